This is an optimization exercise on Yosys and OpenROAD, whose aim is small area and a short achievable clock period, not a production implementation. Where RTL was checked, it was by simulation tests only, not by an equivalence proof against the original. Runs are listed by start time; runs that overlapped did not see each other's results, and the first one shown may already differ from the original design. Not every run is shown, and edits may drop behaviour that the tests do not exercise. The RTL of runs 2 and 4 was laid out without a check of its function.

$ cat flow/config.mk
export PLATFORM = sky130hd
export DESIGN_NAME = port_sgdma
export DESIGN_NICKNAME = port_sgdma
export VERILOG_FILES = /design/flow/design.v
export SDC_FILE = /design/flow/constraint.sdc
export NUM_CORES = 4
export LEC_CHECK = 0
export CAP_MARGIN = 20
export CORE_MARGIN = 2
export CORE_UTILIZATION = 40
export SLEW_MARGIN = 20
$ cat flow/constraint.sdc
create_clock -name core_clock -period 5.0 [get_ports {i_clk}]
set_input_delay 1.0000 -clock core_clock [delete_from_list [all_inputs] [get_ports {i_clk}]]
set_output_delay 1.0000 -clock core_clock [all_outputs]
set_load 0.01 [all_outputs]
$ cat flow/design.v
package port_dma_pkg;
    localparam int DATA_W = 32;
    localparam int ADDR_W = 16;
    localparam int CNT_W  = 7;
    localparam int PORT_W = 4;
    localparam int HDR_LEN_LSB = 7;
    localparam int HDR_LEN_MSB = 17;
    localparam int HDR_ROUTE_W = 7;
    localparam int CELL_BYTES_LOG2 = 4;
    localparam int FP_INIT_ENTRIES = 128;
    localparam int FP_DEPTH        = 256;
    localparam int DESC_W = ADDR_W + CNT_W + HDR_ROUTE_W;
    typedef logic [DATA_W-1:0] data_t;
    typedef logic [ADDR_W-1:0] addr_t;
    typedef logic [CNT_W-1:0]  cnt_t;
    typedef logic [PORT_W-1:0] port_t;
    typedef logic [DESC_W-1:0] desc_t;
    typedef enum logic [2:0] {
        WR_IDLE,
        WR_REQUEST,
        WR_WAIT_READY,
        WR_HEADER,
        WR_BODY,
        WR_DONE
    } writer_state_t;
    typedef enum logic [1:0] {
        RF_IDLE,
        RF_ASK,
        RF_HOLD
    } refill_state_t;
endpackage
`timescale 1ns/100ps
module free_ptr_list #(
    parameter port_dma_pkg::port_t P_PORT = '0
) (
    input  logic                i_clk,
    input  logic                i_rst_n,
    input  logic                i_locked,
    input  logic                i_pop,
    input  logic                i_fp_wr_en,
    input  port_dma_pkg::addr_t i_fp_wr_dat,
    input  logic                i_pkt_start,
    input  port_dma_pkg::cnt_t  i_pkt_cells,
    input  logic                i_mmu_malloc_done,
    output port_dma_pkg::addr_t o_addr,
    output logic                o_empty,
    output logic                o_aply_req,
    output port_dma_pkg::cnt_t  o_length
);
    localparam int PTR_W  = $clog2(port_dma_pkg::FP_DEPTH);
    localparam int IDX_W  = $clog2(port_dma_pkg::FP_INIT_ENTRIES);
    localparam int FILL_W = IDX_W + 1;
    localparam int PAD_W  = port_dma_pkg::ADDR_W - port_dma_pkg::PORT_W - IDX_W;
    port_dma_pkg::addr_t mem [port_dma_pkg::FP_DEPTH];
    logic [PTR_W-1:0]    wr_ptr;
    logic [PTR_W-1:0]    rd_ptr;
    logic [PTR_W:0]      used;
    logic                full;
    logic [FILL_W-1:0]   fill_cnt;
    logic                fill_busy;
    port_dma_pkg::addr_t fill_addr;
    logic                push;
    port_dma_pkg::addr_t push_dat;
    logic                pull;
    port_dma_pkg::refill_state_t rf_state;
    logic                        pend_vld;
    port_dma_pkg::cnt_t          pend_cells;
    logic                        take_pend;
    logic                        park;
    assign fill_busy = (fill_cnt != FILL_W'(port_dma_pkg::FP_INIT_ENTRIES));
    assign fill_addr = {P_PORT, {PAD_W{1'b0}}, fill_cnt[IDX_W-1:0]};
    always_ff @(posedge i_clk or negedge i_rst_n) begin
        if (!i_rst_n) begin
            fill_cnt <= '0;
        end else if (fill_busy && push) begin
            fill_cnt <= fill_cnt + 1'b1;
        end
    end
    assign push     = fill_busy ? (i_locked && !full) : (i_fp_wr_en && !full);
    assign push_dat = fill_busy ? fill_addr : i_fp_wr_dat;
    assign pull     = i_pop && !o_empty;
    assign full    = (used == (PTR_W + 1)'(port_dma_pkg::FP_DEPTH));
    assign o_empty = (used == '0);
    assign o_addr  = mem[rd_ptr];
    always_ff @(posedge i_clk) begin
        if (push) begin
            mem[wr_ptr] <= push_dat;
        end
    end
    always_ff @(posedge i_clk or negedge i_rst_n) begin
        if (!i_rst_n) begin
            wr_ptr <= '0;
            rd_ptr <= '0;
            used   <= '0;
        end else begin
            if (push) begin
                wr_ptr <= wr_ptr + 1'b1;
            end
            if (pull) begin
                rd_ptr <= rd_ptr + 1'b1;
            end
            case ({push, pull})
                2'b10:   used <= used + 1'b1;
                2'b01:   used <= used - 1'b1;
                default: used <= used;
            endcase
        end
    end
    assign take_pend = (rf_state == port_dma_pkg::RF_IDLE) && pend_vld;
    assign park      = i_pkt_start && !((rf_state == port_dma_pkg::RF_IDLE) && !pend_vld);
    always_ff @(posedge i_clk or negedge i_rst_n) begin
        if (!i_rst_n) begin
            pend_vld <= 1'b0;
        end else if (park) begin
            pend_vld <= 1'b1;
        end else if (take_pend) begin
            pend_vld <= 1'b0;
        end
    end
    always_ff @(posedge i_clk) begin
        if (park) begin
            pend_cells <= i_pkt_cells;
        end
    end
    always_ff @(posedge i_clk or negedge i_rst_n) begin
        if (!i_rst_n) begin
            rf_state <= port_dma_pkg::RF_IDLE;
            o_length <= '0;
        end else begin
            case (rf_state)
                port_dma_pkg::RF_IDLE: begin
                    if (pend_vld) begin
                        o_length <= pend_cells;
                        rf_state <= port_dma_pkg::RF_ASK;
                    end else if (i_pkt_start) begin
                        o_length <= i_pkt_cells;
                        rf_state <= port_dma_pkg::RF_ASK;
                    end
                end
                port_dma_pkg::RF_ASK: begin
                    rf_state <= port_dma_pkg::RF_HOLD;
                end
                port_dma_pkg::RF_HOLD: begin
                    if (i_mmu_malloc_done) begin
                        rf_state <= port_dma_pkg::RF_IDLE;
                    end
                end
                default: begin
                    rf_state <= port_dma_pkg::RF_IDLE;
                end
            endcase
        end
    end
    assign o_aply_req = (rf_state != port_dma_pkg::RF_IDLE);
endmodule
`timescale 1ns/100ps
module cell_writer (
    input  logic                i_clk,
    input  logic                i_rst_n,
    input  logic                i_locked,
    input  logic                i_empty,
    input  port_dma_pkg::data_t i_dat,
    input  port_dma_pkg::addr_t i_fp_addr,
    input  logic                i_fp_empty,
    input  logic                i_cb_full,
    input  logic                i_mmu_wr_ready,
    output logic                o_rd_en,
    output logic                o_fp_pop,
    output logic                o_mmu_wr_req,
    output logic                o_mmu_wr_en,
    output port_dma_pkg::addr_t o_mmu_wr_addr,
    output port_dma_pkg::data_t o_mmu_wr_dat,
    output logic                o_mmu_wr_done,
    output port_dma_pkg::desc_t o_cb_din,
    output logic                o_cb_wr_en,
    output logic                o_pkt_start,
    output port_dma_pkg::cnt_t  o_pkt_cells
);
    localparam int LEN_W = port_dma_pkg::HDR_LEN_MSB - port_dma_pkg::HDR_LEN_LSB + 1;
    localparam int FRAC_W = port_dma_pkg::CELL_BYTES_LOG2;
    port_dma_pkg::writer_state_t state;
    port_dma_pkg::cnt_t          body_left;
    logic [LEN_W-1:0]            hdr_len;
    logic [LEN_W-1:0]            len_cells;
    port_dma_pkg::cnt_t          hdr_cells;
    logic                        src_ready;
    logic                        start_ok;
    logic                        hdr_pop;
    logic                        cell_pop;
    assign hdr_len = i_dat[port_dma_pkg::HDR_LEN_MSB:port_dma_pkg::HDR_LEN_LSB];
    assign len_cells = (hdr_len >> FRAC_W)
                     + LEN_W'(|hdr_len[FRAC_W-1:0]);
    assign hdr_cells = port_dma_pkg::cnt_t'(len_cells + LEN_W'(1));
    assign src_ready = !i_empty && !i_fp_empty;
    assign start_ok  = i_locked && src_ready && !i_cb_full;
    assign hdr_pop  = (state == port_dma_pkg::WR_HEADER) && src_ready;
    assign cell_pop = hdr_pop || ((state == port_dma_pkg::WR_BODY) && src_ready);
    assign o_rd_en  = cell_pop;
    assign o_fp_pop = cell_pop;
    assign o_mmu_wr_req = (state == port_dma_pkg::WR_REQUEST);
    assign o_pkt_start = hdr_pop;
    assign o_pkt_cells = hdr_cells;
    always_ff @(posedge i_clk or negedge i_rst_n) begin
        if (!i_rst_n) begin
            state         <= port_dma_pkg::WR_IDLE;
            body_left     <= '0;
            o_mmu_wr_en   <= 1'b0;
            o_cb_wr_en    <= 1'b0;
            o_mmu_wr_done <= 1'b0;
        end else begin
            o_mmu_wr_en   <= cell_pop;
            o_cb_wr_en    <= hdr_pop;
            o_mmu_wr_done <= (state == port_dma_pkg::WR_DONE);
            case (state)
                port_dma_pkg::WR_IDLE: begin
                    if (start_ok) begin
                        state <= port_dma_pkg::WR_REQUEST;
                    end
                end
                port_dma_pkg::WR_REQUEST: begin
                    state <= port_dma_pkg::WR_WAIT_READY;
                end
                port_dma_pkg::WR_WAIT_READY: begin
                    if (i_mmu_wr_ready) begin
                        state <= port_dma_pkg::WR_HEADER;
                    end
                end
                port_dma_pkg::WR_HEADER: begin
                    if (hdr_pop) begin
                        body_left <= hdr_cells - 1'b1;
                        if (hdr_cells == port_dma_pkg::cnt_t'(1)) begin
                            state <= port_dma_pkg::WR_DONE;
                        end else begin
                            state <= port_dma_pkg::WR_BODY;
                        end
                    end
                end
                port_dma_pkg::WR_BODY: begin
                    if (cell_pop) begin
                        body_left <= body_left - 1'b1;
                        if (body_left == port_dma_pkg::cnt_t'(1)) begin
                            state <= port_dma_pkg::WR_DONE;
                        end
                    end
                end
                port_dma_pkg::WR_DONE: begin
                    state <= port_dma_pkg::WR_IDLE;
                end
                default: begin
                    state <= port_dma_pkg::WR_IDLE;
                end
            endcase
        end
    end
    always_ff @(posedge i_clk) begin
        if (cell_pop) begin
            o_mmu_wr_addr <= i_fp_addr;
            o_mmu_wr_dat  <= i_dat;
        end
        if (hdr_pop) begin
            o_cb_din <= {i_fp_addr, hdr_cells, i_dat[port_dma_pkg::HDR_ROUTE_W-1:0]};
        end
    end
endmodule
`timescale 1ns/100ps
module port_sgdma #(
    parameter port_dma_pkg::port_t P_PORT = 4'd3
) (
    input  logic                i_clk,
    input  logic                i_rst_n,
    input  logic                i_locked,
    input  port_dma_pkg::data_t i_dat,
    input  logic                i_empty,
    output logic                o_rd_en,
    output port_dma_pkg::desc_t o_cb_din,
    output logic                o_cb_wr_en,
    input  logic                i_cb_full,
    output logic                o_mmu_wr_req,
    output port_dma_pkg::port_t o_sram_sel,
    output logic                o_mmu_wr_en,
    output port_dma_pkg::addr_t o_mmu_wr_addr,
    output port_dma_pkg::data_t o_mmu_wr_dat,
    output logic                o_mmu_wr_done,
    input  logic                i_mmu_wr_ready,
    input  logic                i_mmu_malloc_done,
    input  logic                i_fp_wr_en,
    input  port_dma_pkg::addr_t i_fp_wr_dat,
    output logic                o_aply_req,
    output port_dma_pkg::cnt_t  o_length
);
    port_dma_pkg::addr_t fp_addr;
    logic                fp_empty;
    logic                fp_pop;
    logic                pkt_start;
    port_dma_pkg::cnt_t  pkt_cells;
    assign o_sram_sel = P_PORT;
    free_ptr_list #(
        .P_PORT (P_PORT)
    ) u_fp (
        .i_clk             (i_clk),
        .i_rst_n           (i_rst_n),
        .i_locked          (i_locked),
        .i_pop             (fp_pop),
        .i_fp_wr_en        (i_fp_wr_en),
        .i_fp_wr_dat       (i_fp_wr_dat),
        .i_pkt_start       (pkt_start),
        .i_pkt_cells       (pkt_cells),
        .i_mmu_malloc_done (i_mmu_malloc_done),
        .o_addr            (fp_addr),
        .o_empty           (fp_empty),
        .o_aply_req        (o_aply_req),
        .o_length          (o_length)
    );
    cell_writer u_wr (
        .i_clk          (i_clk),
        .i_rst_n        (i_rst_n),
        .i_locked       (i_locked),
        .i_empty        (i_empty),
        .i_dat          (i_dat),
        .i_fp_addr      (fp_addr),
        .i_fp_empty     (fp_empty),
        .i_cb_full      (i_cb_full),
        .i_mmu_wr_ready (i_mmu_wr_ready),
        .o_rd_en        (o_rd_en),
        .o_fp_pop       (fp_pop),
        .o_mmu_wr_req   (o_mmu_wr_req),
        .o_mmu_wr_en    (o_mmu_wr_en),
        .o_mmu_wr_addr  (o_mmu_wr_addr),
        .o_mmu_wr_dat   (o_mmu_wr_dat),
        .o_mmu_wr_done  (o_mmu_wr_done),
        .o_cb_din       (o_cb_din),
        .o_cb_wr_en     (o_cb_wr_en),
        .o_pkt_start    (pkt_start),
        .o_pkt_cells    (pkt_cells)
    );
endmodule
$ cat flow/run.sh
#!/bin/bash
# synth_recipe.tcl (not shown) runs the flow's synth.tcl, then flattens the netlist and writes it again
# the make line also repeats each setting of config.mk as NAME=value (left out here)
make -C /OpenROAD-flow-scripts/flow DESIGN_CONFIG=/design/flow/config.mk WORK_HOME=/design/flow/orfs CLKGATE_MAP_FILE= SYNTH_SCRIPT=/design/flow/synth_recipe.tcl finish
==> flow_summary.json, run 1 <==
{
  "root_buffer": "clkbuf_16",
  "final_cells": 14000,
  "wl_per_cell_um": 33.8,
  "syn_inst": 7456,
  "relSlewSlack": 0.0865,
  "syn_to_final_growth_pct": 16.0,
  "cts_max_level": 5,
  "dp_hpwl_mm": 293,
  "multi_input_area_um2": 33900,
  "ys_ff_latch": 4237,
  "worstMarginPinSlew_ns": 1.36,
  "fmax_ghz": 0.207,
  "cts_tree": "done",
  "post-route-min-period_ns": 4.83,
  "hold_violations": 0,
  "skew_ns": 0.0798,
  "antenna_found_initial": 27,
  "syn-cell-area_um2": 163000,
  "grt_pass1_wl_mm": 659,
  "core_um2": 406000,
  "cp_max_fo": 38,
  "setup_viol": 0,
  "drc": 0,
  "synthDistinctLibCells": 78,
  "avgSynthCellArea_um2": 21.9,
  "overflow": 0,
  "vias_per_cell": 5.97,
  "required_ns": 5.63,
  "hold_buffers": 0,
  "finalWirelength_mm": 474,
  "io_pins": 151,
  "synth_top_cell_by_area": "edfxtp_1",
  "min_period_over_period": 0.966,
  "grt_usage": 0.225,
  "clockBufferDepth": 4,
  "r2r_start": "u_fp.rd_ptr[1]$_DFFE_PN0P_",
  "synth_top_cell_area_share": 0.769,
  "grt_max_degree": 145,
  "clock_latency_ns": 1.02,
  "drtAntennaViolNets": 0,
  "seq_area_um2": 127000,
  "grt_pass1_vias": 82700,
  "nets": 8319,
  "firstDrtPassIters": 8,
  "dieArea_um2": 413000,
  "synth-edff-count": 4181,
  "num_rows": 234,
  "ys_warn_count": 2,
  "die_x_um": 643,
  "r2r_cells": 6,
  "maxSlewViolCount": 0,
  "ctsResizeCount": 0,
  "maxCapViolCount": 0,
  "cts_buffers": 435,
  "ys_seq_area_frac": 0.778,
  "path_class": "flip-flop to flip-flop",
  "num_vias": 83800,
  "cts_setup_buffers": 0,
  "crit_path_end_kind": "flip-flop",
  "synth-async-reset-ratio": 0.0132,
  "status": "complete, no violations",
  "cp-start-kind": "flip-flop",
  "gp_congestion": 0.877,
  "rsz0062_at_grt": "false",
  "synth_area_leaders": "edfxtp_1 (77%), mux4_2 (12%), mux2i_1 (2.3%)",
  "cts.clk_slew.worst_paths_ns": 0.06,
  "drt_iter0_markers": 12100,
  "start_util": 0.402,
  "r2r_slack_ns": 0.17,
  "die_y_um": 643,
  "nFillCells": 33300,
  "cts.sinks": 4237,
  "io_buffers": 146,
  "hp-class": "primary input to async pin",
  "post-place-cells": 13200,
  "drive_gt1_frac": 0.267,
  "worstPathArrival_ns": 5.46,
  "r2r_end": "u_wr.o_cb_din[22]$_DFFE_PP_",
  "synth_ff_type": "edfxtp_1"
}
==> state kept, by name, summed over array words and instances, names as in the netlist, 2 cells and up <==
signal and flops:
u_fp.rf_state 2, u_wr.o_cb_din 30, u_fp.wr_ptr 8, u_fp.fill_cnt 8
u_fp.rd_ptr 8, u_fp.o_length 7, u_fp.mem 4096, u_wr.body_left 7
u_fp.pend_cells 7, u_wr.o_mmu_wr_dat 32, u_fp.used 9, u_wr.state 3
u_wr.o_mmu_wr_addr 16
==> synth_stat cells (57+ instances only) <==
cell type / instances
edfxtp_1: 4181
mux4_2: 885
mux2i_1: 373
nor2_1: 316
a22oi_1: 159
clkbuf_1: 154
a21oi_1: 125
buf_2: 114
nand2_1: 114
o21ai_0: 87
a221oi_1: 83
o22ai_1: 65
buf_6: 60
a211oi_1: 57
==> cells in the final DEF (no fill, tap or decap), types with 10 or more instances in the layout <==
master | netlist | layout
bufinv_16 | 0 | 50
clkinv_1 | 0 | 105
nor2_2 | 0 | 85
mux2i_1 | 373 | 373
buf_4 | 56 | 560
clkbuf_16 | 0 | 441
clkinv_2 | 0 | 76
buf_12 | 2 | 78
o31ai_1 | 13 | 12
a221oi_1 | 83 | 83
nand2b_1 | 15 | 10
nand3_1 | 53 | 39
mux4_1 | 30 | 30
o22ai_1 | 65 | 65
a211oi_1 | 57 | 56
nand2_1 | 114 | 112
nand3_2 | 0 | 14
xor2_1 | 11 | 11
nor2b_1 | 21 | 18
mux4_2 | 885 | 885
o221ai_1 | 47 | 47
o21ai_0 | 87 | 85
xnor2_1 | 27 | 27
nor2_1 | 316 | 228
dfrtp_1 | 56 | 48
a22oi_1 | 159 | 159
a22o_1 | 43 | 43
a31oi_1 | 23 | 23
inv_1 | 22 | 19
ha_1 | 21 | 21
a21oi_1 | 125 | 125
clkdlybuf4s50_1 | 0 | 145
clkbuf_1 | 154 | 85
nand4_1 | 15 | 15
nor3_1 | 32 | 32
edfxtp_1 | 4181 | 4181
clkinvlp_4 | 0 | 11
==> layout make-up <==
cell class,instances,area share
diodes,8,0.000106
clock buffers,534,0.0605
clock inverters,267,0.0151
inverters,23,0.000502
multi-input cells,2758,0.179
flip-flops and latches,4237,0.671
well taps,5428,0.0359
repair buffers,786,0.0384
==> per-layer routing <==
layer / global-route usage / vias to the layer above / wire length (µm)
li1: - / 33200 / -
met5: 0 / - / 39
met1: 0.317 / 45300 / 189000
met4: 0.0789 / 6 / 18400
met2: 0.351 / 4683 / 221000
met3: 0.0444 / 715 / 46600
==> stage by stage <==
stage	utilization	worst slack [ns]	hold slack (ns)	TNS, ns	cell area (µm²)
after floorplan	-	-0.721	0.441	-830.25	163000
after global placement	0.431	0.162	0.467	0	175000
after detailed placement	0.431	0.291	0.478	0	175000
after CTS	0.466	0.273	0.0661	0	189000
after global routing	0.466	0.221	0.122	0	189000
final	0.466	0.170	0.0856	0	189000
==> worst max-delay path, cell delays in order (launching register included) <==
cell and delay [ns]:
dfrtp_4 1.11, buf_4 0.64, mux4_2 0.40, a22oi_1 0.46, a31oi_1 0.35, o31ai_1 0.96
o32ai_1 0.43
==> logic make-up (layout without fill, tap and decap cells) <==
group           count (synthesis)  count (layout)  share of synthesized area
other cells                     2              12                  0.0000460
xor+xnor                       38              38                    0.00204
compound gates                776             776                     0.0335
mux                          1297            1297                      0.150
fa+ha+maj                      23              23                    0.00179
buf+inv                       463            1610                     0.0176
simple gates                  620             620                     0.0168
flops                        4237            4237                      0.778
==> how the worst max path moves through the flow <==
stage                                 start                               end  slack (ns)  cells past startpoint
2_1_floorplan  u_fp.fill_cnt[0]$_DFFE_PN0P_          u_fp.mem[0][0]$_DFFE_PP_       -0.72                      7
3_3_place_gp     u_fp.rd_ptr[1]$_DFFE_PN0P_  u_wr.o_mmu_wr_addr[10]$_DFFE_PP_        0.16                      8
3_5_place_dp     u_fp.rd_ptr[1]$_DFFE_PN0P_  u_wr.o_mmu_wr_addr[10]$_DFFE_PP_        0.29                      8
4_1_cts          u_fp.rd_ptr[1]$_DFFE_PN0P_  u_wr.o_mmu_wr_addr[10]$_DFFE_PP_        0.27                      8
5_1_grt          u_fp.rd_ptr[1]$_DFFE_PN0P_   u_wr.o_mmu_wr_addr[0]$_DFFE_PP_        0.22                      9
6_report         u_fp.rd_ptr[1]$_DFFE_PN0P_       u_wr.o_cb_din[22]$_DFFE_PP_        0.17                      6
Power of run 1 is not shown: the default activity estimate is doubtful for this run.
==> run 2, diff against run 1 <==
==> flow/design.v (replaced) <==
package port_dma_pkg;
    localparam int DATA_W = 32;
    localparam int ADDR_W = 16;
    localparam int CNT_W  = 7;
    localparam int PORT_W = 4;
    localparam int HDR_LEN_LSB = 7;
    localparam int HDR_LEN_MSB = 17;
    localparam int HDR_ROUTE_W = 7;
    localparam int CELL_BYTES_LOG2 = 4;
    localparam int FP_INIT_ENTRIES = 128;
    localparam int FP_DEPTH        = 256;
    localparam int DESC_W = ADDR_W + CNT_W + HDR_ROUTE_W;
    typedef logic [DATA_W-1:0] data_t;
    typedef logic [ADDR_W-1:0] addr_t;
    typedef logic [CNT_W-1:0]  cnt_t;
    typedef logic [PORT_W-1:0] port_t;
    typedef logic [DESC_W-1:0] desc_t;
    typedef enum logic [2:0] {
        WR_IDLE,
        WR_REQUEST,
        WR_WAIT_READY,
        WR_HEADER,
        WR_BODY,
        WR_DONE
    } writer_state_t;
    typedef enum logic [1:0] {
        RF_IDLE,
        RF_ASK,
        RF_HOLD
    } refill_state_t;
endpackage
`timescale 1ns/100ps
module free_ptr_list #(
    parameter port_dma_pkg::port_t P_PORT = '0
) (
    input  logic                i_clk,
    input  logic                i_rst_n,
    input  logic                i_locked,
    input  logic                i_pop,
    input  logic                i_fp_wr_en,
    input  port_dma_pkg::addr_t i_fp_wr_dat,
    input  logic                i_pkt_start,
    input  port_dma_pkg::cnt_t  i_pkt_cells,
    input  logic                i_mmu_malloc_done,
    output port_dma_pkg::addr_t o_addr,
    output logic                o_nempty,
    output logic                o_nempty_nxt,
    output logic                o_aply_req,
    output port_dma_pkg::cnt_t  o_length
);
    localparam int DEPTH  = port_dma_pkg::FP_DEPTH;
    localparam int AW     = port_dma_pkg::ADDR_W;
    localparam int PTR_W  = $clog2(DEPTH);
    localparam int IDX_W  = $clog2(port_dma_pkg::FP_INIT_ENTRIES);
    localparam int PAD_W  = AW - port_dma_pkg::PORT_W - IDX_W;
    localparam int HALF_W = PTR_W / 2;
    localparam int NGRP   = 1 << HALF_W;
    logic [DEPTH-1:0][AW-1:0] term;
    logic [PTR_W-1:0]    wr_ptr;
    logic [PTR_W-1:0]    rd_ptr;
    logic [PTR_W-1:0]    wr_inc;
    logic [PTR_W-1:0]    rd_inc;
    logic                full;
    logic                filling;
    logic                push;
    logic                pull;
    port_dma_pkg::addr_t push_dat;
    logic                hold;
    logic                pend_vld;
    port_dma_pkg::cnt_t  pend_cells;
    logic                take_pend;
    logic                park;
    always_ff @(posedge i_clk or negedge i_rst_n) begin
        if (!i_rst_n) begin
            filling <= 1'b1;
        end else if (filling && i_locked && (wr_ptr == PTR_W'(port_dma_pkg::FP_INIT_ENTRIES - 1))) begin
            filling <= 1'b0;
        end
    end
    assign push     = filling ? i_locked : (i_fp_wr_en && !full);
    assign push_dat = filling ? {P_PORT, {PAD_W{1'b0}}, wr_ptr[IDX_W-1:0]} : i_fp_wr_dat;
    assign pull     = i_pop;
    assign wr_inc = wr_ptr + 1'b1;
    assign rd_inc = rd_ptr + 1'b1;
    logic [NGRP-1:0] wr_hi, wr_lo;
    always_comb begin
        for (int k = 0; k < NGRP; k++) begin
            wr_hi[k] = (wr_ptr[PTR_W-1:HALF_W] == HALF_W'(k));
            wr_lo[k] = (wr_ptr[HALF_W-1:0]     == HALF_W'(k));
        end
    end
    logic [NGRP-1:0] rd_hi, rd_lo;
    always_ff @(posedge i_clk or negedge i_rst_n) begin
        if (!i_rst_n) begin
            rd_hi <= NGRP'(1);
            rd_lo <= NGRP'(1);
        end else if (pull) begin
            rd_lo <= {rd_lo[NGRP-2:0], rd_lo[NGRP-1]};
            if (rd_lo[NGRP-1]) begin
                rd_hi <= {rd_hi[NGRP-2:0], rd_hi[NGRP-1]};
            end
        end
    end
    logic [NGRP-1:0][AW-1:0] grp;
    for (genvar i = 0; i < DEPTH; i++) begin : g_slot
        logic [AW-1:0] q;
        always_ff @(posedge i_clk) begin
            if (push && wr_hi[i/NGRP] && wr_lo[i%NGRP]) begin
                q <= push_dat;
            end
        end
        assign term[i] = q & {AW{rd_lo[i%NGRP]}};
    end
    always_comb begin
        for (int j = 0; j < NGRP; j++) begin
            grp[j] = '0;
            for (int k = 0; k < NGRP; k++) begin
                grp[j] = grp[j] | term[j*NGRP+k];
            end
        end
        o_addr = '0;
        for (int j = 0; j < NGRP; j++) begin
            o_addr = o_addr | (grp[j] & {AW{rd_hi[j]}});
        end
    end
    always_comb begin
        if (push && !pull) begin
            o_nempty_nxt = 1'b1;
        end else if (pull && !push) begin
            o_nempty_nxt = (rd_inc != wr_ptr);
        end else begin
            o_nempty_nxt = o_nempty;
        end
    end
    always_ff @(posedge i_clk or negedge i_rst_n) begin
        if (!i_rst_n) begin
            wr_ptr   <= '0;
            rd_ptr   <= '0;
            o_nempty <= 1'b0;
            full     <= 1'b0;
        end else begin
            if (push) begin
                wr_ptr <= wr_inc;
            end
            if (pull) begin
                rd_ptr <= rd_inc;
            end
            o_nempty <= o_nempty_nxt;
            if (push && !pull) begin
                full <= (wr_inc == rd_ptr);
            end else if (pull && !push) begin
                full <= 1'b0;
            end
        end
    end
    assign take_pend = !o_aply_req && pend_vld;
    assign park      = i_pkt_start && (o_aply_req || pend_vld);
    always_ff @(posedge i_clk or negedge i_rst_n) begin
        if (!i_rst_n) begin
            pend_vld <= 1'b0;
        end else if (park) begin
            pend_vld <= 1'b1;
        end else if (take_pend) begin
            pend_vld <= 1'b0;
        end
    end
    always_ff @(posedge i_clk) begin
        if (park) begin
            pend_cells <= i_pkt_cells;
        end
    end
    always_ff @(posedge i_clk or negedge i_rst_n) begin
        if (!i_rst_n) begin
            o_aply_req <= 1'b0;
            hold       <= 1'b0;
            o_length   <= '0;
        end else begin
            if (!o_aply_req) begin
                if (pend_vld) begin
                    o_length   <= pend_cells;
                    o_aply_req <= 1'b1;
                end else if (i_pkt_start) begin
                    o_length   <= i_pkt_cells;
                    o_aply_req <= 1'b1;
                end
            end else if (!hold) begin
                hold <= 1'b1;
            end else if (i_mmu_malloc_done) begin
                hold       <= 1'b0;
                o_aply_req <= 1'b0;
            end
        end
    end
endmodule
`timescale 1ns/100ps
module cell_writer (
    input  logic                i_clk,
    input  logic                i_rst_n,
    input  logic                i_locked,
    input  logic                i_empty,
    input  port_dma_pkg::data_t i_dat,
    input  port_dma_pkg::addr_t i_fp_addr,
    input  logic                i_fp_nempty,
    input  logic                i_fp_nempty_nxt,
    input  logic                i_cb_full,
    input  logic                i_mmu_wr_ready,
    output logic                o_rd_en,
    output logic                o_fp_pop,
    output logic                o_mmu_wr_req,
    output logic                o_mmu_wr_en,
    output port_dma_pkg::addr_t o_mmu_wr_addr,
    output port_dma_pkg::data_t o_mmu_wr_dat,
    output logic                o_mmu_wr_done,
    output port_dma_pkg::desc_t o_cb_din,
    output logic                o_cb_wr_en,
    output logic                o_pkt_start,
    output port_dma_pkg::cnt_t  o_pkt_cells
);
    localparam int LEN_W = port_dma_pkg::HDR_LEN_MSB - port_dma_pkg::HDR_LEN_LSB + 1;
    localparam int FRAC_W = port_dma_pkg::CELL_BYTES_LOG2;
    localparam int CNT_W = port_dma_pkg::CNT_W;
    logic               st_req;
    logic               st_wait;
    logic               st_hdr;
    logic               st_body;
    logic               st_done;
    logic               st_idle;
    logic               hdr_nxt;
    logic               body_nxt;
    logic               pop_ok;
    port_dma_pkg::cnt_t body_left;
    logic [LEN_W-1:0]   hdr_len;
    logic [CNT_W-1:0]   len_cells;
    port_dma_pkg::cnt_t hdr_cells;
    port_dma_pkg::cnt_t cb_cells;
    logic               src_ready;
    logic               start_ok;
    logic               hdr_pop;
    logic               cell_pop;
    assign hdr_len = i_dat[port_dma_pkg::HDR_LEN_MSB:port_dma_pkg::HDR_LEN_LSB];
    assign len_cells = hdr_len[FRAC_W +: CNT_W] + CNT_W'(|hdr_len[FRAC_W-1:0]);
    assign hdr_cells = len_cells + 1'b1;
    assign st_idle   = !(st_req || st_wait || st_hdr || st_body || st_done);
    assign src_ready = !i_empty && i_fp_nempty;
    assign start_ok  = i_locked && src_ready && !i_cb_full;
    assign hdr_pop  = st_hdr && src_ready;
    assign cell_pop = pop_ok && !i_empty;
    assign o_rd_en  = cell_pop;
    assign o_fp_pop = cell_pop;
    assign o_mmu_wr_req = st_req;
    assign o_pkt_start = hdr_pop;
    assign o_pkt_cells = hdr_cells;
    assign hdr_nxt  = (st_wait && i_mmu_wr_ready) || (st_hdr && !src_ready);
    assign body_nxt = (hdr_pop && (len_cells != '0))
                   || (st_body && !(src_ready && (body_left == CNT_W'(1))));
    always_ff @(posedge i_clk or negedge i_rst_n) begin
        if (!i_rst_n) begin
            st_req        <= 1'b0;
            st_wait       <= 1'b0;
            st_hdr        <= 1'b0;
            st_body       <= 1'b0;
            pop_ok        <= 1'b0;
            st_done       <= 1'b0;
            body_left     <= '0;
            o_mmu_wr_en   <= 1'b0;
            o_cb_wr_en    <= 1'b0;
            o_mmu_wr_done <= 1'b0;
        end else begin
            o_mmu_wr_en   <= cell_pop;
            o_cb_wr_en    <= hdr_pop;
            o_mmu_wr_done <= st_done;
            st_req  <= st_idle && start_ok;
            st_wait <= st_req || (st_wait && !i_mmu_wr_ready);
            st_hdr  <= hdr_nxt;
            st_body <= body_nxt;
            pop_ok  <= (hdr_nxt || body_nxt) && i_fp_nempty_nxt;
            st_done <= (hdr_pop && (len_cells == '0))
                    || (st_body && src_ready && (body_left == CNT_W'(1)));
            if (hdr_pop) begin
                body_left <= len_cells;
            end else if (cell_pop) begin
                body_left <= body_left - 1'b1;
            end
        end
    end
    always_ff @(posedge i_clk) begin
        o_mmu_wr_addr <= i_fp_addr;
        o_mmu_wr_dat  <= i_dat;
        cb_cells      <= hdr_cells;
    end
    assign o_cb_din = {o_mmu_wr_addr, cb_cells, o_mmu_wr_dat[port_dma_pkg::HDR_ROUTE_W-1:0]};
endmodule
`timescale 1ns/100ps
module port_sgdma #(
    parameter port_dma_pkg::port_t P_PORT = 4'd3
) (
    input  logic                i_clk,
    input  logic                i_rst_n,
    input  logic                i_locked,
    input  port_dma_pkg::data_t i_dat,
    input  logic                i_empty,
    output logic                o_rd_en,
    output port_dma_pkg::desc_t o_cb_din,
    output logic                o_cb_wr_en,
    input  logic                i_cb_full,
    output logic                o_mmu_wr_req,
    output port_dma_pkg::port_t o_sram_sel,
    output logic                o_mmu_wr_en,
    output port_dma_pkg::addr_t o_mmu_wr_addr,
    output port_dma_pkg::data_t o_mmu_wr_dat,
    output logic                o_mmu_wr_done,
    input  logic                i_mmu_wr_ready,
    input  logic                i_mmu_malloc_done,
    input  logic                i_fp_wr_en,
    input  port_dma_pkg::addr_t i_fp_wr_dat,
    output logic                o_aply_req,
    output port_dma_pkg::cnt_t  o_length
);
    port_dma_pkg::addr_t fp_addr;
    logic                fp_nempty;
    logic                fp_nempty_nxt;
    logic                fp_pop;
    logic                pkt_start;
    port_dma_pkg::cnt_t  pkt_cells;
    assign o_sram_sel = P_PORT;
    free_ptr_list #(
        .P_PORT (P_PORT)
    ) u_fp (
        .i_clk             (i_clk),
        .i_rst_n           (i_rst_n),
        .i_locked          (i_locked),
        .i_pop             (fp_pop),
        .i_fp_wr_en        (i_fp_wr_en),
        .i_fp_wr_dat       (i_fp_wr_dat),
        .i_pkt_start       (pkt_start),
        .i_pkt_cells       (pkt_cells),
        .i_mmu_malloc_done (i_mmu_malloc_done),
        .o_addr            (fp_addr),
        .o_nempty          (fp_nempty),
        .o_nempty_nxt      (fp_nempty_nxt),
        .o_aply_req        (o_aply_req),
        .o_length          (o_length)
    );
    cell_writer u_wr (
        .i_clk          (i_clk),
        .i_rst_n        (i_rst_n),
        .i_locked       (i_locked),
        .i_empty        (i_empty),
        .i_dat          (i_dat),
        .i_fp_addr      (fp_addr),
        .i_fp_nempty    (fp_nempty),
        .i_fp_nempty_nxt (fp_nempty_nxt),
        .i_cb_full      (i_cb_full),
        .i_mmu_wr_ready (i_mmu_wr_ready),
        .o_rd_en        (o_rd_en),
        .o_fp_pop       (fp_pop),
        .o_mmu_wr_req   (o_mmu_wr_req),
        .o_mmu_wr_en    (o_mmu_wr_en),
        .o_mmu_wr_addr  (o_mmu_wr_addr),
        .o_mmu_wr_dat   (o_mmu_wr_dat),
        .o_mmu_wr_done  (o_mmu_wr_done),
        .o_cb_din       (o_cb_din),
        .o_cb_wr_en     (o_cb_wr_en),
        .o_pkt_start    (pkt_start),
        .o_pkt_cells    (pkt_cells)
    );
endmodule
--- a/flow/config.mk
+++ b/flow/config.mk
@@ -7,5 +7,9 @@
 export LEC_CHECK = 0
 export CAP_MARGIN = 20
 export CORE_MARGIN = 2
-export CORE_UTILIZATION = 40
+export CORE_UTILIZATION = 55
+export CTS_CLUSTER_DIAMETER = 100
+export CTS_CLUSTER_SIZE = 30
+export SETUP_SLACK_MARGIN = 2.3
 export SLEW_MARGIN = 20
+export TNS_END_PERCENT = 10
==> run 2 against run 1 <==
  * Still clean on timing, DRC and antenna
  * Worst setup slack gained 1.3 ns
  * Clock skew shrank 0.014 ns
  * Register-to-register slack gained 1.3 ns
  * Maximum frequency grew 35%
  * Critical endpoint is now u_wr.o_mmu_wr_addr[3]$_DFF_P_
==> flow_summary.json, run 2 <==
{
  "wl_per_cell_um": 41.9,
  "synth-adder-area-share": 0.00113,
  "hp-class": "primary input to async pin",
  "ys_ff_latch": 4235,
  "fin_tns_setup_ns": 0,
  "ys_seq_area_frac": 0.825,
  "hold_violations": 0,
  "synth_xor_area_frac": 0.00241,
  "worstMarginPinSlew_ns": 1.36,
  "num_vias": 91200,
  "grt_usage": 0.360,
  "vias_per_cell": 7.21,
  "dieArea_um2": 282000,
  "min_period_over_period": 0.716,
  "die_x_um": 531,
  "crit_start": "u_fp.rd_lo[10]$_DFFE_PN0P_",
  "skew_ns": 0.0654,
  "synth_compound_area_frac": 0.119,
  "clock_latency_ns": 0.93,
  "r2r_start": "u_fp.rd_lo[10]$_DFFE_PN0P_",
  "r2r_end": "u_wr.o_mmu_wr_addr[3]$_DFF_P_",
  "grt_max_degree": 145,
  "required_ns": 5.80,
  "die_y_um": 531,
  "root_buffer": "clkbuf_16",
  "final_cell_mix": "edfxtp_1 (4,103), a22oi_1 (1,086), buf_4 (614), a22o_1 (478), a221oi_1 (353)",
  "cts.clk_slew.worst_paths_ns": 0.11,
  "num_rows": 193,
  "avgSynthCellArea_um2": 18.6,
  "core_um2": 276000,
  "cts_buffers": 165,
  "path_cells": "buf_12 > a22oi_2 > nand4_1 > o21ai_1 > buf_4 > nand4_1 > or4_1",
  "final_common_cell": "edfxtp_1",
  "fin_area_um2": 174000,
  "path_class": "flip-flop to flip-flop",
  "synth_ff_type": "edfxtp_1",
  "grt_pass1_vias": 84300,
  "synth_top_cell_area_share": 0.806,
  "r2r_cells": 7,
  "cp-start-kind": "flip-flop",
  "drt_iter0_markers": 16100,
  "io_buffers": 146,
  "setup_viol": 0,
  "syn-cell-area_um2": 153000,
  "fin_util": 0.630,
  "io_pins": 151,
  "grt_pass1_wl_mm": 704,
  "r2r_slack_ns": 1.42,
  "gp_congestion": 0.902,
  "synth-async-reset-ratio": 0.0182,
  "synth_area_leaders": "edfxtp_1 (81%), a22oi_1 (5.5%), a22o_1 (2.7%)",
  "clockBufferDepth": 4,
  "finalWirelength_mm": 530,
  "placed_area_um2": 163000,
  "overflow": 0,
  "drc": 0,
  "synth-edff-count": 4103,
  "synth_comb_area_leader": "compound AO/OA/AOI/OAI gates",
  "dp_hpwl_mm": 284,
  "cts_max_level": 4,
  "rsz0062_at_grt": "true",
  "max_flop_register": "u_fp.g_slot.q",
  "crit_path_end_kind": "flip-flop",
  "relSlewSlack": 0.0964,
  "syn_to_final_growth_pct": 13.9,
  "post-route-min-period_ns": 3.58,
  "antenna_found_initial": 38,
  "fmax_ghz": 0.280,
  "slowest_stage": "or4_1",
  "worstPathArrival_ns": 4.37,
  "maxCapViolCount": 0,
  "crit_path_max_incr_delay_ns": 0.72,
  "cts_tree": "done",
  "synth_top_cell_by_area": "edfxtp_1",
  "hold_ws_ns": 0.162,
  "maxSlewViolCount": 0,
  "nets": 8922,
  "cp_max_fo": 52,
  "status": "complete, no violations",
  "largest_reg_flops": 4096,
  "synth_simple_gate_area_frac": 0.0323,
  "start_util": 0.553,
  "cts.sinks": 4235,
  "endpoint": "u_wr.o_mmu_wr_addr[3]$_DFF_P_",
  "ys_warn_count": 2,
  "drtAntennaViolNets": 0,
  "reg_top3": "u_fp.g_slot.q (4096), u_wr.o_mmu_wr_dat (32)",
  "drive_gt1_frac": 0.186,
  "synthTopCellsByCount": "edfxtp_1 (4,103), a22oi_1 (1,121), a22o_1 (478)",
  "firstDrtPassIters": 8,
  "synth_most_common_cell": "edfxtp_1",
  "synthDistinctLibCells": 53,
  "synthMuxAreaShare": 0.00210,
  "syn_inst": 8227,
  "hold_buffers": 0,
  "crit_path_frequent_cell": "nand4_1"
}
## run 2: changes by cell type after synthesis, moves of 57 or more
cell / change
nand4_1: +230
clkbuf_1: +103
a21oi_1: -113
o21ai_0: +113
mux4_2: -885
a211oi_1: -57
edfxtp_1: -78
a22oi_1: +962
buf_1: +85
a221oi_1: +368
a22o_1: +435
mux2i_1: -369
nand3_1: +243
o22ai_1: -62
## run 2: worst min path at each step
stage                           startpoint                            to  slack [ns]  cells past startpoint
global placement    u_wr.st_done$_DFF_PN0_  u_wr.o_mmu_wr_done$_DFF_PN0_        0.37                      0
finish                             i_rst_n  u_wr.o_mmu_wr_done$_DFF_PN0_        0.16                      1
floorplan           u_wr.st_done$_DFF_PN0_  u_wr.o_mmu_wr_done$_DFF_PN0_        0.36                      0
detailed placement  u_wr.st_done$_DFF_PN0_  u_wr.o_mmu_wr_done$_DFF_PN0_        0.39                      0
global route                       i_rst_n  u_wr.o_mmu_wr_done$_DFF_PN0_        0.21                      1
CTS                                i_rst_n     u_fp.o_aply_req$_DFF_PN0_        0.14                      1
## run 2: what timing repair did
action	CTS	global route
resized for setup	346	300
endpoints found under the setup margin	4468	2410
cloned	30	21
pin swaps	84	141
hold endpoints to repair	0	0
setup buffers	156	84
## run 2: per-stage QoR
step,setup WS [ns],cells
finish,1.42,12700
global route,1.62,12600
CTS,1.68,12500
detailed placement,0.740,12100
global placement,0.705,12100
floorplan,1.28,8229
## run 2: area by class of cell
type | instances | area [µm²]
Tap cell | 3705 | 4640
Inverter | 13 | 53.8
Clock inverter | 12 | 154
Clock buffer | 234 | 4490
Multi-Input combinational cell | 3411 | 26700
Antenna cell | 14 | 35.0
Fill cell | 19200 | 102000
Timing Repair Buffer | 1027 | 11800
Sequential cell | 4235 | 126000
## run 2: cell families after synthesis
logic type / count (synthesis)
multiplexers: 29
AND/OR/NAND/NOR: 997
buffers and inverters: 583
AO/OA/AOI/OAI: 2325
other: 2
flip-flops: 4235
adder cells (fa/ha/maj): 14
XOR/XNOR: 42
## run 2: critical path: cells and delay by family (launching register included)
kind            cells  cell delay, ns
compound gates      2            0.58
flops               1            0.58
simple gates        3            1.67
buf+inv             2            0.41
## run 2: routing by layer
| layer | share of wire | vias to the layer above | global-route usage |
|---|---|---|---|
| li1 | - | 35600 | - |
| met4 | 0.053 | 36 | 0.160 |
| met2 | 0.45 | 7022 | 0.543 |
| met5 | 0.00055 | - | 0 |
| met3 | 0.13 | 1003 | 0.0787 |
| met1 | 0.36 | 47600 | 0.507 |
Power of run 2 is not shown: the default activity estimate is doubtful for this run.
==> run 3, diff against run 2 <==
--- a/flow/design.v
+++ b/flow/design.v
@@ -61,6 +61,9 @@
     logic [PTR_W-1:0]    wr_inc;
     logic [PTR_W-1:0]    rd_inc;
     logic                full;
+    logic [PTR_W:0]      used;
+    logic                near0;
+    logic                near1;
     logic                filling;
     logic                push;
     logic                pull;
@@ -89,19 +92,27 @@
             wr_lo[k] = (wr_ptr[HALF_W-1:0]     == HALF_W'(k));
         end
     end
-    logic [NGRP-1:0] rd_hi, rd_lo;
+    localparam int NBANK = 4;
+    localparam int BK_W  = $clog2(NBANK);
+    localparam int ROWS  = DEPTH / NBANK;
+    localparam int ROW_W = $clog2(ROWS);
+    localparam int RH_W  = ROW_W / 2;
+    localparam int RL_W  = ROW_W - RH_W;
+    localparam int NRH   = 1 << RH_W;
+    localparam int NRL   = 1 << RL_W;
+    logic [NRH-1:0] rs_hi;
+    logic [NRL-1:0] rs_lo;
     always_ff @(posedge i_clk or negedge i_rst_n) begin
         if (!i_rst_n) begin
-            rd_hi <= NGRP'(1);
-            rd_lo <= NGRP'(1);
-        end else if (pull) begin
-            rd_lo <= {rd_lo[NGRP-2:0], rd_lo[NGRP-1]};
-            if (rd_lo[NGRP-1]) begin
-                rd_hi <= {rd_hi[NGRP-2:0], rd_hi[NGRP-1]};
+            rs_hi <= NRH'(1);
+            rs_lo <= NRL'(2);
+        end else if (pull && (rd_ptr[BK_W-1:0] == {BK_W{1'b1}})) begin
+            rs_lo <= {rs_lo[NRL-2:0], rs_lo[NRL-1]};
+            if (rs_lo[NRL-1]) begin
+                rs_hi <= {rs_hi[NRH-2:0], rs_hi[NRH-1]};
             end
         end
     end
-    logic [NGRP-1:0][AW-1:0] grp;
     for (genvar i = 0; i < DEPTH; i++) begin : g_slot
         logic [AW-1:0] q;
         always_ff @(posedge i_clk) begin
@@ -109,35 +120,70 @@
                 q <= push_dat;
             end
         end
-        assign term[i] = q & {AW{rd_lo[i%NGRP]}};
+        assign term[i] = q & {AW{rs_lo[(i/NBANK)%NRL]}};
     end
+    logic [NBANK-1:0][AW-1:0] bank_out;
     always_comb begin
-        for (int j = 0; j < NGRP; j++) begin
-            grp[j] = '0;
-            for (int k = 0; k < NGRP; k++) begin
-                grp[j] = grp[j] | term[j*NGRP+k];
+        for (int bk = 0; bk < NBANK; bk++) begin
+            bank_out[bk] = '0;
+            for (int h = 0; h < NRH; h++) begin
+                logic [AW-1:0] part;
+                part = '0;
+                for (int l = 0; l < NRL; l++) begin
+                    part = part | term[(h*NRL+l)*NBANK+bk];
+                end
+                bank_out[bk] = bank_out[bk] | (part & {AW{rs_hi[h]}});
             end
         end
-        o_addr = '0;
-        for (int j = 0; j < NGRP; j++) begin
-            o_addr = o_addr | (grp[j] & {AW{rd_hi[j]}});
+    end
+    logic wr_near;
+    assign wr_near = pull ? near1 : near0;
+    logic [NBANK-1:0][AW-1:0] hd;
+    for (genvar bk = 0; bk < NBANK; bk++) begin : g_bank
+        logic hit;
+        logic popb;
+        assign hit  = push && wr_near && (wr_ptr[BK_W-1:0] == BK_W'(bk));
+        assign popb = pull && (rd_ptr[BK_W-1:0] == BK_W'(bk));
+        always_ff @(posedge i_clk) begin
+            if (hit) begin
+                hd[bk] <= push_dat;
+            end else if (popb) begin
+                hd[bk] <= bank_out[bk];
+            end
         end
     end
+    assign o_addr = hd[rd_ptr[BK_W-1:0]];
+    logic inc, dec;
+    logic full_nxt, near0_nxt, near1_nxt;
+    assign inc = push && !pull;
+    assign dec = pull && !push;
     always_comb begin
-        if (push && !pull) begin
+        if (inc) begin
             o_nempty_nxt = 1'b1;
-        end else if (pull && !push) begin
-            o_nempty_nxt = (rd_inc != wr_ptr);
+            full_nxt     = (used == (PTR_W + 1)'(DEPTH - 1));
+            near0_nxt    = (used < (PTR_W + 1)'(NBANK - 1));
+            near1_nxt    = (used < (PTR_W + 1)'(NBANK));
+        end else if (dec) begin
+            o_nempty_nxt = (used != (PTR_W + 1)'(1));
+            full_nxt     = 1'b0;
+            near0_nxt    = (used < (PTR_W + 1)'(NBANK + 1));
+            near1_nxt    = (used > (PTR_W + 1)'(1)) && (used < (PTR_W + 1)'(NBANK + 2));
         end else begin
             o_nempty_nxt = o_nempty;
+            full_nxt     = full;
+            near0_nxt    = near0;
+            near1_nxt    = near1;
         end
     end
     always_ff @(posedge i_clk or negedge i_rst_n) begin
         if (!i_rst_n) begin
             wr_ptr   <= '0;
             rd_ptr   <= '0;
+            used     <= '0;
             o_nempty <= 1'b0;
             full     <= 1'b0;
+            near0    <= 1'b1;
+            near1    <= 1'b0;
         end else begin
             if (push) begin
                 wr_ptr <= wr_inc;
@@ -145,12 +191,15 @@
             if (pull) begin
                 rd_ptr <= rd_inc;
             end
-            o_nempty <= o_nempty_nxt;
-            if (push && !pull) begin
-                full <= (wr_inc == rd_ptr);
-            end else if (pull && !push) begin
-                full <= 1'b0;
+            if (inc) begin
+                used <= used + 1'b1;
+            end else if (dec) begin
+                used <= used - 1'b1;
             end
+            o_nempty <= o_nempty_nxt;
+            full     <= full_nxt;
+            near0    <= near0_nxt;
+            near1    <= near1_nxt;
         end
     end
     assign take_pend = !o_aply_req && pend_vld;
--- a/flow/config.mk
+++ b/flow/config.mk
@@ -7,9 +7,9 @@
 export LEC_CHECK = 0
 export CAP_MARGIN = 20
 export CORE_MARGIN = 2
-export CORE_UTILIZATION = 55
+export CORE_UTILIZATION = 60
 export CTS_CLUSTER_DIAMETER = 100
 export CTS_CLUSTER_SIZE = 30
-export SETUP_SLACK_MARGIN = 2.3
+export SETUP_SLACK_MARGIN = 2.6
 export SLEW_MARGIN = 20
-export TNS_END_PERCENT = 10
+export TNS_END_PERCENT = 5
==> run 3 against run 2 <==
  * Die area down 6.8%
  * Hold slack worse by 0.11 ns
  * First-iteration DRC count fell by 5.2%
  * Count of clock-buffer cells in the layout increased by 8
  * Final area about the same
  * Largest cell class unchanged
  * Wire length is 8.6% lower
  * Synthesized cell count up 2.6%
  * Register-to-register slack better by 0.43 ns
  * Critical path type unchanged
  * Non-clock buffer count fell by 132
  * Via count down 1.3%
  * Cell count is 1.9% lower
  * Still clean
  * Utilization grew 4.8 points
==> flow_summary.json, run 3 <==
{
  "fmax_ghz": 0.317,
  "slowest_stage": "dfrtp_4",
  "drive_gt1_frac": 0.174,
  "cts.sinks": 4288,
  "path_class": "flip-flop to flip-flop",
  "synthTopCellsByCount": "edfxtp_1 (4,167), a22oi_1 (2,304), nand4_1 (581)",
  "gp_congestion": 0.923,
  "cts_buffers": 161,
  "path_cells": "buf_12 > bufbuf_16 > a22oi_1 > nand4_1 > a22oi_2 > nand4_1 > mux2_2",
  "root_buffer": "clkbuf_16",
  "cts_max_level": 4,
  "synth_ff_type": "edfxtp_1",
  "hold_ws_ns": 0.0500,
  "crit_path_max_incr_delay_ns": 0.61,
  "synth_top_cell_by_area": "edfxtp_1",
  "worstMarginPinSlew_ns": 1.10,
  "finalWirelength_mm": 484,
  "cp_max_fo": 10,
  "required_ns": 5.67,
  "syn_inst": 8439,
  "grt_usage": 0.351,
  "synth-edff-count": 4167,
  "cts.clk_slew.worst_paths_ns": 0.12,
  "cp-start-kind": "flip-flop",
  "maxCapViolCount": 0,
  "io_buffers": 146,
  "ys_warn_count": 2,
  "hold_violations": 0,
  "synthDistinctLibCells": 56,
  "min_period_over_period": 0.630,
  "dp_hpwl_mm": 274,
  "cts_tree": "done",
  "hold_buffers": 0,
  "overflow": 0,
  "grt_pass1_wl_mm": 651,
  "drtAntennaViolNets": 0,
  "status": "complete, no violations",
  "antenna_found_initial": 20,
  "drc": 0,
  "reg_top3": "u_fp.g_slot.q (4096), u_fp.hd (64), u_wr.o_mmu_wr_dat (32)",
  "synth-async-reset-ratio": 0.0154,
  "num_rows": 186,
  "largest_reg_flops": 4096,
  "crit_path_frequent_cell": "nand4_1",
  "final_cell_mix": "edfxtp_1 (4,167), a22oi_1 (2,044), nand4_1 (581), buf_4 (508), a22oi_2 (260)",
  "relSlewSlack": 0.263,
  "crit_start": "u_fp.rs_lo[3]$_DFFE_PN0P_",
  "placed_area_um2": 164000,
  "die_x_um": 513,
  "die_y_um": 513,
  "syn_to_final_growth_pct": 12.2,
  "worstPathArrival_ns": 3.82,
  "nets": 8984,
  "final_common_cell": "edfxtp_1",
  "ys_seq_area_frac": 0.823,
  "grt_pass1_vias": 83100,
  "start_util": 0.605,
  "syn-cell-area_um2": 155000,
  "crit_path_end_kind": "flip-flop",
  "r2r_start": "u_fp.rs_lo[3]$_DFFE_PN0P_",
  "num_vias": 90100,
  "vias_per_cell": 7.26,
  "avgSynthCellArea_um2": 18.4,
  "synth_area_leaders": "edfxtp_1 (80%), a22oi_1 (11%), nand4_1 (2.3%)",
  "dieArea_um2": 263000,
  "hp-class": "primary input to async pin",
  "firstDrtPassIters": 8,
  "ys_ff_latch": 4288,
  "clockBufferDepth": 3,
  "post-route-min-period_ns": 3.15,
  "skew_ns": 0.0317,
  "setup_viol": 0,
  "synth_top_cell_area_share": 0.805,
  "max_flop_register": "u_fp.g_slot.q",
  "rsz0062_at_grt": "true",
  "maxSlewViolCount": 0,
  "synth_most_common_cell": "edfxtp_1",
  "fin_area_um2": 174000,
  "io_pins": 151,
  "wl_per_cell_um": 39.0,
  "grt_max_degree": 155,
  "core_um2": 257000,
  "fin_tns_setup_ns": 0,
  "clock_latency_ns": 0.90,
  "drt_iter0_markers": 15200
}
## run 3: changes by cell type in the layout (fill, tap and decap cells not counted), sizes merged, moves of 194 or more
cell and delta:
a22oi +1183, a22o -478, a221oi -477, nand4 +336, nand3 -278, o21ai -194
## run 3: layout make-up
type | count | area (µm²)
Timing Repair Buffer | 895 | 9880
Clock inverter | 14 | 179
Antenna cell | 24 | 60.1
Tap cell | 3384 | 4230
Multi-Input combinational cell | 3521 | 27400
Sequential cell | 4288 | 128000
Timing Repair inverter | 6 | 30.0
Clock buffer | 242 | 4420
Inverter | 35 | 196
Fill cell | 16800 | 82700
## run 3: kinds of logic after synthesis
| group | count (synthesis) | synth area share |
|---|---|---|
| other | 2 | 0.0000483 |
| AND/OR/NAND/NOR | 998 | 0.0351 |
| multiplexers | 107 | 0.00891 |
| AO/OA/AOI/OAI | 2357 | 0.113 |
| flip-flops | 4288 | 0.823 |
| adder cells (fa/ha/maj) | 21 | 0.00167 |
| buffers and inverters | 632 | 0.0163 |
| XOR/XNOR | 34 | 0.00192 |
## run 3: per-layer routing
| metal | track usage | wire length (µm) |
|---|---|---|
| met5 | 0 | 23 |
| met4 | 0.133 | 20900 |
| met3 | 0.0812 | 58300 |
| met2 | 0.524 | 220000 |
| met1 | 0.511 | 185000 |
## run 3: worst paths after layout
check	depth (start not counted)	slack (ns)	to
max	7	1.85	u_fp.hd[48]$_DFFE_PP_
min	1	0.05	u_fp.near1$_DFFE_PN0P_
max reg2reg	7	1.85	u_fp.hd[48]$_DFFE_PP_
min reg2reg	0	0.41	u_wr.o_mmu_wr_done$_DFF_PN0_
max in group asynchronous	2	4.00	u_fp.rs_lo[4]$_DFFE_PN0P_
min in group core_clock	1	0.26	u_wr.o_mmu_wr_dat[10]$_DFF_P_
## run 3: repair_timing
item                       4_1_cts  5_1_grt
resized for setup              226      392
setup buffers                   89      104
gates cloned                     8       39
pin swaps                       51      216
setup endpoints to repair     7628     6901
## run 3: critical path: cells and delay by family, from the launching register on
kind,cells,cell delay [ns]
AOI/OAI and AO/OA,2,0.73
and+or+nand+nor,2,0.66
DFF,1,0.61
buffers and inverters,2,0.51
muxes,1,0.38
## run 3: per-stage QoR
stage                     cells  setup WS [ns]   util
after floorplan            8441           1.04      -
after global placement    11900          0.647  0.638
after detailed placement  11900          0.588  0.638
after CTS                 12200           1.99  0.665
after global routing      12400           1.96  0.678
final                     12400           1.85  0.678
Power of run 3 is not shown: the default activity estimate is doubtful for this run.
==> run 4, diff against run 3 <==
--- a/flow/design.v
+++ b/flow/design.v
@@ -53,80 +53,104 @@
     localparam int PTR_W  = $clog2(DEPTH);
     localparam int IDX_W  = $clog2(port_dma_pkg::FP_INIT_ENTRIES);
     localparam int PAD_W  = AW - port_dma_pkg::PORT_W - IDX_W;
-    localparam int HALF_W = PTR_W / 2;
-    localparam int NGRP   = 1 << HALF_W;
-    logic [DEPTH-1:0][AW-1:0] term;
-    logic [PTR_W-1:0]    wr_ptr;
-    logic [PTR_W-1:0]    rd_ptr;
-    logic [PTR_W-1:0]    wr_inc;
-    logic [PTR_W-1:0]    rd_inc;
-    logic                full;
-    logic [PTR_W:0]      used;
-    logic                near0;
-    logic                near1;
+    localparam int WL_W   = PTR_W / 2;
+    localparam int WH_W   = PTR_W - WL_W;
+    localparam int NWL    = 1 << WL_W;
+    localparam int NWH    = 1 << WH_W;
+    localparam int NBANK  = 4;
+    localparam int BK_W   = $clog2(NBANK);
+    localparam int ROWS   = DEPTH / NBANK;
+    localparam int ROW_W  = $clog2(ROWS);
+    localparam int RH_W   = ROW_W / 2;
+    localparam int RL_W   = ROW_W - RH_W;
+    localparam int NRH    = 1 << RH_W;
+    localparam int NRL    = 1 << RL_W;
     logic                filling;
     logic                push;
     logic                pull;
     port_dma_pkg::addr_t push_dat;
+    logic                full;
+    logic                near0;
+    logic                near1;
     logic                hold;
     logic                pend_vld;
     port_dma_pkg::cnt_t  pend_cells;
     logic                take_pend;
     logic                park;
+    logic [PTR_W-1:0] wr_ptr;
+    logic [NWH-1:0]   wr_hi;
+    logic [NWL-1:0]   wr_lo;
     always_ff @(posedge i_clk or negedge i_rst_n) begin
         if (!i_rst_n) begin
-            filling <= 1'b1;
-        end else if (filling && i_locked && (wr_ptr == PTR_W'(port_dma_pkg::FP_INIT_ENTRIES - 1))) begin
-            filling <= 1'b0;
+            wr_ptr <= '0;
+        end else if (push) begin
+            wr_ptr <= wr_ptr + 1'b1;
         end
     end
-    assign push     = filling ? i_locked : (i_fp_wr_en && !full);
-    assign push_dat = filling ? {P_PORT, {PAD_W{1'b0}}, wr_ptr[IDX_W-1:0]} : i_fp_wr_dat;
-    assign pull     = i_pop;
-    assign wr_inc = wr_ptr + 1'b1;
-    assign rd_inc = rd_ptr + 1'b1;
-    logic [NGRP-1:0] wr_hi, wr_lo;
     always_comb begin
-        for (int k = 0; k < NGRP; k++) begin
-            wr_hi[k] = (wr_ptr[PTR_W-1:HALF_W] == HALF_W'(k));
-            wr_lo[k] = (wr_ptr[HALF_W-1:0]     == HALF_W'(k));
+        for (int k = 0; k < NWH; k++) begin
+            wr_hi[k] = (wr_ptr[PTR_W-1:WL_W] == WH_W'(k));
+        end
+        for (int k = 0; k < NWL; k++) begin
+            wr_lo[k] = (wr_ptr[WL_W-1:0] == WL_W'(k));
         end
     end
-    localparam int NBANK = 4;
-    localparam int BK_W  = $clog2(NBANK);
-    localparam int ROWS  = DEPTH / NBANK;
-    localparam int ROW_W = $clog2(ROWS);
-    localparam int RH_W  = ROW_W / 2;
-    localparam int RL_W  = ROW_W - RH_W;
-    localparam int NRH   = 1 << RH_W;
-    localparam int NRL   = 1 << RL_W;
-    logic [NRH-1:0] rs_hi;
-    logic [NRL-1:0] rs_lo;
+    logic [NBANK-1:0] rd_bk;
+    always_ff @(posedge i_clk or negedge i_rst_n) begin
+        if (!i_rst_n) begin
+            rd_bk <= NBANK'(1);
+        end else if (pull) begin
+            rd_bk <= {rd_bk[NBANK-2:0], rd_bk[NBANK-1]};
+        end
+    end
+    logic [NRH-1:0]            rs_hi;
+    logic [NBANK-1:0][NRL-1:0] rs_lo;
     always_ff @(posedge i_clk or negedge i_rst_n) begin
         if (!i_rst_n) begin
             rs_hi <= NRH'(1);
-            rs_lo <= NRL'(2);
-        end else if (pull && (rd_ptr[BK_W-1:0] == {BK_W{1'b1}})) begin
-            rs_lo <= {rs_lo[NRL-2:0], rs_lo[NRL-1]};
-            if (rs_lo[NRL-1]) begin
-                rs_hi <= {rs_hi[NRH-2:0], rs_hi[NRH-1]};
+        end else if (pull && rd_bk[NBANK-1] && rs_lo[0][NRL-1]) begin
+            rs_hi <= {rs_hi[NRH-2:0], rs_hi[NRH-1]};
+        end
+    end
+    for (genvar bk = 0; bk < NBANK; bk++) begin : g_rs
+        always_ff @(posedge i_clk or negedge i_rst_n) begin
+            if (!i_rst_n) begin
+                rs_lo[bk] <= NRL'(2);
+            end else if (pull && rd_bk[NBANK-1]) begin
+                rs_lo[bk] <= {rs_lo[bk][NRL-2:0], rs_lo[bk][NRL-1]};
             end
         end
     end
+    logic [IDX_W-1:0] fill_idx;
+    assign fill_idx = wr_ptr[IDX_W-1:0];
+    always_ff @(posedge i_clk or negedge i_rst_n) begin
+        if (!i_rst_n) begin
+            filling <= 1'b1;
+        end else if (filling && i_locked
+                     && (wr_ptr == PTR_W'(port_dma_pkg::FP_INIT_ENTRIES - 1))) begin
+            filling <= 1'b0;
+        end
+    end
+    assign push     = filling ? i_locked : (i_fp_wr_en && !full);
+    assign push_dat = filling ? {P_PORT, {PAD_W{1'b0}}, fill_idx} : i_fp_wr_dat;
+    assign pull     = i_pop;
+    logic [NWH-1:0] push_hi;
+    assign push_hi = wr_hi & {NWH{push}};
+    logic [DEPTH-1:0][AW-1:0] term;
     for (genvar i = 0; i < DEPTH; i++) begin : g_slot
         logic [AW-1:0] q;
         always_ff @(posedge i_clk) begin
-            if (push && wr_hi[i/NGRP] && wr_lo[i%NGRP]) begin
+            if (push_hi[i/NWL] && wr_lo[i%NWL]) begin
                 q <= push_dat;
             end
         end
-        assign term[i] = q & {AW{rs_lo[(i/NBANK)%NRL]}};
+        assign term[i] = q & {AW{rs_lo[i%NBANK][(i/NBANK)%NRL]}};
     end
     logic [NBANK-1:0][AW-1:0] bank_out;
     always_comb begin
         for (int bk = 0; bk < NBANK; bk++) begin
             bank_out[bk] = '0;
-            for (int h = 0; h < NRH; h++) begin
+            for (int h = 0; h < NRH; h++) begin : g_part
                 logic [AW-1:0] part;
                 part = '0;
                 for (int l = 0; l < NRL; l++) begin
@@ -143,7 +167,7 @@
         logic hit;
         logic popb;
         assign hit  = push && wr_near && (wr_ptr[BK_W-1:0] == BK_W'(bk));
-        assign popb = pull && (rd_ptr[BK_W-1:0] == BK_W'(bk));
+        assign popb = pull && rd_bk[bk];
         always_ff @(posedge i_clk) begin
             if (hit) begin
                 hd[bk] <= push_dat;
@@ -152,12 +176,29 @@
             end
         end
     end
-    assign o_addr = hd[rd_ptr[BK_W-1:0]];
-    logic inc, dec;
-    logic full_nxt, near0_nxt, near1_nxt;
+    always_comb begin
+        o_addr = '0;
+        for (int bk = 0; bk < NBANK; bk++) begin
+            o_addr = o_addr | (hd[bk] & {AW{rd_bk[bk]}});
+        end
+    end
+    logic           inc, dec;
+    logic [PTR_W:0] used_lag;
+    logic [PTR_W:0] used;
+    logic           inc_q, dec_q;
+    logic           full_nxt, near0_nxt, near1_nxt;
     assign inc = push && !pull;
     assign dec = pull && !push;
     always_comb begin
+        if (inc_q) begin
+            used = used_lag + 1'b1;
+        end else if (dec_q) begin
+            used = used_lag - 1'b1;
+        end else begin
+            used = used_lag;
+        end
+    end
+    always_comb begin
         if (inc) begin
             o_nempty_nxt = 1'b1;
             full_nxt     = (used == (PTR_W + 1)'(DEPTH - 1));
@@ -177,25 +218,17 @@
     end
     always_ff @(posedge i_clk or negedge i_rst_n) begin
         if (!i_rst_n) begin
-            wr_ptr   <= '0;
-            rd_ptr   <= '0;
-            used     <= '0;
+            used_lag <= '0;
+            inc_q    <= 1'b0;
+            dec_q    <= 1'b0;
             o_nempty <= 1'b0;
             full     <= 1'b0;
             near0    <= 1'b1;
             near1    <= 1'b0;
         end else begin
-            if (push) begin
-                wr_ptr <= wr_inc;
-            end
-            if (pull) begin
-                rd_ptr <= rd_inc;
-            end
-            if (inc) begin
-                used <= used + 1'b1;
-            end else if (dec) begin
-                used <= used - 1'b1;
-            end
+            used_lag <= used;
+            inc_q    <= inc;
+            dec_q    <= dec;
             o_nempty <= o_nempty_nxt;
             full     <= full_nxt;
             near0    <= near0_nxt;
@@ -289,6 +322,15 @@
     assign hdr_len = i_dat[port_dma_pkg::HDR_LEN_MSB:port_dma_pkg::HDR_LEN_LSB];
     assign len_cells = hdr_len[FRAC_W +: CNT_W] + CNT_W'(|hdr_len[FRAC_W-1:0]);
     assign hdr_cells = len_cells + 1'b1;
+    logic len_zero;
+    logic len_one;
+    logic frac;
+    logic [CNT_W-1:0] len_hi;
+    assign frac     = |hdr_len[FRAC_W-1:0];
+    assign len_hi   = hdr_len[FRAC_W +: CNT_W];
+    assign len_zero = frac ? (&len_hi) : (len_hi == '0);
+    assign len_one  = frac ? (len_hi == '0) : (len_hi == CNT_W'(1));
+    logic last;
     assign st_idle   = !(st_req || st_wait || st_hdr || st_body || st_done);
     assign src_ready = !i_empty && i_fp_nempty;
     assign start_ok  = i_locked && src_ready && !i_cb_full;
@@ -300,8 +342,8 @@
     assign o_pkt_start = hdr_pop;
     assign o_pkt_cells = hdr_cells;
     assign hdr_nxt  = (st_wait && i_mmu_wr_ready) || (st_hdr && !src_ready);
-    assign body_nxt = (hdr_pop && (len_cells != '0))
-                   || (st_body && !(src_ready && (body_left == CNT_W'(1))));
+    assign body_nxt = (hdr_pop && !len_zero)
+                   || (st_body && !(src_ready && last));
     always_ff @(posedge i_clk or negedge i_rst_n) begin
         if (!i_rst_n) begin
             st_req        <= 1'b0;
@@ -311,6 +353,7 @@
             pop_ok        <= 1'b0;
             st_done       <= 1'b0;
             body_left     <= '0;
+            last          <= 1'b0;
             o_mmu_wr_en   <= 1'b0;
             o_cb_wr_en    <= 1'b0;
             o_mmu_wr_done <= 1'b0;
@@ -323,12 +366,14 @@
             st_hdr  <= hdr_nxt;
             st_body <= body_nxt;
             pop_ok  <= (hdr_nxt || body_nxt) && i_fp_nempty_nxt;
-            st_done <= (hdr_pop && (len_cells == '0))
-                    || (st_body && src_ready && (body_left == CNT_W'(1)));
+            st_done <= (hdr_pop && len_zero)
+                    || (st_body && src_ready && last);
             if (hdr_pop) begin
                 body_left <= len_cells;
+                last      <= len_one;
             end else if (cell_pop) begin
                 body_left <= body_left - 1'b1;
+                last      <= (body_left == CNT_W'(2));
             end
         end
     end
==> flow/flow/run.sh (new file) <==
#!/bin/bash
# Standard layout, unchanged; each tool's output is in orfs/logs and standard.log.
bash standard.sh > standard.log 2>&1
==> flow/standard.sh (new file) <==
#!/bin/bash
# synth_recipe.tcl (not shown) runs the flow's synth.tcl, then flattens the netlist and writes it again
# the make line also repeats each setting of config.mk as NAME=value (left out here)
make -C /OpenROAD-flow-scripts/flow DESIGN_CONFIG=/design/flow/config.mk WORK_HOME=/design/flow/orfs CLKGATE_MAP_FILE= SYNTH_SCRIPT=/design/flow/synth_recipe.tcl "${@:-finish}"
--- a/flow/config.mk
+++ b/flow/config.mk
@@ -7,7 +7,7 @@
 export LEC_CHECK = 0
 export CAP_MARGIN = 20
 export CORE_MARGIN = 2
-export CORE_UTILIZATION = 60
+export CORE_UTILIZATION = 55
 export CTS_CLUSTER_DIAMETER = 100
 export CTS_CLUSTER_SIZE = 30
 export SETUP_SLACK_MARGIN = 2.6
removed: flow/run.sh
==> run 4 against run 3 <==
  * Global-route usage fell by 2.3 points
  * First-iteration DRC count down 3.2%
  * Flip-flop and latch count increased by 29
  * Critical endpoint is now u_fp.hd[63]$_DFFE_PP_
  * Cell count increased by 5.2%
  * Maximum frequency grew 5.6%
  * Hold slack better by 0.10 ns
  * Non-clock buffer count grew 122
  * Utilization fell by 4.7 points
  * Count of clock-buffer cells in the layout is 19 higher
  * Sequential share of layout area decreased by 1.1 points
  * Worst setup slack improved by 0.17 ns
  * Register-to-register slack better by 0.17 ns
==> flow_summary.json, run 4 <==
{
  "fin_area_um2": 178000,
  "drtAntennaViolNets": 0,
  "rsz0062_at_grt": "true",
  "die_y_um": 537,
  "ys_seq_area_frac": 0.823,
  "synth_ff_type": "edfxtp_1",
  "fin_util": 0.631,
  "status": "complete, no violations",
  "hold_violations": 0,
  "slowest_stage": "dfrtp_4",
  "syn_to_final_growth_pct": 14.1,
  "ys_warn_count": 2,
  "dp_hpwl_mm": 259,
  "io_pins": 151,
  "cp_max_fo": 16,
  "cts_tree": "done",
  "firstDrtPassIters": 8,
  "synth-async-reset-ratio": 0.0220,
  "io_buffers": 146,
  "cts.sinks": 4317,
  "worstMarginPinSlew_ns": 1.27,
  "syn-cell-area_um2": 156000,
  "hp-class": "primary input to async pin",
  "worstPathArrival_ns": 3.65,
  "drc": 0,
  "synth-edff-count": 4167,
  "core_um2": 283000,
  "fin_tns_setup_ns": 0,
  "cts_buffers": 170,
  "gp_congestion": 0.887,
  "grt_pass1_vias": 85500,
  "antenna_found_initial": 22,
  "setup_viol": 0,
  "max_flop_register": "u_fp.g_slot.q",
  "synthTopCellsByCount": "edfxtp_1 (4,167), a22oi_1 (2,337), nand4_1 (586)",
  "root_buffer": "clkbuf_16",
  "maxSlewViolCount": 0,
  "wl_per_cell_um": 38.1,
  "crit_path_max_incr_delay_ns": 0.60,
  "grt_pass1_wl_mm": 667,
  "maxCapViolCount": 0,
  "nets": 9269,
  "synth_top_cell_area_share": 0.800,
  "clock_latency_ns": 0.93,
  "synth_most_common_cell": "edfxtp_1",
  "path_class": "flip-flop to flip-flop",
  "num_vias": 91500,
  "crit_path_end_kind": "flip-flop",
  "final_common_cell": "edfxtp_1",
  "cts.clk_slew.worst_paths_ns": 0.11,
  "skew_ns": 0.0484,
  "drive_gt1_frac": 0.187,
  "dieArea_um2": 289000,
  "overflow": 0,
  "synthDistinctLibCells": 70,
  "finalWirelength_mm": 498,
  "syn_inst": 8617,
  "fmax_ghz": 0.335,
  "avgSynthCellArea_um2": 18.1,
  "ys_ff_latch": 4317,
  "nFillCells": 19700,
  "relSlewSlack": 0.153,
  "cts_max_level": 4,
  "die_x_um": 537,
  "cp-start-kind": "flip-flop",
  "synth_area_leaders": "edfxtp_1 (80%), a22oi_1 (11%), nand4_1 (2.3%)",
  "drt_iter0_markers": 14700,
  "min_period_over_period": 0.597,
  "path_cells": "buf_6 > buf_6 > a22oi_2 > nand4_1 > a22oi_2 > nand4_1 > nor2_1 > a21oi_1",
  "required_ns": 5.67,
  "final_cell_mix": "edfxtp_1 (4,167), a22oi_1 (1,971), nand4_1 (586), buf_4 (520), a22oi_2 (366)",
  "start_util": 0.553,
  "clockBufferDepth": 4,
  "post-route-min-period_ns": 2.98,
  "grt_max_degree": 177,
  "vias_per_cell": 7.01,
  "r2r_cells": 8,
  "grt_usage": 0.328,
  "largest_reg_flops": 4096,
  "num_rows": 195,
  "synth_top_cell_by_area": "edfxtp_1",
  "reg_top3": "u_fp.g_slot.q (4096), u_fp.hd (64)",
  "placed_area_um2": 165000
}
run 4: cell count changes in the layout (fill, tap and decap cells not counted), moves of 16 or more:
cell             before   now
a22oi_2             260   366
nor2_1              121   217
dlygate4sd2_1         1    88
clkdlybuf4s50_1     137    51
a22oi_1            2044  1971
a21oi_1              16    73
buf_6                60   106
buf_16               27    61
nand2_1              48    72
mux2_4               21     0
dfrtp_4              16    35
mux2_2               60    41
nor2_4               35    17
mux4_2               16     0
run 4: kinds of logic (layout without fill, tap and decap cells):
| group | count (synthesis) | count (layout) | share of synthesized area |
|---|---|---|---|
| flip-flops | 4317 | 4317 | 0.823 |
| AO/OA/AOI/OAI | 2457 | 2457 | 0.117 |
| AND/OR/NAND/NOR | 1104 | 1105 | 0.0375 |
| buffers and inverters | 641 | 1317 | 0.0163 |
| multiplexers | 53 | 53 | 0.00372 |
| XOR/XNOR | 29 | 29 | 0.00167 |
| adder cells (fa/ha/maj) | 14 | 14 | 0.00110 |
| other | 2 | 22 | 0.0000480 |
run 4: stage by stage:
stage                     cells  worst slack, ns  hold slack [ns]
after global routing      13100             2.08            0.183
after detailed placement  12400            0.579            0.394
after CTS                 12900             2.19            0.174
final                     13100             2.02            0.154
after floorplan            8619             1.30            0.355
after global placement    12400            0.666            0.384
run 4: repair_timing:
item / CTS / global route
hold buffers: 0 / 0
endpoints found under the setup margin: 7956 / 6411
gates resized for setup: 417 / 435
pin swaps: 176 / 292
setup buffers: 159 / 126
cloned: 32 / 42
run 4: per-layer routing:
metal / global-route usage / vias up / part of all wire
met3: 0.0511 / 916 / 0.11
li1: - / 37000 / -
met5: 0 / - / 0.00020
met4: 0.148 / 14 / 0.055
met1: 0.462 / 47600 / 0.37
met2: 0.511 / 6037 / 0.47
run 4: cell type report:
| class | instances | area (µm²) | share of cell area |
|---|---|---|---|
| multi-input cells | 3662 | 27900 | 0.157 |
| repair inverters | 2 | 15.0 | 0.0000842 |
| diodes | 18 | 45.0 | 0.000253 |
| well taps | 3743 | 4680 | 0.0263 |
| clock buffers | 261 | 4710 | 0.0264 |
| flip-flops and latches | 4317 | 129000 | 0.722 |
| inverters | 30 | 184 | 0.00103 |
| clock inverters | 7 | 63.8 | 0.000358 |
| repair buffers | 1017 | 11900 | 0.0668 |
run 4: path summary, 6_finish.rpt:
kind,from,end,slack [ns]
min in group core_clock,i_dat[7],u_wr.o_mmu_wr_dat[7]$_DFF_P_,0.22
worst min-delay path,i_rst_n,u_fp.o_aply_req$_DFF_PN0_,0.15
worst max register to register,u_fp.rs_lo[31]$_DFFE_PN0P_,u_fp.hd[63]$_DFFE_PP_,2.02
max in group asynchronous,i_rst_n,u_fp.used_lag[1]$_DFF_PN0_,3.75
worst min register to register,u_wr.st_done$_DFF_PN0_,u_wr.o_mmu_wr_done$_DFF_PN0_,0.43
worst max-delay path,u_fp.rs_lo[31]$_DFFE_PN0P_,u_fp.hd[63]$_DFFE_PP_,2.02
run 4: worst max-delay path: cells and delay by family (launching register included):
kind                   cells  cell delay [ns]
AND/OR/NAND/NOR            3             1.12
AO/OA/AOI/OAI              3             0.62
flip-flops                 1             0.60
buffers and inverters      2             0.38
Power of run 4 is not shown: the default activity estimate is doubtful for this run.
==> run 5, diff against run 4 <==
--- a/flow/design.v
+++ b/flow/design.v
@@ -235,8 +235,9 @@
             near1    <= near1_nxt;
         end
     end
-    assign take_pend = !o_aply_req && pend_vld;
-    assign park      = i_pkt_start && (o_aply_req || pend_vld);
+    logic aply;
+    assign take_pend = !aply && pend_vld;
+    assign park      = i_pkt_start && (aply || pend_vld);
     always_ff @(posedge i_clk or negedge i_rst_n) begin
         if (!i_rst_n) begin
             pend_vld <= 1'b0;
@@ -254,22 +255,31 @@
     always_ff @(posedge i_clk or negedge i_rst_n) begin
         if (!i_rst_n) begin
             o_aply_req <= 1'b0;
+        end else if (o_aply_req) begin
+            o_aply_req <= !(hold && i_mmu_malloc_done);
+        end else begin
+            o_aply_req <= pend_vld || i_pkt_start;
+        end
+    end
+    always_ff @(posedge i_clk or negedge i_rst_n) begin
+        if (!i_rst_n) begin
+            aply       <= 1'b0;
             hold       <= 1'b0;
             o_length   <= '0;
         end else begin
-            if (!o_aply_req) begin
+            if (!aply) begin
                 if (pend_vld) begin
                     o_length   <= pend_cells;
-                    o_aply_req <= 1'b1;
+                    aply <= 1'b1;
                 end else if (i_pkt_start) begin
                     o_length   <= i_pkt_cells;
-                    o_aply_req <= 1'b1;
+                    aply <= 1'b1;
                 end
             end else if (!hold) begin
                 hold <= 1'b1;
             end else if (i_mmu_malloc_done) begin
                 hold       <= 1'b0;
-                o_aply_req <= 1'b0;
+                aply <= 1'b0;
             end
         end
     end
@@ -310,6 +320,7 @@
     logic               hdr_nxt;
     logic               body_nxt;
     logic               pop_ok;
+    logic               pop_ok_o;
     port_dma_pkg::cnt_t body_left;
     logic [LEN_W-1:0]   hdr_len;
     logic [CNT_W-1:0]   len_cells;
@@ -336,9 +347,10 @@
     assign start_ok  = i_locked && src_ready && !i_cb_full;
     assign hdr_pop  = st_hdr && src_ready;
     assign cell_pop = pop_ok && !i_empty;
-    assign o_rd_en  = cell_pop;
+    assign o_rd_en  = pop_ok_o && !i_empty;
     assign o_fp_pop = cell_pop;
-    assign o_mmu_wr_req = st_req;
+    logic req_o;
+    assign o_mmu_wr_req = req_o;
     assign o_pkt_start = hdr_pop;
     assign o_pkt_cells = hdr_cells;
     assign hdr_nxt  = (st_wait && i_mmu_wr_ready) || (st_hdr && !src_ready);
@@ -347,10 +359,12 @@
     always_ff @(posedge i_clk or negedge i_rst_n) begin
         if (!i_rst_n) begin
             st_req        <= 1'b0;
+            req_o         <= 1'b0;
             st_wait       <= 1'b0;
             st_hdr        <= 1'b0;
             st_body       <= 1'b0;
             pop_ok        <= 1'b0;
+            pop_ok_o      <= 1'b0;
             st_done       <= 1'b0;
             body_left     <= '0;
             last          <= 1'b0;
@@ -362,10 +376,13 @@
             o_cb_wr_en    <= hdr_pop;
             o_mmu_wr_done <= st_done;
             st_req  <= st_idle && start_ok;
+            req_o   <= !(st_req || st_wait || st_hdr || st_body || st_done) && i_locked
+                    && !i_empty && i_fp_nempty && !i_cb_full;
             st_wait <= st_req || (st_wait && !i_mmu_wr_ready);
             st_hdr  <= hdr_nxt;
             st_body <= body_nxt;
             pop_ok  <= (hdr_nxt || body_nxt) && i_fp_nempty_nxt;
+            pop_ok_o <= (hdr_nxt && i_fp_nempty_nxt) || (body_nxt && i_fp_nempty_nxt);
             st_done <= (hdr_pop && len_zero)
                     || (st_body && src_ready && last);
             if (hdr_pop) begin
==> flow/flow/run.sh (replaced) <==
#!/bin/bash
# Standard layout, with plain buf_4 cells as the port buffers that
# buffer_ports places on every input and output.
# Each tool's output is in orfs/logs; make's output is in standard.log.
export BUFFER_PORTS_ARGS="-buffer_cell sky130_fd_sc_hd__buf_4"
bash standard.sh > standard.log 2>&1
--- a/flow/config.mk
+++ b/flow/config.mk
@@ -8,8 +8,8 @@
 export CAP_MARGIN = 20
 export CORE_MARGIN = 2
 export CORE_UTILIZATION = 55
-export CTS_CLUSTER_DIAMETER = 100
-export CTS_CLUSTER_SIZE = 30
-export SETUP_SLACK_MARGIN = 2.6
+export CTS_CLUSTER_DIAMETER = 80
+export CTS_CLUSTER_SIZE = 25
+export SETUP_SLACK_MARGIN = 2.8
 export SLEW_MARGIN = 20
 export TNS_END_PERCENT = 5
==> run 5 against run 4 <==
  * Still clean on timing, DRC and antenna
  * Non-clock buffer count rose by 90
  * Largest cell class unchanged
  * Flip-flop and latch count rose by 3
  * Cell count rose by 0.63%
  * Hold slack got worse by 0.045 ns
==> flow_summary.json, run 5 <==
{
  "post-route-min-period_ns": 2.90,
  "die_y_um": 537,
  "final_cell_mix": "edfxtp_1 (4,167), a22oi_1 (1,993), buf_4 (641), nand4_1 (580), a22oi_2 (347)",
  "cts.clk_slew.worst_paths_ns": 0.10,
  "cp-start-kind": "flip-flop",
  "r2r_end": "u_fp.g_slot[134].q[9]$_DFFE_PP_",
  "clock_latency_ns": 0.95,
  "maxCapViolCount": 0,
  "gp_congestion": 0.884,
  "clockBufferDepth": 4,
  "min_period_over_period": 0.581,
  "required_ns": 5.61,
  "rsz0062_at_grt": "true",
  "nets": 9346,
  "ys_seq_area_frac": 0.822,
  "syn-cell-area_um2": 157000,
  "synthDistinctLibCells": 57,
  "firstDrtPassIters": 6,
  "avgSynthCellArea_um2": 18.3,
  "synth_top_cell_by_area": "edfxtp_1",
  "cts.sinks": 4320,
  "placed_area_um2": 164000,
  "nFillCells": 19300,
  "relSlewSlack": 0.301,
  "cts_tree": "done",
  "grt_max_degree": 198,
  "hold_violations": 0,
  "num_rows": 195,
  "r2r_start": "u_fp.wr_ptr[7]$_DFFE_PN0P_",
  "final_common_cell": "edfxtp_1",
  "vias_per_cell": 7.05,
  "ys_ff_latch": 4320,
  "start_util": 0.554,
  "cts_buffers": 202,
  "hp-class": "primary input to async pin",
  "root_buffer": "clkbuf_16",
  "grt_pass1_wl_mm": 672,
  "path_class": "flip-flop to flip-flop",
  "core_um2": 283000,
  "largest_reg_flops": 4096,
  "fmax_ghz": 0.344,
  "io_buffers": 146,
  "drc": 0,
  "grt_usage": 0.332,
  "drtAntennaViolNets": 0,
  "hold_buffers": 0,
  "antenna_found_initial": 20,
  "r2r_cells": 5,
  "fin_area_um2": 182000,
  "synth_top_cell_area_share": 0.800,
  "cts_max_level": 4,
  "synth-edff-count": 4167,
  "synth-async-reset-ratio": 0.0227,
  "reg_top3": "u_fp.g_slot.q (4096), u_fp.hd (64)",
  "fin_tns_setup_ns": 0,
  "drt_iter0_markers": 15600,
  "maxSlewViolCount": 0,
  "setup_viol": 0,
  "drive_gt1_frac": 0.224,
  "crit_path_end_kind": "flip-flop",
  "synth_area_leaders": "edfxtp_1 (80%), a22oi_1 (11%), nand4_1 (2.3%)",
  "finalWirelength_mm": 506,
  "die_x_um": 537,
  "grt_pass1_vias": 85600,
  "worstMarginPinSlew_ns": 1.05,
  "ys_warn_count": 2,
  "synthTopCellsByCount": "edfxtp_1 (4,167), a22oi_1 (2,340), nand4_1 (580)",
  "overflow": 0,
  "syn_inst": 8547,
  "fin_util": 0.645,
  "dp_hpwl_mm": 262,
  "r2r_slack_ns": 2.10,
  "io_pins": 151,
  "num_vias": 92600,
  "syn_to_final_growth_pct": 16.4,
  "synth_ff_type": "edfxtp_1",
  "max_flop_register": "u_fp.g_slot.q",
  "skew_ns": 0.0502,
  "status": "complete, no violations",
  "synth_most_common_cell": "edfxtp_1",
  "worstPathArrival_ns": 3.51,
  "wl_per_cell_um": 38.5,
  "cp_max_fo": 16,
  "dieArea_um2": 289000
}
## run 5: cell types whose count changed after synthesis, moves of 5 or more
cell and change:
mux2_2 +64, nor2_1 -70, clkbuf_1 -12, nand4_1 -6, buf_1 +9, a21oi_1 -67
buf_2 -8, o21ai_0 -6, and3_1 +7, xnor2_1 +10, nor3_1 +5
## run 5: cell families after synthesis
| group | count (synthesis) | share of synthesized area |
|---|---|---|
| buf+inv | 629 | 0.0158 |
| mux | 117 | 0.00832 |
| fa+ha+maj | 14 | 0.00110 |
| simple gates | 1041 | 0.0360 |
| xor+xnor | 34 | 0.00190 |
| compound gates | 2390 | 0.115 |
| flops | 4320 | 0.822 |
| other cells | 2 | 0.0000480 |
## run 5: cell type report
| cell class | count | area (µm²) | share of cell area |
|---|---|---|---|
| well taps | 3743 | 4680 | 0.0257 |
| clock inverters | 30 | 315 | 0.00173 |
| flip-flops and latches | 4320 | 129000 | 0.708 |
| clock buffers | 290 | 5660 | 0.0311 |
| inverters | 31 | 180 | 0.000989 |
| multi-input cells | 3603 | 28700 | 0.158 |
| diodes | 3 | 7.51 | 0.0000412 |
| repair inverters | 12 | 70.1 | 0.000385 |
| repair buffers | 1107 | 13600 | 0.0749 |
## run 5: routing by layer
metal | GRT usage | vias up | wire (µm)
met2 | 0.508 | 6371 | 233000
met5 | 0 | - | 143
met4 | 0.146 | 22 | 26400
met3 | 0.0638 | 888 | 58500
li1 | - | 37200 | -
met1 | 0.470 | 48100 | 188000
## run 5: through the flow
| step | setup WS (ns) | instances | hold WS [ns] |
|---|---|---|---|
| final | 2.10 | 13100 | 0.109 |
| after global routing | 2.07 | 13100 | 0.154 |
| after CTS | 2.20 | 13000 | 0.0811 |
| after detailed placement | 0.693 | 12300 | 0.375 |
| after global placement | 0.668 | 12300 | 0.365 |
| after floorplan | 1.04 | 8549 | 0.355 |
## run 5: how the worst max path moves through the flow
stage / start / to / depth (start not counted)
2_1_floorplan: i_fp_wr_dat[3] / u_fp.hd[19]$_DFFE_PP_ / 3
3_3_place_gp: i_fp_wr_en / u_fp.g_slot[89].q[8]$_DFFE_PP_ / 7
3_5_place_dp: i_fp_wr_en / u_fp.g_slot[89].q[13]$_DFFE_PP_ / 7
4_1_cts: u_fp.rs_lo[0]$_DFFE_PN0P_ / u_fp.hd[11]$_DFFE_PP_ / 6
5_1_grt: u_fp.wr_ptr[7]$_DFFE_PN0P_ / u_fp.g_slot[187].q[2]$_DFFE_PP_ / 5
6_report: u_fp.wr_ptr[7]$_DFFE_PN0P_ / u_fp.g_slot[134].q[9]$_DFFE_PP_ / 5
## run 5: critical path, stage by stage (launching register included)
cell	delay (ns)
dfrtp_1	0.71
nor2b_1	0.68
nand2_2	0.37
buf_4	0.33
nor2_1	0.12
buf_4	0.32
## run 5: timing repair
item / CTS / global route
gates resized for setup: 453 / 521
gates cloned: 35 / 61
pin swaps: 162 / 289
setup buffers: 301 / 121
setup endpoints to repair: 8380 / 7206
Power of run 5 is not shown: the default activity estimate is doubtful for this run.
==> run 6, diff against run 5 <==
--- a/flow/design.v
+++ b/flow/design.v
@@ -61,10 +61,6 @@
     localparam int BK_W   = $clog2(NBANK);
     localparam int ROWS   = DEPTH / NBANK;
     localparam int ROW_W  = $clog2(ROWS);
-    localparam int RH_W   = ROW_W / 2;
-    localparam int RL_W   = ROW_W - RH_W;
-    localparam int NRH    = 1 << RH_W;
-    localparam int NRL    = 1 << RL_W;
     logic                filling;
     logic                push;
     logic                pull;
@@ -78,23 +74,9 @@
     logic                take_pend;
     logic                park;
     logic [PTR_W-1:0] wr_ptr;
-    logic [NWH-1:0]   wr_hi;
-    logic [NWL-1:0]   wr_lo;
-    always_ff @(posedge i_clk or negedge i_rst_n) begin
-        if (!i_rst_n) begin
-            wr_ptr <= '0;
-        end else if (push) begin
-            wr_ptr <= wr_ptr + 1'b1;
-        end
-    end
-    always_comb begin
-        for (int k = 0; k < NWH; k++) begin
-            wr_hi[k] = (wr_ptr[PTR_W-1:WL_W] == WH_W'(k));
-        end
-        for (int k = 0; k < NWL; k++) begin
-            wr_lo[k] = (wr_ptr[WL_W-1:0] == WL_W'(k));
-        end
-    end
+    logic             wr_q;
+    logic [PTR_W-1:0] wr_slot_q;
+    assign wr_ptr = wr_slot_q + PTR_W'(wr_q);
     logic [NBANK-1:0] rd_bk;
     always_ff @(posedge i_clk or negedge i_rst_n) begin
         if (!i_rst_n) begin
@@ -103,21 +85,18 @@
             rd_bk <= {rd_bk[NBANK-2:0], rd_bk[NBANK-1]};
         end
     end
-    logic [NRH-1:0]            rs_hi;
-    logic [NBANK-1:0][NRL-1:0] rs_lo;
+    logic [ROWS-1:0] rs;
+    logic [ROWS-1:0] rs0;
     always_ff @(posedge i_clk or negedge i_rst_n) begin
         if (!i_rst_n) begin
-            rs_hi <= NRH'(1);
-        end else if (pull && rd_bk[NBANK-1] && rs_lo[0][NRL-1]) begin
-            rs_hi <= {rs_hi[NRH-2:0], rs_hi[NRH-1]};
-        end
-    end
-    for (genvar bk = 0; bk < NBANK; bk++) begin : g_rs
-        always_ff @(posedge i_clk or negedge i_rst_n) begin
-            if (!i_rst_n) begin
-                rs_lo[bk] <= NRL'(2);
-            end else if (pull && rd_bk[NBANK-1]) begin
-                rs_lo[bk] <= {rs_lo[bk][NRL-2:0], rs_lo[bk][NRL-1]};
+            rs  <= ROWS'(2);
+            rs0 <= ROWS'(2);
+        end else begin
+            if (pull && rd_bk[NBANK-1]) begin
+                rs <= {rs[ROWS-2:0], rs[ROWS-1]};
+            end
+            if (pull && rd_bk[NBANK-2]) begin
+                rs0 <= {rs0[ROWS-2:0], rs0[ROWS-1]};
             end
         end
     end
@@ -134,34 +113,62 @@
     assign push     = filling ? i_locked : (i_fp_wr_en && !full);
     assign push_dat = filling ? {P_PORT, {PAD_W{1'b0}}, fill_idx} : i_fp_wr_dat;
     assign pull     = i_pop;
-    logic [NWH-1:0] push_hi;
-    assign push_hi = wr_hi & {NWH{push}};
+    logic [AW-1:0] push_q;
+    always_ff @(posedge i_clk or negedge i_rst_n) begin
+        if (!i_rst_n) begin
+            wr_q      <= 1'b0;
+            wr_slot_q <= '0;
+        end else begin
+            wr_q      <= push;
+            wr_slot_q <= wr_ptr;
+        end
+    end
+    always_ff @(posedge i_clk) begin
+        push_q <= push_dat;
+    end
+    logic [NWH-1:0] wq_hi;
+    logic [NWL-1:0] wq_lo;
+    always_comb begin
+        for (int k = 0; k < NWH; k++) begin
+            wq_hi[k] = wr_q && (wr_slot_q[PTR_W-1:WL_W] == WH_W'(k));
+        end
+        for (int k = 0; k < NWL; k++) begin
+            wq_lo[k] = (wr_slot_q[WL_W-1:0] == WL_W'(k));
+        end
+    end
     logic [DEPTH-1:0][AW-1:0] term;
     for (genvar i = 0; i < DEPTH; i++) begin : g_slot
         logic [AW-1:0] q;
         always_ff @(posedge i_clk) begin
-            if (push_hi[i/NWL] && wr_lo[i%NWL]) begin
-                q <= push_dat;
+            if (wq_hi[i/NWL] && wq_lo[i%NWL]) begin
+                q <= push_q;
             end
         end
-        assign term[i] = q & {AW{rs_lo[i%NBANK][(i/NBANK)%NRL]}};
+        assign term[i] = q & {AW{(i % NBANK == 0) ? rs0[i/NBANK] : rs[i/NBANK]}};
     end
-    logic [NBANK-1:0][AW-1:0] bank_out;
+    logic [NBANK-1:0][1:0][AW-1:0] bank_out;
     always_comb begin
         for (int bk = 0; bk < NBANK; bk++) begin
-            bank_out[bk] = '0;
-            for (int h = 0; h < NRH; h++) begin : g_part
-                logic [AW-1:0] part;
-                part = '0;
-                for (int l = 0; l < NRL; l++) begin
-                    part = part | term[(h*NRL+l)*NBANK+bk];
+            for (int hf = 0; hf < 2; hf++) begin
+                bank_out[bk][hf] = '0;
+                for (int r = hf * ROWS / 2; r < (hf + 1) * ROWS / 2; r++) begin
+                    bank_out[bk][hf] = bank_out[bk][hf] | term[r*NBANK+bk];
                 end
-                bank_out[bk] = bank_out[bk] | (part & {AW{rs_hi[h]}});
             end
         end
     end
     logic wr_near;
     assign wr_near = pull ? near1 : near0;
+    logic [NBANK-1:0][1:0][AW-1:0] bank_q;
+    logic [AW-1:0]            push_qq;
+    logic                     byp_q;
+    logic                     byp_nxt;
+    logic                     byp2_q;
+    logic                     byp2_nxt;
+    always_ff @(posedge i_clk) begin
+        bank_q  <= bank_out;
+        push_qq <= push_q;
+    end
     logic [NBANK-1:0][AW-1:0] hd;
     for (genvar bk = 0; bk < NBANK; bk++) begin : g_bank
         logic hit;
@@ -172,7 +179,7 @@
             if (hit) begin
                 hd[bk] <= push_dat;
             end else if (popb) begin
-                hd[bk] <= bank_out[bk];
+                hd[bk] <= byp_q ? push_q : (byp2_q ? push_qq : (bank_q[bk][0] | bank_q[bk][1]));
             end
         end
     end
@@ -198,6 +205,10 @@
             used = used_lag;
         end
     end
+    assign byp_nxt  = push && (pull ? (used == (PTR_W + 1)'(NBANK + 1))
+                                    : (used == (PTR_W + 1)'(NBANK)));
+    assign byp2_nxt = wr_q && (pull ? (used == (PTR_W + 1)'(NBANK + 2))
+                                    : (used == (PTR_W + 1)'(NBANK + 1)));
     always_comb begin
         if (inc) begin
             o_nempty_nxt = 1'b1;
@@ -219,6 +230,8 @@
     always_ff @(posedge i_clk or negedge i_rst_n) begin
         if (!i_rst_n) begin
             used_lag <= '0;
+            byp_q    <= 1'b0;
+            byp2_q   <= 1'b0;
             inc_q    <= 1'b0;
             dec_q    <= 1'b0;
             o_nempty <= 1'b0;
@@ -227,6 +240,8 @@
             near1    <= 1'b0;
         end else begin
             used_lag <= used;
+            byp_q    <= byp_nxt;
+            byp2_q   <= byp2_nxt;
             inc_q    <= inc;
             dec_q    <= dec;
             o_nempty <= o_nempty_nxt;
==> run 6 against run 5 <==
  * Flip-flop and latch count grew 251
  * Still clean
  * Critical path type unchanged
  * Wire length grew 9.4%
  * Largest cell class unchanged
  * Maximum frequency grew 9.7%
  * Via count grew 4.3%
  * Area after synthesis grew 4.0%
  * Clock skew shrank 0.0065 ns
  * Critical path depth is the same
==> flow_summary.json, run 6 <==
{
  "syn_to_final_growth_pct": 11.8,
  "dieArea_um2": 300000,
  "synth_ff_type": "edfxtp_1",
  "hp-class": "primary input to async pin",
  "synth-edff-count": 4167,
  "crit_path_end_kind": "flip-flop",
  "finalWirelength_mm": 554,
  "gp_congestion": 0.884,
  "avgSynthCellArea_um2": 18.3,
  "dp_hpwl_mm": 312,
  "nets": 9388,
  "min_period_over_period": 0.529,
  "synth_area_leaders": "edfxtp_1 (77%), a22oi_1 (7.2%), dfrtp_1 (2.8%)",
  "rsz0062_at_grt": "true",
  "syn-cell-area_um2": 163000,
  "hold_buffers": 0,
  "grt_pass1_wl_mm": 735,
  "skew_ns": 0.0436,
  "overflow": 0,
  "maxSlewViolCount": 0,
  "die_y_um": 548,
  "cp-start-kind": "flip-flop",
  "final_cell_mix": "edfxtp_1 (4,167), a22oi_1 (1,564), buf_4 (652), a221oi_1 (285), nand3_1 (265)",
  "path_class": "flip-flop to flip-flop",
  "root_buffer": "clkbuf_16",
  "hold_violations": 0,
  "io_buffers": 146,
  "syn_inst": 8874,
  "max_flop_register": "u_fp.g_slot.q",
  "firstDrtPassIters": 7,
  "reg_top3": "u_fp.g_slot.q (4096), u_fp.bank_q (128)",
  "synth_top_cell_area_share": 0.769,
  "synth_most_common_cell": "edfxtp_1",
  "die_x_um": 548,
  "fmax_ghz": 0.378,
  "synth-async-reset-ratio": 0.0413,
  "r2r_end": "u_fp.bank_q[97]$_DFF_P_",
  "setup_viol": 0,
  "maxCapViolCount": 0,
  "num_rows": 199,
  "relSlewSlack": 0.156,
  "cts_tree": "done",
  "synthDistinctLibCells": 63,
  "r2r_start": "u_fp.rs[22]$_DFFE_PN0P_",
  "cts.sinks": 4571,
  "grt_pass1_vias": 88300,
  "post-route-min-period_ns": 2.65,
  "ys_warn_count": 2,
  "final_common_cell": "edfxtp_1",
  "core_um2": 294000,
  "largest_reg_flops": 4096,
  "required_ns": 5.77,
  "io_pins": 151,
  "num_vias": 96600,
  "grt_usage": 0.356,
  "synthTopCellsByCount": "edfxtp_1 (4,167), a22oi_1 (1,569), clkbuf_1 (458)",
  "start_util": 0.553,
  "drt_iter0_markers": 17600,
  "clock_latency_ns": 0.97,
  "cts_max_level": 4,
  "worstPathArrival_ns": 3.42,
  "cts_buffers": 210,
  "ys_seq_area_frac": 0.825,
  "grt_max_degree": 166,
  "ys_ff_latch": 4571,
  "fin_tns_setup_ns": 0,
  "worstMarginPinSlew_ns": 1.27,
  "drive_gt1_frac": 0.178,
  "antenna_found_initial": 51,
  "r2r_slack_ns": 2.35,
  "drtAntennaViolNets": 0,
  "cts.clk_slew.worst_paths_ns": 0.10,
  "drc": 0,
  "cp_max_fo": 33,
  "r2r_cells": 5,
  "clockBufferDepth": 4,
  "status": "complete, no violations",
  "synth_top_cell_by_area": "edfxtp_1",
  "nFillCells": 21000,
  "vias_per_cell": 7.18,
  "wl_per_cell_um": 41.2
}
-- run 6: changes by cell type after synthesis, sizes merged, moves of 94 or more --
cell    before   now
a22oi     2340  1569
nand4      580   264
a221oi       0   312
a22o         1   257
nand3       22   275
dfxtp       55   215
or4          3   130
dfrtp       90   184
-- run 6: final cells by class --
class / count / area [µm²] / area share
well taps: 3919 / 4900 / 0.0269
repair buffers: 831 / 8090 / 0.0445
clock inverters: 26 / 273 / 0.00150
multi-input cells: 3659 / 27900 / 0.153
flip-flops and latches: 4571 / 134000 / 0.739
diodes: 32 / 80.1 / 0.000440
inverters: 48 / 184 / 0.00101
clock buffers: 364 / 6100 / 0.0335
-- run 6: worst max-delay path by stage --
stage | slack [ns] | from | end
2_1_floorplan | 2.12 | i_dat[9] | u_fp.o_length[5]$_DFFE_PN0P_
3_3_place_gp | 1.04 | i_empty | u_fp.hd[38]$_DFFE_PP_
3_5_place_dp | 0.99 | i_empty | u_fp.hd[37]$_DFFE_PP_
4_1_cts | 2.39 | u_wr.pop_ok_o$_DFF_PN0_ | o_rd_en
5_1_grt | 2.37 | u_fp.rs0[58]$_DFFE_PN0P_ | u_fp.bank_q[22]$_DFF_P_
6_report | 2.35 | u_fp.rs[22]$_DFFE_PN0P_ | u_fp.bank_q[97]$_DFF_P_
-- run 6: kinds of logic (layout without fill, tap and decap cells) --
logic type	after synthesis	count (layout)	synth area share
buf+inv	647	1269	0.0157
fa+ha+maj	12	12	0.000907
simple gates	1188	1189	0.0392
other cells	2	36	0.0000462
mux	144	144	0.00992
flops	4571	4571	0.825
compound gates	2282	2282	0.108
xor+xnor	28	28	0.00151
-- run 6: per-layer routing --
metal	GRT usage	part of all wire
met2	0.541	0.45
met3	0.0854	0.13
met5	0.000475	0.00046
met1	0.511	0.37
met4	0.119	0.040
-- run 6: timing repair --
item / CTS / global route
pin swaps: 34 / 47
hold endpoints to repair: 0 / 0
gates cloned: 4 / 8
endpoints found under the setup margin: 3621 / 4010
setup buffers: 69 / 171
resized for setup: 119 / 238
-- run 6: per-stage QoR --
| stage | instance area, µm² | util | instances | worst slack (ns) | hold slack [ns] |
|---|---|---|---|---|---|
| finish | 182000 | 0.619 | 13500 | 2.35 | 0.0866 |
| global route | 182000 | 0.619 | 13400 | 2.37 | 0.106 |
| CTS | 179000 | 0.609 | 13200 | 2.39 | 0.0904 |
| detailed placement | 171000 | 0.582 | 12800 | 0.994 | 0.374 |
| global placement | 171000 | 0.581 | 12800 | 1.04 | 0.370 |
| floorplan | 163000 | - | 8876 | 2.12 | 0.355 |
-- run 6: worst max-delay path: stages, from the launching register on --
cell and delay [ns]:
dfrtp_2 0.65, buf_12 0.33, a22o_1 0.25, a221oi_1 0.25, nand3_1 0.24, or4_1 0.69
Power of run 6 is not shown: the default activity estimate is doubtful for this run.
==> run 7, diff against run 6 <==
--- a/flow/design.v
+++ b/flow/design.v
@@ -57,7 +57,7 @@
     localparam int WH_W   = PTR_W - WL_W;
     localparam int NWL    = 1 << WL_W;
     localparam int NWH    = 1 << WH_W;
-    localparam int NBANK  = 4;
+    localparam int NBANK  = 8;
     localparam int BK_W   = $clog2(NBANK);
     localparam int ROWS   = DEPTH / NBANK;
     localparam int ROW_W  = $clog2(ROWS);
==> run 7 against run 6 <==
  * Critical path type unchanged
  * Worst setup slack worse by 0.15 ns
  * Non-clock buffer count down 168
  * First-iteration DRC count down 5.6%
  * Now fails the layout checks on slew limit
  * Highest routed layer unchanged
==> flow_summary.json, run 7 <==
{
  "ys_ff_latch": 4703,
  "synth-adder-area-share": 0.000887,
  "synth_most_common_cell": "edfxtp_1",
  "dp_hpwl_mm": 314,
  "hp-class": "primary input to flip-flop",
  "dieArea_um2": 307000,
  "synth_compound_area_frac": 0.124,
  "drtAntennaViolNets": 0,
  "synth_simple_gate_area_frac": 0.0275,
  "fmax_ghz": 0.358,
  "cp_max_fo": 60,
  "post-route-min-period_ns": 2.80,
  "clockBufferDepth": 4,
  "pre_cts_slack_ns": 1.32,
  "synth-async-reset-ratio": 0.0274,
  "synth_comb_area_leader": "compound AO/OA/AOI/OAI gates",
  "nets": 9183,
  "cts_buffers": 215,
  "clock_latency_ns": 0.97,
  "cts_max_level": 4,
  "io_buffers": 146,
  "ys_seq_area_frac": 0.824,
  "post-place-cells": 12600,
  "num_rows": 201,
  "synth_ff_type": "edfxtp_1",
  "drive_gt1_frac": 0.159,
  "die_y_um": 554,
  "finalWorstSetupSlack_ns": 2.20,
  "path_class": "flip-flop to flip-flop",
  "grt_pass1_vias": 87400,
  "required_ns": 5.67,
  "cp-start-kind": "flip-flop",
  "firstDrtPassIters": 6,
  "r2r_slack_ns": 2.20,
  "synthDistinctLibCells": 73,
  "syn_to_final_growth_pct": 11.9,
  "final_common_cell": "edfxtp_1",
  "synth_xor_area_frac": 0.00153,
  "max_flop_register": "u_fp.g_slot.q",
  "synth_area_leaders": "edfxtp_1 (76%), a221oi_1 (5.4%), a22o_1 (5.4%)",
  "maxSlewViolCount": 103,
  "rsz0062_at_grt": "true",
  "crit_path_end_kind": "flip-flop",
  "min_period_over_period": 0.559,
  "core_um2": 301000,
  "grt_usage": 0.341,
  "synthMuxAreaShare": 0.00483,
  "status": "failed layout checks",
  "avgSynthCellArea_um2": 18.8,
  "grt_pass1_wl_mm": 726,
  "check.faults": "slew limit",
  "finalWirelength_mm": 556,
  "cts.clk_slew.worst_paths_ns": 0.10,
  "syn_inst": 8870,
  "final_cell_mix": "edfxtp_1 (4,231), a22o_1 (1,023), a221oi_1 (995), buf_4 (439), dfxtp_1 (326)",
  "nFillCells": 21100,
  "gp_congestion": 1.02,
  "root_buffer": "clkbuf_16",
  "die_x_um": 554,
  "reg_top3": "u_fp.g_slot.q (4096), u_fp.bank_q (256), u_fp.hd (128)",
  "synth-edff-count": 4231,
  "cts_tree": "done",
  "relSlewSlack": -0.374,
  "synth_top_cell_area_share": 0.764,
  "wl_per_cell_um": 41.9,
  "num_vias": 96000,
  "setup_viol": 0,
  "worstMarginPinSlew_ns": 2.06,
  "fin_tns_setup_ns": 0,
  "vias_per_cell": 7.23,
  "ys_warn_count": 2,
  "start_util": 0.554,
  "maxCapViolCount": 0,
  "hold_violations": 0,
  "largest_reg_flops": 4096,
  "drt_iter0_markers": 16600,
  "cts.sinks": 4703,
  "syn-cell-area_um2": 166000,
  "final_cells": 13300,
  "overflow": 0,
  "skew_ns": 0.0402,
  "io_pins": 151,
  "drc": 0,
  "antenna_found_initial": 46,
  "grt_max_degree": 177,
  "synth_top_cell_by_area": "edfxtp_1",
  "worstPathArrival_ns": 3.47,
  "synthTopCellsByCount": "edfxtp_1 (4,231), a221oi_1 (1,024), a22o_1 (1,024)"
}
run 7: changes by cell type after synthesis, sizes merged, moves of 30 or more:
cell    change
a22o      +767
o31a      +124
a22oi    -1504
dfrtp      -60
nand3     -255
clkbuf     +30
nor3      +121
mux2       -72
or3        -56
dfxtp     +128
or4       -127
a221oi    +712
edfxtp     +64
a21oi      +69
run 7: critical path: stages, from the launching register on:
cell	delay, ns
dfrtp_4	0.74
buf_12	0.29
a221oi_1	0.88
nand4_1	0.57
run 7: stage by stage:
stage	hold slack, ns	instance area (µm²)	utilization
global route	0.114	186000	0.619
finish	0.152	186000	0.620
detailed placement	0.391	174000	0.577
CTS	0.0973	183000	0.609
global placement	0.368	173000	0.577
floorplan	0.355	167000	-
run 7: area by class of cell:
| class | count | area, µm² | area share |
|---|---|---|---|
| Antenna cell | 18 | 45.0 | 0.000242 |
| Multi-Input combinational cell | 3482 | 29500 | 0.159 |
| Sequential cell | 4703 | 137000 | 0.738 |
| Timing Repair Buffer | 663 | 7670 | 0.0412 |
| Clock buffer | 375 | 6160 | 0.0331 |
| Tap cell | 3958 | 4950 | 0.0266 |
| Inverter | 51 | 196 | 0.00105 |
| Clock inverter | 23 | 300 | 0.00161 |
run 7: worst paths after layout:
check                                        from  depth (start not counted)                       endpoint
max reg2reg                u_fp.rs[6]$_DFFE_PN0P_                          3        u_fp.bank_q[45]$_DFF_P_
max in group asynchronous                 i_rst_n                          2      u_fp.rd_bk[0]$_DFFE_PN1P_
min reg2reg                u_wr.st_done$_DFF_PN0_                          0   u_wr.o_mmu_wr_done$_DFF_PN0_
min in group asynchronous                 i_rst_n                          1         u_fp.rs[8]$_DFFE_PN0P_
min                                     i_dat[19]                          1  u_wr.o_mmu_wr_dat[19]$_DFF_P_
max                        u_fp.rs[6]$_DFFE_PN0P_                          3        u_fp.bank_q[45]$_DFF_P_
run 7: logic make-up (layout without fill, tap and decap cells):
kind of cell	after synthesis	after routing
xor+xnor	29	29
flops	4703	4703
compound gates	2452	2452
other cells	2	22
simple gates	904	913
buf+inv	696	1112
mux	72	72
fa+ha+maj	12	12
run 7: per-layer routing:
metal / up-vias / global-route usage / wire length [µm]
met4: 20 / 0.116 / 25500
met2: 6734 / 0.522 / 253000
li1: 37700 / - / -
met3: 959 / 0.0710 / 69100
met1: 50600 / 0.492 / 208000
met5: - / 0 / 145
run 7: repair_timing:
| item | CTS | global route |
|---|---|---|
| gates resized for setup | 256 | 112 |
| endpoints found under the hold margin | 0 | 0 |
| pin swaps | 79 | 83 |
| setup buffers | 112 | 166 |
| endpoints found under the setup margin | 4740 | 4830 |
| hold buffers | 0 | 0 |
| cloned | 9 | 7 |
Power of run 7 is not shown: the default activity estimate is doubtful for this run.
==> run 8, diff against run 7 <==
--- a/flow/config.mk
+++ b/flow/config.mk
@@ -10,6 +10,6 @@
 export CORE_UTILIZATION = 55
 export CTS_CLUSTER_DIAMETER = 80
 export CTS_CLUSTER_SIZE = 25
-export SETUP_SLACK_MARGIN = 2.8
+export SETUP_SLACK_MARGIN = 2.6
 export SLEW_MARGIN = 20
 export TNS_END_PERCENT = 5
==> run 8 against run 7 <==
  * Now clean on timing, DRC and antenna
  * Die area stayed put
  * Via count is 0.99% lower
  * Area after synthesis stayed put
  * Worst setup slack worse by 0.023 ns
  * Synthesized cell count stayed put
  * Critical path depth stayed put
  * Wire length is 2.3% lower
  * First-iteration DRC count is 1.2% lower
  * Count of clock-buffer cells in the layout is 6 lower
  * Final area is 1.1% lower
  * Sequential share of layout area is 0.80 points higher
  * Critical endpoint is now u_fp.bank_q[126]$_DFF_P_
==> flow_summary.json, run 8 <==
{
  "setup_viol": 0,
  "overflow": 0,
  "fmax_ghz": 0.355,
  "syn-cell-area_um2": 166000,
  "final_common_cell": "edfxtp_1",
  "cp_max_fo": 49,
  "status": "complete, no violations",
  "synth_top_cell_area_share": 0.764,
  "num_rows": 201,
  "grt_max_degree": 190,
  "syn_to_final_growth_pct": 10.7,
  "hp-class": "primary input to flip-flop",
  "nets": 9107,
  "drc": 0,
  "firstDrtPassIters": 6,
  "core_um2": 301000,
  "worstPathArrival_ns": 3.41,
  "grt_pass1_wl_mm": 734,
  "crit_path_max_incr_delay_ns": 0.79,
  "largest_reg_flops": 4096,
  "die_x_um": 554,
  "required_ns": 5.59,
  "maxSlewViolCount": 0,
  "fin_tns_setup_ns": 0,
  "synthDistinctLibCells": 73,
  "r2r_slack_ns": 2.18,
  "cts_buffers": 218,
  "synth_top_cell_by_area": "edfxtp_1",
  "path_class": "flip-flop to flip-flop",
  "skew_ns": 0.0414,
  "avgSynthCellArea_um2": 18.8,
  "drtAntennaViolNets": 0,
  "relSlewSlack": 0.0978,
  "crit_path_end_kind": "flip-flop",
  "cts_max_level": 4,
  "hold_violations": 0,
  "cts.clk_slew.worst_paths_ns": 0.10,
  "hold_buffers": 0,
  "synthTopCellsByCount": "edfxtp_1 (4,231), a221oi_1 (1,024), a22o_1 (1,024)",
  "num_vias": 95100,
  "worstMarginPinSlew_ns": 1.35,
  "synth_most_common_cell": "edfxtp_1",
  "ys_warn_count": 2,
  "final_cell_mix": "edfxtp_1 (4,231), a22o_1 (1,024), a221oi_1 (1,010), buf_4 (439), dfxtp_1 (327)",
  "crit_family": "flip-flops",
  "maxCapViolCount": 0,
  "wl_per_cell_um": 41.2,
  "rsz0062_at_grt": "true",
  "synth-edff-count": 4231,
  "post-route-min-period_ns": 2.82,
  "die_y_um": 554,
  "io_buffers": 146,
  "antenna_found_initial": 34,
  "dp_hpwl_mm": 321,
  "slowest_stage": "dfrtp_4",
  "ys_seq_area_frac": 0.824,
  "gp_congestion": 0.988,
  "cp.buffers_inverters": 1,
  "root_buffer": "clkbuf_16",
  "drive_gt1_frac": 0.148,
  "vias_per_cell": 7.21,
  "ys_ff_latch": 4703,
  "grt_usage": 0.344,
  "io_pins": 151,
  "synth-async-reset-ratio": 0.0274,
  "grt_pass1_vias": 87500,
  "reg_top3": "u_fp.g_slot.q (4096), u_fp.bank_q (256), u_fp.hd (128)",
  "min_period_over_period": 0.564,
  "clock_latency_ns": 0.96,
  "syn_inst": 8870,
  "start_util": 0.554,
  "cts.sinks": 4703,
  "synth_ff_type": "edfxtp_1",
  "path_cells": "buf_4 > a221oi_1 > nand4_1",
  "cts_tree": "done",
  "max_flop_register": "u_fp.g_slot.q",
  "cp-start-kind": "flip-flop",
  "finalWirelength_mm": 543,
  "synth_area_leaders": "edfxtp_1 (76%), a221oi_1 (5.4%), a22o_1 (5.4%)",
  "clockBufferDepth": 4,
  "drt_iter0_markers": 16400,
  "dieArea_um2": 307000
}
run 8: cell counts after synthesis:
No cell type changed its count.
run 8: metal layers:
layer  share of wire  up-vias  global-route usage  wire length [µm]
li1                -    37500                   -                 -
met1            0.39    50200               0.507            211000
met2            0.46     6439               0.523            247000
met3            0.12      828              0.0649             62500
met4           0.041       26               0.114             22000
met5         0.00033        -                   0               180
run 8: per-stage QoR:
stage / utilization / instances / worst slack (ns) / area, µm² / hold WS (ns)
floorplan: - / 8872 / 2.00 / 167000 / 0.355
global placement: 0.577 / 12600 / 1.55 / 174000 / 0.382
detailed placement: 0.579 / 12600 / 1.59 / 174000 / 0.397
CTS: 0.608 / 13100 / 2.29 / 183000 / 0.0970
global route: 0.613 / 13200 / 2.28 / 184000 / 0.117
finish: 0.613 / 13200 / 2.18 / 184000 / 0.148
run 8: what timing repair did:
item / in CTS / in global routing
gates resized for setup: 208 / 64
setup buffers: 77 / 73
pin swaps: 59 / 42
endpoints found under the hold margin: 0 / 0
cloned: 7 / 0
setup endpoints to repair: 4126 / 3975
run 8: cell type report:
type	count	area, µm²
Tap cell	3958	4950
Inverter	51	196
Multi-Input combinational cell	3480	29000
Antenna cell	11	27.5
Fill cell	21300	116000
Sequential cell	4703	137000
Clock buffer	369	6200
Clock inverter	35	379
Timing Repair Buffer	586	6100
run 8: logic make-up (layout without fill, tap and decap cells):
| logic type | Yosys count | in the layout | synth area share |
|---|---|---|---|
| compound gates | 2452 | 2452 | 0.124 |
| xor+xnor | 29 | 29 | 0.00153 |
| fa+ha+maj | 12 | 12 | 0.000887 |
| buf+inv | 696 | 1041 | 0.0166 |
| flops | 4703 | 4703 | 0.824 |
| mux | 72 | 72 | 0.00483 |
| other cells | 2 | 15 | 0.0000451 |
| simple gates | 904 | 911 | 0.0275 |
run 8: path summary, 6_finish.rpt:
path | startpoint | depth (start not counted) | endpoint
min | i_dat[6] | 1 | u_wr.o_mmu_wr_dat[6]$_DFF_P_
max reg2reg | u_fp.rs[24]$_DFFE_PN0P_ | 3 | u_fp.bank_q[126]$_DFF_P_
max | u_fp.rs[24]$_DFFE_PN0P_ | 3 | u_fp.bank_q[126]$_DFF_P_
min reg2reg | u_wr.st_done$_DFF_PN0_ | 0 | u_wr.o_mmu_wr_done$_DFF_PN0_
max in group asynchronous | i_rst_n | 2 | u_fp.used_lag[1]$_DFF_PN0_
min in group asynchronous | i_rst_n | 1 | u_fp.rs0[0]$_DFFE_PN0P_
run 8: worst reg2reg max path, cell delays in order, from the launching register on:
cell and delay, ns:
dfrtp_4 0.79, buf_4 0.56, a221oi_1 0.46, nand4_1 0.64
Power of run 8 is not shown: the default activity estimate is doubtful for this run.
==> run 9, diff against run 8 <==
--- a/flow/design.v
+++ b/flow/design.v
@@ -57,7 +57,7 @@
     localparam int WH_W   = PTR_W - WL_W;
     localparam int NWL    = 1 << WL_W;
     localparam int NWH    = 1 << WH_W;
-    localparam int NBANK  = 8;
+    localparam int NBANK  = 4;
     localparam int BK_W   = $clog2(NBANK);
     localparam int ROWS   = DEPTH / NBANK;
     localparam int ROW_W  = $clog2(ROWS);
@@ -106,7 +106,8 @@
         if (!i_rst_n) begin
             filling <= 1'b1;
         end else if (filling && i_locked
-                     && (wr_ptr == PTR_W'(port_dma_pkg::FP_INIT_ENTRIES - 1))) begin
+                     && (wr_q ? (wr_slot_q == PTR_W'(port_dma_pkg::FP_INIT_ENTRIES - 2))
+                              : (wr_slot_q == PTR_W'(port_dma_pkg::FP_INIT_ENTRIES - 1)))) begin
             filling <= 1'b0;
         end
     end
@@ -128,12 +129,18 @@
     end
     logic [NWH-1:0] wq_hi;
     logic [NWL-1:0] wq_lo;
-    always_comb begin
-        for (int k = 0; k < NWH; k++) begin
-            wq_hi[k] = wr_q && (wr_slot_q[PTR_W-1:WL_W] == WH_W'(k));
+    always_ff @(posedge i_clk or negedge i_rst_n) begin
+        if (!i_rst_n) begin
+            wq_hi <= '0;
+        end else begin
+            for (int k = 0; k < NWH; k++) begin
+                wq_hi[k] <= push && (wr_ptr[PTR_W-1:WL_W] == WH_W'(k));
+            end
         end
+    end
+    always_ff @(posedge i_clk) begin
         for (int k = 0; k < NWL; k++) begin
-            wq_lo[k] = (wr_slot_q[WL_W-1:0] == WL_W'(k));
+            wq_lo[k] <= (wr_ptr[WL_W-1:0] == WL_W'(k));
         end
     end
     logic [DEPTH-1:0][AW-1:0] term;
@@ -146,20 +153,30 @@
         end
         assign term[i] = q & {AW{(i % NBANK == 0) ? rs0[i/NBANK] : rs[i/NBANK]}};
     end
-    logic [NBANK-1:0][1:0][AW-1:0] bank_out;
+    localparam int NPART = 4;
+    logic [NBANK-1:0][NPART-1:0][AW-1:0] bank_out;
+    logic [NBANK-1:0][NPART-1:0][AW-1:0] bank_q;
     always_comb begin
         for (int bk = 0; bk < NBANK; bk++) begin
-            for (int hf = 0; hf < 2; hf++) begin
-                bank_out[bk][hf] = '0;
-                for (int r = hf * ROWS / 2; r < (hf + 1) * ROWS / 2; r++) begin
-                    bank_out[bk][hf] = bank_out[bk][hf] | term[r*NBANK+bk];
+            for (int pt = 0; pt < NPART; pt++) begin
+                bank_out[bk][pt] = '0;
+                for (int r = pt * ROWS / NPART; r < (pt + 1) * ROWS / NPART; r++) begin
+                    bank_out[bk][pt] = bank_out[bk][pt] | term[r*NBANK+bk];
                 end
             end
         end
     end
+    logic [NBANK-1:0][AW-1:0] bank_rd;
+    always_comb begin
+        for (int bk = 0; bk < NBANK; bk++) begin
+            bank_rd[bk] = '0;
+            for (int pt = 0; pt < NPART; pt++) begin
+                bank_rd[bk] = bank_rd[bk] | bank_q[bk][pt];
+            end
+        end
+    end
     logic wr_near;
     assign wr_near = pull ? near1 : near0;
-    logic [NBANK-1:0][1:0][AW-1:0] bank_q;
     logic [AW-1:0]            push_qq;
     logic                     byp_q;
     logic                     byp_nxt;
@@ -179,7 +196,7 @@
             if (hit) begin
                 hd[bk] <= push_dat;
             end else if (popb) begin
-                hd[bk] <= byp_q ? push_q : (byp2_q ? push_qq : (bank_q[bk][0] | bank_q[bk][1]));
+                hd[bk] <= byp_q ? push_q : (byp2_q ? push_qq : bank_rd[bk]);
             end
         end
     end
--- a/flow/config.mk
+++ b/flow/config.mk
@@ -10,6 +10,6 @@
 export CORE_UTILIZATION = 55
 export CTS_CLUSTER_DIAMETER = 80
 export CTS_CLUSTER_SIZE = 25
-export SETUP_SLACK_MARGIN = 2.6
+export SETUP_SLACK_MARGIN = 2.8
 export SLEW_MARGIN = 20
 export TNS_END_PERCENT = 5
==> run 9 against run 8 <==
  * Largest cell class unchanged
  * First-iteration DRC count shrank 20%
  * Critical endpoint is now o_rd_en
  * Sequential share of layout area grew 1.9 points
  * Still clean on timing, DRC and antenna
  * Via count shrank 4.4%
  * Worst setup slack gained 0.13 ns
  * Die area grew 0.21%
  * Count of clock-buffer cells in the layout grew 7
  * Register-to-register slack gained 0.32 ns
  * Maximum frequency grew 4.7%
==> flow_summary.json, run 9 <==
{
  "endpoint": "o_rd_en",
  "synth_ff_type": "edfxtp_1",
  "die_x_um": 555,
  "grt_max_degree": 209,
  "maxCapViolCount": 0,
  "crit_path_end_kind": "primary output",
  "io_pins": 151,
  "synth_area_leaders": "edfxtp_1 (75%), a22o_1 (5.4%), a221oi_1 (5.4%)",
  "path_cells": "nor2b_4 > buf_6",
  "cp_max_fo": 1,
  "multi_input_area_um2": 27100,
  "skew_ns": 0.0639,
  "setup_viol": 0,
  "synth_top_cell_area_share": 0.750,
  "syn_to_final_growth_pct": 8.03,
  "firstDrtPassIters": 6,
  "io_buffers": 146,
  "path_class": "flip-flop to primary output",
  "dieArea_um2": 308000,
  "r2r_end": "u_fp.g_slot[168].q[8]$_DFFE_PP_",
  "grtUsageMet2": 0.486,
  "min_period_over_period": 0.539,
  "drc": 0,
  "grt_pass1_wl_mm": 677,
  "root_buffer": "clkbuf_16",
  "synthMuxAreaShare": 0.00919,
  "met1_usage": 0.456,
  "status": "complete, no violations",
  "required_ns": 4.00,
  "synth-adder-area-share": 0.000885,
  "synth-async-reset-ratio": 0.0433,
  "nFillCells": 21900,
  "synth_simple_gate_area_frac": 0.0321,
  "grt_usage": 0.312,
  "worstMarginPinSlew_ns": 1.23,
  "hold_buffers": 0,
  "cts_tree": "done",
  "syn-cell-area_um2": 167000,
  "cp-start-kind": "flip-flop",
  "vias_per_cell": 6.97,
  "worstPathArrival_ns": 1.69,
  "largest_reg_flops": 4096,
  "final_common_cell": "edfxtp_1",
  "start_util": 0.552,
  "r2r_cells": 1,
  "relSlewSlack": 0.179,
  "synthDistinctLibCells": 65,
  "ys_seq_area_frac": 0.824,
  "syn_inst": 8827,
  "ys_warn_count": 2,
  "max_flop_register": "u_fp.g_slot.q",
  "fin_tns_setup_ns": 0,
  "drtAntennaViolNets": 0,
  "synth_most_common_cell": "edfxtp_1",
  "cts.sinks": 4731,
  "grt.met3_usage": 0.0590,
  "num_rows": 202,
  "cts_max_level": 4,
  "fmax_ghz": 0.371,
  "slowest_stage": "dfrtp_2",
  "hold_violations": 0,
  "crit_path_max_incr_delay_ns": 0.47,
  "reg_top3": "u_fp.g_slot.q (4096), u_fp.bank_q (256)",
  "crit_start": "u_wr.pop_ok_o$_DFF_PN0_",
  "seq_area_um2": 138000,
  "ys_ff_latch": 4731,
  "r2r_slack_ns": 2.50,
  "gp_congestion": 0.885,
  "final_cell_mix": "edfxtp_1 (4,167), a22o_1 (1,025), a221oi_1 (1,024), buf_4 (361), dfxtp_1 (334)",
  "synth_comb_area_leader": "compound AO/OA/AOI/OAI gates",
  "synthTopCellsByCount": "edfxtp_1 (4,167), a22o_1 (1,025), a221oi_1 (1,024)",
  "nets": 8907,
  "rsz0062_at_grt": "true",
  "overflow": 0,
  "r2r_start": "u_fp.wq_hi[10]$_DFF_PN0_",
  "die_y_um": 555,
  "synth_xor_area_frac": 0.00152,
  "synth_top_cell_by_area": "edfxtp_1",
  "drive_gt1_frac": 0.113,
  "clockBufferDepth": 4,
  "hp-class": "primary input to async pin",
  "core_um2": 302000,
  "synth_compound_area_frac": 0.116,
  "drt_iter0_markers": 13200,
  "dp_hpwl_mm": 276,
  "wl_per_cell_um": 37.6,
  "clock_latency_ns": 0.99,
  "antenna_found_initial": 56,
  "top_usage_layer": "met2",
  "post-route-min-period_ns": 2.69,
  "finalWirelength_mm": 490,
  "grt_pass1_vias": 85600,
  "avgSynthCellArea_um2": 18.9,
  "cts.clk_slew.worst_paths_ns": 0.10,
  "synth-edff-count": 4167,
  "num_vias": 90900,
  "maxSlewViolCount": 0,
  "cts_buffers": 217
}
-- run 9: worst min-delay path by stage --
stage / start / to / slack [ns] / cells after the start
after CTS: i_rst_n / u_wr.st_done$_DFF_PN0_ / 0.02 / 1
final: i_rst_n / u_wr.st_done$_DFF_PN0_ / 0.04 / 1
after global routing: i_rst_n / u_wr.st_done$_DFF_PN0_ / 0.08 / 1
after detailed placement: u_wr.st_done$_DFF_PN0_ / u_wr.o_mmu_wr_done$_DFF_PN0_ / 0.38 / 0
after global placement: u_wr.st_done$_DFF_PN0_ / u_wr.o_mmu_wr_done$_DFF_PN0_ / 0.36 / 0
after floorplan: u_wr.st_done$_DFF_PN0_ / u_wr.o_mmu_wr_done$_DFF_PN0_ / 0.36 / 0
-- run 9: layout make-up --
type                    instances  share of cell area
diodes                         26            0.000361
clock buffers                 376              0.0341
clock inverters                30             0.00209
inverters                      47            0.000979
multi-input cells            3425               0.150
flip-flops and latches       4731               0.764
well taps                    3978              0.0276
repair buffers                418              0.0203
-- run 9: repair_timing --
action | 4_1_cts | 5_1_grt
resized for setup | 63 | 29
cloned | 4 | 0
endpoints found under the hold margin | 0 | 0
setup endpoints to repair | 2921 | 1864
pin swaps | 4 | 3
setup buffers | 11 | 8
-- run 9: cell families after synthesis --
group | after synthesis
flops | 4731
compound gates | 2282
simple gates | 958
buf+inv | 676
mux | 137
xor+xnor | 29
fa+ha+maj | 12
other cells | 2
-- run 9: through the flow --
stage / util / setup WS (ns) / std cells / cell area, µm² / hold slack (ns)
floorplan: - / 2.08 / 8829 / 167000 / 0.355
global placement: 0.571 / 1.38 / 12600 / 173000 / 0.362
detailed placement: 0.572 / 1.35 / 12600 / 173000 / 0.376
CTS: 0.594 / 2.25 / 13000 / 180000 / 0.0177
global route: 0.596 / 2.28 / 13000 / 180000 / 0.0814
finish: 0.596 / 2.31 / 13000 / 180000 / 0.0443
-- run 9: worst max-delay path, delay by kind of cell, from the launching register on --
kind / cells / cell delay (ns)
flip-flops: 1 / 0.47
AND/OR/NAND/NOR: 1 / 0.15
buffers and inverters: 1 / 0.11
-- run 9: layer usage --
metal | share of wire | vias to the layer above
li1 | - | 36700
met1 | 0.40 | 48300
met2 | 0.47 | 5186
met3 | 0.10 | 654
met4 | 0.028 | 28
met5 | 0.00035 | -
Power of run 9 is not shown: the default activity estimate is doubtful for this run.
==> run 10, diff against run 9 <==
--- a/flow/config.mk
+++ b/flow/config.mk
@@ -10,6 +10,6 @@
 export CORE_UTILIZATION = 55
 export CTS_CLUSTER_DIAMETER = 80
 export CTS_CLUSTER_SIZE = 25
-export SETUP_SLACK_MARGIN = 2.8
+export SETUP_SLACK_MARGIN = 2.6
 export SLEW_MARGIN = 20
 export TNS_END_PERCENT = 5
==> run 10 against run 9 <==
  * Count of clock-buffer cells in the layout unchanged
  * Flip-flop and latch count unchanged
  * Worst setup slack improved by 0.026 ns
  * Still clean
  * Wire length decreased by 0.19%
  * Synthesized cell count unchanged
==> flow_summary.json, run 10 <==
{
  "status": "complete, no violations",
  "core_um2": 302000,
  "firstDrtPassIters": 8,
  "synthDistinctLibCells": 65,
  "avgSynthCellArea_um2": 18.9,
  "relSlewSlack": 0.159,
  "fin_tns_setup_ns": 0,
  "max_flop_register": "u_fp.g_slot.q",
  "dp_hpwl_mm": 276,
  "syn_to_final_growth_pct": 7.88,
  "largest_reg_flops": 4096,
  "synth_top_cell_area_share": 0.750,
  "io_pins": 151,
  "drc": 0,
  "drt_iter0_markers": 13000,
  "ys_ff_latch": 4731,
  "overflow": 0,
  "skew_ns": 0.0589,
  "synth_area_leaders": "edfxtp_1 (75%), a22o_1 (5.4%), a221oi_1 (5.4%)",
  "nFillCells": 21900,
  "nets": 8895,
  "hold_violations": 0,
  "finalWirelength_mm": 489,
  "cts_max_level": 4,
  "fmax_ghz": 0.375,
  "ys_seq_area_frac": 0.824,
  "cp-start-kind": "flip-flop",
  "synth_ff_type": "edfxtp_1",
  "grt_pass1_wl_mm": 676,
  "drtAntennaViolNets": 0,
  "ys_warn_count": 2,
  "cts.sinks": 4731,
  "drive_gt1_frac": 0.110,
  "setup_viol": 0,
  "io_buffers": 146,
  "final_cell_mix": "edfxtp_1 (4,167), a22o_1 (1,025), a221oi_1 (1,024), buf_4 (358), dfxtp_1 (337)",
  "wl_per_cell_um": 37.6,
  "required_ns": 4.00,
  "maxCapViolCount": 0,
  "hold_buffers": 0,
  "die_x_um": 555,
  "worstPathArrival_ns": 1.67,
  "path_class": "flip-flop to primary output",
  "synthTopCellsByCount": "edfxtp_1 (4,167), a22o_1 (1,025), a221oi_1 (1,024)",
  "hold_ws_ns": 0.0594,
  "synth-async-reset-ratio": 0.0433,
  "grt_pass1_vias": 85500,
  "syn_inst": 8827,
  "cts_buffers": 217,
  "cp_max_fo": 1,
  "clock_latency_ns": 0.97,
  "synth_most_common_cell": "edfxtp_1",
  "grt_max_degree": 209,
  "antenna_found_initial": 58,
  "root_buffer": "clkbuf_16",
  "clockBufferDepth": 4,
  "start_util": 0.552,
  "cts_tree": "done",
  "vias_per_cell": 6.98,
  "maxSlewViolCount": 0,
  "gp_congestion": 0.885,
  "dieArea_um2": 308000,
  "cts.clk_slew.worst_paths_ns": 0.10,
  "die_y_um": 555,
  "syn-cell-area_um2": 167000,
  "worstMarginPinSlew_ns": 1.26,
  "post-route-min-period_ns": 2.67,
  "hp-class": "primary input to async pin",
  "reg_top3": "u_fp.g_slot.q (4096), u_fp.bank_q (256)",
  "num_vias": 90900,
  "num_rows": 202,
  "synth_top_cell_by_area": "edfxtp_1",
  "crit_path_end_kind": "primary output",
  "rsz0062_at_grt": "true",
  "final_common_cell": "edfxtp_1",
  "grt_usage": 0.312,
  "min_period_over_period": 0.533,
  "synth-edff-count": 4167
}
run 10: cell count changes in the layout (fill, tap and decap cells not counted), sizes merged:
cell    change
nand2b      -1
buf        -11
diode       -4
run 10: final timing paths:
kind / from / to / slack, ns / depth (start not counted)
max in group asynchronous: i_rst_n / u_fp.rs0[39]$_DFFE_PN0P_ / 3.89 / 2
worst max-delay path: u_wr.pop_ok_o$_DFF_PN0_ / o_rd_en / 2.33 / 2
min in group core_clock: i_dat[19] / u_wr.o_mmu_wr_dat[19]$_DFF_P_ / 0.14 / 1
worst min-delay path: i_rst_n / u_wr.st_done$_DFF_PN0_ / 0.06 / 1
worst min register to register: u_wr.st_done$_DFF_PN0_ / u_wr.o_mmu_wr_done$_DFF_PN0_ / 0.40 / 0
worst max register to register: u_fp.wq_lo[5]$_DFF_P_ / u_fp.g_slot[181].q[15]$_DFFE_PP_ / 2.42 / 1
run 10: logic make-up after synthesis:
group,share of synthesized area
AO/OA/AOI/OAI,0.116
other,0.0000450
buffers and inverters,0.0159
multiplexers,0.00919
AND/OR/NAND/NOR,0.0321
adder cells (fa/ha/maj),0.000885
flip-flops,0.824
XOR/XNOR,0.00152
run 10: final cells by class:
class / instances / area (µm²) / area share
clock buffers: 376 / 6140 / 0.0341
repair buffers: 407 / 3560 / 0.0198
diodes: 22 / 55.1 / 0.000306
flip-flops and latches: 4731 / 138000 / 0.765
well taps: 3978 / 4980 / 0.0277
multi-input cells: 3424 / 26900 / 0.150
inverters: 47 / 176 / 0.000981
clock inverters: 30 / 377 / 0.00209
run 10: critical path, cell delays in order, from the launching register on:
cell and delay, ns:
dfrtp_2 0.47, nor2b_4 0.15, buf_6 0.11
run 10: per-layer routing:
layer	part of all wire	global-route usage	vias up
li1	-	-	36700
met1	0.40	0.456	48300
met2	0.46	0.485	5226
met3	0.11	0.0594	665
met4	0.028	0.0830	30
met5	0.00037	0	-
run 10: repair_timing:
action	CTS	global route
resized for setup	31	18
setup buffers	2	8
pin swaps	0	4
cloned	2	0
endpoints found under the setup margin	1763	1254
run 10: per-stage QoR:
stage | instance area, µm² | worst slack (ns) | cells | utilization
floorplan | 167000 | 2.08 | 8829 | -
detailed placement | 173000 | 1.35 | 12600 | 0.572
global placement | 173000 | 1.38 | 12600 | 0.571
global route | 180000 | 2.28 | 13000 | 0.595
finish | 180000 | 2.33 | 13000 | 0.595
CTS | 180000 | 2.25 | 13000 | 0.594
Power of run 10 is not shown: the default activity estimate is doubtful for this run.
==> run 11, diff against run 10 <==
--- a/flow/config.mk
+++ b/flow/config.mk
@@ -10,6 +10,7 @@
 export CORE_UTILIZATION = 55
 export CTS_CLUSTER_DIAMETER = 80
 export CTS_CLUSTER_SIZE = 25
+export PLACE_DENSITY = 0.7
 export SETUP_SLACK_MARGIN = 2.6
 export SLEW_MARGIN = 20
 export TNS_END_PERCENT = 5
==> run 11 against run 10 <==
  * Clock skew rose by 0.0036 ns
  * Non-clock buffer count fell by 64
  * Hold slack got worse by 0.018 ns
  * Still clean
  * Wire length fell by 2.8%
==> flow_summary.json, run 11 <==
{
  "drtAntennaViolNets": 0,
  "r2r_slack_ns": 2.35,
  "final_common_cell": "edfxtp_1",
  "hp-class": "primary input to async pin",
  "reg_top3": "u_fp.g_slot.q (4096), u_fp.bank_q (256)",
  "wl_per_cell_um": 36.6,
  "synth-edff-count": 4167,
  "synth_most_common_cell": "edfxtp_1",
  "path_class": "flip-flop to flip-flop",
  "post-route-min-period_ns": 2.65,
  "synth_ff_type": "edfxtp_1",
  "rsz0062_at_grt": "true",
  "crit_family": "flip-flops",
  "grt_max_degree": 194,
  "io_pins": 151,
  "max_flop_register": "u_fp.g_slot.q",
  "clockBufferDepth": 4,
  "grt_usage": 0.302,
  "drive_gt1_frac": 0.106,
  "largest_reg_flops": 4096,
  "nFillCells": 21300,
  "syn-cell-area_um2": 167000,
  "synth_area_leaders": "edfxtp_1 (75%), a22o_1 (5.4%), a221oi_1 (5.4%)",
  "fin_tns_setup_ns": 0,
  "slowest_stage": "dfrtp_1",
  "crit_path_max_incr_delay_ns": 1.15,
  "final_cell_mix": "edfxtp_1 (4,167), a22o_1 (1,025), a221oi_1 (1,024), dfxtp_1 (328), buf_4 (282)",
  "ys_seq_area_frac": 0.824,
  "cp.buffers_inverters": 0,
  "syn_inst": 8827,
  "antenna_found_initial": 60,
  "crit_path_end_kind": "flip-flop",
  "status": "complete, no violations",
  "gp_congestion": 0.885,
  "num_vias": 91400,
  "overflow": 0,
  "synth_top_cell_by_area": "edfxtp_1",
  "clock_latency_ns": 0.97,
  "die_x_um": 555,
  "cts_tree": "done",
  "drc": 0,
  "fmax_ghz": 0.377,
  "root_buffer": "clkbuf_16",
  "ys_warn_count": 2,
  "skew_ns": 0.0626,
  "r2r_start": "u_fp.wq_hi[8]$_DFF_PN0_",
  "num_rows": 202,
  "hold_buffers": 0,
  "cts_buffers": 219,
  "worstMarginPinSlew_ns": 1.26,
  "syn_to_final_growth_pct": 7.79,
  "start_util": 0.552,
  "cp_max_fo": 20,
  "ys_ff_latch": 4731,
  "maxSlewViolCount": 0,
  "avgSynthCellArea_um2": 18.9,
  "io_buffers": 146,
  "finalWirelength_mm": 476,
  "r2r_end": "u_fp.g_slot[138].q[5]$_DFFE_PP_",
  "grt_pass1_wl_mm": 660,
  "dieArea_um2": 308000,
  "synthDistinctLibCells": 65,
  "worstPathArrival_ns": 3.23,
  "grt_pass1_vias": 86500,
  "die_y_um": 555,
  "r2r_cells": 1,
  "nets": 8835,
  "vias_per_cell": 7.04,
  "firstDrtPassIters": 8,
  "relSlewSlack": 0.161,
  "min_period_over_period": 0.530,
  "maxCapViolCount": 0,
  "synth-async-reset-ratio": 0.0433,
  "core_um2": 302000,
  "synthTopCellsByCount": "edfxtp_1 (4,167), a22o_1 (1,025), a221oi_1 (1,024)",
  "setup_viol": 0,
  "path_cells": "and2_1",
  "cts_max_level": 4,
  "hold_violations": 0,
  "cts.sinks": 4731,
  "synth_top_cell_area_share": 0.750,
  "drt_iter0_markers": 14600,
  "required_ns": 5.57,
  "dp_hpwl_mm": 268,
  "cp-start-kind": "flip-flop",
  "cts.clk_slew.worst_paths_ns": 0.09
}
[run 11: cells by family (layout without fill, tap and decap cells)]
| family | Yosys count | after routing | synth area share |
|---|---|---|---|
| flip-flops | 4731 | 4731 | 0.824 |
| AND/OR/NAND/NOR | 958 | 962 | 0.0321 |
| multiplexers | 137 | 137 | 0.00919 |
| AO/OA/AOI/OAI | 2282 | 2282 | 0.116 |
| adder cells (fa/ha/maj) | 12 | 12 | 0.000885 |
| buffers and inverters | 676 | 800 | 0.0159 |
| other | 2 | 52 | 0.0000450 |
| XOR/XNOR | 29 | 29 | 0.00152 |
[run 11: area by class of cell]
type / count / area, µm² / share of cell area
tap: 3978 / 4980 / 0.0277
clock inverter: 22 / 362 / 0.00201
multi-input combinational: 3426 / 27100 / 0.151
sequential: 4731 / 138000 / 0.766
inverter: 47 / 180 / 0.00100
timing repair buffer: 343 / 3110 / 0.0173
antenna: 48 / 120 / 0.000668
clock buffer: 388 / 6240 / 0.0347
[run 11: through the flow]
step | hold slack (ns) | cell area [µm²] | setup WS (ns) | util | instances
after floorplan | 0.355 | 167000 | 2.08 | - | 8829
after global placement | 0.365 | 172000 | 1.23 | 0.569 | 12500
after detailed placement | 0.363 | 172000 | 1.19 | 0.570 | 12500
after CTS | 0.0257 | 179000 | 2.36 | 0.593 | 12900
after global routing | 0.0818 | 180000 | 2.37 | 0.594 | 13000
final | 0.0418 | 180000 | 2.35 | 0.595 | 13000
[run 11: how the worst max path moves through the flow]
stage                                  start                         endpoint  slack [ns]  cells past startpoint
2_1_floorplan                       i_dat[9]     u_fp.o_length[5]$_DFFE_PN0P_        2.08                      9
3_3_place_gp                         i_empty            u_fp.hd[42]$_DFFE_PP_        1.23                      7
3_5_place_dp                         i_empty            u_fp.hd[42]$_DFFE_PP_        1.19                      7
4_1_cts        u_wr.o_mmu_wr_dat[12]$_DFF_P_                 o_mmu_wr_dat[12]        2.36                      1
5_1_grt              u_wr.pop_ok_o$_DFF_PN0_                          o_rd_en        2.37                      2
6_report             u_fp.wq_hi[8]$_DFF_PN0_  u_fp.g_slot[138].q[5]$_DFFE_PP_        2.35                      1
[run 11: layer usage]
layer	wire length (µm)	part of all wire	global-route usage	vias up
li1	-	-	-	36600
met1	173000	0.36	0.418	47400
met2	217000	0.46	0.460	6445
met3	61000	0.13	0.0707	932
met4	24000	0.050	0.139	22
met5	133	0.00028	0	-
[run 11: what timing repair did]
action / in CTS / in global routing
gates cloned: 3 / 1
hold endpoints to repair: 0 / 0
setup endpoints to repair: 1437 / 1613
setup buffers: 5 / 5
pin swaps: 0 / 6
resized for setup: 35 / 56
Power of run 11 is not shown: the default activity estimate is doubtful for this run.
==> run 12, diff against run 11 <==
--- a/flow/config.mk
+++ b/flow/config.mk
@@ -10,7 +10,6 @@
 export CORE_UTILIZATION = 55
 export CTS_CLUSTER_DIAMETER = 80
 export CTS_CLUSTER_SIZE = 25
-export PLACE_DENSITY = 0.7
 export SETUP_SLACK_MARGIN = 2.6
 export SLEW_MARGIN = 20
-export TNS_END_PERCENT = 5
+export TNS_END_PERCENT = 2
==> run 12 against run 11 <==
  * Still clean on timing, DRC and antenna
  * Worst setup slack lost 0.022 ns
  * Via count shrank 0.70%
  * Wire length grew 2.9%
  * Area after synthesis is the same
  * Flip-flop and latch count is the same
  * Maximum frequency shrank 0.83%
  * Critical path type is now flip-flop to primary output
  * Critical endpoint is now o_rd_en
==> flow_summary.json, run 12 <==
{
  "nFillCells": 21900,
  "r2r_start": "u_fp.wq_hi[3]$_DFF_PN0_",
  "min_period_over_period": 0.535,
  "reg_top3": "u_fp.g_slot.q (4096), u_fp.bank_q (256)",
  "overflow": 0,
  "syn-cell-area_um2": 167000,
  "grt_max_degree": 209,
  "seq_area_um2": 138000,
  "cts.sinks": 4731,
  "synth_top_cell_area_share": 0.750,
  "drc": 0,
  "ys_warn_count": 2,
  "drt_iter0_markers": 13000,
  "vias_per_cell": 6.97,
  "io_buffers": 146,
  "synth-async-reset-ratio": 0.0433,
  "crit_path_end_kind": "primary output",
  "gp_congestion": 0.885,
  "synth-edff-count": 4167,
  "ys_ff_latch": 4731,
  "hold_buffers": 0,
  "clockBufferDepth": 4,
  "required_ns": 4.00,
  "die_x_um": 555,
  "grt_pass1_vias": 85500,
  "cts_max_level": 4,
  "avgSynthCellArea_um2": 18.9,
  "syn_inst": 8827,
  "r2r_slack_ns": 2.37,
  "num_vias": 90800,
  "fin_tns_setup_ns": 0,
  "maxCapViolCount": 0,
  "cp-start-kind": "flip-flop",
  "multi_input_area_um2": 26900,
  "met1_usage": 0.456,
  "finalWirelength_mm": 490,
  "crit_start": "u_wr.pop_ok_o$_DFF_PN0_",
  "io_pins": 151,
  "synth_ff_type": "edfxtp_1",
  "cp_max_fo": 1,
  "worstPathArrival_ns": 1.67,
  "final_cell_mix": "edfxtp_1 (4,167), a22o_1 (1,025), a221oi_1 (1,024), buf_4 (365), dfxtp_1 (337)",
  "relSlewSlack": 0.171,
  "ys_seq_area_frac": 0.824,
  "dp_hpwl_mm": 276,
  "largest_reg_flops": 4096,
  "endpoint": "o_rd_en",
  "num_rows": 202,
  "synthDistinctLibCells": 65,
  "cts.clk_slew.worst_paths_ns": 0.10,
  "hold_violations": 0,
  "root_buffer": "clkbuf_16",
  "top_usage_layer": "met2",
  "wl_per_cell_um": 37.6,
  "firstDrtPassIters": 6,
  "nets": 8895,
  "core_um2": 302000,
  "antenna_found_initial": 58,
  "fmax_ghz": 0.374,
  "synthTopCellsByCount": "edfxtp_1 (4,167), a22o_1 (1,025), a221oi_1 (1,024)",
  "start_util": 0.552,
  "path_class": "flip-flop to primary output",
  "worstMarginPinSlew_ns": 1.24,
  "grtUsageMet2": 0.485,
  "synth_most_common_cell": "edfxtp_1",
  "setup_viol": 0,
  "die_y_um": 555,
  "cts_tree": "done",
  "dieArea_um2": 308000,
  "hp-class": "primary input to async pin",
  "clock_latency_ns": 0.98,
  "max_flop_register": "u_fp.g_slot.q",
  "r2r_cells": 1,
  "grt.met3_usage": 0.0587,
  "maxSlewViolCount": 0,
  "cts_buffers": 217,
  "grt_pass1_wl_mm": 676,
  "drtAntennaViolNets": 0,
  "syn_to_final_growth_pct": 7.88,
  "drive_gt1_frac": 0.109,
  "skew_ns": 0.0559,
  "r2r_end": "u_fp.g_slot[63].q[11]$_DFFE_PP_",
  "grt_usage": 0.312,
  "status": "complete, no violations",
  "synth_top_cell_by_area": "edfxtp_1",
  "final_common_cell": "edfxtp_1",
  "rsz0062_at_grt": "true",
  "post-route-min-period_ns": 2.67,
  "synth_area_leaders": "edfxtp_1 (75%), a22o_1 (5.4%), a221oi_1 (5.4%)"
}
[run 12: cell counts after synthesis]
No cell type changed its count.
[run 12: final cells by class]
| cell class | count | area share |
|---|---|---|
| Multi-Input combinational cell | 3424 | 0.150 |
| Antenna cell | 37 | 0.000515 |
| Timing Repair Buffer | 407 | 0.0196 |
| Tap cell | 3978 | 0.0277 |
| Clock inverter | 30 | 0.00209 |
| Sequential cell | 4731 | 0.765 |
| Inverter | 47 | 0.000981 |
| Clock buffer | 376 | 0.0341 |
[run 12: stage by stage]
step / utilization / std cells / worst slack [ns] / hold WS (ns) / instance area, µm²
2_1_floorplan: - / 8829 / 2.08 / 0.355 / 167000
3_3_place_gp: 0.571 / 12600 / 1.38 / 0.362 / 173000
3_5_place_dp: 0.572 / 12600 / 1.35 / 0.376 / 173000
4_1_cts: 0.594 / 13000 / 2.25 / 0.0177 / 179000
5_1_grt: 0.595 / 13000 / 2.28 / 0.0685 / 180000
6_report: 0.595 / 13000 / 2.33 / 0.0388 / 180000
[run 12: worst min-delay path by stage]
stage / start / to / slack (ns) / depth (start not counted)
after floorplan: u_wr.st_done$_DFF_PN0_ / u_wr.o_mmu_wr_done$_DFF_PN0_ / 0.36 / 0
after global placement: u_wr.st_done$_DFF_PN0_ / u_wr.o_mmu_wr_done$_DFF_PN0_ / 0.36 / 0
after detailed placement: u_wr.st_done$_DFF_PN0_ / u_wr.o_mmu_wr_done$_DFF_PN0_ / 0.38 / 0
after CTS: i_rst_n / u_wr.st_done$_DFF_PN0_ / 0.02 / 1
after global routing: i_rst_n / u_wr.st_done$_DFF_PN0_ / 0.07 / 1
final: i_rst_n / u_wr.st_done$_DFF_PN0_ / 0.04 / 1
[run 12: layer usage]
metal  wire length [µm]  part of all wire
met2             228000              0.47
met4              13700             0.028
met1             197000              0.40
met5                178           0.00036
met3              50900              0.10
[run 12: cell families (layout without fill, tap and decap cells)]
kind of cell | after synthesis | after routing | synth area share
multiplexers | 137 | 137 | 0.00919
buffers and inverters | 676 | 860 | 0.0159
AND/OR/NAND/NOR | 958 | 960 | 0.0321
AO/OA/AOI/OAI | 2282 | 2282 | 0.116
XOR/XNOR | 29 | 29 | 0.00152
other | 2 | 41 | 0.0000450
adder cells (fa/ha/maj) | 12 | 12 | 0.000885
flip-flops | 4731 | 4731 | 0.824
[run 12: timing repair]
action | CTS | global route
resized for setup | 19 | 12
endpoints found under the setup margin | 1763 | 1254
setup buffers | 2 | 8
endpoints found under the hold margin | 0 | 0
cloned | 2 | 0
pin swaps | 0 | 4
[run 12: critical path, stage by stage (launching register included)]
cell and delay, ns:
dfrtp_2 0.46, nor2b_4 0.15, buf_6 0.11
Power of run 12 is not shown: the default activity estimate is doubtful for this run.

what the ideal ports hide:
The results above use ideal ports. As a check the final layouts listed here were re-extracted and re-timed, cells and wires unchanged.
Step 1 (the two cells are an assumption about what drives the block):
set clk [get_ports {i_clk}]
set_driving_cell -lib_cell sky130_fd_sc_hd__clkbuf_16 $clk
set_driving_cell -lib_cell sky130_fd_sc_hd__buf_2 [delete_from_list [all_inputs] $clk]
Step 2, shift: input delay + t, output delay - t, t = (earliest + latest rising clock arrival at the registers) / 2. This alone moves slack from input paths to output paths.
Three values: ideal, step 1, step 2; two values: the first two.
run	shift t [ns]	setup slack, ns	hold slack, ns	worst setup path at the end	latest minus earliest clock arrival (ns)	slew at the worst register clock pin (ns)
run 1	1.091	0.170 / 0.170 / 0.170	0.086 / 0.002 / 0.492	register to register	0.085 / 0.084	0.07 / 0.07
run 2	0.995	1.422 / 1.422 / 1.144	0.162 / 0.089 / 0.410	input to register	0.071 / 0.071	0.12 / 0.12
run 3	0.990	1.850 / 1.850 / 1.150	0.050 / -0.010 / 0.409	input to register	0.040 / 0.041	0.12 / 0.12
run 4	1.006	2.017 / 2.017 / 1.372	0.154 / 0.082 / 0.431	input to register	0.052 / 0.052	0.12 / 0.12
run 5	1.038	2.096 / 2.096 / 1.474	0.109 / 0.025 / 0.408	input to register	0.054 / 0.054	0.11 / 0.11
run 6	1.038	2.353 / 2.348 / 1.707	0.087 / 0.041 / 0.393	input to register	0.057 / 0.057	0.11 / 0.11
run 7	1.050	2.204 / 2.204 / 1.716	0.152 / 0.080 / 0.413	input to register	0.044 / 0.044	0.11 / 0.11
run 8	1.045	2.181 / 2.181 / 1.671	0.148 / 0.079 / 0.406	input to register	0.055 / 0.054	0.11 / 0.11
run 9	1.048	2.307 / 2.209 / 1.752	0.044 / 0.067 / 0.394	input to register	0.077 / 0.078	0.11 / 0.11
run 10	1.045	2.333 / 2.232 / 1.676	0.059 / 0.066 / 0.395	input to register	0.074 / 0.074	0.11 / 0.11
run 11	1.038	2.348 / 2.307 / 1.676	0.042 / -0.007 / 0.384	input to register	0.086 / 0.085	0.10 / 0.10
run 12	1.050	2.326 / 2.227 / 1.675	0.039 / 0.062 / 0.400	input to register	0.074 / 0.075	0.11 / 0.11
The setup slack of run 3, which loses most, moves by 0.000 ns with the drivers and by -0.700 ns with both steps.
